From an optimization exercise on the open Yosys and OpenROAD flow, aimed at small area, a short achievable clock period and few clock cycles per item; shortcuts taken in it are not production practice.
Where RTL was checked, it was by simulation tests only, not by an equivalence proof against the original.
Order is by start time. A run may have started before the one above it ended, and the first run may already hold edits.
Some runs may be left out. An edit can pass the tests and still lose a function that they never use.
For runs 2 to 5, 7, 8, 10 to 13, 15, 17 to 19, 25 and 26, only the layout was checked, not whether the RTL still works. The flow treats the clock pin as an ideal source, which a real chip does not have.

### design/flow/design.v
package fir_pkg;
    localparam int TAPS = 64;
    localparam int DW   = 16;
    localparam int CW   = 16;
    localparam int OW   = DW + CW + $clog2(TAPS);
    localparam int IW   = $clog2(TAPS);
    typedef logic signed [DW-1:0] sample_t;
    typedef logic signed [CW-1:0] coeff_t;
    typedef logic signed [OW-1:0] acc_t;
    typedef enum logic [1:0] {
        IDLE,
        MAC,
        DONE
    } state_t;
endpackage
module fir_coeff_rom (
    input  logic [fir_pkg::IW-1:0]        idx,
    output logic signed [fir_pkg::CW-1:0] coeff
);
    always_comb begin
        case (idx)
            6'd0: coeff =  16'sd512;
            6'd1: coeff =  16'sd496;
            6'd2: coeff =  16'sd480;
            6'd3: coeff =  16'sd464;
            6'd4: coeff =  16'sd448;
            6'd5: coeff =  16'sd432;
            6'd6: coeff =  16'sd416;
            6'd7: coeff =  16'sd400;
            6'd8: coeff =  16'sd384;
            6'd9: coeff =  16'sd368;
            6'd10: coeff =  16'sd352;
            6'd11: coeff =  16'sd336;
            6'd12: coeff =  16'sd320;
            6'd13: coeff =  16'sd304;
            6'd14: coeff =  16'sd288;
            6'd15: coeff =  16'sd272;
            6'd16: coeff =  16'sd256;
            6'd17: coeff =  16'sd240;
            6'd18: coeff =  16'sd224;
            6'd19: coeff =  16'sd208;
            6'd20: coeff =  16'sd192;
            6'd21: coeff =  16'sd176;
            6'd22: coeff =  16'sd160;
            6'd23: coeff =  16'sd144;
            6'd24: coeff =  16'sd128;
            6'd25: coeff =  16'sd112;
            6'd26: coeff =  16'sd96;
            6'd27: coeff =  16'sd80;
            6'd28: coeff =  16'sd64;
            6'd29: coeff =  16'sd48;
            6'd30: coeff =  16'sd32;
            6'd31: coeff =  16'sd16;
            6'd32: coeff =  16'sd0;
            6'd33: coeff = -16'sd16;
            6'd34: coeff = -16'sd32;
            6'd35: coeff = -16'sd48;
            6'd36: coeff = -16'sd64;
            6'd37: coeff = -16'sd80;
            6'd38: coeff = -16'sd96;
            6'd39: coeff = -16'sd112;
            6'd40: coeff = -16'sd128;
            6'd41: coeff = -16'sd144;
            6'd42: coeff = -16'sd160;
            6'd43: coeff = -16'sd176;
            6'd44: coeff = -16'sd192;
            6'd45: coeff = -16'sd208;
            6'd46: coeff = -16'sd224;
            6'd47: coeff = -16'sd240;
            6'd48: coeff = -16'sd256;
            6'd49: coeff = -16'sd272;
            6'd50: coeff = -16'sd288;
            6'd51: coeff = -16'sd304;
            6'd52: coeff = -16'sd320;
            6'd53: coeff = -16'sd336;
            6'd54: coeff = -16'sd352;
            6'd55: coeff = -16'sd368;
            6'd56: coeff = -16'sd384;
            6'd57: coeff = -16'sd400;
            6'd58: coeff = -16'sd416;
            6'd59: coeff = -16'sd432;
            6'd60: coeff = -16'sd448;
            6'd61: coeff = -16'sd464;
            6'd62: coeff = -16'sd480;
            6'd63: coeff = -16'sd496;
            default: coeff = '0;
        endcase
    end
endmodule
module fir_filter (
    input  logic                          clk,
    input  logic                          rst,
    input  logic signed [fir_pkg::DW-1:0] FIR_input,
    input  logic                          input_valid,
    output logic signed [fir_pkg::OW-1:0] FIR_output,
    output logic                          output_valid
);
    localparam int TAPS = fir_pkg::TAPS;
    localparam int DW   = fir_pkg::DW;
    localparam int CW   = fir_pkg::CW;
    localparam int IW   = fir_pkg::IW;
    fir_pkg::state_t  state;
    fir_pkg::state_t  state_nxt;
    logic [IW-1:0]    idx;
    fir_pkg::sample_t delay [0:TAPS-1];
    fir_pkg::acc_t    acc;
    fir_pkg::coeff_t  coeff;
    logic signed [DW+CW-1:0] prod;
    fir_pkg::acc_t    prod_ext;
    fir_coeff_rom u_rom (
        .idx   (idx),
        .coeff (coeff)
    );
    assign prod     = delay[idx] * coeff;
    assign prod_ext = fir_pkg::acc_t'(prod);
    always_ff @(posedge clk) begin
        if (rst) begin
            state <= fir_pkg::IDLE;
        end else begin
            state <= state_nxt;
        end
    end
    always_comb begin
        state_nxt = state;
        case (state)
            fir_pkg::IDLE: if (input_valid) state_nxt = fir_pkg::MAC;
            fir_pkg::MAC:  if (idx == IW'(TAPS - 1)) state_nxt = fir_pkg::DONE;
            fir_pkg::DONE: state_nxt = fir_pkg::IDLE;
            default: state_nxt = fir_pkg::IDLE;
        endcase
    end
    always_ff @(posedge clk) begin
        if (rst) begin
            for (int k = 0; k < TAPS; k++) delay[k] <= '0;
            acc          <= '0;
            idx          <= '0;
            FIR_output   <= '0;
            output_valid <= 1'b0;
        end else begin
            output_valid <= 1'b0;
            case (state)
                fir_pkg::IDLE: begin
                    if (input_valid) begin
                        for (int k = TAPS - 1; k > 0; k--) delay[k] <= delay[k-1];
                        delay[0] <= FIR_input;
                        acc      <= '0;
                        idx      <= '0;
                    end
                end
                fir_pkg::MAC: begin
                    acc <= acc + prod_ext;
                    idx <= idx + IW'(1);
                end
                fir_pkg::DONE: begin
                    FIR_output   <= acc;
                    output_valid <= 1'b1;
                end
                default: ;
            endcase
        end
    end
endmodule
### design/flow/run.sh
#!/bin/bash
# synth_recipe.tcl (not shown) runs the flow's synth.tcl, then flattens the netlist and writes it again
# the make line also repeats each setting of config.mk as NAME=value (left out here)
make -C /OpenROAD-flow-scripts/flow DESIGN_CONFIG=/design/flow/config.mk WORK_HOME=/design/flow/orfs CLKGATE_MAP_FILE= SYNTH_SCRIPT=/design/flow/synth_recipe.tcl finish
### design/flow/config.mk
export PLATFORM = sky130hd
export DESIGN_NAME = fir_filter
export DESIGN_NICKNAME = fir_filter
export VERILOG_FILES = /design/flow/design.v
export SDC_FILE = /design/flow/constraint.sdc
export NUM_CORES = 4
export LEC_CHECK = 0
export CAP_MARGIN = 20
export CORE_MARGIN = 2
export CORE_UTILIZATION = 40
export SLEW_MARGIN = 20
### design/flow/constraint.sdc
create_clock -name core_clock -period 12.0 [get_ports {clk}]
set_input_delay 2.4000 -clock core_clock [delete_from_list [all_inputs] [get_ports {clk}]]
set_output_delay 2.4000 -clock core_clock [all_outputs]
set_load 0.01 [all_outputs]
==> results of run 1 <==
## logic make-up (layout without fill, tap and decap cells)
logic type	Yosys count	after routing	synth area share [%]
buffers and inverters	797	694	5.82
DFF	1108	1108	41.6
adders and majority gates	322	322	10.5
AOI/OAI and AO/OA	1705	1705	19.0
muxes	15	15	0.291
and+or+nand+nor	2852	2852	22.3
other	1	6	0.00704
xor gates and xnor gates	27	27	0.444
## metal layers
metal	vias to the layer above	global-route usage (%)	part of all wire [%]
met2	2311	42.3	43
li1	22400	-	-
met5	-	0	0.031
met3	528	5.60	9.5
met1	23300	38.6	42
met4	8	13.1	5.4
## synth_stat cells, drive strengths merged, types with 14 or more instances
cell and number:
nor4 15, nor2 167, nor3 31, a21oi 1109
fa 208, inv 311, nand2 2249, a2111oi 26
a221oi 17, a22oi 411, a21o 23, ha 114
a22o 16, mux2i 14, buf 46, and2 18
nand3 44, clkbuf 440, nand3b 18, and3 92
xnor2 20, or2 63, o21ai 24, nand4 85
dfxtp 1108
## registers in the layout, summed over array words and instances, names as in the netlist
name and cells:
FIR_output 34, acc 34, coeff 7, delay 1024, idx 6, output_valid 1, state 2
## critical path, delay by kind of cell, from the launching register on
family                   cells  cell delay [ns]
flip-flops                   1             0.31
multiplexers                 1             0.91
AND/OR/NAND/NOR              7             3.04
AO/OA/AOI/OAI                8             2.06
buffers and inverters        5             0.84
adder cells (fa/ha/maj)      7             3.18
## metrics by stage
step,instances,area [µm²]
after floorplan,6830,53300
after global placement,8263,55200
after detailed placement,8263,55200
after CTS,8482,59500
after global routing,8482,59500
final,8484,59500
## how the worst max path moves through the flow
stage                     startpoint      end  slack [ns]  cells past startpoint
after floorplan               idx[0]  acc[34]        3.72                     31
after global placement        idx[2]  acc[34]        1.76                     28
after detailed placement      idx[2]  acc[36]        1.67                     25
after CTS                     idx[2]  acc[36]        1.62                     25
after global routing          idx[2]  acc[30]        1.15                     28
final                         idx[2]  acc[36]        1.50                     28
## area by class of cell
class,count,area [µm²],share of cell area [%]
Inverter,311,1170,1.96
Timing Repair Buffer,164,1490,2.51
Sequential cell,1108,22200,37.3
Tap cell,1755,2200,3.69
Clock inverter,51,851,1.43
Antenna cell,2,5.00,0.00842
Clock buffer,168,3370,5.66
Multi-Input combinational cell,4925,28200,47.4
==> impl_metrics.csv, run 1 <==
group,metric,value,unit
run_status,status,"no timing/DRC/antenna violations",
global_routing,grt_pass1_vias,44400,
clock_tree,cts.clk_slew.worst_paths,0.06,ns
clock_tree,cts_sinks,1108,
worst_hold_path,worstHoldStart,"delay[4][15]",
clock_tree,numCtsBuffers,115,
floorplan,core_area,132000,µm²
worst_setup_path,worstSetupStartpointType,"flop",
worst_setup_path,cp.arrival,11.11,ns
clock_tree,clk_latency,0.79,ns
finish,nNetsFinal,6966,
worst_hold_path,holdPathEnd,"delay[5][15]",
placed_design,place.gp.congestion,0.913,
worst_hold_path,hold_path.class,"flop to flop",
placed_design,portBuffers,53,
timing,fmax,95.3,MHz
timing,finClkSkew,0.0931,ns
floorplan,num_rows,133,
clock_tree,clk_path_buf_depth,3,
worst_setup_path,r2r-start,"idx[2]",
timing,fin_ws,1.50,ns
clock_tree,cts_max_level,3,
route,wl,197,mm
global_routing,grt_pass1_wl,290,mm
route,viasPerCell,5.73,
timing,setup_tns,0,ns
floorplan,ios,58,
floorplan,initial_core_util,40.4,%
finish,final_common_cell,"nand2_1",
logic_synthesis,synth_area_leader_cell,"dfxtp_1",
clock_tree,cts_root_buf,"clkbuf_16",
worst_setup_path,crit_top_cell,"fa_1",
route,drtAntennaViolNets,0,
logic_synthesis,ys.flop_type,"dfxtp_1",
finish,syn2layout_area_growth,11.6,%
worst_setup_path,required,12.61,ns
worst_setup_path,r2r_slack,1.50,ns
route,drc,0,
placed_design,dp_hpwl,128,mm
global_routing,gr-total-overflow,0,
logic_synthesis,synth_top_area_share,41.6,%
timing,holdWs,0.428,ns
timing,max-slew-margin-rel,7.80,%
worst_setup_path,rr_endpoint,"acc[36]",
global_routing,grtUsageTotal,28.1,%
logic_synthesis,synthArstFlopShare,0,%
clock_tree,hold_buffers,0,
worst_hold_path,hold_depth,2,
logic_synthesis,syn_inst,6827,
logic_synthesis,syn_area_per_cell,7.80,µm²
logic_synthesis,ys_types,83,
finish,fin_util,45.1,%
timing,post-route-period-util,87.5,%
floorplan,dieHeight,369,µm
logic_synthesis,yosysSeqAreaShare,41.6,%
floorplan,die_x,369,µm
global_routing,grt_max_degree,248,
timing,tightest_slew,1.38,ns
job,maxCapViolations,0,
logic_synthesis,ys_ff_latch,1108,
floorplan,die_area,136000,µm²
route,dr_total_vias,48600,
worst_setup_path,crit_fanout,35,
worst_setup_path,cp_slowest_cell,"or2_1",
finish,nFillCells,13200,
route,first_pass_iters,6,
logic_synthesis,netlist_area,53300,µm²
worst_setup_path,setup.worst_path.end_class,"flop",
worst_setup_path,r2r_cells,28,
timing,final_max_slew_viol_count,0,
logic_synthesis,ys_top_cells_by_area,"dfxtp_1 (42%), nand2_1 (16%), a21oi_1 (10%)",
timing,fin_crit,10.50,ns
logic_synthesis,synth_warnings,3,
route,post_drt_wl_per_cell,23.3,µm
placed_design,dp_slack,1.67,ns
clock_tree,postCtsSetupBuffers,0,
timing,hold_viol,0,
timing,finalSetupViolations,0,
route,drt_iter0_markers,6744,
global_routing,antenna_found_initial,7,
logic_synthesis,synth_edf_count,0,
worst_setup_path,critPathMaxStageDelay,0.91,ns
finish,drive_gt1_share,6.94,%
worst_setup_path,critPathKind,"flop to flop",
finish,layout_common_cells,"nand2_1 (2247), a21oi_1 (1109), dfxtp_1 (1106), a22oi_1 (411), inv_1 (311)",
clock_tree,cts_tree,"done",
timing,rsz0062_at_grt,"false",
clock_tree,cts-resized-gates,0,
Testbench counts, summed over its fixed seeds: cycles 158,408, items 2,400.
Power of run 1 is not shown: the default activity estimate is doubtful for this run.
==> run 2, diff against run 1 <==
--- a/design/flow/design.v
+++ b/design/flow/design.v
@@ -95,68 +95,45 @@
     output logic signed [fir_pkg::OW-1:0] FIR_output,
     output logic                          output_valid
 );
-    localparam int TAPS = fir_pkg::TAPS;
-    localparam int DW   = fir_pkg::DW;
-    localparam int CW   = fir_pkg::CW;
-    localparam int IW   = fir_pkg::IW;
-    fir_pkg::state_t  state;
-    fir_pkg::state_t  state_nxt;
-    logic [IW-1:0]    idx;
-    fir_pkg::sample_t delay [0:TAPS-1];
-    fir_pkg::acc_t    acc;
-    fir_pkg::coeff_t  coeff;
-    logic signed [DW+CW-1:0] prod;
-    fir_pkg::acc_t    prod_ext;
-    fir_coeff_rom u_rom (
-        .idx   (idx),
-        .coeff (coeff)
-    );
-    assign prod     = delay[idx] * coeff;
-    assign prod_ext = fir_pkg::acc_t'(prod);
+    localparam int DW = fir_pkg::DW;
+    localparam int NL = fir_pkg::TAPS - 1;    
+    localparam int UW = 26;                   
+    localparam int PW = 22;                   
+    logic                   iv_r;
+    logic signed [DW-1:0]   x_r;
+    logic signed [DW-1:0]   d [0:NL-1];
+    logic [5:0]             cnt;              
+    logic signed [UW-1:0]   u;
+    logic signed [PW-1:0]   p;
+    logic signed [DW-1:0]   d61, d62;
+    logic signed [DW:0]     s;
+    logic signed [UW-1:0]   t;
+    assign d61 = (cnt >= 6'd62) ? d[61] : '0;
+    assign d62 = (cnt == 6'd63) ? d[62] : '0;
+    assign s   = x_r + d62;
     always_ff @(posedge clk) begin
-        if (rst) begin
-            state <= fir_pkg::IDLE;
-        end else begin
-            state <= state_nxt;
+        x_r <= FIR_input;
+        if (rst) iv_r <= 1'b0;
+        else     iv_r <= input_valid;
+    end
+    always_ff @(posedge clk) begin
+        if (iv_r) begin
+            d[0] <= x_r;
+            for (int k = 1; k < NL; k++) d[k] <= d[k-1];
         end
-    end
-    always_comb begin
-        state_nxt = state;
-        case (state)
-            fir_pkg::IDLE: if (input_valid) state_nxt = fir_pkg::MAC;
-            fir_pkg::MAC:  if (idx == IW'(TAPS - 1)) state_nxt = fir_pkg::DONE;
-            fir_pkg::DONE: state_nxt = fir_pkg::IDLE;
-            default: state_nxt = fir_pkg::IDLE;
-        endcase
     end
     always_ff @(posedge clk) begin
         if (rst) begin
-            for (int k = 0; k < TAPS; k++) delay[k] <= '0;
-            acc          <= '0;
-            idx          <= '0;
-            FIR_output   <= '0;
-            output_valid <= 1'b0;
-        end else begin
-            output_valid <= 1'b0;
-            case (state)
-                fir_pkg::IDLE: begin
-                    if (input_valid) begin
-                        for (int k = TAPS - 1; k > 0; k--) delay[k] <= delay[k-1];
-                        delay[0] <= FIR_input;
-                        acc      <= '0;
-                        idx      <= '0;
-                    end
-                end
-                fir_pkg::MAC: begin
-                    acc <= acc + prod_ext;
-                    idx <= idx + IW'(1);
-                end
-                fir_pkg::DONE: begin
-                    FIR_output   <= acc;
-                    output_valid <= 1'b1;
-                end
-                default: ;
-            endcase
+            cnt <= '0;
+            u   <= '0;
+            p   <= '0;
+        end else if (iv_r) begin
+            if (cnt != 6'd63) cnt <= cnt + 6'd1;
+            u <= u - UW'(p) + (UW'(s) <<< 5) - UW'(s);
+            p <= p + PW'(x_r) - PW'(d61);
         end
     end
+    assign t            = u + (UW'(x_r) <<< 5);
+    assign FIR_output   = {{(fir_pkg::OW-UW-4){t[UW-1]}}, t, 4'b0000};
+    assign output_valid = iv_r;
 endmodule
==> run 2 against run 1 <==
Net effect:
- register-to-register slack gained 3.5 ns
- critical path depth shrank 15
- clock skew shrank 0.068 ns
- hold slack lost 0.034 ns
- routed wire length shrank 71%
==> impl_metrics.csv, run 2 <==
group,metric,value,unit
logic_synthesis,netlist_area,38600,µm²
clock_tree,hold_buffers,0,
finish,nNetsFinal,2315,
placed_design,portBuffers,53,
clock_tree,cts_root_buf,"clkbuf_16",
worst_setup_path,required,9.60,ns
floorplan,die_area,99100,µm²
worst_setup_path,endpoint,"FIR_output[34]",
finish,design_area,44000,µm²
timing,finalSetupViolations,0,
worst_setup_path,cp_top_family,"compound AO/OA/AOI/OAI gates",
placed_design,place_area,40700,µm²
logic_synthesis,ys.flop_type,"edfxtp_1",
floorplan,core_area,95300,µm²
worst_setup_path,rr_endpoint,"u[24]",
logic_synthesis,syn_area_per_cell,19.3,µm²
global_routing,grt_pass1_vias,16600,
logic_synthesis,ys_ff_latch,1079,
finish,largest_register_ffs,1008,
route,drc,0,
finish,syn2layout_area_growth,14.0,%
logic_synthesis,synth_edf_count,1008,
finish,fin_cells,3493,
clock_tree,cts-resized-gates,0,
run_status,status,"no timing/DRC/antenna violations",
timing,final_max_slew_viol_count,0,
clock_tree,postCtsSetupBuffers,0,
finish,final_common_cell,"edfxtp_1",
logic_synthesis,synth_most_common_cell,"edfxtp_1",
floorplan,die_x,315,µm
clock_tree,cts_tree,"done",
job,maxCapViolations,0,
worst_setup_path,r2r-start,"cnt[1]",
worst_setup_path,cp.arrival,4.61,ns
finish,layout_common_cells,"edfxtp_1 (1008), inv_1 (177), clkbuf_16 (104), ha_1 (97), nor2_1 (78)",
finish,drive_gt1_share,8.49,%
clock_tree,clk_path_buf_depth,3,
global_routing,gr-total-overflow,0,
worst_setup_path,setup.worst_path.end_class,"primary output",
timing,post-route-period-util,58.4,%
route,post_drt_wl_per_cell,16.5,µm
worst_setup_path,crit_buf_inv,2,
worst_setup_path,cp_slowest_cell,"clkdlybuf4s50_1",
route,first_pass_iters,5,
worst_hold_path,hold_path.class,"flop to flop",
logic_synthesis,ys_top_cells_by_area,"edfxtp_1 (78%), dfxtp_1 (3.7%), ha_1 (3.1%)",
route,drt_iter0_markers,1206,
worst_setup_path,r2r_cells,26,
worst_setup_path,critPathMaxStageDelay,0.67,ns
placed_design,dp_hpwl,32.6,mm
worst_setup_path,worstSetupStartpointType,"flop",
worst_setup_path,worst-path-stages,13,
worst_setup_path,path_cells,"ha_1, inv_1, fa_1, nor2b_1, o21ai_0, a21oi_1, nor4b_1, o211ai_1, a31oi_1, a211oi_1, nor4_1, nor3_2, clkdlybuf4s50_1",
logic_synthesis,synth_warnings,2,
finish,fin_util,46.2,%
global_routing,grt_pass1_wl,91.7,mm
global_routing,antenna_found_initial,1,
floorplan,num_rows,113,
timing,finClkSkew,0.0253,ns
finish,top_register,"d",
floorplan,dieHeight,315,µm
route,viasPerCell,4.67,
global_routing,grt_max_degree,224,
logic_synthesis,ys_types,73,
logic_synthesis,synth_top_area_share,78.4,%
timing,fmax,143,MHz
timing,rsz0062_at_grt,"false",
clock_tree,cts_max_level,3,
floorplan,ios,58,
clock_tree,numCtsBuffers,102,
logic_synthesis,synth_area_leader_cell,"edfxtp_1",
logic_synthesis,synthArstFlopShare,0,%
placed_design,dpl.cell_count,3299,
logic_synthesis,synth.top_cells.by_count,"edfxtp_1 (1008), inv_1 (177), ha_1 (97), nor2_1 (78), dfxtp_1 (71)",
clock_tree,cts_sinks,1079,
timing,fin_crit,7.01,ns
route,dr_total_vias,16300,
worst_setup_path,r2r_slack,5.02,ns
clock_tree,clk_latency,0.66,ns
worst_setup_path,critPathKind,"flop to primary output",
timing,hold_viol,0,
clock_tree,cts.clk_slew.worst_paths,0.06,ns
route,drtAntennaViolNets,0,
logic_synthesis,syn_inst,2006,
worst_setup_path,crit_fanout,9,
worst_setup_path,critPathLaunch,"x_r[0]",
route,wl,57.5,mm
global_routing,grtUsageTotal,11.7,%
placed_design,place.gp.congestion,0.859,
floorplan,initial_core_util,40.5,%
timing,setup_tns,0,ns
timing,max-slew-margin-rel,30.1,%
finish,reg_top3,"d: 1008 flops, u: 26 flops, p: 22 flops",
timing,tightest_slew,1.05,ns
logic_synthesis,yosysSeqAreaShare,82.0,%
[run 2: changes by cell type in the layout (fill, tap and decap cells not counted), moves of 32 or more]
cell,before,now
a22oi_1,411,1
buf_4,101,4
nand2_1,2247,37
dfxtp_1,1106,70
or2_2,62,4
edfxtp_1,0,1008
nand4_1,85,3
nor2_2,61,0
and3_1,91,11
fa_1,208,60
nand3_1,44,12
a21oi_1,1109,63
inv_1,311,177
[run 2: cell type report]
cell class                 instances  area (µm²)
antenna                            1        2.50
clock inverter                    68         632
clock buffer                     124        2690
inverter                         177         664
sequential                      1079       31700
timing repair buffer              64         677
fill                            8059       51300
tap                             1265        1580
multi-input combinational        715        6080
[run 2: how the worst min path moves through the flow]
stage	end	slack [ns]	from	depth (start not counted)
2_1_floorplan	d[10][0]	0.40	d[9][0]	0
3_3_place_gp	d[8][11]	0.40	d[7][11]	0
3_5_place_dp	d[10][14]	0.40	d[9][14]	0
4_1_cts	d[43][4]	0.40	d[42][4]	0
5_1_grt	d[51][12]	0.41	d[50][12]	0
6_report	d[43][4]	0.39	d[42][4]	0
[run 2: metrics by stage]
step	setup WS, ns	hold slack [ns]
floorplan	2.64	0.400
global placement	5.21	0.401
detailed placement	5.05	0.405
CTS	4.79	0.400
global route	4.49	0.407
finish	4.99	0.394
[run 2: cell families (layout without fill, tap and decap cells)]
group / Yosys count / after routing / share of synthesized area [%]
DFF: 1079 / 1079 / 82.0
and+or+nand+nor: 236 / 236 / 3.06
buffers and inverters: 215 / 433 / 2.26
AOI/OAI and AO/OA: 212 / 212 / 3.85
adders and majority gates: 157 / 157 / 6.25
xor gates and xnor gates: 77 / 77 / 1.75
muxes: 29 / 29 / 0.777
other: 1 / 5 / 0.00971
[run 2: worst register-to-register path, stage by stage, from the launching register on]
cell and delay, ns:
dfxtp_1 0.44, ha_1 0.28, and3_1 0.59, nand2_1 0.21, inv_1 0.09, ha_1 0.22, a21o_1 0.19, a21oi_2 0.17
o21bai_1 0.10, a211o_1 0.32, a31o_2 0.27, a221o_1 0.30, xnor2_1 0.27, inv_1 0.09, fa_1 0.48, fa_1 0.55
inv_1 0.05, ha_1 0.36, and3_1 0.24, a31o_2 0.25, a21oi_1 0.15, o2111ai_1 0.21, a41oi_2 0.31, o21ai_1 0.16
a41oi_1 0.28, xor2_1 0.16, o21ai_0 0.08
[run 2: per-layer routing]
metal	wire length (µm)	share of wire [%]	vias up	GRT usage, %
li1	-	-	7708	-
met2	24100	42	276	16.2
met3	2750	4.8	93	2.95
met5	0	0	-	0
met1	29500	51	8239	18.2
met4	1080	1.9	0	3.45
Power of run 2 is not shown: the default activity estimate is doubtful for this run.
==> run 3, diff against run 2 <==
--- a/design/flow/design.v
+++ b/design/flow/design.v
@@ -95,45 +95,36 @@
     output logic signed [fir_pkg::OW-1:0] FIR_output,
     output logic                          output_valid
 );
-    localparam int DW = fir_pkg::DW;
-    localparam int NL = fir_pkg::TAPS - 1;    
-    localparam int UW = 26;                   
-    localparam int PW = 22;                   
-    logic                   iv_r;
-    logic signed [DW-1:0]   x_r;
-    logic signed [DW-1:0]   d [0:NL-1];
-    logic [5:0]             cnt;              
-    logic signed [UW-1:0]   u;
-    logic signed [PW-1:0]   p;
-    logic signed [DW-1:0]   d61, d62;
-    logic signed [DW:0]     s;
-    logic signed [UW-1:0]   t;
-    assign d61 = (cnt >= 6'd62) ? d[61] : '0;
-    assign d62 = (cnt == 6'd63) ? d[62] : '0;
-    assign s   = x_r + d62;
+    localparam int DW   = fir_pkg::DW;
+    localparam int TAPS = fir_pkg::TAPS;
+    localparam int TW   = 26;                 
+    localparam int SW   = 22;                 
+    logic signed [DW-1:0]   d [0:TAPS-1];
+    logic [6:0]             cnt;              
+    logic signed [TW-1:0]   t;
+    logic signed [SW-1:0]   s;
+    logic signed [DW-1:0]   old;              
+    assign old = cnt[6] ? d[TAPS-1] : '0;
     always_ff @(posedge clk) begin
-        x_r <= FIR_input;
-        if (rst) iv_r <= 1'b0;
-        else     iv_r <= input_valid;
-    end
-    always_ff @(posedge clk) begin
-        if (iv_r) begin
-            d[0] <= x_r;
-            for (int k = 1; k < NL; k++) d[k] <= d[k-1];
+        if (input_valid) begin
+            d[0] <= FIR_input;
+            for (int k = 1; k < TAPS; k++) d[k] <= d[k-1];
         end
     end
     always_ff @(posedge clk) begin
         if (rst) begin
-            cnt <= '0;
-            u   <= '0;
-            p   <= '0;
-        end else if (iv_r) begin
-            if (cnt != 6'd63) cnt <= cnt + 6'd1;
-            u <= u - UW'(p) + (UW'(s) <<< 5) - UW'(s);
-            p <= p + PW'(x_r) - PW'(d61);
+            cnt          <= '0;
+            t            <= '0;
+            s            <= '0;
+            output_valid <= 1'b0;
+        end else begin
+            output_valid <= input_valid;
+            if (input_valid) begin
+                if (!cnt[6]) cnt <= cnt + 7'd1;
+                t <= t - TW'(s) + (TW'(old) <<< 5) + (TW'(FIR_input) <<< 5);
+                s <= s - SW'(old) + SW'(FIR_input);
+            end
         end
     end
-    assign t            = u + (UW'(x_r) <<< 5);
-    assign FIR_output   = {{(fir_pkg::OW-UW-4){t[UW-1]}}, t, 4'b0000};
-    assign output_valid = iv_r;
+    assign FIR_output = {{(fir_pkg::OW-TW-4){t[TW-1]}}, t, 4'b0000};
 endmodule
==> run 3 against run 2 <==
Net effect:
- still clean on timing, DRC and antenna
- area after synthesis down 4.5%
- final cell count down 9.1%
- critical path depth stayed put
- non-clock buffer count decreased by 2
- global-route usage is 0.85 points lower
- first-iteration DRC count down 3.8%
- clock-buffer cell count increased by 4
- via count fell by 11%
- clock skew decreased by 0.0014 ns
- critical path type is now primary input to flop
- largest cell class unchanged
==> impl_metrics.csv, run 3 <==
group,metric,value,unit
finish,final_common_cell,"edfxtp_1",
finish,syn2layout_area_growth,14.4,%
logic_synthesis,synth.top_cells.by_count,"edfxtp_1 (1024), inv_1 (182), fa_1 (62), ha_1 (57), dfxtp_1 (56)",
timing,final_max_slew_viol_count,0,
clock_tree,clk_latency,0.68,ns
route,viasPerCell,4.60,
finish,top_register,"d",
worst_hold_path,hold_path.class,"flop to flop",
finish,reg_top3,"d: 1024 flops, t: 26 flops, s: 22 flops",
logic_synthesis,yosysSeqAreaShare,86.4,%
timing,fmax,170,MHz
timing,fin_crit,5.89,ns
timing,max-slew-margin-rel,27.0,%
clock_tree,cts_tree,"done",
floorplan,ios,58,
logic_synthesis,synth_most_common_cell,"edfxtp_1",
route,wl,51.1,mm
global_routing,grt_pass1_vias,14600,
timing,hold_viol,0,
timing,finClkSkew,0.0239,ns
floorplan,core_area,91500,µm²
logic_synthesis,synth_edf_count,1024,
run_status,status,"no timing/DRC/antenna violations",
timing,rsz0062_at_grt,"false",
worst_setup_path,critPathMaxStageDelay,0.81,ns
clock_tree,cts_sinks,1080,
job,maxCapViolations,0,
logic_synthesis,ys_ff_latch,1080,
logic_synthesis,ys_top_cells_by_area,"edfxtp_1 (83%), fa_1 (3.4%), dfxtp_1 (3.0%)",
logic_synthesis,syn_inst,1770,
worst_setup_path,required,12.56,ns
timing,tightest_slew,1.10,ns
route,post_drt_wl_per_cell,16.1,µm
worst_setup_path,critPathKind,"primary input to flop",
finish,largest_register_ffs,1024,
clock_tree,clk_path_buf_depth,3,
route,drc,0,
floorplan,die_area,94700,µm²
global_routing,gr-total-overflow,0,
logic_synthesis,ys_types,59,
finish,nNetsFinal,2043,
logic_synthesis,synth_warnings,2,
global_routing,grt_pass1_wl,81.3,mm
logic_synthesis,netlist_area,36900,µm²
logic_synthesis,synthArstFlopShare,0,%
placed_design,portBuffers,53,
route,drtAntennaViolNets,0,
route,drt_iter0_markers,1160,
worst_setup_path,crit_fanout,8,
global_routing,antenna_found_initial,3,
clock_tree,hold_buffers,0,
worst_setup_path,path_cells,"clkdlybuf4s50_1, inv_1, fa_1, inv_1, fa_1, ha_1, a21oi_1, o211ai_1, a211oi_1, o31a_1, o21ai_0, a21boi_1, mux2_1",
logic_synthesis,synth_area_leader_cell,"edfxtp_1",
logic_synthesis,synth_top_area_share,83.3,%
floorplan,dieHeight,308,µm
logic_synthesis,ys.flop_type,"edfxtp_1",
finish,layout_common_cells,"edfxtp_1 (1024), inv_1 (182), clkbuf_16 (100), fa_1 (62), ha_1 (57)",
placed_design,place.gp.congestion,0.781,
floorplan,num_rows,111,
route,dr_total_vias,14600,
timing,post-route-period-util,49.1,%
worst_setup_path,cp_top_family,"adder cells",
placed_design,dp_hpwl,27.0,mm
worst_setup_path,setup.worst_path.end_class,"flop",
timing,setup_tns,0,ns
global_routing,grtUsageTotal,10.9,%
clock_tree,cts.clk_slew.worst_paths,0.06,ns
clock_tree,cts-resized-gates,0,
logic_synthesis,syn_area_per_cell,20.8,µm²
worst_setup_path,crit_buf_inv,3,
floorplan,initial_core_util,40.3,%
clock_tree,cts_root_buf,"clkbuf_16",
worst_setup_path,cp_slowest_cell,"clkdlybuf4s50_1",
route,first_pass_iters,5,
clock_tree,cts_max_level,3,
worst_setup_path,cp.arrival,6.45,ns
timing,finalSetupViolations,0,
floorplan,die_x,308,µm
clock_tree,numCtsBuffers,100,
finish,drive_gt1_share,8.61,%
global_routing,grt_max_degree,205,
clock_tree,postCtsSetupBuffers,0,
worst_setup_path,worstSetupStartpointType,"primary input",
==> run 3: cell types whose count changed in the layout (fill, tap and decap cells not counted), moves of 10 or more <==
cell      delta
nor2_1      -32
a21o_1      -11
xnor2_1     -24
edfxtp_1    +16
nand2_1     +16
xor2_1      -14
a21oi_1     -27
ha_1        -40
and2_1      -30
nor3_1      -10
dfxtp_1     -14
==> run 3: cell type report <==
class                      instances  area, µm²
inverter                         182        683
tap                             1186       1480
multi-input combinational        479       4200
sequential                      1080      31900
clock buffer                     128       2660
timing repair buffer              62        668
clock inverter                    56        648
fill                            7520      49300
antenna                            1       2.50
==> run 3: worst paths after layout <==
path	cells after the start	start	to	slack [ns]
min	0	d[56][13]	d[57][13]	0.40
max	13	FIR_input[15]	t[25]	6.11
min reg2reg	0	d[56][13]	d[57][13]	0.40
max reg2reg	13	cnt[6]	t[25]	7.73
==> run 3: per-layer routing <==
layer / up-vias / wire (µm) / GRT usage, %
met3: 116 / 3180 / 3.72
met2: 247 / 20900 / 14.3
met4: 4 / 1360 / 4.00
met1: 7396 / 25700 / 16.6
li1: 6831 / - / -
met5: - / 25 / 0
==> run 3: per-stage QoR <==
| stage | std cells | worst slack, ns | area [µm²] | utilization (%) | hold WS (ns) |
|---|---|---|---|---|---|
| 2_1_floorplan | 1773 | 6.49 | 36900 | - | 0.400 |
| 3_3_place_gp | 2988 | 5.48 | 38900 | 42.5 | 0.403 |
| 3_5_place_dp | 2988 | 5.43 | 38900 | 42.5 | 0.405 |
| 4_1_cts | 3172 | 6.15 | 42200 | 46.1 | 0.394 |
| 5_1_grt | 3173 | 5.83 | 42200 | 46.1 | 0.417 |
| 6_report | 3174 | 6.11 | 42200 | 46.1 | 0.398 |
==> run 3: worst register-to-register path: cells and delay by family, from the launching register on <==
kind	cells	cell delay [ns]
adder cells (fa/ha/maj)	2	1.05
multiplexers	1	0.34
AO/OA/AOI/OAI	8	1.37
AND/OR/NAND/NOR	1	0.51
flip-flops	1	0.84
buffers and inverters	1	0.05
==> run 3: cell families after synthesis <==
kind of cell    Yosys count  share of synthesized area, %
compound gates          143                          2.57
xor+xnor                 39                         0.926
fa+ha+maj               119                          5.30
buf+inv                 214                          2.30
flops                  1080                          86.4
mux                      24                         0.654
other cells               1                        0.0102
simple gates            150                          1.88
Power of run 3 is not shown: the default activity estimate is doubtful for this run.
==> run 4, diff against run 3 <==
==> design/flow/flow/run.sh (new file) <==
#!/bin/bash
# Standard layout, with timing repair aiming well past the required period.
set -euo pipefail
bash standard.sh SETUP_SLACK_MARGIN=8.5 finish > standard.log 2>&1
==> design/flow/standard.sh (new file) <==
#!/bin/bash
# synth_recipe.tcl (not shown) runs the flow's synth.tcl, then flattens the netlist and writes it again
# the make line also repeats each setting of config.mk as NAME=value (left out here)
make -C /OpenROAD-flow-scripts/flow DESIGN_CONFIG=/design/flow/config.mk WORK_HOME=/design/flow/orfs CLKGATE_MAP_FILE= SYNTH_SCRIPT=/design/flow/synth_recipe.tcl "${@:-finish}"
--- a/design/flow/config.mk
+++ b/design/flow/config.mk
@@ -5,7 +5,8 @@
 export SDC_FILE = /design/flow/constraint.sdc
 export NUM_CORES = 4
 export LEC_CHECK = 0
+export ABC_CLOCK_PERIOD_IN_PS = 3000
 export CAP_MARGIN = 20
 export CORE_MARGIN = 2
-export CORE_UTILIZATION = 40
+export CORE_UTILIZATION = 60
 export SLEW_MARGIN = 20
removed: design/flow/run.sh
==> run 4 against run 3 <==
Net effect:
- die area shrank 33%
- register-to-register slack improved by 0.23 ns
- highest routed layer is now met4
- hold slack gained 0.0036 ns
- critical endpoint unchanged
==> impl_metrics.csv, run 4 <==
group,metric,value,unit
worst_setup_path,critPathMaxStageDelay,0.52,ns
floorplan,dieHeight,252,µm
worst_setup_path,worstSetupStartpointType,"primary input",
floorplan,ios,58,
floorplan,core_area,60600,µm²
job,maxCapViolations,0,
timing,fin_crit,4.92,ns
run_status,status,"no timing/DRC/antenna violations",
worst_setup_path,crit_buf_inv,3,
clock_tree,numCtsBuffers,103,
finish,drive_gt1_share,22.8,%
clock_tree,cts.clk_slew.worst_paths,0.06,ns
finish,nFillCells,3601,
logic_synthesis,synth_compound_area_share,2.57,%
timing,finClkSkew,0.0196,ns
timing,rsz0062_at_grt,"true",
route,drtAntennaViolNets,0,
global_routing,gr-total-overflow,0,
logic_synthesis,ys_top_cells_by_area,"edfxtp_1 (83%), fa_1 (3.4%), dfxtp_1 (3.0%)",
timing,tightest_slew,1.20,ns
finish,num_antenna_cells,0,
worst_hold_path,hold_path.class,"flop to flop",
logic_synthesis,syn_inst,1770,
global_routing,antenna_found_initial,0,
finish,register_area,31900,µm²
worst_setup_path,crit_fanout,4,
clock_tree,clk_latency,0.65,ns
global_routing,grt_pass1_wl,83.1,mm
timing,hold_viol,0,
global_routing,grt_pass1_vias,15000,
floorplan,die_x,252,µm
logic_synthesis,netlist_area,36900,µm²
logic_synthesis,synth_area_leader_cell,"edfxtp_1",
clock_tree,clk_path_buf_depth,3,
worst_setup_path,critPathKind,"primary input to flop",
floorplan,num_rows,90,
clock_tree,cts_sinks,1080,
route,drt_iter0_markers,1128,
clock_tree,hold_buffers,0,
logic_synthesis,muxShareOfSynthArea,0.654,%
logic_synthesis,ys.flop_type,"edfxtp_1",
logic_synthesis,synth_edf_count,1024,
route,wl,53.5,mm
clock_tree,cts_tree,"done",
worst_setup_path,crit_top_cell,"fa_1",
logic_synthesis,synth_warnings,2,
logic_synthesis,synth-xor-area-share,0.926,%
worst_setup_path,required,12.53,ns
logic_synthesis,synthArstFlopShare,0,%
logic_synthesis,syn_area_per_cell,20.8,µm²
timing,finalSetupViolations,0,
timing,final_max_slew_viol_count,0,
finish,largest_register_ffs,1024,
logic_synthesis,synth_comb_area_leader,"adder cells",
placed_design,place.gp.congestion,0.833,
finish,fin_util,72.5,%
global_routing,grtUsageTotal,17.0,%
logic_synthesis,synth_top_area_share,83.3,%
worst_setup_path,cp.arrival,5.45,ns
timing,fin_ws,7.08,ns
logic_synthesis,yosysSeqAreaShare,86.4,%
worst_setup_path,cp_top_family,"adder cells",
route,viasPerCell,5.25,
timing,post-route-period-util,41.0,%
placed_design,portBuffers,53,
floorplan,initial_core_util,60.9,%
logic_synthesis,synth.top_cells.by_count,"edfxtp_1 (1024), inv_1 (182), fa_1 (62), ha_1 (57), dfxtp_1 (56)",
floorplan,die_area,63500,µm²
clock_tree,cts_root_buf,"clkbuf_16",
route,drc,0,
finish,reg_top3,"d: 1024 flops, t: 26 flops, s: 22 flops",
logic_synthesis,ys_types,59,
logic_synthesis,yosys.area_share.simple,1.88,%
finish,syn2layout_area_growth,19.0,%
placed_design,dp_hpwl,26.8,mm
timing,setup_tns,0,ns
timing,holdWs,0.402,ns
global_routing,grt_max_degree,221,
finish,nNetsFinal,2139,
logic_synthesis,synth_most_common_cell,"edfxtp_1",
worst_setup_path,path_cells,"buf_12, fa_1, inv_1, fa_1, inv_2, ha_4, o21a_1, o31a_4, a41oi_4, o31a_1, or3_1, a21boi_1, mux2_1",
finish,multi_input_area,5140,µm²
finish,top_register,"d",
route,first_pass_iters,4,
timing,max-slew-margin-rel,20.2,%
logic_synthesis,ys_ff_latch,1080,
finish,final_common_cell,"edfxtp_1",
worst_setup_path,cp_slowest_cell,"fa_1",
route,dr_total_vias,15100,
finish,layout_common_cells,"edfxtp_1 (1024), inv_1 (156), clkbuf_16 (105), buf_4 (64), buf_6 (62)",
timing,fmax,203,MHz
worst_setup_path,setup.worst_path.end_class,"flop",
route,post_drt_wl_per_cell,18.7,µm
logic_synthesis,synthAdderAreaFrac,5.30,%
placed_design,dp_slack,5.52,ns
clock_tree,cts_max_level,3,
## run 4: cell counts after synthesis
No cell type changed its count.
## run 4: path summary, 6_finish.rpt
kind	from	end	slack [ns]	cells past startpoint
setup / recovery	FIR_input[2]	t[25]	7.08	13
hold / removal	d[28][2]	d[29][2]	0.40	0
setup reg to reg	cnt[6]	t[25]	7.96	11
hold reg to reg	d[28][2]	d[29][2]	0.40	0
## run 4: layout make-up
class                      count  area share, %
timing repair buffer         155           3.94
clock buffer                 129           6.21
multi-input combinational    479           11.7
tap                          782           2.23
clock inverter                60           1.58
sequential                  1080           72.7
inverter                     182           1.62
## run 4: through the flow
| stage | area [µm²] | instances |
|---|---|---|
| finish | 43900 | 2867 |
| global route | 43900 | 2867 |
| CTS | 43400 | 2839 |
| detailed placement | 38700 | 2586 |
| global placement | 38700 | 2586 |
| floorplan | 37200 | 1773 |
## run 4: metal layers
layer	track usage [%]	up-vias	wire length (µm)	part of all wire (%)
li1	-	7033	-	-
met1	27.3	7676	26900	50
met2	23.1	250	23100	43
met3	3.08	105	1720	3.2
met4	7.20	0	1760	3.3
met5	0	-	0	0
## run 4: cells by family (layout without fill, tap and decap cells)
logic type | Yosys count | after routing
xor+xnor | 39 | 39
fa+ha+maj | 119 | 119
compound gates | 143 | 143
other cells | 1 | 4
mux | 24 | 24
simple gates | 150 | 150
buf+inv | 214 | 526
flops | 1080 | 1080
## run 4: repair_timing
action,4_1_cts,5_1_grt
setup endpoints to repair,886,353
gates cloned,4,1
endpoints found under the hold margin,0,0
pin swaps,64,60
setup buffers,60,27
resized for setup,407,78
Power of run 4 is not shown: the default activity estimate is doubtful for this run.
==> run 5, diff against run 4 <==
==> design/flow/flow/run.sh (replaced) <==
#!/bin/bash
# Standard layout, with timing repair aiming well past the required period and
# a clock tree without dummy loads.
set -euo pipefail
bash standard.sh SETUP_SLACK_MARGIN=8.5 \
  "CTS_ARGS=-sink_clustering_enable -repair_clock_nets -dont_use_dummy_load -sink_clustering_size 25 -sink_clustering_max_diameter 80" \
  finish > standard.log 2>&1
==> run 5 against run 4 <==
Net effect:
- first-iteration DRC count up 0.27%
- final cell count down 4.8%
- design area down 4.8%
- via count down 3.0%
- core utilization down 3.5 points
- sequential cell count unchanged
- fmax down 1.6%
- sequential share of layout area up 3.7 points
- die area unchanged
- clock-buffer cell count down 76
- setup slack worse by 0.081 ns
- clock skew up 0.069 ns
- critical endpoint unchanged
- largest cell class unchanged
- highest routed layer unchanged
==> impl_metrics.csv, run 5 <==
group,metric,value,unit
finish,drive_gt1_share,19.9,%
worst_setup_path,critPathKind,"primary input to flop",
route,viasPerCell,5.35,
finish,syn2layout_area_growth,13.3,%
worst_hold_path,hold_path.class,"flop to flop",
worst_setup_path,r2r-start,"cnt[6]",
finish,register_area,31900,µm²
timing,max-slew-margin-rel,25.2,%
timing,fin_crit,5.00,ns
route,drc,0,
finish,layout_common_cells,"edfxtp_1 (1024), inv_1 (155), fa_1 (61), buf_4 (58), clkbuf_16 (54)",
worst_setup_path,critPathLaunch,"FIR_input[4]",
floorplan,dieHeight,252,µm
logic_synthesis,yosysSeqAreaShare,86.4,%
run_status,status,"no timing/DRC/antenna violations",
placed_design,dp_hpwl,26.8,mm
finish,nFillCells,3795,
clock_tree,cts_max_level,2,
logic_synthesis,ys_top_cells_by_area,"edfxtp_1 (83%), fa_1 (3.4%), dfxtp_1 (3.0%)",
clock_tree,clk_latency,0.63,ns
logic_synthesis,synthArstFlopShare,0,%
timing,fmax,200,MHz
floorplan,core_area,60600,µm²
timing,tightest_slew,1.12,ns
route,post_drt_wl_per_cell,19.1,µm
route,drt_iter0_markers,1131,
clock_tree,clk_path_buf_depth,3,
clock_tree,cts_sinks,1080,
logic_synthesis,syn_inst,1770,
floorplan,die_area,63500,µm²
worst_setup_path,setup.worst_path.end_class,"flop",
route,drtAntennaViolNets,0,
timing,finClkSkew,0.0888,ns
route,dr_total_vias,14600,
finish,num_antenna_cells,0,
global_routing,gr-total-overflow,0,
logic_synthesis,synth_area_leader_cell,"edfxtp_1",
timing,hold_viol,0,
finish,reg_top3,"d: 1024 flops, t: 26 flops, s: 22 flops",
worst_setup_path,required,12.44,ns
worst_setup_path,rr_endpoint,"t[25]",
clock_tree,cts.clk_slew.worst_paths,0.09,ns
timing,finalSetupViolations,0,
worst_hold_path,hold_depth,0,
worst_setup_path,r2r_cells,11,
global_routing,grt_pass1_vias,14400,
global_routing,antenna_found_initial,0,
logic_synthesis,ys_types,59,
finish,final_common_cell,"edfxtp_1",
clock_tree,numCtsBuffers,53,
worst_setup_path,worstSetupStartpointType,"primary input",
finish,nNetsFinal,2088,
clock_tree,hold_buffers,0,
logic_synthesis,netlist_area,36900,µm²
worst_setup_path,r2r_slack,7.89,ns
clock_tree,cts_root_buf,"clkbuf_16",
logic_synthesis,syn_area_per_cell,20.8,µm²
global_routing,grt_pass1_wl,80.9,mm
logic_synthesis,synth_most_common_cell,"edfxtp_1",
placed_design,portBuffers,53,
route,first_pass_iters,5,
logic_synthesis,ys.flop_type,"edfxtp_1",
floorplan,die_x,252,µm
worst_setup_path,endpoint,"t[25]",
floorplan,num_rows,90,
timing,rsz0062_at_grt,"true",
floorplan,initial_core_util,60.9,%
worst_setup_path,crit_fanout,3,
finish,largest_register_ffs,1024,
finish,top_register,"d",
job,maxCapViolations,0,
logic_synthesis,synth_edf_count,1024,
timing,final_max_slew_viol_count,0,
route,wl,52.1,mm
clock_tree,cts_tree,"done",
timing,setup_tns,0,ns
logic_synthesis,synth.top_cells.by_count,"edfxtp_1 (1024), inv_1 (182), fa_1 (62), ha_1 (57), dfxtp_1 (56)",
global_routing,grt_max_degree,221,
worst_setup_path,cp.arrival,5.44,ns
logic_synthesis,synth_top_area_share,83.3,%
floorplan,ios,58,
timing,post-route-period-util,41.7,%
global_routing,grtUsageTotal,16.5,%
finish,multi_input_area,5230,µm²
logic_synthesis,ys_ff_latch,1080,
logic_synthesis,synth_warnings,2,
placed_design,place.gp.congestion,0.833,
==> run 5: cell counts after synthesis <==
Identical to the previous run, type by type.
==> run 5: worst min-delay path by stage <==
stage / start / to / slack, ns
4_1_cts: d[61][13] / d[62][13] / 0.35
5_1_grt: d[1][1] / d[2][1] / 0.36
6_report: d[61][13] / d[62][13] / 0.35
3_3_place_gp: d[45][5] / d[46][5] / 0.40
2_1_floorplan: d[9][0] / d[10][0] / 0.40
3_5_place_dp: d[10][5] / d[11][5] / 0.40
==> run 5: layout make-up <==
cell class,instances,area share [%]
Sequential cell,1080,76.4
Multi-Input combinational cell,480,12.5
Timing Repair Buffer,153,3.88
Clock buffer,53,3.17
Tap cell,782,2.34
Inverter,182,1.70
==> run 5: cells by family (layout without fill, tap and decap cells) <==
kind of cell	count (synthesis)	after routing	synth area share, %
AO/OA/AOI/OAI	143	143	2.57
AND/OR/NAND/NOR	150	151	1.88
flip-flops	1080	1080	86.4
XOR/XNOR	39	39	0.926
multiplexers	24	24	0.654
adder cells (fa/ha/maj)	119	119	5.30
buffers and inverters	214	388	2.30
other	1	4	0.0102
==> run 5: repair_timing <==
| action | in CTS | in global routing |
|---|---|---|
| gates resized for setup | 388 | 92 |
| pin swaps | 63 | 78 |
| gates cloned | 6 | 1 |
| setup endpoints to repair | 911 | 54 |
| setup buffers | 53 | 31 |
==> run 5: layer usage <==
metal	vias up	part of all wire (%)	GRT usage, %	wire length (µm)
li1	6835	-	-	-
met1	7476	50	26.8	26200
met2	207	43	23.0	22500
met3	101	3.2	2.42	1660
met4	0	3.3	6.09	1750
met5	-	0	0	0
==> run 5: metrics by stage <==
| stage | utilization, % | hold slack, ns | cells | setup WS (ns) | instance area (µm²) |
|---|---|---|---|---|---|
| detailed placement | 63.9 | 0.405 | 2586 | 5.52 | 38700 |
| finish | 69.0 | 0.354 | 2730 | 7.00 | 41800 |
| global route | 69.0 | 0.356 | 2730 | 6.84 | 41800 |
| floorplan | - | 0.400 | 1773 | 6.69 | 37200 |
| global placement | 63.9 | 0.402 | 2586 | 5.59 | 38700 |
| CTS | 68.1 | 0.348 | 2698 | 6.99 | 41200 |
==> run 5: worst max-delay path, cell delays in order <==
cell and delay, ns:
buf_4 0.13, fa_1 0.48, inv_1 0.05, fa_1 0.49, inv_2 0.05, ha_4 0.27, nand2_4 0.05, o21ai_2 0.12
a21o_1 0.12, a21o_1 0.14, a41oi_4 0.06, o31a_1 0.27, or3_1 0.31, a21boi_1 0.16, mux2_1 0.33
Power of run 5 is not shown: the default activity estimate is doubtful for this run.
==> run 6, diff against run 5 <==
--- a/design/flow/design.v
+++ b/design/flow/design.v
@@ -103,27 +103,29 @@
     logic [6:0]             cnt;              
     logic signed [TW-1:0]   t;
     logic signed [SW-1:0]   s;
+    logic                   empty;            
     logic signed [DW-1:0]   old;              
-    assign old = cnt[6] ? d[TAPS-1] : '0;
+    logic signed [TW-1:0]   a;                
+    logic signed [SW-1:0]   b;                
+    assign empty = (cnt == 7'd0);
+    assign old   = cnt[6] ? d[TAPS-1] : '0;
+    assign a     = empty ? '0 : t - TW'(s) + (TW'(old) <<< 5);
+    assign b     = empty ? '0 : s - SW'(old);
     always_ff @(posedge clk) begin
         if (input_valid) begin
             d[0] <= FIR_input;
             for (int k = 1; k < TAPS; k++) d[k] <= d[k-1];
+            t <= {a[TW-1:5] + (TW-5)'(FIR_input), a[4:0]};
+            s <= b + SW'(FIR_input);
         end
     end
     always_ff @(posedge clk) begin
         if (rst) begin
             cnt          <= '0;
-            t            <= '0;
-            s            <= '0;
             output_valid <= 1'b0;
         end else begin
             output_valid <= input_valid;
-            if (input_valid) begin
-                if (!cnt[6]) cnt <= cnt + 7'd1;
-                t <= t - TW'(s) + (TW'(old) <<< 5) + (TW'(FIR_input) <<< 5);
-                s <= s - SW'(old) + SW'(FIR_input);
-            end
+            if (input_valid && !cnt[6]) cnt <= cnt + 7'd1;
         end
     end
     assign FIR_output = {{(fir_pkg::OW-TW-4){t[TW-1]}}, t, 4'b0000};
==> design/flow/run.sh (new file) <==
#!/bin/bash
# synth_recipe.tcl (not shown) runs the flow's synth.tcl, then flattens the netlist and writes it again
# the make line also repeats each setting of config.mk as NAME=value (left out here)
make -C /OpenROAD-flow-scripts/flow DESIGN_CONFIG=/design/flow/config.mk WORK_HOME=/design/flow/orfs CLKGATE_MAP_FILE= SYNTH_SCRIPT=/design/flow/synth_recipe.tcl finish
--- a/design/flow/config.mk
+++ b/design/flow/config.mk
@@ -9,4 +9,7 @@
 export CAP_MARGIN = 20
 export CORE_MARGIN = 2
 export CORE_UTILIZATION = 60
+export CTS_CLUSTER_DIAMETER = 80
+export CTS_CLUSTER_SIZE = 25
+export SETUP_SLACK_MARGIN = 5
 export SLEW_MARGIN = 20
removed: design/flow/flow/run.sh
removed: design/flow/standard.sh
==> run 6 against run 5 <==
Net effect:
- non-clock buffer count shrank 91
- critical path depth up 6
- synthesized cell count up 4.4%
- clock-buffer cell count rose by 12
==> impl_metrics.csv, run 6 <==
group,metric,value,unit
timing,fmax,172,MHz
route,viasPerCell,5.43,
floorplan,ios,58,
finish,nNetsFinal,2075,
finish,num_antenna_cells,0,
logic_synthesis,ys_ff_latch,1080,
logic_synthesis,yosys.area_share.simple,2.80,%
route,post_drt_wl_per_cell,18.3,µm
clock_tree,cts_tree,"done",
timing,hold_viol,0,
logic_synthesis,syn_area_per_cell,20.4,µm²
clock_tree,numCtsBuffers,52,
global_routing,grt_pass1_wl,79.1,mm
route,drt_iter0_markers,1300,
timing,rsz0062_at_grt,"false",
finish,drive_gt1_share,4.74,%
timing,finalSetupViolations,0,
floorplan,die_area,64900,µm²
route,wl,51.3,mm
global_routing,grt_max_degree,205,
logic_synthesis,ys.flop_type,"edfxtp_1",
finish,final_common_cell,"edfxtp_1",
logic_synthesis,synth_edf_count,1072,
worst_setup_path,critPathLaunch,"cnt[6]",
route,first_pass_iters,5,
logic_synthesis,synthArstFlopShare,0,%
clock_tree,cts_root_buf,"clkbuf_16",
finish,fin_cells,2798,
floorplan,dieHeight,255,µm
timing,fin_crit,5.83,ns
clock_tree,cts_sinks,1080,
worst_setup_path,r2r-start,"cnt[6]",
worst_setup_path,setup.worst_path.end_class,"flop",
floorplan,initial_core_util,60.9,%
timing,setup_tns,0,ns
logic_synthesis,yosysSeqAreaShare,85.7,%
finish,top_register,"d",
worst_setup_path,critPathKind,"flop to flop",
timing,final_max_slew_viol_count,0,
logic_synthesis,syn_inst,1848,
worst_setup_path,required,12.35,ns
global_routing,grtUsageTotal,15.8,%
floorplan,die_x,255,µm
timing,max-slew-margin-rel,26.5,%
finish,syn2layout_area_growth,8.19,%
route,dr_total_vias,15200,
finish,reg_top3,"d: 1024 flops, t: 26 flops, s: 22 flops",
logic_synthesis,synth_comb_area_leader,"adder cells",
logic_synthesis,netlist_area,37700,µm²
logic_synthesis,synth.top_cells.by_count,"edfxtp_1 (1072), inv_1 (96), ha_1 (93), nor2_1 (76), a21oi_1 (64)",
floorplan,core_area,61900,µm²
clock_tree,cts-resized-gates,0,
logic_synthesis,synth_compound_area_share,3.90,%
worst_setup_path,crit_fanout,21,
job,maxCapViolations,0,
floorplan,num_rows,91,
route,drc,0,
finish,layout_common_cells,"edfxtp_1 (1072), inv_1 (96), ha_1 (93), nor2_1 (76), a21oi_1 (64)",
clock_tree,hold_buffers,0,
worst_hold_path,hold_path.class,"flop to flop",
finish,largest_register_ffs,1024,
global_routing,antenna_found_initial,1,
global_routing,grt_pass1_vias,14500,
clock_tree,clk_latency,0.62,ns
finish,design_area,40800,µm²
logic_synthesis,synth_area_leader_cell,"edfxtp_1",
worst_hold_path,worstHoldStart,"d[16][15]",
clock_tree,cts.clk_slew.worst_paths,0.09,ns
route,drtAntennaViolNets,0,
finish,nFillCells,4114,
run_status,status,"no timing/DRC/antenna violations",
worst_setup_path,cp.arrival,6.18,ns
worst_setup_path,worstSetupStartpointType,"flop",
logic_synthesis,synth-xor-area-share,1.86,%
timing,post-route-period-util,48.5,%
logic_synthesis,ys_types,65,
timing,finClkSkew,0.0368,ns
global_routing,gr-total-overflow,0,
logic_synthesis,synth_top_area_share,85.3,%
logic_synthesis,synthAdderAreaFrac,4.30,%
clock_tree,clk_path_buf_depth,3,
placed_design,place_area,39300,µm²
placed_design,portBuffers,53,
clock_tree,postCtsSetupBuffers,0,
clock_tree,cts_max_level,2,
logic_synthesis,synth_warnings,2,
logic_synthesis,synth_most_common_cell,"edfxtp_1",
logic_synthesis,muxShareOfSynthArea,0.0531,%
logic_synthesis,ys_top_cells_by_area,"edfxtp_1 (85%), ha_1 (3.1%), fa_1 (1.2%)",
placed_design,dpl.cell_count,2723,
placed_design,dp_hpwl,30.0,mm
placed_design,place.gp.congestion,0.831,
timing,tightest_slew,1.10,ns
## run 6: path summary, 6_finish.rpt
kind	slack, ns	cells past startpoint	to
min	0.40	0	d[17][15]
min reg2reg	0.40	0	d[17][15]
max reg2reg	6.17	21	t[25]
max	6.17	21	t[25]
## run 6: metrics by stage
stage	hold slack (ns)	setup WS (ns)	utilization, %
finish	0.398	6.17	65.9
global placement	0.400	6.24	63.4
CTS	0.402	6.17	65.9
floorplan	0.400	6.93	-
global route	0.393	5.76	65.9
detailed placement	0.405	6.24	63.4
## run 6: logic make-up (layout without fill, tap and decap cells)
family | count (synthesis) | count (layout)
DFF | 1080 | 1080
and+or+nand+nor | 226 | 226
AOI/OAI and AO/OA | 220 | 220
buffers and inverters | 123 | 233
adders and majority gates | 116 | 116
xor gates and xnor gates | 80 | 80
muxes | 2 | 2
other | 1 | 4
## run 6: layout make-up
type | instances | area (µm²) | area share, %
Tap cell | 837 | 1050 | 2.57
Clock inverter | 10 | 150 | 0.368
Multi-Input combinational cell | 648 | 4890 | 12.0
Timing Repair Buffer | 62 | 657 | 1.61
Clock buffer | 65 | 1370 | 3.36
Sequential cell | 1080 | 32400 | 79.2
Inverter | 96 | 360 | 0.883
## run 6: critical path: stages, from the launching register on
cell and delay, ns:
dfxtp_1 0.83, nand2_1 0.29, fa_1 0.57, inv_1 0.05
ha_1 0.33, and3_1 0.20, o21a_1 0.18, o311ai_1 0.39
a21oi_1 0.17, o21ai_1 0.36, o21ai_0 0.14, a21oi_1 0.19
xor2_1 0.17, nor2_1 0.06, ha_1 0.34, and3_1 0.21
a221oi_1 0.31, nand2_1 0.12, a41o_1 0.23, a21oi_2 0.15
xor2_1 0.18, xnor2_1 0.08
## run 6: metal layers
| metal | share of wire, % | GRT usage [%] | vias up |
|---|---|---|---|
| met3 | 4.3 | 2.55 | 74 |
| met2 | 41 | 21.7 | 265 |
| met1 | 52 | 26.5 | 7646 |
| li1 | - | - | 7213 |
| met5 | 0 | 0 | - |
| met4 | 2.1 | 4.44 | 0 |
Testbench counts for the RTL of run 6, summed over its fixed seeds: cycles 2,408, items 2,400.
Power of run 6 is not shown: the default activity estimate is doubtful for this run.
==> run 7, diff against run 6 <==
--- a/design/flow/design.v
+++ b/design/flow/design.v
@@ -105,18 +105,32 @@
     logic signed [SW-1:0]   s;
     logic                   empty;            
     logic signed [DW-1:0]   old;              
-    logic signed [TW-1:0]   a;                
-    logic signed [SW-1:0]   b;                
     assign empty = (cnt == 7'd0);
     assign old   = cnt[6] ? d[TAPS-1] : '0;
-    assign a     = empty ? '0 : t - TW'(s) + (TW'(old) <<< 5);
-    assign b     = empty ? '0 : s - SW'(old);
+    logic [TW-1:0] tm, sm, om, xm, u, v, p, q, t_new;
+    assign tm    = empty ? '0 : t;
+    assign sm    = ~(empty ? '0 : TW'(s));
+    assign om    = TW'(old) << 5;
+    assign xm    = TW'(FIR_input) << 5;
+    assign u     = tm ^ sm ^ om;
+    assign v     = {((tm & sm) | (tm & om) | (sm & om)), 1'b1};
+    assign p     = u ^ v ^ xm;
+    assign q     = {((u & v) | (u & xm) | (v & xm)), 1'b0};
+    assign t_new = p + q;
+    logic signed [SW-1:0] b;                  
+    logic [DW:0]          s_c;
+    logic [SW-DW-1:0]     b_up, b_dn, s_hi;
+    assign b    = empty ? '0 : s - SW'(old);
+    assign b_up = b[SW-1:DW] + 1'b1;
+    assign b_dn = b[SW-1:DW] - 1'b1;
+    assign s_c  = {1'b0, b[DW-1:0]} + {1'b0, FIR_input};
+    assign s_hi = (s_c[DW] == FIR_input[DW-1]) ? b[SW-1:DW] : s_c[DW] ? b_up : b_dn;
     always_ff @(posedge clk) begin
         if (input_valid) begin
             d[0] <= FIR_input;
             for (int k = 1; k < TAPS; k++) d[k] <= d[k-1];
-            t <= {a[TW-1:5] + (TW-5)'(FIR_input), a[4:0]};
-            s <= b + SW'(FIR_input);
+            t <= t_new;
+            s <= {s_hi, s_c[DW-1:0]};
         end
     end
     always_ff @(posedge clk) begin
==> design/flow/flow/run.sh (new file) <==
#!/bin/bash
# Standard layout, with timing repair aiming well past the required period and
# a clock tree without dummy loads.
set -euo pipefail
bash standard.sh SETUP_SLACK_MARGIN=8.5 \
  "CTS_ARGS=-sink_clustering_enable -repair_clock_nets -dont_use_dummy_load -sink_clustering_size 25 -sink_clustering_max_diameter 80" \
  finish > standard.log 2>&1
==> design/flow/standard.sh (new file) <==
#!/bin/bash
# synth_recipe.tcl (not shown) runs the flow's synth.tcl, then flattens the netlist and writes it again
# the make line also repeats each setting of config.mk as NAME=value (left out here)
make -C /OpenROAD-flow-scripts/flow DESIGN_CONFIG=/design/flow/config.mk WORK_HOME=/design/flow/orfs CLKGATE_MAP_FILE= SYNTH_SCRIPT=/design/flow/synth_recipe.tcl "${@:-finish}"
==> design/flow/config.mk (replaced) <==
export PLATFORM = sky130hd
export DESIGN_NAME = fir_filter
export DESIGN_NICKNAME = fir_filter
export VERILOG_FILES = /design/flow/design.v
export SDC_FILE = /design/flow/constraint.sdc
export NUM_CORES = 4
export LEC_CHECK = 0
export ABC_CLOCK_PERIOD_IN_PS = 1500
export CAP_MARGIN = 20
export CORE_MARGIN = 2
export CORE_UTILIZATION = 60
export SLEW_MARGIN = 20
removed: design/flow/run.sh
==> run 7 against run 6 <==
Net effect:
- non-clock buffer count up 85
- routed wire length up 0.88%
- area after synthesis down 1.5%
- final cell count down 4.4%
- sequential cell count unchanged
- clock skew up 0.023 ns
- global-route usage up 0.34 points
- fmax up 12%
- critical path depth down 1
- largest cell class unchanged
- die area down 1.4%
- core utilization up 1.8 points
- setup slack better by 0.62 ns
==> impl_metrics.csv, run 7 <==
group,metric,value,unit
logic_synthesis,syn_area_per_cell,21.7,µm²
logic_synthesis,ys.flop_type,"edfxtp_1",
logic_synthesis,synth_comb_area_leader,"adder cells",
floorplan,die_x,253,µm
floorplan,dieHeight,253,µm
clock_tree,cts_root_buf,"clkbuf_16",
timing,post-route-period-util,43.4,%
finish,top_register,"d",
worst_setup_path,cp.arrival,5.51,ns
finish,reg_top3,"d: 1024 flops, t: 26 flops, s: 22 flops",
timing,fmax,192,MHz
route,dr_total_vias,14600,
route,post_drt_wl_per_cell,19.3,µm
global_routing,grt_max_degree,173,
timing,fin_crit,5.20,ns
logic_synthesis,yosys.area_share.simple,2.69,%
placed_design,dp_hpwl,27.2,mm
finish,syn2layout_area_growth,11.9,%
timing,finalSetupViolations,0,
logic_synthesis,synth_area_leader_cell,"edfxtp_1",
job,maxCapViolations,0,
logic_synthesis,synthArstFlopShare,0,%
logic_synthesis,synth_top_area_share,86.6,%
logic_synthesis,yosysSeqAreaShare,87.0,%
logic_synthesis,synth.top_cells.by_count,"edfxtp_1 (1072), ha_1 (74), inv_1 (69), nand2_1 (66), nor2_1 (46)",
clock_tree,numCtsBuffers,51,
clock_tree,cts_sinks,1080,
global_routing,gr-total-overflow,0,
finish,fin_util,67.7,%
route,first_pass_iters,5,
logic_synthesis,ys_types,63,
timing,final_max_slew_viol_count,0,
finish,layout_common_cells,"edfxtp_1 (1072), inv_1 (61), buf_4 (61), nand2_1 (60), clkbuf_16 (51)",
placed_design,place.gp.congestion,0.816,
logic_synthesis,synth_compound_area_share,2.72,%
route,drc,0,
placed_design,portBuffers,53,
worst_setup_path,critPathKind,"primary input to flop",
placed_design,dpl.cell_count,2544,
finish,nNetsFinal,2024,
run_status,status,"no timing/DRC/antenna violations",
logic_synthesis,synth_warnings,2,
finish,num_antenna_cells,0,
route,drtAntennaViolNets,0,
floorplan,core_area,61500,µm²
finish,fin_cells,2675,
clock_tree,cts_max_level,2,
logic_synthesis,synth_most_common_cell,"edfxtp_1",
route,drt_iter0_markers,1399,
floorplan,die_area,64000,µm²
floorplan,initial_core_util,60.5,%
global_routing,grt_pass1_vias,14100,
logic_synthesis,ys_top_cells_by_area,"edfxtp_1 (87%), ha_1 (2.5%), fa_1 (2.4%)",
route,wl,51.8,mm
floorplan,ios,58,
route,viasPerCell,5.45,
worst_setup_path,required,12.31,ns
finish,drive_gt1_share,16.8,%
logic_synthesis,synthAdderAreaFrac,4.86,%
timing,hold_viol,0,
global_routing,grt_pass1_wl,79.7,mm
finish,largest_register_ffs,1024,
clock_tree,cts_tree,"done",
timing,rsz0062_at_grt,"true",
worst_setup_path,setup.worst_path.end_class,"flop",
logic_synthesis,ys_ff_latch,1080,
logic_synthesis,synth-xor-area-share,1.48,%
global_routing,antenna_found_initial,0,
timing,setup_tns,0,ns
clock_tree,hold_buffers,0,
timing,finClkSkew,0.0598,ns
logic_synthesis,synth_edf_count,1072,
timing,max-slew-margin-rel,32.1,%
worst_hold_path,hold_path.class,"flop to flop",
logic_synthesis,syn_inst,1710,
floorplan,num_rows,91,
clock_tree,clk_latency,0.62,ns
worst_setup_path,worstSetupStartpointType,"primary input",
finish,final_common_cell,"edfxtp_1",
clock_tree,cts.clk_slew.worst_paths,0.09,ns
clock_tree,clk_path_buf_depth,3,
timing,tightest_slew,1.02,ns
logic_synthesis,muxShareOfSynthArea,0.135,%
worst_setup_path,crit_fanout,3,
logic_synthesis,netlist_area,37200,µm²
global_routing,grtUsageTotal,16.2,%
## run 7: worst max-delay path, cell delays in order
cell and delay [ns]:
buf_12 0.08, ha_4 0.13, inv_2 0.03, fa_2 0.33, and2b_1 0.22, o31a_2 0.17
o211ai_4 0.10, a2111oi_4 0.41, o31a_1 0.20, o21a_1 0.16, nor2_4 0.06, ha_4 0.27
nand2_4 0.04, o31ai_4 0.19, nand2b_1 0.09, buf_4 0.14, buf_6 0.11, nor3_4 0.15
a31oi_1 0.07, xnor2_1 0.15
## run 7: cell families after synthesis
logic type / Yosys count
flops: 1080
simple gates: 204
compound gates: 144
fa+ha+maj: 118
buf+inv: 95
xor+xnor: 63
mux: 5
other cells: 1
## run 7: worst paths after layout
| kind | startpoint | depth (start not counted) | slack, ns | endpoint |
|---|---|---|---|---|
| max | FIR_input[0] | 20 | 6.80 | s[19] |
| min | d[1][12] | 0 | 0.39 | d[2][12] |
| max reg2reg | cnt[6] | 28 | 6.91 | s[19] |
| min reg2reg | d[1][12] | 0 | 0.39 | d[2][12] |
## run 7: repair_timing
item | 4_1_cts | 5_1_grt
setup buffers | 56 | 19
pin swaps | 44 | 56
resized for setup | 311 | 71
endpoints found under the setup margin | 903 | 71
gates cloned | 5 | 0
## run 7: metal layers
layer | part of all wire, % | global-route usage, %
met1 | 51 | 27.5
met2 | 43 | 21.8
met3 | 3.8 | 2.41
met4 | 2.1 | 4.92
met5 | 0 | 0
## run 7: final cells by class
type | count | area [µm²]
repair buffers | 147 | 1490
well taps | 790 | 988
inverters | 69 | 267
fillers | 3897 | 19900
clock buffers | 51 | 1280
flip-flops and latches | 1080 | 32400
multi-input cells | 538 | 5230
## run 7: metrics by stage
stage / worst slack (ns) / area, µm² / hold slack [ns]
2_1_floorplan: 6.37 / 37400 / 0.400
4_1_cts: 6.70 / 41200 / 0.392
3_5_place_dp: 5.22 / 38900 / 0.405
5_1_grt: 6.72 / 41600 / 0.394
6_report: 6.80 / 41600 / 0.387
3_3_place_gp: 5.34 / 38900 / 0.400
Power of run 7 is not shown: the default activity estimate is doubtful for this run.
==> run 8, diff against run 7 <==
--- a/design/flow/design.v
+++ b/design/flow/design.v
@@ -105,32 +105,34 @@
     logic signed [SW-1:0]   s;
     logic                   empty;            
     logic signed [DW-1:0]   old;              
+    logic signed [TW-1:0]   a;                
+    logic signed [SW-1:0]   b;                
     assign empty = (cnt == 7'd0);
     assign old   = cnt[6] ? d[TAPS-1] : '0;
-    logic [TW-1:0] tm, sm, om, xm, u, v, p, q, t_new;
-    assign tm    = empty ? '0 : t;
-    assign sm    = ~(empty ? '0 : TW'(s));
-    assign om    = TW'(old) << 5;
-    assign xm    = TW'(FIR_input) << 5;
-    assign u     = tm ^ sm ^ om;
-    assign v     = {((tm & sm) | (tm & om) | (sm & om)), 1'b1};
-    assign p     = u ^ v ^ xm;
-    assign q     = {((u & v) | (u & xm) | (v & xm)), 1'b0};
-    assign t_new = p + q;
-    logic signed [SW-1:0] b;                  
-    logic [DW:0]          s_c;
-    logic [SW-DW-1:0]     b_up, b_dn, s_hi;
-    assign b    = empty ? '0 : s - SW'(old);
+    assign a     = empty ? '0 : t - TW'(s) + (TW'(old) <<< 5);
+    assign b     = empty ? '0 : s - SW'(old);
+    logic [DW:0]          t_c, s_c;
+    logic [DW-1:0]        t_lo, s_lo;
+    logic [TW-DW-6:0]     t_hi;
+    logic [SW-DW-1:0]     s_hi;
+    logic [TW-DW-6:0]     a_up, a_dn;
+    logic [SW-DW-1:0]     b_up, b_dn;
+    assign a_up = a[TW-1:DW+5] + 1'b1;
+    assign a_dn = a[TW-1:DW+5] - 1'b1;
     assign b_up = b[SW-1:DW] + 1'b1;
     assign b_dn = b[SW-1:DW] - 1'b1;
+    assign t_c  = {1'b0, a[DW+4:5]} + {1'b0, FIR_input};
     assign s_c  = {1'b0, b[DW-1:0]} + {1'b0, FIR_input};
-    assign s_hi = (s_c[DW] == FIR_input[DW-1]) ? b[SW-1:DW] : s_c[DW] ? b_up : b_dn;
+    assign t_lo = t_c[DW-1:0];
+    assign s_lo = s_c[DW-1:0];
+    assign t_hi = (t_c[DW] == FIR_input[DW-1]) ? a[TW-1:DW+5] : t_c[DW] ? a_up : a_dn;
+    assign s_hi = (s_c[DW] == FIR_input[DW-1]) ? b[SW-1:DW]   : s_c[DW] ? b_up : b_dn;
     always_ff @(posedge clk) begin
         if (input_valid) begin
             d[0] <= FIR_input;
             for (int k = 1; k < TAPS; k++) d[k] <= d[k-1];
-            t <= t_new;
-            s <= {s_hi, s_c[DW-1:0]};
+            t <= {t_hi, t_lo, a[4:0]};
+            s <= {s_hi, s_lo};
         end
     end
     always_ff @(posedge clk) begin
==> run 8 against run 7 <==
Net effect:
- critical path depth rose by 7
- synthesized cell count up 3.9%
- clock skew up 0.041 ns
- non-clock buffer count rose by 15
- first-iteration DRC count is 2.5% lower
- core utilization up 0.77 points
- setup slack lost 0.19 ns
- register-to-register slack worse by 0.30 ns
- global-route usage increased by 0.34 points
- hold slack got worse by 0.049 ns
- design area increased by 1.5%
- clock-buffer cell count unchanged
- highest routed layer unchanged
==> impl_metrics.csv, run 8 <==
group,metric,value,unit
clock_tree,clk_latency,0.64,ns
worst_setup_path,worstSetupStartpointType,"flop",
timing,final_max_slew_viol_count,0,
worst_setup_path,rr_endpoint,"t[24]",
clock_tree,cts_max_level,2,
worst_setup_path,worst-path-stages,27,
global_routing,grtUsageTotal,16.5,%
timing,post-route-period-util,44.9,%
logic_synthesis,netlist_area,37400,µm²
worst_setup_path,critPathMaxStageDelay,0.49,ns
worst_setup_path,cp_slowest_cell,"fa_1",
finish,design_area,42200,µm²
clock_tree,cts_root_buf,"clkbuf_16",
worst_setup_path,critPathKind,"flop to flop",
clock_tree,cts.clk_slew.worst_paths,0.09,ns
global_routing,antenna_found_initial,0,
timing,setup_tns,0,ns
placed_design,place_area,39300,µm²
timing,fmax,185,MHz
global_routing,gr-total-overflow,0,
logic_synthesis,ys_top_cells_by_area,"edfxtp_1 (86%), ha_1 (2.9%), fa_1 (1.4%)",
logic_synthesis,synth.top_cells.by_count,"edfxtp_1 (1072), inv_1 (88), ha_1 (87), nor2_1 (73), xnor2_1 (47)",
finish,largest_register_ffs,1024,
worst_hold_path,holdPathEnd,"d[8][15]",
worst_hold_path,worstHoldStart,"d[7][15]",
logic_synthesis,syn_inst,1777,
floorplan,initial_core_util,60.7,%
logic_synthesis,synth_most_common_cell,"edfxtp_1",
run_status,status,"no timing/DRC/antenna violations",
global_routing,grt_pass1_wl,82.0,mm
finish,top_register,"d",
worst_hold_path,hold_path.class,"flop to flop",
logic_synthesis,ys_types,71,
route,drtAntennaViolNets,0,
floorplan,die_area,64400,µm²
timing,max-slew-margin-rel,39.1,%
floorplan,die_x,254,µm
worst_setup_path,cp_top_family,"compound AO/OA/AOI/OAI gates",
logic_synthesis,synthArstFlopShare,0,%
finish,nFillCells,3995,
placed_design,dp_hpwl,28.8,mm
logic_synthesis,ys.flop_type,"edfxtp_1",
placed_design,place.gp.congestion,0.835,
finish,multi_input_area,5520,µm²
logic_synthesis,synth_edf_count,1072,
floorplan,num_rows,91,
clock_tree,numCtsBuffers,51,
floorplan,core_area,61700,µm²
global_routing,grt_max_degree,203,
worst_setup_path,r2r-start,"cnt[6]",
finish,nNetsFinal,2104,
route,wl,53.8,mm
logic_synthesis,syn_area_per_cell,21.1,µm²
worst_setup_path,setup.worst_path.end_class,"flop",
logic_synthesis,synth_area_leader_cell,"edfxtp_1",
finish,drive_gt1_share,17.5,%
route,post_drt_wl_per_cell,19.2,µm
worst_setup_path,r2r_slack,6.61,ns
finish,final_common_cell,"edfxtp_1",
timing,tightest_slew,0.914,ns
finish,num_antenna_cells,0,
floorplan,dieHeight,254,µm
worst_setup_path,crit_buf_inv,5,
worst_setup_path,crit_fanout,6,
job,maxCapViolations,0,
timing,rsz0062_at_grt,"true",
timing,hold_viol,0,
timing,finClkSkew,0.101,ns
route,first_pass_iters,5,
logic_synthesis,ys_ff_latch,1080,
floorplan,ios,58,
timing,finalSetupViolations,0,
logic_synthesis,yosysSeqAreaShare,86.4,%
finish,layout_common_cells,"edfxtp_1 (1072), inv_1 (85), nor2_1 (68), buf_4 (65), ha_1 (60)",
worst_setup_path,cp.arrival,5.73,ns
finish,syn2layout_area_growth,12.8,%
global_routing,grt_pass1_vias,14900,
worst_setup_path,required,12.34,ns
logic_synthesis,synth_top_area_share,86.0,%
clock_tree,clk_path_buf_depth,3,
finish,reg_top3,"d: 1024 flops, t: 26 flops, s: 22 flops",
finish,register_area,32400,µm²
clock_tree,cts_sinks,1080,
route,drt_iter0_markers,1364,
worst_setup_path,r2r_cells,27,
clock_tree,cts_tree,"done",
route,viasPerCell,5.44,
route,dr_total_vias,15300,
placed_design,portBuffers,53,
worst_hold_path,hold_depth,0,
route,drc,0,
logic_synthesis,synth_warnings,2,
timing,fin_crit,5.39,ns
==> run 8: per-stage QoR <==
stage	worst slack, ns	instances	util, %	hold slack [ns]
after CTS	6.64	2786	67.6	0.330
after global routing	6.38	2807	68.5	0.336
after global placement	5.78	2657	63.6	0.400
final	6.61	2807	68.5	0.338
after detailed placement	5.74	2657	63.6	0.405
after floorplan	6.60	1780	-	0.400
==> run 8: cell type report <==
cell class,count,share of cell area [%]
sequential,1080,76.6
tap,837,2.48
multi-input combinational,589,13.1
inverter,88,0.782
timing repair buffer,162,4.07
clock buffer,51,3.02
==> run 8: cell families after synthesis <==
| family | count (synthesis) | synth area share (%) |
|---|---|---|
| xor+xnor | 76 | 1.78 |
| other cells | 1 | 0.0100 |
| buf+inv | 111 | 1.23 |
| simple gates | 210 | 2.76 |
| flops | 1080 | 86.4 |
| mux | 5 | 0.134 |
| compound gates | 181 | 3.39 |
| fa+ha+maj | 113 | 4.30 |
==> run 8: metal layers <==
metal	track usage [%]	vias to the layer above	wire length (µm)
met2	22.9	238	22600
met3	2.58	84	2090
li1	-	7145	-
met1	27.5	7809	27800
met4	4.44	0	1230
met5	0	-	0
==> run 8: what timing repair did <==
item / CTS / global route
pin swaps: 60 / 44
resized for setup: 300 / 81
setup buffers: 76 / 18
endpoints found under the setup margin: 920 / 739
hold buffers: 0 / 0
gates cloned: 2 / 3
==> run 8: worst max path at each step <==
stage,startpoint,endpoint,slack (ns)
2_1_floorplan,FIR_input[0],t[24],6.60
3_5_place_dp,FIR_input[0],t[24],5.74
5_1_grt,cnt[6],t[25],6.38
6_report,cnt[6],t[24],6.61
4_1_cts,cnt[6],t[24],6.64
3_3_place_gp,FIR_input[0],t[24],5.78
==> run 8: worst reg2reg max path, stage by stage (launching register included) <==
cell      delay (ns)
dfxtp_2         0.32
buf_6           0.12
and2_4          0.17
fa_1            0.49
ha_4            0.31
buf_4           0.11
buf_6           0.09
o21ai_4         0.05
a211oi_2        0.23
o31ai_2         0.12
buf_4           0.15
and2_4          0.15
nor2b_4         0.12
o21ai_2         0.06
a211oi_2        0.23
ha_1            0.28
a21o_1          0.21
a31o_4          0.21
a221o_1         0.36
a21boi_2        0.16
a21oi_2         0.08
inv_2           0.09
ha_4            0.20
nand3_1         0.08
mux2i_1         0.08
or3_1           0.33
a32o_1          0.23
xnor2_1         0.12
Power of run 8 is not shown: the default activity estimate is doubtful for this run.
==> run 9, diff against run 8 <==
--- a/design/flow/design.v
+++ b/design/flow/design.v
@@ -111,28 +111,12 @@
     assign old   = cnt[6] ? d[TAPS-1] : '0;
     assign a     = empty ? '0 : t - TW'(s) + (TW'(old) <<< 5);
     assign b     = empty ? '0 : s - SW'(old);
-    logic [DW:0]          t_c, s_c;
-    logic [DW-1:0]        t_lo, s_lo;
-    logic [TW-DW-6:0]     t_hi;
-    logic [SW-DW-1:0]     s_hi;
-    logic [TW-DW-6:0]     a_up, a_dn;
-    logic [SW-DW-1:0]     b_up, b_dn;
-    assign a_up = a[TW-1:DW+5] + 1'b1;
-    assign a_dn = a[TW-1:DW+5] - 1'b1;
-    assign b_up = b[SW-1:DW] + 1'b1;
-    assign b_dn = b[SW-1:DW] - 1'b1;
-    assign t_c  = {1'b0, a[DW+4:5]} + {1'b0, FIR_input};
-    assign s_c  = {1'b0, b[DW-1:0]} + {1'b0, FIR_input};
-    assign t_lo = t_c[DW-1:0];
-    assign s_lo = s_c[DW-1:0];
-    assign t_hi = (t_c[DW] == FIR_input[DW-1]) ? a[TW-1:DW+5] : t_c[DW] ? a_up : a_dn;
-    assign s_hi = (s_c[DW] == FIR_input[DW-1]) ? b[SW-1:DW]   : s_c[DW] ? b_up : b_dn;
     always_ff @(posedge clk) begin
         if (input_valid) begin
             d[0] <= FIR_input;
             for (int k = 1; k < TAPS; k++) d[k] <= d[k-1];
-            t <= {t_hi, t_lo, a[4:0]};
-            s <= {s_hi, s_lo};
+            t <= {a[TW-1:5] + (TW-5)'(FIR_input), a[4:0]};
+            s <= b + SW'(FIR_input);
         end
     end
     always_ff @(posedge clk) begin
--- a/design/flow/config.mk
+++ b/design/flow/config.mk
@@ -5,7 +5,7 @@
 export SDC_FILE = /design/flow/constraint.sdc
 export NUM_CORES = 4
 export LEC_CHECK = 0
-export ABC_CLOCK_PERIOD_IN_PS = 1500
+export ABC_CLOCK_PERIOD_IN_PS = 3000
 export CAP_MARGIN = 20
 export CORE_MARGIN = 2
 export CORE_UTILIZATION = 60
==> run 9 against run 8 <==
Net effect:
- core utilization fell by 0.14 points
- global-route usage about the same
- clock-buffer cell count unchanged
- first-iteration DRC count grew 5.9%
- still clean on timing, DRC and antenna
- sequential cell count stayed put
- design area rose by 0.16%
- clock skew down 0.019 ns
- fmax increased by 14%
- sequential share of layout area fell by 0.11 points
- setup slack better by 0.66 ns
- critical path depth decreased by 18
- non-clock buffer count shrank 18
==> impl_metrics.csv, run 9 <==
group,metric,value,unit
placed_design,place.gp.congestion,0.836,
timing,fin_crit,4.73,ns
timing,final_max_slew_viol_count,0,
clock_tree,cts_sinks,1080,
timing,finalSetupViolations,0,
placed_design,portBuffers,53,
logic_synthesis,synth.top_cells.by_count,"edfxtp_1 (1072), inv_1 (96), ha_1 (93), nor2_1 (76), a21oi_1 (64)",
finish,num_antenna_cells,0,
finish,final_common_cell,"edfxtp_1",
worst_hold_path,worstHoldStart,"d[13][7]",
route,viasPerCell,5.49,
finish,largest_register_ffs,1024,
logic_synthesis,ys.flop_type,"edfxtp_1",
logic_synthesis,syn_inst,1848,
worst_setup_path,cp.arrival,5.07,ns
placed_design,dp_hpwl,29.2,mm
floorplan,num_rows,91,
timing,post-route-period-util,39.4,%
floorplan,dieHeight,255,µm
floorplan,die_x,255,µm
finish,reg_top3,"d: 1024 flops, t: 26 flops, s: 22 flops",
worst_hold_path,holdPathEnd,"d[14][7]",
clock_tree,clk_latency,0.64,ns
finish,multi_input_area,5720,µm²
floorplan,die_area,64900,µm²
logic_synthesis,ys_types,65,
clock_tree,cts.clk_slew.worst_paths,0.10,ns
clock_tree,cts_root_buf,"clkbuf_16",
finish,nNetsFinal,2156,
logic_synthesis,ys_top_cells_by_area,"edfxtp_1 (85%), ha_1 (3.1%), fa_1 (1.2%)",
clock_tree,cts_max_level,2,
finish,nFillCells,3980,
worst_hold_path,hold_path.class,"flop to flop",
floorplan,ios,58,
finish,drive_gt1_share,15.9,%
logic_synthesis,synth_warnings,2,
global_routing,grtUsageTotal,16.5,%
timing,fmax,211,MHz
worst_setup_path,setup.worst_path.end_class,"flop",
finish,top_register,"d",
worst_setup_path,r2r_cells,22,
logic_synthesis,syn_area_per_cell,20.4,µm²
clock_tree,cts_tree,"done",
timing,rsz0062_at_grt,"true",
worst_setup_path,required,12.34,ns
finish,register_area,32400,µm²
clock_tree,hold_buffers,0,
global_routing,antenna_found_initial,0,
worst_setup_path,rr_endpoint,"t[25]",
finish,syn2layout_area_growth,12.1,%
finish,layout_common_cells,"edfxtp_1 (1072), inv_1 (94), nor2_1 (74), ha_1 (64), buf_6 (62)",
logic_synthesis,synth_edf_count,1072,
route,dr_total_vias,15700,
route,drt_iter0_markers,1445,
worst_setup_path,worstSetupStartpointType,"primary input",
logic_synthesis,synth_area_leader_cell,"edfxtp_1",
worst_hold_path,hold_depth,0,
route,drtAntennaViolNets,0,
worst_setup_path,r2r-start,"cnt[6]",
logic_synthesis,yosysSeqAreaShare,85.7,%
worst_setup_path,r2r_slack,7.29,ns
run_status,status,"no timing/DRC/antenna violations",
timing,fin_ws,7.27,ns
logic_synthesis,ys_ff_latch,1080,
global_routing,grt_pass1_vias,15000,
timing,setup_tns,0,ns
timing,hold_viol,0,
global_routing,grt_pass1_wl,82.4,mm
placed_design,dp_slack,6.46,ns
logic_synthesis,synth_top_area_share,85.3,%
timing,max-slew-margin-rel,34.1,%
logic_synthesis,synthArstFlopShare,0,%
worst_setup_path,critPathKind,"primary input to flop",
global_routing,grt_max_degree,183,
floorplan,core_area,61900,µm²
route,first_pass_iters,5,
finish,fin_util,68.3,%
global_routing,gr-total-overflow,0,
floorplan,initial_core_util,60.9,%
route,drc,0,
logic_synthesis,netlist_area,37700,µm²
logic_synthesis,synth_most_common_cell,"edfxtp_1",
timing,tightest_slew,0.988,ns
route,wl,53.6,mm
clock_tree,numCtsBuffers,51,
worst_setup_path,crit_fanout,19,
timing,finClkSkew,0.0825,ns
clock_tree,clk_path_buf_depth,3,
job,maxCapViolations,0,
route,post_drt_wl_per_cell,18.8,µm
==> run 9: changes by cell type after synthesis, moves of 8 or more <==
cell / change
nor3_1: +10
a21oi_1: +20
nand2_1: +15
o21ai_0: +8
nor2b_1: -8
inv_1: +8
==> run 9: how the worst max path moves through the flow <==
| stage | from | endpoint | slack [ns] | depth (start not counted) |
|---|---|---|---|---|
| after global placement | FIR_input[0] | t[25] | 6.52 | 12 |
| after global routing | cnt[6] | t[25] | 7.08 | 22 |
| final | FIR_input[15] | t[25] | 7.27 | 9 |
| after CTS | cnt[6] | t[25] | 7.34 | 22 |
| after detailed placement | FIR_input[0] | t[25] | 6.46 | 12 |
| after floorplan | FIR_input[0] | t[25] | 7.35 | 11 |
==> run 9: worst max-delay path: stages <==
cell and delay (ns):
clkdlybuf4s50_1 0.87, ha_1 0.62, and3_4 0.23, a221oi_2 0.24, nand2_1 0.09, a41o_1 0.22
a21oi_2 0.14, xor2_1 0.18, xnor2_1 0.08
==> run 9: final cells by class <==
type,instances,share of cell area (%)
clock buffers,51,3.02
inverters,96,0.852
flip-flops and latches,1080,76.5
multi-input cells,648,13.5
repair buffers,144,3.67
well taps,837,2.48
==> run 9: per-layer routing <==
metal	wire length, µm	vias to the layer above	GRT usage (%)	share of wire (%)
met5	0	-	0	0
met4	1260	0	5.03	2.3
met3	2500	85	2.52	4.7
met2	22700	338	23.0	42
met1	27100	7919	27.3	51
li1	-	7349	-	-
==> run 9: cells by family after synthesis <==
| group | Yosys count | share of synthesized area, % |
|---|---|---|
| compound gates | 220 | 3.90 |
| xor+xnor | 80 | 1.86 |
| fa+ha+maj | 116 | 4.30 |
| buf+inv | 123 | 1.35 |
| flops | 1080 | 85.7 |
| mux | 2 | 0.0531 |
| other cells | 1 | 0.00994 |
| simple gates | 226 | 2.80 |
==> run 9: through the flow <==
step	hold WS, ns	cell area (µm²)	instances
floorplan	0.400	38100	1851
global placement	0.401	39600	2724
detailed placement	0.405	39600	2724
CTS	0.321	41900	2841
global route	0.336	42300	2856
finish	0.333	42300	2856
==> run 9: what timing repair did <==
item | in CTS | in global routing
gates cloned | 2 | 1
pin swaps | 55 | 21
setup buffers | 64 | 14
resized for setup | 307 | 61
setup endpoints to repair | 1038 | 467
Testbench counts for the RTL of run 9, summed over its fixed seeds: cycles 2,408, items 2,400.
Power of run 9 is not shown: the default activity estimate is doubtful for this run.
==> run 10, diff against run 9 <==
--- a/design/flow/design.v
+++ b/design/flow/design.v
@@ -101,22 +101,33 @@
     localparam int SW   = 22;                 
     logic signed [DW-1:0]   d [0:TAPS-1];
     logic [6:0]             cnt;              
-    logic signed [TW-1:0]   t;
-    logic signed [SW-1:0]   s;
-    logic                   empty;            
-    logic signed [DW-1:0]   old;              
-    logic signed [TW-1:0]   a;                
-    logic signed [SW-1:0]   b;                
-    assign empty = (cnt == 7'd0);
-    assign old   = cnt[6] ? d[TAPS-1] : '0;
-    assign a     = empty ? '0 : t - TW'(s) + (TW'(old) <<< 5);
-    assign b     = empty ? '0 : s - SW'(old);
+    logic signed [TW-1:0]   t;                
+    logic signed [SW-1:0]   s;                
+    logic signed [TW-1:0]   y;                
+    logic signed [TW-1:0]   a, t_new;
+    logic signed [SW-1:0]   b, s_new;
+    fir_state u_state (
+        .t     (t),
+        .s     (s),
+        .d_old (d[TAPS-1]),
+        .cnt   (cnt),
+        .a     (a),
+        .b     (b)
+    );
+    fir_addx u_addx (
+        .a     (a),
+        .b     (b),
+        .x     (FIR_input),
+        .t_new (t_new),
+        .s_new (s_new)
+    );
     always_ff @(posedge clk) begin
+        y <= t_new;
         if (input_valid) begin
             d[0] <= FIR_input;
             for (int k = 1; k < TAPS; k++) d[k] <= d[k-1];
-            t <= {a[TW-1:5] + (TW-5)'(FIR_input), a[4:0]};
-            s <= b + SW'(FIR_input);
+            t <= t_new;
+            s <= s_new;
         end
     end
     always_ff @(posedge clk) begin
@@ -128,5 +139,41 @@
             if (input_valid && !cnt[6]) cnt <= cnt + 7'd1;
         end
     end
-    assign FIR_output = {{(fir_pkg::OW-TW-4){t[TW-1]}}, t, 4'b0000};
+    assign FIR_output = {{(fir_pkg::OW-TW-4){y[TW-1]}}, y, 4'b0000};
 endmodule
+module fir_state (
+    input  logic signed [25:0] t,
+    input  logic signed [21:0] s,
+    input  logic signed [15:0] d_old,
+    input  logic [6:0]         cnt,
+    output logic signed [25:0] a,
+    output logic signed [21:0] b
+);
+    logic                empty;
+    logic signed [15:0]  old;
+    assign empty = (cnt == 7'd0);
+    assign old   = cnt[6] ? d_old : '0;
+    assign a     = empty ? '0 : t - 26'(s) + (26'(old) <<< 5);
+    assign b     = empty ? '0 : s - 22'(old);
+endmodule
+module fir_addx (
+    input  logic signed [25:0] a,
+    input  logic signed [21:0] b,
+    input  logic signed [15:0] x,
+    output logic signed [25:0] t_new,
+    output logic signed [21:0] s_new
+);
+    logic [16:0] t_c, s_c;
+    logic [4:0]  a_hi, a_up, a_dn;
+    logic [5:0]  b_hi, b_up, b_dn;
+    assign a_hi = a[25:21];
+    assign b_hi = b[21:16];
+    assign a_up = a_hi + 1'b1;
+    assign a_dn = a_hi - 1'b1;
+    assign b_up = b_hi + 1'b1;
+    assign b_dn = b_hi - 1'b1;
+    assign t_c  = {1'b0, a[20:5]} + {1'b0, x};
+    assign s_c  = {1'b0, b[15:0]} + {1'b0, x};
+    assign t_new = {(t_c[16] == x[15]) ? a_hi : t_c[16] ? a_up : a_dn, t_c[15:0], a[4:0]};
+    assign s_new = {(s_c[16] == x[15]) ? b_hi : s_c[16] ? b_up : b_dn, s_c[15:0]};
+endmodule
==> design/flow/flow/run.sh (replaced) <==
#!/bin/bash
# The standard layout, with these changes to how it optimises:
#  - timing repair aims well past the required period (a setup margin),
#  - resizing may change a cell's footprint (the platform pins it otherwise),
#  - port buffers start as plain buffers instead of delay cells,
#  - the clock tree has no dummy loads.
set -euo pipefail
bash standard.sh \
  SETUP_SLACK_MARGIN=8.7 \
  MATCH_CELL_FOOTPRINT=0 \
  "BUFFER_PORTS_ARGS=-buffer_cell sky130_fd_sc_hd__buf_4" \
  "CTS_ARGS=-sink_clustering_enable -repair_clock_nets -dont_use_dummy_load -sink_clustering_size 25 -sink_clustering_max_diameter 80" \
  finish > standard.log 2>&1
--- a/design/flow/config.mk
+++ b/design/flow/config.mk
@@ -5,8 +5,10 @@
 export SDC_FILE = /design/flow/constraint.sdc
 export NUM_CORES = 4
 export LEC_CHECK = 0
-export ABC_CLOCK_PERIOD_IN_PS = 3000
+export ABC_CLOCK_PERIOD_IN_PS = 1500
 export CAP_MARGIN = 20
 export CORE_MARGIN = 2
 export CORE_UTILIZATION = 60
 export SLEW_MARGIN = 20
+export SYNTH_HIERARCHICAL = 1
+export SYNTH_MINIMUM_KEEP_SIZE = 0
==> run 10 against run 9 <==
Net effect:
- design area up 1.9%
- final cell count is 0.53% higher
- clock skew rose by 0.00089 ns
- fmax fell by 8.7%
- critical path type is now flop to flop
==> impl_metrics.csv, run 10 <==
group,metric,value,unit
logic_synthesis,synth_top_area_share,83.8,%
floorplan,die_area,66100,µm²
placed_design,dp_hpwl,32.2,mm
finish,largest_register_ffs,1024,
worst_hold_path,hold_path.class,"flop to flop",
finish,multi_input_area,6020,µm²
timing,setup_tns,0,ns
route,post_drt_wl_per_cell,20.1,µm
clock_tree,cts_max_level,2,
route,first_pass_iters,5,
route,drtAntennaViolNets,0,
global_routing,grtUsageTotal,17.2,%
route,dr_total_vias,15900,
logic_synthesis,synthArstFlopShare,0,%
clock_tree,cts_sinks,1106,
worst_setup_path,path_cells,"inv_2, ha_4, ha_2, fa_2, a21o_1, a221oi_4, o211ai_2, nand2_1, xor2_2, nor2_1, ha_1, a21oi_2, nand2_1, or4_4, a21oi_4, o21a_4, ha_4, a21o_1, a21oi_2, o2111ai_1, o31ai_1, xor2_1",
finish,num_antenna_cells,0,
logic_synthesis,ys_top_cells_by_area,"edfxtp_1 (84%), ha_1 (2.9%), dfxtp_1 (1.8%)",
finish,register_area,32900,µm²
floorplan,initial_core_util,60.8,%
floorplan,num_rows,92,
logic_synthesis,syn_area_per_cell,20.7,µm²
timing,max-slew-margin-rel,41.6,%
finish,syn2layout_area_growth,12.2,%
global_routing,grt_pass1_vias,15200,
worst_setup_path,required,12.35,ns
worst_setup_path,crit_buf_inv,1,
run_status,status,"no timing/DRC/antenna violations",
logic_synthesis,synth_area_leader_cell,"edfxtp_1",
global_routing,grt_max_degree,93,
logic_synthesis,synth.top_cells.by_count,"edfxtp_1 (1072), ha_1 (90), inv_1 (86), nor2_1 (73), a21oi_1 (64)",
worst_setup_path,crit_fanout,6,
timing,finClkSkew,0.0834,ns
worst_setup_path,critPathKind,"flop to flop",
clock_tree,numCtsBuffers,53,
finish,layout_common_cells,"edfxtp_1 (1072), inv_1 (84), buf_4 (75), nor2_1 (66), clkbuf_16 (58)",
timing,final_max_slew_viol_count,0,
logic_synthesis,ys_types,78,
route,wl,57.6,mm
clock_tree,clk_latency,0.64,ns
placed_design,place.gp.congestion,0.875,
finish,nFillCells,3957,
logic_synthesis,synth_edf_count,1072,
logic_synthesis,ys_ff_latch,1106,
logic_synthesis,yosysSeqAreaShare,85.6,%
logic_synthesis,netlist_area,38400,µm²
floorplan,die_x,257,µm
worst_setup_path,setup.worst_path.end_class,"flop",
finish,reg_top3,"d: 1024 flops, t: 26 flops, y: 26 flops",
worst_setup_path,worstSetupStartpointType,"flop",
timing,rsz0062_at_grt,"true",
worst_setup_path,cp.arrival,5.53,ns
clock_tree,cts.clk_slew.worst_paths,0.09,ns
logic_synthesis,synth_most_common_cell,"edfxtp_1",
worst_setup_path,cp_top_family,"compound AO/OA/AOI/OAI gates",
placed_design,portBuffers,53,
floorplan,ios,58,
clock_tree,hold_buffers,0,
timing,fin_crit,5.18,ns
clock_tree,cts_tree,"done",
finish,top_register,"d",
route,drt_iter0_markers,1473,
finish,final_common_cell,"edfxtp_1",
finish,fin_util,68.2,%
global_routing,antenna_found_initial,1,
global_routing,gr-total-overflow,0,
timing,post-route-period-util,43.2,%
finish,nNetsFinal,2162,
worst_setup_path,critPathMaxStageDelay,0.55,ns
floorplan,dieHeight,257,µm
route,viasPerCell,5.55,
route,drc,0,
logic_synthesis,synth_warnings,9,
timing,fmax,193,MHz
worst_setup_path,cp_slowest_cell,"or4_4",
logic_synthesis,syn_inst,1859,
timing,holdWs,0.372,ns
floorplan,core_area,63200,µm²
timing,tightest_slew,0.876,ns
timing,finalSetupViolations,0,
job,maxCapViolations,0,
clock_tree,cts_root_buf,"clkbuf_16",
timing,hold_viol,0,
finish,drive_gt1_share,18.9,%
logic_synthesis,ys.flop_type,"edfxtp_1",
clock_tree,clk_path_buf_depth,3,
global_routing,grt_pass1_wl,87.2,mm
-- run 10: layer usage --
layer	part of all wire (%)	up-vias	track usage [%]
li1	-	7387	-
met1	51	8184	28.9
met2	43	283	23.6
met3	4.0	89	2.55
met4	2.5	0	5.02
met5	0	-	0
-- run 10: kinds of logic (layout without fill, tap and decap cells) --
| group | count (synthesis) | after routing | synth area share (%) |
|---|---|---|---|
| other | 1 | 4 | 0.00976 |
| DFF | 1106 | 1106 | 85.6 |
| xor gates and xnor gates | 79 | 79 | 1.90 |
| buffers and inverters | 117 | 280 | 1.37 |
| adders and majority gates | 116 | 116 | 4.29 |
| muxes | 12 | 12 | 0.381 |
| AOI/OAI and AO/OA | 222 | 222 | 3.93 |
| and+or+nand+nor | 206 | 206 | 2.57 |
-- run 10: cell type report --
| type | count | area share [%] |
|---|---|---|
| Clock buffer | 53 | 3.08 |
| Inverter | 86 | 0.754 |
| Multi-Input combinational cell | 639 | 14.0 |
| Sequential cell | 1106 | 76.3 |
| Tap cell | 846 | 2.45 |
| Timing Repair Buffer | 141 | 3.44 |
-- run 10: worst register-to-register path, delay by kind of cell, from the launching register on --
kind,cells,cell delay (ns)
adders and majority gates,5,1.39
and+or+nand+nor,4,0.81
xor gates and xnor gates,2,0.31
AOI/OAI and AO/OA,10,1.84
DFF,1,0.45
buffers and inverters,1,0.13
-- run 10: timing repair --
action,CTS,global route
setup buffers,42,30
setup endpoints to repair,1070,182
resized for setup,158,67
cloned,5,0
pin swaps,57,32
-- run 10: final timing paths --
kind | startpoint | end | slack, ns | cells after the start
setup / recovery | s[1] | t[25] | 6.82 | 22
hold / removal | d[16][1] | d[17][1] | 0.37 | 0
setup reg to reg | s[1] | t[25] | 6.82 | 22
hold reg to reg | d[16][1] | d[17][1] | 0.37 | 0
-- run 10: per-stage QoR --
step                instances  cell area [µm²]  setup WS, ns
floorplan                1862            38800          6.89
global placement         2741            40100          6.34
detailed placement       2741            40100          6.30
CTS                      2841            42500          6.94
global route             2871            43100          6.64
finish                   2871            43100          6.82
-- run 10: modules after synthesis, one instance, submodules excluded --
module	cells	cell area [µm²]	times used
fir_filter	1145	33200	1
fir_state	475	3350	1
fir_addx	239	1910	1
Power of run 10 is not shown: the default activity estimate is doubtful for this run.
==> run 11, diff against run 10 <==
--- a/design/flow/design.v
+++ b/design/flow/design.v
@@ -151,10 +151,19 @@
 );
     logic                empty;
     logic signed [15:0]  old;
+    logic [25:0]         tm, sm, om, u, v;
+    logic [21:0]         sb, ob;
     assign empty = (cnt == 7'd0);
     assign old   = cnt[6] ? d_old : '0;
-    assign a     = empty ? '0 : t - 26'(s) + (26'(old) <<< 5);
-    assign b     = empty ? '0 : s - 22'(old);
+    assign tm    = empty ? '0 : t;
+    assign sm    = ~(empty ? '0 : 26'(s));
+    assign om    = 26'(old) << 5;
+    assign u     = tm ^ sm ^ om;
+    assign v     = {((tm & sm) | (tm & om) | (sm & om)), 1'b1};
+    assign sb    = empty ? '0 : s;
+    assign ob    = ~(22'(old));
+    fir_padd #(.W(26)) u_a (.a(u),  .b(v),  .cin(1'b0), .sum(a), .cout());
+    fir_padd #(.W(22)) u_b (.a(sb), .b(ob), .cin(1'b1), .sum(b), .cout());
 endmodule
 module fir_addx (
     input  logic signed [25:0] a,
@@ -163,7 +172,8 @@
     output logic signed [25:0] t_new,
     output logic signed [21:0] s_new
 );
-    logic [16:0] t_c, s_c;
+    logic [15:0] t_lo, s_lo;
+    logic        t_c, s_c;
     logic [4:0]  a_hi, a_up, a_dn;
     logic [5:0]  b_hi, b_up, b_dn;
     assign a_hi = a[25:21];
@@ -172,8 +182,36 @@
     assign a_dn = a_hi - 1'b1;
     assign b_up = b_hi + 1'b1;
     assign b_dn = b_hi - 1'b1;
-    assign t_c  = {1'b0, a[20:5]} + {1'b0, x};
-    assign s_c  = {1'b0, b[15:0]} + {1'b0, x};
-    assign t_new = {(t_c[16] == x[15]) ? a_hi : t_c[16] ? a_up : a_dn, t_c[15:0], a[4:0]};
-    assign s_new = {(s_c[16] == x[15]) ? b_hi : s_c[16] ? b_up : b_dn, s_c[15:0]};
-endmodule
+    fir_padd #(.W(16)) u_t (.a(a[20:5]),  .b(x), .cin(1'b0), .sum(t_lo), .cout(t_c));
+    fir_padd #(.W(16)) u_s (.a(b[15:0]),  .b(x), .cin(1'b0), .sum(s_lo), .cout(s_c));
+    assign t_new = {(t_c == x[15]) ? a_hi : t_c ? a_up : a_dn, t_lo, a[4:0]};
+    assign s_new = {(s_c == x[15]) ? b_hi : s_c ? b_up : b_dn, s_lo};
+endmodule
+module fir_padd #(
+    parameter int W = 16
+) (
+    input  logic [W-1:0] a,
+    input  logic [W-1:0] b,
+    input  logic         cin,
+    output logic [W-1:0] sum,
+    output logic         cout
+);
+    localparam int N  = W + 1;
+    localparam int LV = $clog2(N);
+    logic [(LV+1)*N-1:0] g, p;
+    assign g[N-1:0] = {a & b, cin};
+    assign p[N-1:0] = {a ^ b, 1'b0};
+    for (genvar l = 0; l < LV; l++) begin : g_lvl
+        for (genvar i = 0; i < N; i++) begin : g_bit
+            if (i >= (1 << l)) begin : g_op
+                assign g[(l+1)*N+i] = g[l*N+i] | (p[l*N+i] & g[l*N+i-(1<<l)]);
+                assign p[(l+1)*N+i] = p[l*N+i] & p[l*N+i-(1<<l)];
+            end else begin : g_pass
+                assign g[(l+1)*N+i] = g[l*N+i];
+                assign p[(l+1)*N+i] = p[l*N+i];
+            end
+        end
+    end
+    assign sum  = p[W:1] ^ g[LV*N+W-1:LV*N];
+    assign cout = g[LV*N+W];
+endmodule
==> run 11 against run 10 <==
Net effect:
- critical path depth up 2
- final cell count increased by 3.5%
- routed wire length increased by 5.1%
- register-to-register slack got worse by 0.61 ns
- highest routed layer unchanged
- still clean
- core utilization increased by 1.0 points
- synthesized cell count is 4.9% higher
- sequential cell count unchanged
- global-route usage rose by 0.79 points
==> impl_metrics.csv, run 11 <==
group,metric,value,unit
run_status,status,"no timing/DRC/antenna violations",
worst_setup_path,required,12.34,ns
worst_setup_path,cp.arrival,6.14,ns
timing,post-route-period-util,48.3,%
worst_setup_path,rr_endpoint,"t[24]",
logic_synthesis,syn_inst,1951,
finish,reg_top3,"d: 1024 flops, t: 26 flops, y: 26 flops",
logic_synthesis,netlist_area,39200,µm²
clock_tree,hold_buffers,0,
finish,nFillCells,4023,
global_routing,grtUsageTotal,18.0,%
route,viasPerCell,5.59,
placed_design,dp_hpwl,33.4,mm
route,dr_total_vias,16600,
worst_setup_path,crit_fanout,17,
finish,num_antenna_cells,0,
finish,syn2layout_area_growth,13.9,%
clock_tree,clk_path_buf_depth,3,
floorplan,ios,58,
finish,design_area,44600,µm²
global_routing,antenna_found_initial,1,
worst_setup_path,crit_buf_inv,2,
floorplan,die_x,260,µm
logic_synthesis,syn_area_per_cell,20.1,µm²
worst_hold_path,hold_depth,0,
worst_hold_path,hold_path.class,"flop to flop",
timing,fmax,173,MHz
timing,finalSetupViolations,0,
finish,top_register,"d",
timing,fin_crit,5.79,ns
finish,register_area,32900,µm²
logic_synthesis,synth_warnings,9,
route,drtAntennaViolNets,0,
worst_setup_path,r2r-start,"cnt[1]",
worst_setup_path,crit_top_cell,"a21oi_2",
clock_tree,cts_max_level,2,
timing,hold_viol,0,
floorplan,die_area,67400,µm²
clock_tree,clk_latency,0.63,ns
timing,setup_tns,0,ns
finish,nNetsFinal,2256,
route,wl,60.5,mm
floorplan,core_area,64500,µm²
worst_setup_path,critPathMaxStageDelay,0.48,ns
finish,multi_input_area,7520,µm²
worst_setup_path,r2r_cells,24,
timing,rsz0062_at_grt,"true",
worst_setup_path,r2r_slack,6.21,ns
floorplan,initial_core_util,60.8,%
placed_design,place.gp.congestion,0.860,
timing,tightest_slew,0.667,ns
worst_hold_path,holdPathEnd,"d[63][1]",
global_routing,grt_pass1_wl,92.7,mm
clock_tree,cts_sinks,1106,
worst_setup_path,critPathKind,"flop to flop",
global_routing,gr-total-overflow,0,
worst_setup_path,worstSetupStartpointType,"flop",
timing,fin_ws,6.21,ns
worst_setup_path,cp_slowest_cell,"fa_1",
placed_design,portBuffers,53,
worst_setup_path,cp_top_family,"compound AO/OA/AOI/OAI gates",
floorplan,dieHeight,260,µm
timing,finClkSkew,0.0629,ns
route,first_pass_iters,5,
floorplan,num_rows,93,
clock_tree,cts_tree,"done",
worst_setup_path,setup.worst_path.end_class,"flop",
placed_design,dp_slack,5.41,ns
finish,final_common_cell,"edfxtp_1",
job,maxCapViolations,0,
global_routing,grt_pass1_vias,16200,
global_routing,grt_max_degree,211,
clock_tree,cts.clk_slew.worst_paths,0.09,ns
finish,largest_register_ffs,1024,
finish,layout_common_cells,"edfxtp_1 (1072), buf_4 (69), clkbuf_16 (64), nand2_1 (60), and2_1 (59)",
clock_tree,numCtsBuffers,54,
timing,max-slew-margin-rel,54.9,%
route,post_drt_wl_per_cell,20.4,µm
finish,drive_gt1_share,21.6,%
worst_hold_path,worstHoldStart,"d[62][1]",
route,drt_iter0_markers,1669,
worst_setup_path,path_cells,"nor4_4, nand2_4, buf_12, and2_1, fa_1, ha_4, a21oi_4, nand2_2, o211ai_1, a21oi_2, or2_2, xor2_2, ha_4, a21oi_2, o21bai_1, a221oi_2, o41ai_2, a221o_1, inv_2, ha_1, a21o_1, a21oi_2, xnor2_1, mux2_4",
timing,final_max_slew_viol_count,0,
clock_tree,cts_root_buf,"clkbuf_16",
route,drc,0,
placed_design,place_area,41100,µm²
==> run 11: cell count changes in the layout (fill, tap and decap cells not counted), sizes merged, moves of 8 or more <==
cell and delta:
inv -42, conb +14, and3 +8, a21oi +15
nand2 +15, nor2 -32, nand3 +13, buf -8
and2 +59
==> run 11: worst register-to-register path, stage by stage, from the launching register on <==
cell      delay, ns
dfxtp_4        0.36
nor4_4         0.33
nand2_4        0.12
buf_12         0.17
and2_1         0.17
fa_1           0.48
ha_4           0.29
a21oi_4        0.19
nand2_2        0.09
o211ai_1       0.34
a21oi_2        0.12
or2_2          0.32
xor2_2         0.22
ha_4           0.25
a21oi_2        0.15
o21bai_1       0.09
a221oi_2       0.27
o41ai_2        0.14
a221o_1        0.36
inv_2          0.11
ha_1           0.24
a21o_1         0.19
a21oi_2        0.15
xnor2_1        0.09
mux2_4         0.26
==> run 11: what timing repair did <==
item | in CTS | in global routing
gates resized for setup | 197 | 76
setup buffers | 43 | 19
pin swaps | 58 | 45
setup endpoints to repair | 1100 | 343
gates cloned | 9 | 4
==> run 11: worst max path at each step <==
| stage | start | to | slack, ns | depth (start not counted) |
|---|---|---|---|---|
| 6_report | cnt[1] | t[24] | 6.21 | 24 |
| 3_5_place_dp | cnt[6] | t[25] | 5.41 | 23 |
| 4_1_cts | cnt[1] | t[25] | 6.15 | 24 |
| 3_3_place_gp | cnt[6] | t[25] | 5.55 | 23 |
| 2_1_floorplan | cnt[2] | t[25] | 6.36 | 26 |
| 5_1_grt | cnt[1] | t[25] | 5.91 | 24 |
==> run 11: stage by stage <==
step	hold slack, ns	std cells	utilization [%]
2_1_floorplan	0.400	1965	-
6_report	0.374	2972	69.2
3_5_place_dp	0.405	2843	63.8
5_1_grt	0.368	2972	69.2
3_3_place_gp	0.401	2843	63.8
4_1_cts	0.367	2949	68.1
==> run 11: cell type report <==
| class | count | area share [%] |
|---|---|---|
| multi-input combinational | 774 | 16.8 |
| inverter | 45 | 0.390 |
| timing repair buffer | 138 | 3.60 |
| sequential | 1106 | 73.7 |
| tap | 855 | 2.40 |
| clock buffer | 54 | 3.03 |
==> run 11: per-layer routing <==
| metal | GRT usage (%) | part of all wire (%) | vias to the layer above |
|---|---|---|---|
| met5 | 0 | 0 | - |
| met2 | 26.1 | 45 | 279 |
| met3 | 2.42 | 3.8 | 78 |
| met1 | 29.5 | 50 | 8467 |
| met4 | 4.36 | 1.8 | 0 |
| li1 | - | - | 7793 |
Power of run 11 is not shown: the default activity estimate is doubtful for this run.
==> run 12, diff against run 11 <==
--- a/design/flow/config.mk
+++ b/design/flow/config.mk
@@ -10,5 +10,3 @@
 export CORE_MARGIN = 2
 export CORE_UTILIZATION = 60
 export SLEW_MARGIN = 20
-export SYNTH_HIERARCHICAL = 1
-export SYNTH_MINIMUM_KEEP_SIZE = 0
==> run 12 against run 11 <==
Net effect:
- global-route usage down 0.66 points
- synthesized cell count shrank 2.6%
- design area decreased by 2.1%
- sequential share of layout area increased by 1.6 points
- via count down 2.1%
- still clean on timing, DRC and antenna
- area after synthesis down 1.5%
- hold slack lost 0.040 ns
- setup slack improved by 0.13 ns
- fmax grew 2.3%
- core utilization is 0.20 points lower
- clock skew grew 0.028 ns
==> impl_metrics.csv, run 12 <==
group,metric,value,unit
run_status,status,"no timing/DRC/antenna violations",
route,drtAntennaViolNets,0,
logic_synthesis,synth_compound_area_share,4.20,%
route,dr_wl_met3,2.25,mm
global_routing,grtUsageTotal,17.3,%
worst_setup_path,cp.arrival,6.00,ns
finish,num_antenna_cells,0,
logic_synthesis,ys.flop_type,"edfxtp_1",
worst_setup_path,r2r-start,"cnt[4]",
timing,final_max_slew_viol_count,0,
floorplan,ios,58,
logic_synthesis,netlist_area,38600,µm²
timing,hold_viol,0,
timing,max-slew-margin-rel,48.4,%
route,viasPerCell,5.55,
timing,post-route-period-util,47.2,%
timing,finClkSkew,0.0909,ns
clock_tree,cts.clk_slew.worst_paths,0.10,ns
clock_tree,cts_tree,"done",
worst_hold_path,hold_path.class,"flop to flop",
route,wl_met1,29.1,mm
worst_setup_path,crit_fanout,5,
route,wl,57.7,mm
finish,nFillCells,4026,
floorplan,core_area,63300,µm²
route,drc,0,
finish,drive_gt1_share,21.6,%
logic_synthesis,synth_edf_count,1072,
placed_design,dp_hpwl,30.2,mm
worst_hold_path,holdPathEnd,"d[2][12]",
timing,finalSetupViolations,0,
finish,nNetsFinal,2209,
finish,largest_register_ffs,1024,
clock_tree,cts_sinks,1106,
finish,final_common_cell,"edfxtp_1",
timing,holdWs,0.334,ns
global_routing,grt_pass1_vias,16000,
logic_synthesis,yosys.area_share.simple,3.17,%
worst_setup_path,critPathKind,"flop to flop",
logic_synthesis,yosysSeqAreaShare,85.1,%
worst_hold_path,worstHoldStart,"d[1][12]",
global_routing,antenna_found_initial,1,
finish,top_register,"d",
worst_setup_path,required,12.34,ns
logic_synthesis,syn_area_per_cell,20.3,µm²
logic_synthesis,synth_most_common_cell,"edfxtp_1",
route,wl_met2,25.2,mm
global_routing,gr-total-overflow,0,
worst_setup_path,r2r_slack,6.33,ns
timing,tightest_slew,0.774,ns
clock_tree,clk_latency,0.63,ns
finish,reg_top3,"d: 1024 flops, t: 26 flops, y: 26 flops",
worst_setup_path,rr_endpoint,"s[21]",
logic_synthesis,ys_ff_latch,1106,
logic_synthesis,synth_comb_area_leader,"compound AO/OA/AOI/OAI gates",
worst_setup_path,worstSetupStartpointType,"flop",
logic_synthesis,muxShareOfSynthArea,0.220,%
route,post_drt_wl_per_cell,19.7,µm
route,dr_total_vias,16300,
clock_tree,clk_path_buf_depth,3,
placed_design,place.gp.congestion,0.827,
finish,layout_common_cells,"edfxtp_1 (1072), buf_4 (93), nand2_1 (71), clkbuf_16 (59), inv_1 (57)",
logic_synthesis,syn_inst,1901,
timing,fmax,176,MHz
clock_tree,cts_max_level,2,
placed_design,portBuffers,53,
floorplan,dieHeight,258,µm
worst_setup_path,r2r_cells,28,
job,maxCapViolations,0,
logic_synthesis,synth_warnings,3,
logic_synthesis,synth-xor-area-share,2.31,%
logic_synthesis,synth_top_area_share,83.4,%
floorplan,initial_core_util,61.0,%
logic_synthesis,synthAdderAreaFrac,3.72,%
logic_synthesis,synth_area_leader_cell,"edfxtp_1",
route,first_pass_iters,5,
logic_synthesis,ys_types,86,
clock_tree,cts_root_buf,"clkbuf_16",
floorplan,num_rows,92,
worst_hold_path,hold_depth,0,
finish,syn2layout_area_growth,13.2,%
route,top_layer,"met4",
logic_synthesis,synthArstFlopShare,0,%
timing,rsz0062_at_grt,"true",
timing,setup_tns,0,ns
worst_setup_path,worst-path-stages,28,
floorplan,die_area,66400,µm²
floorplan,die_x,258,µm
global_routing,grt_pass1_wl,89.5,mm
global_routing,grt_max_degree,91,
route,drt_iter0_markers,1397,
worst_setup_path,cp_top_family,"compound AO/OA/AOI/OAI gates",
worst_setup_path,crit_buf_inv,3,
worst_setup_path,setup.worst_path.end_class,"flop",
timing,fin_crit,5.67,ns
worst_setup_path,critPathMaxStageDelay,0.41,ns
worst_setup_path,cp_slowest_cell,"a2111o_1",
clock_tree,numCtsBuffers,52,
clock_tree,hold_buffers,0,
logic_synthesis,ys_top_cells_by_area,"edfxtp_1 (83%), ha_1 (2.7%), dfxtp_1 (1.8%)",
logic_synthesis,synth.top_cells.by_count,"edfxtp_1 (1072), ha_1 (82), nand2_1 (75), inv_1 (67), xnor2_1 (67)",
==> run 12: kinds of logic after synthesis <==
group | after synthesis
AO/OA/AOI/OAI | 234
XOR/XNOR | 100
adder cells (fa/ha/maj) | 104
buffers and inverters | 107
flip-flops | 1106
multiplexers | 8
other | 1
AND/OR/NAND/NOR | 241
==> run 12: through the flow <==
stage / std cells / area, µm² / setup WS, ns / utilization [%]
after floorplan: 1904 / 39000 / 6.38 / -
after global placement: 2775 / 40300 / 5.25 / 63.7
after detailed placement: 2775 / 40300 / 5.06 / 63.7
after CTS: 2901 / 43000 / 6.37 / 67.9
after global routing: 2933 / 43700 / 6.10 / 69.0
final: 2933 / 43700 / 6.33 / 69.0
==> run 12: how the worst max path moves through the flow <==
stage | from | to | slack (ns)
2_1_floorplan | FIR_input[0] | s[21] | 6.38
3_3_place_gp | cnt[6] | s[21] | 5.25
3_5_place_dp | cnt[6] | s[21] | 5.06
4_1_cts | cnt[4] | t[24] | 6.37
5_1_grt | cnt[4] | s[20] | 6.10
6_report | cnt[4] | s[21] | 6.33
==> run 12: routing by layer <==
metal	up-vias	GRT usage, %
li1	7606	-
met1	8297	28.2
met2	285	25.1
met3	79	2.43
met4	0	4.75
met5	-	0
==> run 12: repair_timing <==
action | in CTS | in global routing
gates cloned | 9 | 1
gates resized for setup | 160 | 96
pin swaps | 62 | 53
endpoints found under the setup margin | 1099 | 207
setup buffers | 65 | 31
==> run 12: layout make-up <==
type / count / area (µm²) / share of cell area, %
Clock buffer: 52 / 1300 / 2.98
Inverter: 69 / 269 / 0.615
Multi-Input combinational cell: 694 / 6400 / 14.6
Sequential cell: 1106 / 32900 / 75.3
Tap cell: 846 / 1060 / 2.42
Timing Repair Buffer: 166 / 1770 / 4.05
Power of run 12 is not shown: the default activity estimate is doubtful for this run.
==> run 13, diff against run 12 <==
--- a/design/flow/design.v
+++ b/design/flow/design.v
@@ -104,31 +104,28 @@
     logic signed [TW-1:0]   t;                
     logic signed [SW-1:0]   s;                
     logic signed [TW-1:0]   y;                
+    logic                   empty;            
     logic signed [TW-1:0]   a, t_new;
     logic signed [SW-1:0]   b, s_new;
-    fir_state u_state (
-        .t     (t),
-        .s     (s),
-        .d_old (d[TAPS-1]),
-        .cnt   (cnt),
-        .a     (a),
-        .b     (b)
-    );
-    fir_addx u_addx (
-        .a     (a),
-        .b     (b),
-        .x     (FIR_input),
-        .t_new (t_new),
-        .s_new (s_new)
-    );
+    assign empty = (cnt == 7'd0);
+    assign a     = empty ? '0 : t - TW'(s) + (TW'(d[TAPS-1]) <<< 5);
+    assign b     = empty ? '0 : s - SW'(d[TAPS-1]);
+    assign t_new = {a[TW-1:5] + (TW-5)'(FIR_input), a[4:0]};
+    assign s_new = b + SW'(FIR_input);
     always_ff @(posedge clk) begin
         y <= t_new;
         if (input_valid) begin
             d[0] <= FIR_input;
-            for (int k = 1; k < TAPS; k++) d[k] <= d[k-1];
+            for (int k = 1; k < TAPS-1; k++) d[k] <= d[k-1];
             t <= t_new;
             s <= s_new;
         end
+    end
+    always_ff @(posedge clk) begin
+        if (rst)
+            d[TAPS-1] <= '0;
+        else if (input_valid)
+            d[TAPS-1] <= (cnt >= 7'(TAPS-1)) ? d[TAPS-2] : '0;
     end
     always_ff @(posedge clk) begin
         if (rst) begin
@@ -136,82 +133,8 @@
             output_valid <= 1'b0;
         end else begin
             output_valid <= input_valid;
-            if (input_valid && !cnt[6]) cnt <= cnt + 7'd1;
+            if (input_valid && cnt != 7'(TAPS-1)) cnt <= cnt + 7'd1;
         end
     end
     assign FIR_output = {{(fir_pkg::OW-TW-4){y[TW-1]}}, y, 4'b0000};
 endmodule
-module fir_state (
-    input  logic signed [25:0] t,
-    input  logic signed [21:0] s,
-    input  logic signed [15:0] d_old,
-    input  logic [6:0]         cnt,
-    output logic signed [25:0] a,
-    output logic signed [21:0] b
-);
-    logic                empty;
-    logic signed [15:0]  old;
-    logic [25:0]         tm, sm, om, u, v;
-    logic [21:0]         sb, ob;
-    assign empty = (cnt == 7'd0);
-    assign old   = cnt[6] ? d_old : '0;
-    assign tm    = empty ? '0 : t;
-    assign sm    = ~(empty ? '0 : 26'(s));
-    assign om    = 26'(old) << 5;
-    assign u     = tm ^ sm ^ om;
-    assign v     = {((tm & sm) | (tm & om) | (sm & om)), 1'b1};
-    assign sb    = empty ? '0 : s;
-    assign ob    = ~(22'(old));
-    fir_padd #(.W(26)) u_a (.a(u),  .b(v),  .cin(1'b0), .sum(a), .cout());
-    fir_padd #(.W(22)) u_b (.a(sb), .b(ob), .cin(1'b1), .sum(b), .cout());
-endmodule
-module fir_addx (
-    input  logic signed [25:0] a,
-    input  logic signed [21:0] b,
-    input  logic signed [15:0] x,
-    output logic signed [25:0] t_new,
-    output logic signed [21:0] s_new
-);
-    logic [15:0] t_lo, s_lo;
-    logic        t_c, s_c;
-    logic [4:0]  a_hi, a_up, a_dn;
-    logic [5:0]  b_hi, b_up, b_dn;
-    assign a_hi = a[25:21];
-    assign b_hi = b[21:16];
-    assign a_up = a_hi + 1'b1;
-    assign a_dn = a_hi - 1'b1;
-    assign b_up = b_hi + 1'b1;
-    assign b_dn = b_hi - 1'b1;
-    fir_padd #(.W(16)) u_t (.a(a[20:5]),  .b(x), .cin(1'b0), .sum(t_lo), .cout(t_c));
-    fir_padd #(.W(16)) u_s (.a(b[15:0]),  .b(x), .cin(1'b0), .sum(s_lo), .cout(s_c));
-    assign t_new = {(t_c == x[15]) ? a_hi : t_c ? a_up : a_dn, t_lo, a[4:0]};
-    assign s_new = {(s_c == x[15]) ? b_hi : s_c ? b_up : b_dn, s_lo};
-endmodule
-module fir_padd #(
-    parameter int W = 16
-) (
-    input  logic [W-1:0] a,
-    input  logic [W-1:0] b,
-    input  logic         cin,
-    output logic [W-1:0] sum,
-    output logic         cout
-);
-    localparam int N  = W + 1;
-    localparam int LV = $clog2(N);
-    logic [(LV+1)*N-1:0] g, p;
-    assign g[N-1:0] = {a & b, cin};
-    assign p[N-1:0] = {a ^ b, 1'b0};
-    for (genvar l = 0; l < LV; l++) begin : g_lvl
-        for (genvar i = 0; i < N; i++) begin : g_bit
-            if (i >= (1 << l)) begin : g_op
-                assign g[(l+1)*N+i] = g[l*N+i] | (p[l*N+i] & g[l*N+i-(1<<l)]);
-                assign p[(l+1)*N+i] = p[l*N+i] & p[l*N+i-(1<<l)];
-            end else begin : g_pass
-                assign g[(l+1)*N+i] = g[l*N+i];
-                assign p[(l+1)*N+i] = p[l*N+i];
-            end
-        end
-    end
-    assign sum  = p[W:1] ^ g[LV*N+W-1:LV*N];
-    assign cout = g[LV*N+W];
-endmodule
--- a/design/flow/config.mk
+++ b/design/flow/config.mk
@@ -5,7 +5,7 @@
 export SDC_FILE = /design/flow/constraint.sdc
 export NUM_CORES = 4
 export LEC_CHECK = 0
-export ABC_CLOCK_PERIOD_IN_PS = 1500
+export ABC_CLOCK_PERIOD_IN_PS = 100
 export CAP_MARGIN = 20
 export CORE_MARGIN = 2
 export CORE_UTILIZATION = 60
==> run 13 against run 12 <==
Net effect:
- fmax up 16%
- die area down 0.86%
- global-route usage down 0.53 points
- routed wire length down 3.2%
- largest cell class unchanged
- sequential cell count unchanged
- non-clock buffer count down 27
- first-iteration DRC count up 7.4%
- register-to-register slack better by 0.78 ns
- sequential share of layout area up 0.93 points
- still clean on timing, DRC and antenna
- synthesized cell count up 0.26%
- design area down 1.7%
==> impl_metrics.csv, run 13 <==
group,metric,value,unit
run_status,status,"no timing/DRC/antenna violations",
timing,fin_crit,4.89,ns
logic_synthesis,ys_ff_latch,1106,
logic_synthesis,synth_most_common_cell,"edfxtp_1",
logic_synthesis,synth_warnings,2,
timing,setup_tns,0,ns
worst_hold_path,hold_path.class,"flop to flop",
worst_hold_path,hold_depth,0,
logic_synthesis,synth_edf_count,1056,
timing,holdWs,0.360,ns
clock_tree,cts_sinks,1106,
route,wl,55.8,mm
worst_setup_path,worstSetupStartpointType,"flop",
clock_tree,clk_path_buf_depth,3,
floorplan,num_rows,92,
logic_synthesis,ys_types,60,
floorplan,die_x,257,µm
clock_tree,hold_buffers,0,
logic_synthesis,ys_top_cells_by_area,"edfxtp_1 (83%), ha_1 (3.0%), dfxtp_1 (2.6%)",
placed_design,place.gp.congestion,0.871,
route,dr_total_vias,15900,
logic_synthesis,synth_top_area_share,82.9,%
logic_synthesis,synth.top_cells.by_count,"edfxtp_1 (1056), inv_1 (115), nor2_1 (99), ha_1 (93), a21oi_1 (73)",
timing,rsz0062_at_grt,"true",
clock_tree,numCtsBuffers,52,
timing,finalSetupViolations,0,
placed_design,portBuffers,53,
timing,max-slew-margin-rel,62.0,%
finish,reg_top3,"d: 1024 flops, t: 26 flops, y: 26 flops",
route,viasPerCell,5.46,
logic_synthesis,synth_area_leader_cell,"edfxtp_1",
finish,top_register,"d",
logic_synthesis,ys.flop_type,"edfxtp_1",
global_routing,antenna_found_initial,1,
floorplan,dieHeight,257,µm
worst_setup_path,crit_fanout,6,
floorplan,core_area,63100,µm²
worst_setup_path,critPathKind,"flop to flop",
global_routing,grt_pass1_vias,15400,
placed_design,dp_hpwl,30.6,mm
worst_setup_path,setup.worst_path.end_class,"flop",
clock_tree,cts.clk_slew.worst_paths,0.09,ns
worst_setup_path,required,12.34,ns
clock_tree,cts_root_buf,"clkbuf_16",
clock_tree,cts_tree,"done",
global_routing,grt_pass1_wl,85.9,mm
worst_hold_path,holdPathEnd,"d[3][9]",
timing,tightest_slew,0.569,ns
finish,layout_common_cells,"edfxtp_1 (1056), inv_1 (109), nor2_1 (93), ha_1 (69), buf_4 (69)",
route,post_drt_wl_per_cell,19.1,µm
worst_setup_path,cp.arrival,5.22,ns
logic_synthesis,syn_inst,1906,
finish,drive_gt1_share,16.5,%
clock_tree,cts_max_level,2,
route,drc,0,
worst_hold_path,worstHoldStart,"d[2][9]",
global_routing,grt_max_degree,93,
route,first_pass_iters,7,
timing,finClkSkew,0.0725,ns
timing,final_max_slew_viol_count,0,
floorplan,ios,58,
global_routing,grtUsageTotal,16.8,%
finish,largest_register_ffs,1024,
worst_setup_path,rr_endpoint,"t[25]",
timing,hold_viol,0,
clock_tree,clk_latency,0.63,ns
timing,fmax,205,MHz
route,drtAntennaViolNets,0,
worst_setup_path,r2r-start,"d[63][3]",
logic_synthesis,synthArstFlopShare,0,%
floorplan,initial_core_util,60.7,%
floorplan,die_area,65800,µm²
logic_synthesis,yosysSeqAreaShare,85.5,%
logic_synthesis,syn_area_per_cell,20.1,µm²
finish,syn2layout_area_growth,12.2,%
job,maxCapViolations,0,
worst_setup_path,r2r_slack,7.11,ns
global_routing,gr-total-overflow,0,
finish,final_common_cell,"edfxtp_1",
logic_synthesis,netlist_area,38300,µm²
worst_setup_path,r2r_cells,20,
finish,nNetsFinal,2213,
timing,post-route-period-util,40.7,%
finish,num_antenna_cells,0,
route,drt_iter0_markers,1500,
run 13: critical path, stage by stage (launching register included):
cell       delay, ns
dfxtp_1         0.32
inv_1           0.13
fa_1            0.51
inv_1           0.07
ha_4            0.32
nand3_2         0.12
a211oi_4        0.33
o2111ai_2       0.21
nand4_1         0.12
nand2_2         0.09
o311ai_4        0.36
o21ai_0         0.12
a21oi_1         0.16
ha_1            0.31
a21oi_1         0.19
nor2_1          0.07
or3_1           0.31
o211a_1         0.29
nor4b_2         0.30
o21bai_4        0.18
xnor2_2         0.09
run 13: area by class of cell:
cell class | count | area [µm²]
Timing Repair Buffer | 139 | 1610
Tap cell | 846 | 1060
Multi-Input combinational cell | 663 | 5800
Inverter | 115 | 435
Sequential cell | 1106 | 32700
Fill cell | 4118 | 20100
Clock buffer | 52 | 1300
run 13: logic make-up (layout without fill, tap and decap cells):
| group | Yosys count | in the layout | share of synthesized area, % |
|---|---|---|---|
| DFF | 1106 | 1106 | 85.5 |
| AOI/OAI and AO/OA | 234 | 234 | 4.09 |
| adders and majority gates | 117 | 117 | 4.30 |
| buffers and inverters | 140 | 306 | 1.49 |
| muxes | 2 | 2 | 0.0523 |
| and+or+nand+nor | 235 | 235 | 2.96 |
| xor gates and xnor gates | 71 | 71 | 1.62 |
| other | 1 | 4 | 0.00980 |
run 13: stage by stage:
stage	instances	setup slack (ns)	utilization [%]	instance area [µm²]
2_1_floorplan	1909	7.37	-	38600
3_3_place_gp	2793	6.57	63.4	40000
3_5_place_dp	2793	6.48	63.4	40000
4_1_cts	2889	7.18	67.1	42400
5_1_grt	2921	6.91	68.1	43000
6_report	2921	7.11	68.1	43000
run 13: repair_timing:
action,4_1_cts,5_1_grt
setup endpoints to repair,1065,89
gates resized for setup,144,69
pin swaps,48,40
gates cloned,11,1
setup buffers,33,31
run 13: worst max path at each step:
| stage | start | endpoint | slack, ns | cells after the start |
|---|---|---|---|---|
| after detailed placement | s[2] | t[25] | 6.48 | 22 |
| after CTS | t[2] | t[25] | 7.18 | 21 |
| final | d[63][3] | t[25] | 7.11 | 20 |
| after floorplan | FIR_input[0] | t[25] | 7.37 | 11 |
| after global placement | s[2] | t[25] | 6.57 | 22 |
| after global routing | d[63][3] | t[25] | 6.91 | 20 |
run 13: layer usage:
| metal | track usage, % | vias up | routed length, µm |
|---|---|---|---|
| li1 | - | 7530 | - |
| met1 | 27.5 | 8078 | 28300 |
| met2 | 24.0 | 259 | 24100 |
| met3 | 2.79 | 70 | 2440 |
| met4 | 4.17 | 0 | 998 |
| met5 | 0 | - | 0 |
Power of run 13 is not shown: the default activity estimate is doubtful for this run.
==> run 14, diff against run 13 <==
--- a/design/flow/design.v
+++ b/design/flow/design.v
@@ -105,13 +105,26 @@
     logic signed [SW-1:0]   s;                
     logic signed [TW-1:0]   y;                
     logic                   empty;            
-    logic signed [TW-1:0]   a, t_new;
-    logic signed [SW-1:0]   b, s_new;
+    logic [TW-1:0]          t_new;
+    logic [SW-1:0]          s_new;
     assign empty = (cnt == 7'd0);
-    assign a     = empty ? '0 : t - TW'(s) + (TW'(d[TAPS-1]) <<< 5);
-    assign b     = empty ? '0 : s - SW'(d[TAPS-1]);
-    assign t_new = {a[TW-1:5] + (TW-5)'(FIR_input), a[4:0]};
-    assign s_new = b + SW'(FIR_input);
+    logic [TW-1:0] tm, sm, om, xm, tu, tv, tp, tq;
+    assign tm    = empty ? '0 : t;
+    assign sm    = ~(empty ? '0 : TW'(s));
+    assign om    = TW'(d[TAPS-1]) << 5;
+    assign xm    = TW'(FIR_input) << 5;
+    assign tu    = tm ^ sm ^ om;
+    assign tv    = {((tm & sm) | (tm & om) | (sm & om)), 1'b1};
+    assign tp    = tu ^ tv ^ xm;
+    assign tq    = {((tu & tv) | (tu & xm) | (tv & xm)), 1'b0};
+    assign t_new = tp + tq;
+    logic [SW-1:0] sa, so, sx, sp, sq;
+    assign sa    = empty ? '0 : s;
+    assign so    = ~(SW'(d[TAPS-1]));
+    assign sx    = SW'(FIR_input);
+    assign sp    = sa ^ so ^ sx;
+    assign sq    = {((sa & so) | (sa & sx) | (so & sx)), 1'b1};
+    assign s_new = sp + sq;
     always_ff @(posedge clk) begin
         y <= t_new;
         if (input_valid) begin
==> run 14 against run 13 <==
Net effect:
- routed wire length shrank 3.4%
- largest cell class unchanged
- register-to-register slack better by 0.71 ns
- synthesized cell count is 7.5% lower
- critical path type is now primary input to flop
- critical endpoint is now s[18]
- critical path depth down 7
- die area down 1.8%
- highest routed layer unchanged
- clock-buffer cell count down 1
- area after synthesis decreased by 1.9%
- clock skew fell by 0.010 ns
- design area grew 0.60%
==> impl_metrics.csv, run 14 <==
group,metric,value,unit
clock_tree,cts_tree,"done",
clock_tree,cts_sinks,1106,
global_routing,grt_pass1_vias,14500,
timing,fmax,229,MHz
logic_synthesis,ys_ff_latch,1106,
finish,num_antenna_cells,0,
placed_design,place.gp.congestion,0.785,
logic_synthesis,synth_warnings,2,
worst_setup_path,worstSetupStartpointType,"primary input",
clock_tree,cts_root_buf,"clkbuf_16",
route,post_drt_wl_per_cell,19.3,µm
route,drt_iter0_markers,1116,
floorplan,initial_core_util,60.7,%
finish,top_register,"d",
logic_synthesis,synth_area_leader_cell,"edfxtp_1",
worst_setup_path,cp_slowest_cell,"fa_1",
finish,nNetsFinal,2084,
logic_synthesis,syn_area_per_cell,21.3,µm²
timing,tightest_slew,0.533,ns
logic_synthesis,yosysSeqAreaShare,87.1,%
logic_synthesis,syn_inst,1763,
logic_synthesis,netlist_area,37600,µm²
logic_synthesis,synthArstFlopShare,0,%
logic_synthesis,ys_top_cells_by_area,"edfxtp_1 (84%), fa_1 (2.8%), dfxtp_1 (2.7%)",
route,dr_total_vias,15000,
timing,final_max_slew_viol_count,0,
timing,post-route-period-util,36.5,%
job,maxCapViolations,0,
logic_synthesis,synth_edf_count,1056,
run_status,status,"no timing/DRC/antenna violations",
floorplan,core_area,61800,µm²
clock_tree,numCtsBuffers,51,
global_routing,grt_pass1_wl,81.6,mm
finish,layout_common_cells,"edfxtp_1 (1056), inv_1 (86), buf_6 (71), clkbuf_16 (64), buf_4 (57)",
timing,hold_viol,0,
finish,drive_gt1_share,21.5,%
route,viasPerCell,5.38,
floorplan,ios,58,
logic_synthesis,ys.flop_type,"edfxtp_1",
logic_synthesis,synth.top_cells.by_count,"edfxtp_1 (1056), inv_1 (101), nor2_1 (57), ha_1 (56), fa_1 (53)",
global_routing,grtUsageTotal,16.5,%
timing,finalSetupViolations,0,
route,drtAntennaViolNets,0,
clock_tree,clk_path_buf_depth,3,
global_routing,grt_max_degree,91,
timing,setup_tns,0,ns
logic_synthesis,synth-xor-area-share,1.61,%
global_routing,gr-total-overflow,0,
worst_hold_path,hold_path.class,"flop to flop",
route,wl,54.0,mm
floorplan,die_x,254,µm
worst_setup_path,path_cells,"buf_8, inv_8, fa_1, inv_2, fa_2, a21o_1, a21oi_4, o211a_4, buf_6, o211a_4, o311ai_4, a21oi_2, xnor2_1",
worst_setup_path,critPathKind,"primary input to flop",
timing,rsz0062_at_grt,"true",
finish,largest_register_ffs,1024,
worst_setup_path,cp_top_family,"compound AO/OA/AOI/OAI gates",
floorplan,num_rows,91,
clock_tree,clk_latency,0.61,ns
route,drc,0,
logic_synthesis,ys_types,58,
worst_setup_path,required,12.37,ns
finish,syn2layout_area_growth,15.1,%
logic_synthesis,synthAdderAreaFrac,4.69,%
worst_setup_path,crit_fanout,3,
logic_synthesis,synth_most_common_cell,"edfxtp_1",
worst_setup_path,critPathMaxStageDelay,0.56,ns
floorplan,die_area,64600,µm²
logic_synthesis,yosys.area_share.simple,2.03,%
finish,final_common_cell,"edfxtp_1",
logic_synthesis,synth_comb_area_leader,"adder cells",
logic_synthesis,muxShareOfSynthArea,0.0533,%
placed_design,dp_hpwl,28.3,mm
clock_tree,cts.clk_slew.worst_paths,0.09,ns
worst_setup_path,crit_top_cell,"o211a_4",
worst_setup_path,setup.worst_path.end_class,"flop",
clock_tree,cts_max_level,2,
timing,finClkSkew,0.0621,ns
worst_setup_path,cp.arrival,4.75,ns
logic_synthesis,synth_top_area_share,84.4,%
logic_synthesis,synth_compound_area_share,3.07,%
finish,reg_top3,"d: 1024 flops, t: 26 flops, y: 26 flops",
worst_setup_path,crit_buf_inv,4,
timing,max-slew-margin-rel,64.5,%
floorplan,dieHeight,254,µm
timing,fin_crit,4.37,ns
route,first_pass_iters,5,
global_routing,antenna_found_initial,0,
worst_setup_path,r2r_slack,7.82,ns
placed_design,portBuffers,53,
## run 14: cell count changes in the layout (fill, tap and decap cells not counted), moves of 10 or more
cell       delta
nor2_1       -45
inv_1        -23
a2bb2oi_1    -16
ha_4         +15
xor2_1       -12
ha_1         -47
buf_4        -12
nor3_1       -16
buf_6        +24
a21oi_4      +10
a21oi_1      -30
nand2_1      +12
a22oi_1      +16
fa_1         +31
## run 14: layout make-up
type | count | area [µm²]
timing repair buffer | 166 | 2080
tap | 837 | 1050
fill | 3775 | 18600
clock buffer | 51 | 1280
sequential | 1106 | 32800
inverter | 102 | 407
multi-input combinational | 529 | 5650
## run 14: per-layer routing
layer	track usage (%)	routed length, µm	vias to the layer above
met5	0	0	-
met4	3.70	954	0
met3	2.81	2220	66
met2	24.0	24100	225
met1	26.8	26700	7725
li1	-	-	6998
## run 14: final timing paths
kind | start | end | cells past startpoint
max | FIR_input[1] | s[18] | 13
min | d[5][15] | d[6][15] | 0
max reg2reg | cnt[2] | t[24] | 16
min reg2reg | d[5][15] | d[6][15] | 0
## run 14: cells by family after synthesis
group	count (synthesis)
adders and majority gates	109
xor gates and xnor gates	68
buffers and inverters	131
other	1
muxes	2
and+or+nand+nor	168
DFF	1106
AOI/OAI and AO/OA	178
## run 14: stage by stage
stage | instance area [µm²] | instances | hold WS, ns | util, % | setup slack [ns]
6_report | 43200 | 2791 | 0.393 | 69.9 | 7.63
2_1_floorplan | 37900 | 1766 | 0.400 | - | 7.28
3_3_place_gp | 39300 | 2641 | 0.401 | 63.6 | 6.51
4_1_cts | 42300 | 2763 | 0.383 | 68.5 | 7.65
3_5_place_dp | 39300 | 2641 | 0.405 | 63.6 | 6.36
5_1_grt | 43200 | 2791 | 0.385 | 69.9 | 7.58
## run 14: repair_timing
item | in CTS | in global routing
pin swaps | 71 | 62
setup buffers | 61 | 23
resized for setup | 239 | 114
cloned | 10 | 5
hold buffers | 0 | 0
setup endpoints to repair | 1099 | 557
Testbench counts for the RTL of run 14, summed over its fixed seeds: cycles 2,408, items 2,400.
Power of run 14 is not shown: the default activity estimate is doubtful for this run.
==> run 15, diff against run 14 <==
--- a/design/flow/design.v
+++ b/design/flow/design.v
@@ -104,27 +104,31 @@
     logic signed [TW-1:0]   t;                
     logic signed [SW-1:0]   s;                
     logic signed [TW-1:0]   y;                
-    logic                   empty;            
-    logic [TW-1:0]          t_new;
-    logic [SW-1:0]          s_new;
-    assign empty = (cnt == 7'd0);
-    logic [TW-1:0] tm, sm, om, xm, tu, tv, tp, tq;
-    assign tm    = empty ? '0 : t;
-    assign sm    = ~(empty ? '0 : TW'(s));
-    assign om    = TW'(d[TAPS-1]) << 5;
-    assign xm    = TW'(FIR_input) << 5;
-    assign tu    = tm ^ sm ^ om;
-    assign tv    = {((tm & sm) | (tm & om) | (sm & om)), 1'b1};
-    assign tp    = tu ^ tv ^ xm;
-    assign tq    = {((tu & tv) | (tu & xm) | (tv & xm)), 1'b0};
-    assign t_new = tp + tq;
-    logic [SW-1:0] sa, so, sx, sp, sq;
-    assign sa    = empty ? '0 : s;
-    assign so    = ~(SW'(d[TAPS-1]));
-    assign sx    = SW'(FIR_input);
-    assign sp    = sa ^ so ^ sx;
-    assign sq    = {((sa & so) | (sa & sx) | (so & sx)), 1'b1};
-    assign s_new = sp + sq;
+    logic [TW-1:0]          tx, to, ta, t_new;
+    logic [SW-1:0]          sx, so, sa, s_new;
+    fir_pre u_pre (
+        .t     (t),
+        .s     (s),
+        .d_old (d[TAPS-1]),
+        .empty (cnt == 7'd0),
+        .tx    (tx),
+        .to    (to),
+        .ta    (ta),
+        .sx    (sx),
+        .so    (so),
+        .sa    (sa)
+    );
+    fir_post u_post (
+        .x     (FIR_input),
+        .tx    (tx),
+        .to    (to),
+        .ta    (ta),
+        .sx    (sx),
+        .so    (so),
+        .sa    (sa),
+        .t_new (t_new),
+        .s_new (s_new)
+    );
     always_ff @(posedge clk) begin
         y <= t_new;
         if (input_valid) begin
@@ -151,3 +155,53 @@
     end
     assign FIR_output = {{(fir_pkg::OW-TW-4){y[TW-1]}}, y, 4'b0000};
 endmodule
+module fir_pre (
+    input  logic [25:0] t,
+    input  logic [21:0] s,
+    input  logic [15:0] d_old,
+    input  logic        empty,
+    output logic [25:0] tx,
+    output logic [25:0] to,
+    output logic [25:0] ta,
+    output logic [21:0] sx,
+    output logic [21:0] so,
+    output logic [21:0] sa
+);
+    logic [25:0] tm, sm, om, u, v;
+    logic [21:0] ss, os;
+    assign tm = empty ? '0 : t;
+    assign sm = ~(empty ? '0 : {{4{s[21]}}, s});
+    assign om = {{5{d_old[15]}}, d_old, 5'b0};
+    assign u  = tm ^ sm ^ om;
+    assign v  = {((tm & sm) | (tm & om) | (sm & om)), 1'b1};
+    assign tx = u ^ v;
+    assign to = u | v;
+    assign ta = u & v;
+    assign ss = empty ? '0 : s;
+    assign os = ~{{6{d_old[15]}}, d_old};
+    assign sx = ss ^ os;
+    assign so = ss | os;
+    assign sa = ss & os;
+endmodule
+module fir_post (
+    input  logic [15:0] x,
+    input  logic [25:0] tx,
+    input  logic [25:0] to,
+    input  logic [25:0] ta,
+    input  logic [21:0] sx,
+    input  logic [21:0] so,
+    input  logic [21:0] sa,
+    output logic [25:0] t_new,
+    output logic [21:0] s_new
+);
+    logic [25:0] xt, tp, tq;
+    logic [21:0] xs, sp, sq;
+    assign xt    = {{5{x[15]}}, x, 5'b0};
+    assign xs    = {{6{x[15]}}, x};
+    assign tp    = tx ^ xt;
+    assign tq    = {((xt & to) | (~xt & ta)), 1'b0};
+    assign sp    = sx ^ xs;
+    assign sq    = {((xs & so) | (~xs & sa)), 1'b1};
+    assign t_new = tp + tq;
+    assign s_new = sp + sq;
+endmodule
--- a/design/flow/config.mk
+++ b/design/flow/config.mk
@@ -10,3 +10,5 @@
 export CORE_MARGIN = 2
 export CORE_UTILIZATION = 60
 export SLEW_MARGIN = 20
+export SYNTH_HIERARCHICAL = 1
+export SYNTH_MINIMUM_KEEP_SIZE = 0
==> run 15 against run 14 <==
Net effect:
- critical path depth fell by 2
- hold slack got worse by 0.031 ns
- die area rose by 4.1%
- area after synthesis rose by 4.2%
- critical endpoint is now t[25]
- largest cell class unchanged
- highest routed layer unchanged
==> impl_metrics.csv, run 15 <==
group,metric,value,unit
worst_setup_path,cp.arrival,4.77,ns
worst_setup_path,required,12.32,ns
worst_setup_path,r2r-start,"cnt[0]",
finish,largest_register_ffs,1024,
timing,post-route-period-util,37.1,%
worst_setup_path,worstSetupStartpointType,"primary input",
logic_synthesis,netlist_area,39100,µm²
global_routing,grt_pass1_wl,89.7,mm
finish,syn2layout_area_growth,14.8,%
finish,register_area,32800,µm²
finish,nFillCells,3977,
route,viasPerCell,5.53,
logic_synthesis,syn_inst,1935,
clock_tree,numCtsBuffers,53,
clock_tree,cts_sinks,1106,
timing,rsz0062_at_grt,"true",
clock_tree,cts_tree,"done",
global_routing,antenna_found_initial,0,
finish,drive_gt1_share,23.9,%
finish,num_antenna_cells,0,
run_status,status,"no timing/DRC/antenna violations",
route,wl,59.4,mm
finish,final_common_cell,"edfxtp_1",
floorplan,core_area,64500,µm²
worst_setup_path,critPathKind,"primary input to flop",
worst_hold_path,hold_depth,0,
timing,tightest_slew,1.06,ns
worst_setup_path,cp_slowest_cell,"or3_4",
floorplan,dieHeight,259,µm
clock_tree,hold_buffers,0,
timing,fin_crit,4.45,ns
worst_setup_path,critPathMaxStageDelay,0.41,ns
floorplan,num_rows,93,
placed_design,dp_hpwl,31.3,mm
route,drc,0,
floorplan,ios,58,
job,maxCapViolations,0,
finish,reg_top3,"d: 1024 flops, t: 26 flops, y: 26 flops",
timing,finalSetupViolations,0,
worst_hold_path,hold_path.class,"flop to flop",
route,post_drt_wl_per_cell,20.0,µm
logic_synthesis,synth_warnings,9,
global_routing,grt_pass1_vias,15900,
floorplan,initial_core_util,60.7,%
placed_design,portBuffers,53,
worst_setup_path,r2r_slack,7.57,ns
clock_tree,clk_path_buf_depth,3,
clock_tree,clk_latency,0.63,ns
timing,fmax,225,MHz
global_routing,grt_max_degree,113,
timing,setup_tns,0,ns
worst_hold_path,holdPathEnd,"d[8][11]",
clock_tree,cts.clk_slew.worst_paths,0.09,ns
global_routing,gr-total-overflow,0,
route,drtAntennaViolNets,0,
floorplan,die_x,259,µm
route,drt_iter0_markers,1222,
worst_setup_path,r2r_cells,23,
logic_synthesis,syn_area_per_cell,20.2,µm²
worst_setup_path,crit_fanout,5,
placed_design,place.gp.congestion,0.813,
finish,nNetsFinal,2270,
finish,top_register,"d",
worst_hold_path,worstHoldStart,"d[7][11]",
timing,max-slew-margin-rel,29.2,%
finish,multi_input_area,7500,µm²
timing,final_max_slew_viol_count,0,
worst_setup_path,rr_endpoint,"t[25]",
floorplan,die_area,67300,µm²
worst_setup_path,path_cells,"buf_12, mux2_4, ha_4, a21o_1, a2111o_1, or3_4, a21oi_4, buf_6, o2111ai_4, o211ai_2, xnor2_1",
clock_tree,cts_root_buf,"clkbuf_16",
global_routing,grtUsageTotal,17.4,%
timing,hold_viol,0,
timing,finClkSkew,0.0674,ns
finish,layout_common_cells,"edfxtp_1 (1056), ha_1 (81), inv_1 (75), buf_4 (66), clkbuf_16 (63)",
clock_tree,cts_max_level,2,
route,first_pass_iters,5,
route,dr_total_vias,16400,
worst_setup_path,setup.worst_path.end_class,"flop",
[run 15: cell count changes in the layout (fill, tap and decap cells not counted), moves of 14 or more]
cell,before,now
ha_1,22,81
a22oi_1,16,0
a21oi_2,11,25
fa_1,51,1
nor2_1,48,28
ha_4,31,47
nor2_4,2,20
a32o_1,0,16
xnor2_1,37,60
mux2_4,0,20
xor2_1,13,42
mux2_2,0,19
[run 15: area by class of cell]
type,instances,area share (%)
inverter,87,0.771
clock buffer,53,2.95
sequential,1106,72.9
multi-input combinational,709,16.7
timing repair buffer,160,4.33
tap,855,2.38
[run 15: timing repair]
| item | 4_1_cts | 5_1_grt |
|---|---|---|
| pin swaps | 36 | 87 |
| endpoints found under the hold margin | 0 | 0 |
| resized for setup | 215 | 142 |
| setup endpoints to repair | 1125 | 420 |
| setup buffers | 42 | 41 |
| gates cloned | 9 | 3 |
[run 15: metrics by stage]
step	hold slack (ns)	utilization [%]	setup WS, ns	cell area, µm²	std cells
global placement	0.400	63.6	6.50	41000	2822
CTS	0.360	68.0	7.60	43800	2926
detailed placement	0.405	63.6	6.40	41000	2822
finish	0.362	69.7	7.55	44900	2970
floorplan	0.400	-	7.40	39700	1938
global route	0.346	69.7	7.40	44900	2970
[run 15: routing by layer]
layer / global-route usage, % / vias to the layer above / part of all wire (%)
met5: 0 / - / 0
met2: 25.4 / 278 / 45
met4: 4.61 / 0 / 2.3
met1: 27.7 / 8404 / 49
li1: - / 7644 / -
met3: 2.71 / 97 / 4.0
[run 15: worst max-delay path, delay by kind of cell]
kind,cells,cell delay (ns)
xor+xnor,1,0.10
compound gates,5,1.02
buf+inv,2,0.26
simple gates,1,0.41
mux,1,0.31
fa+ha+maj,1,0.25
[run 15: worst max-delay path by stage]
stage                       from        end  slack, ns  depth (start not counted)
global placement     input_valid   d[51][8]       6.50                          4
finish              FIR_input[4]      t[25]       7.55                         11
detailed placement   input_valid  d[31][12]       6.40                          4
global route              cnt[4]      t[25]       7.40                         21
CTS                       cnt[0]      t[19]       7.60                         19
floorplan           FIR_input[4]      t[19]       7.40                          9
Power of run 15 is not shown: the default activity estimate is doubtful for this run.
==> run 16, diff against run 15 <==
==> design/flow/design.v: back to that of run 14 <==
--- a/design/flow/flow/run.sh
+++ b/design/flow/flow/run.sh
@@ -9,5 +9,5 @@
   SETUP_SLACK_MARGIN=8.7 \
   MATCH_CELL_FOOTPRINT=0 \
   "BUFFER_PORTS_ARGS=-buffer_cell sky130_fd_sc_hd__buf_4" \
-  "CTS_ARGS=-sink_clustering_enable -repair_clock_nets -dont_use_dummy_load -sink_clustering_size 25 -sink_clustering_max_diameter 80" \
+  "CTS_ARGS=-sink_clustering_enable -repair_clock_nets -dont_use_dummy_load -sink_clustering_size 30 -sink_clustering_max_diameter 100 -buf_list {sky130_fd_sc_hd__clkbuf_8 sky130_fd_sc_hd__clkbuf_16}" \
   finish > standard.log 2>&1
--- a/design/flow/config.mk
+++ b/design/flow/config.mk
@@ -10,5 +10,3 @@
 export CORE_MARGIN = 2
 export CORE_UTILIZATION = 60
 export SLEW_MARGIN = 20
-export SYNTH_HIERARCHICAL = 1
-export SYNTH_MINIMUM_KEEP_SIZE = 0
==> run 16 against run 15 <==
Net effect:
- still clean
- synthesized cell count is 8.9% lower
- sequential cell count is the same
- register-to-register slack gained 0.24 ns
- non-clock buffer count is 9 higher
- first-iteration DRC count shrank 3.2%
- sequential share of layout area is 3.3 points higher
- routed wire length decreased by 9.3%
- via count down 8.3%
- core utilization fell by 0.14 points
- setup slack gained 0.094 ns
- critical path type unchanged
- critical endpoint is now s[20]
- largest cell class unchanged
- highest routed layer unchanged
==> impl_metrics.csv, run 16 <==
group,metric,value,unit
run_status,status,"no timing/DRC/antenna violations",
global_routing,gr-total-overflow,0,
logic_synthesis,synth_warnings,2,
finish,final_common_cell,"edfxtp_1",
floorplan,initial_core_util,60.7,%
timing,final_max_slew_viol_count,0,
worst_setup_path,worst-path-stages,12,
worst_setup_path,critPathMaxStageDelay,0.51,ns
worst_setup_path,worstSetupStartpointType,"primary input",
timing,post-route-period-util,36.3,%
route,first_pass_iters,7,
timing,setup_tns,0,ns
job,maxCapViolations,0,
route,viasPerCell,5.40,
worst_setup_path,cp_slowest_cell,"fa_1",
finish,layout_common_cells,"edfxtp_1 (1056), inv_1 (83), buf_4 (67), buf_6 (64), clkbuf_16 (56)",
global_routing,antenna_found_initial,0,
logic_synthesis,ys_types,58,
logic_synthesis,ys_ff_latch,1106,
clock_tree,cts_max_level,2,
floorplan,ios,58,
worst_setup_path,critPathLaunch,"FIR_input[1]",
timing,hold_viol,0,
logic_synthesis,synth_area_leader_cell,"edfxtp_1",
finish,reg_top3,"d: 1024 flops, t: 26 flops, y: 26 flops",
finish,nFillCells,3791,
finish,nNetsFinal,2079,
global_routing,grtUsageTotal,16.3,%
timing,finalSetupViolations,0,
timing,rsz0062_at_grt,"true",
placed_design,portBuffers,53,
logic_synthesis,synth.top_cells.by_count,"edfxtp_1 (1056), inv_1 (101), nor2_1 (57), ha_1 (56), fa_1 (53)",
timing,holdWs,0.379,ns
worst_setup_path,r2r_slack,7.81,ns
logic_synthesis,netlist_area,37600,µm²
global_routing,grt_pass1_wl,80.9,mm
logic_synthesis,synth_most_common_cell,"edfxtp_1",
global_routing,grt_pass1_vias,14500,
placed_design,place.gp.congestion,0.785,
finish,syn2layout_area_growth,14.5,%
logic_synthesis,synth_edf_count,1056,
clock_tree,cts.clk_slew.worst_paths,0.11,ns
clock_tree,clk_latency,0.60,ns
route,post_drt_wl_per_cell,19.3,µm
floorplan,die_x,254,µm
clock_tree,cts_root_buf,"clkbuf_16",
worst_setup_path,setup.worst_path.end_class,"flop",
worst_setup_path,path_cells,"buf_8, inv_8, fa_1, inv_2, fa_2, a21o_1, a21oi_4, o211a_4, o21ai_4, nor3_4, nor3_1, a311oi_1",
logic_synthesis,synthArstFlopShare,0,%
logic_synthesis,syn_area_per_cell,21.3,µm²
logic_synthesis,synth_top_area_share,84.4,%
worst_setup_path,required,12.38,ns
worst_setup_path,cp_top_family,"compound AO/OA/AOI/OAI gates",
clock_tree,clk_path_buf_depth,3,
finish,register_area,32800,µm²
logic_synthesis,syn_inst,1763,
floorplan,num_rows,91,
route,drt_iter0_markers,1183,
global_routing,grt_max_degree,91,
timing,fin_crit,4.35,ns
placed_design,place_area,39300,µm²
clock_tree,hold_buffers,0,
route,dr_total_vias,15100,
floorplan,dieHeight,254,µm
floorplan,die_area,64600,µm²
clock_tree,numCtsBuffers,43,
timing,finClkSkew,0.0509,ns
timing,tightest_slew,0.558,ns
worst_setup_path,r2r_cells,17,
worst_setup_path,crit_buf_inv,3,
worst_hold_path,hold_path.class,"flop to flop",
worst_setup_path,cp.arrival,4.73,ns
worst_setup_path,critPathKind,"primary input to flop",
clock_tree,cts_tree,"done",
logic_synthesis,yosysSeqAreaShare,87.1,%
worst_setup_path,crit_fanout,3,
finish,multi_input_area,5640,µm²
finish,top_register,"d",
clock_tree,cts_sinks,1106,
finish,drive_gt1_share,21.6,%
finish,num_antenna_cells,0,
route,wl,53.9,mm
finish,largest_register_ffs,1024,
route,drc,0,
logic_synthesis,ys.flop_type,"edfxtp_1",
logic_synthesis,ys_top_cells_by_area,"edfxtp_1 (84%), fa_1 (2.8%), dfxtp_1 (2.7%)",
timing,max-slew-margin-rel,62.8,%
worst_setup_path,r2r-start,"cnt[4]",
placed_design,dp_hpwl,28.3,mm
floorplan,core_area,61800,µm²
route,drtAntennaViolNets,0,
worst_setup_path,endpoint,"s[20]",
worst_setup_path,rr_endpoint,"t[15]",
finish,design_area,43000,µm²
timing,fmax,230,MHz
run 16: cell types whose count changed in the layout (fill, tap and decap cells not counted), moves of 12 or more:
cell and change:
a32o_1 -16, ha_4 -17, o21ai_1 -15, a21oi_2 -13, xnor2_1 -22, nor2_1 +21
ha_1 -56, xor2_1 -29, a22oi_1 +16, fa_1 +47, nor2_4 -17, mux2_2 -19
mux2_4 -20, xor2_2 -12
run 16: worst min-delay path by stage:
stage	cells after the start	slack, ns	startpoint	end
CTS	0	0.38	d[59][1]	d[60][1]
global route	0	0.36	d[57][1]	d[58][1]
finish	0	0.38	d[57][1]	d[58][1]
detailed placement	0	0.40	d[12][13]	d[13][13]
floorplan	0	0.40	d[9][0]	d[10][0]
global placement	0	0.40	d[0][14]	d[1][14]
run 16: layer usage:
layer	vias to the layer above	wire [µm]	GRT usage (%)
met3	61	2080	2.61
met1	7783	27000	26.6
met4	0	991	3.95
li1	6986	-	-
met5	-	0	0
met2	225	23900	23.6
run 16: area by class of cell:
class                           instances  share of cell area [%]
Sequential cell                      1106                    76.2
Multi-Input combinational cell        529                    13.1
Inverter                              102                   0.951
Timing Repair Buffer                  169                    4.84
Tap cell                              837                    2.43
Clock buffer                           43                    2.50
run 16: cell families (layout without fill, tap and decap cells):
group           after synthesis  count (layout)  synth area share [%]
other cells                   1               4               0.00999
compound gates              178             178                  3.07
fa+ha+maj                   109             109                  4.69
buf+inv                     131             314                  1.43
xor+xnor                     68              68                  1.61
mux                           2               2                0.0533
simple gates                168             168                  2.03
flops                      1106            1106                  87.1
run 16: repair_timing:
action | in CTS | in global routing
gates cloned | 10 | 5
gates resized for setup | 252 | 106
endpoints found under the setup margin | 1098 | 484
setup buffers | 58 | 29
pin swaps | 65 | 58
hold endpoints to repair | 0 | 0
run 16: per-stage QoR:
| stage | setup WS [ns] | std cells | utilization (%) |
|---|---|---|---|
| 2_1_floorplan | 7.28 | 1766 | - |
| 3_3_place_gp | 6.51 | 2641 | 63.6 |
| 3_5_place_dp | 6.36 | 2641 | 63.6 |
| 4_1_cts | 7.69 | 2752 | 68.2 |
| 5_1_grt | 7.61 | 2786 | 69.6 |
| 6_report | 7.65 | 2786 | 69.6 |
Testbench counts for the RTL of run 16, summed over its fixed seeds: cycles 2,408, items 2,400.
Power of run 16 is not shown: the default activity estimate is doubtful for this run.
==> run 17, diff against run 16 <==
--- a/design/flow/design.v
+++ b/design/flow/design.v
@@ -104,27 +104,31 @@
     logic signed [TW-1:0]   t;                
     logic signed [SW-1:0]   s;                
     logic signed [TW-1:0]   y;                
-    logic                   empty;            
-    logic [TW-1:0]          t_new;
-    logic [SW-1:0]          s_new;
-    assign empty = (cnt == 7'd0);
-    logic [TW-1:0] tm, sm, om, xm, tu, tv, tp, tq;
-    assign tm    = empty ? '0 : t;
-    assign sm    = ~(empty ? '0 : TW'(s));
-    assign om    = TW'(d[TAPS-1]) << 5;
-    assign xm    = TW'(FIR_input) << 5;
-    assign tu    = tm ^ sm ^ om;
-    assign tv    = {((tm & sm) | (tm & om) | (sm & om)), 1'b1};
-    assign tp    = tu ^ tv ^ xm;
-    assign tq    = {((tu & tv) | (tu & xm) | (tv & xm)), 1'b0};
-    assign t_new = tp + tq;
-    logic [SW-1:0] sa, so, sx, sp, sq;
-    assign sa    = empty ? '0 : s;
-    assign so    = ~(SW'(d[TAPS-1]));
-    assign sx    = SW'(FIR_input);
-    assign sp    = sa ^ so ^ sx;
-    assign sq    = {((sa & so) | (sa & sx) | (so & sx)), 1'b1};
-    assign s_new = sp + sq;
+    logic [TW-1:0]          tx, to, ta, t_new;
+    logic [SW-1:0]          sx, so, sa, s_new;
+    fir_pre u_pre (
+        .t     (t),
+        .s     (s),
+        .d_old (d[TAPS-1]),
+        .empty (cnt == 7'd0),
+        .tx    (tx),
+        .to    (to),
+        .ta    (ta),
+        .sx    (sx),
+        .so    (so),
+        .sa    (sa)
+    );
+    fir_post u_post (
+        .x     (FIR_input),
+        .tx    (tx),
+        .to    (to),
+        .ta    (ta),
+        .sx    (sx),
+        .so    (so),
+        .sa    (sa),
+        .t_new (t_new),
+        .s_new (s_new)
+    );
     always_ff @(posedge clk) begin
         y <= t_new;
         if (input_valid) begin
@@ -151,3 +155,94 @@
     end
     assign FIR_output = {{(fir_pkg::OW-TW-4){y[TW-1]}}, y, 4'b0000};
 endmodule
+module fir_pre (
+    input  logic [25:0] t,
+    input  logic [21:0] s,
+    input  logic [15:0] d_old,
+    input  logic        empty,
+    output logic [25:0] tx,
+    output logic [25:0] to,
+    output logic [25:0] ta,
+    output logic [21:0] sx,
+    output logic [21:0] so,
+    output logic [21:0] sa
+);
+    logic [25:0] tm, sm, om, u, v;
+    logic [21:0] ss, os;
+    assign tm = empty ? '0 : t;
+    assign sm = ~(empty ? '0 : {{4{s[21]}}, s});
+    assign om = {{5{d_old[15]}}, d_old, 5'b0};
+    assign u  = tm ^ sm ^ om;
+    assign v  = {((tm & sm) | (tm & om) | (sm & om)), 1'b1};
+    assign tx = u ^ v;
+    assign to = u | v;
+    assign ta = u & v;
+    assign ss = empty ? '0 : s;
+    assign os = ~{{6{d_old[15]}}, d_old};
+    assign sx = ss ^ os;
+    assign so = ss | os;
+    assign sa = ss & os;
+endmodule
+module fir_post (
+    input  logic [15:0] x,
+    input  logic [25:0] tx,
+    input  logic [25:0] to,
+    input  logic [25:0] ta,
+    input  logic [21:0] sx,
+    input  logic [21:0] so,
+    input  logic [21:0] sa,
+    output logic [25:0] t_new,
+    output logic [21:0] s_new
+);
+    logic [25:0] tp, tg, tc;
+    logic [21:0] sp, sg, sc;
+    fir_pg #(.W(26), .SH(5), .CIN(0)) u_tpg (.x(x), .cx(tx), .co(to), .ca(ta), .p(tp), .g(tg));
+    fir_pg #(.W(22), .SH(0), .CIN(1)) u_spg (.x(x), .cx(sx), .co(so), .ca(sa), .p(sp), .g(sg));
+    fir_carry #(.W(26)) u_tc (.p(tp), .g(tg), .c(tc));
+    fir_carry #(.W(22)) u_sc (.p(sp), .g(sg), .c(sc));
+    assign t_new = tp ^ tc;
+    assign s_new = sp ^ sc;
+endmodule
+module fir_pg #(
+    parameter int W   = 26,
+    parameter int SH  = 5,
+    parameter int CIN = 0
+) (
+    input  logic [15:0]  x,
+    input  logic [W-1:0] cx,
+    input  logic [W-1:0] co,
+    input  logic [W-1:0] ca,
+    output logic [W-1:0] p,
+    output logic [W-1:0] g
+);
+    logic [W-1:0] xe, sm, cy;
+    assign xe = W'({{(W-16){x[15]}}, x} << SH);
+    assign sm = cx ^ xe;
+    assign cy = {((xe[W-2:0] & co[W-2:0]) | (~xe[W-2:0] & ca[W-2:0])), 1'(CIN)};
+    assign p  = sm ^ cy;
+    assign g  = sm & cy;
+endmodule
+module fir_carry #(
+    parameter int W = 26
+) (
+    input  logic [W-1:0] p,
+    input  logic [W-1:0] g,
+    output logic [W-1:0] c
+);
+    localparam int LV = $clog2(W);
+    logic [(LV+1)*W-1:0] gg, pp;
+    assign gg[W-1:0] = g;
+    assign pp[W-1:0] = p;
+    for (genvar l = 0; l < LV; l++) begin : g_lvl
+        for (genvar i = 0; i < W; i++) begin : g_bit
+            if (i >= (1 << l)) begin : g_op
+                assign gg[(l+1)*W+i] = gg[l*W+i] | (pp[l*W+i] & gg[l*W+i-(1<<l)]);
+                assign pp[(l+1)*W+i] = pp[l*W+i] & pp[l*W+i-(1<<l)];
+            end else begin : g_pass
+                assign gg[(l+1)*W+i] = gg[l*W+i];
+                assign pp[(l+1)*W+i] = pp[l*W+i];
+            end
+        end
+    end
+    assign c = {gg[(LV+1)*W-2:LV*W], 1'b0};
+endmodule
--- a/design/flow/flow/run.sh
+++ b/design/flow/flow/run.sh
@@ -9,5 +9,5 @@
   SETUP_SLACK_MARGIN=8.7 \
   MATCH_CELL_FOOTPRINT=0 \
   "BUFFER_PORTS_ARGS=-buffer_cell sky130_fd_sc_hd__buf_4" \
-  "CTS_ARGS=-sink_clustering_enable -repair_clock_nets -dont_use_dummy_load -sink_clustering_size 30 -sink_clustering_max_diameter 100 -buf_list {sky130_fd_sc_hd__clkbuf_8 sky130_fd_sc_hd__clkbuf_16}" \
+  "CTS_ARGS=-sink_clustering_enable -repair_clock_nets -dont_use_dummy_load -sink_clustering_size 25 -sink_clustering_max_diameter 80" \
   finish > standard.log 2>&1
--- a/design/flow/config.mk
+++ b/design/flow/config.mk
@@ -10,3 +10,5 @@
 export CORE_MARGIN = 2
 export CORE_UTILIZATION = 60
 export SLEW_MARGIN = 20
+export SYNTH_HIERARCHICAL = 1
+export SYNTH_MINIMUM_KEEP_SIZE = 0
==> run 17 against run 16 <==
Net effect:
- area after synthesis grew 4.3%
- synthesized cell count grew 9.4%
- sequential share of layout area shrank 2.7 points
- non-clock buffer count shrank 26
- largest cell class unchanged
- first-iteration DRC count grew 9.5%
- final cell count grew 5.7%
- highest routed layer unchanged
- clock skew grew 0.026 ns
- register-to-register slack lost 0.11 ns
- critical path depth grew 7
- fmax grew 1.3%
- setup slack gained 0.054 ns
==> impl_metrics.csv, run 17 <==
group,metric,value,unit
logic_synthesis,netlist_area,39200,µm²
route,drtAntennaViolNets,0,
finish,multi_input_area,7200,µm²
finish,largest_register_ffs,1024,
clock_tree,cts_tree,"done",
clock_tree,clk_path_buf_depth,3,
worst_setup_path,critPathMaxStageDelay,0.46,ns
finish,nFillCells,4049,
finish,top_register,"d",
worst_setup_path,crit_top_cell,"ha_4",
global_routing,met1_usage,26.6,%
worst_hold_path,hold_path.class,"flop to flop",
timing,setup_tns,0,ns
logic_synthesis,syn_area_per_cell,20.3,µm²
placed_design,dp_hpwl,30.3,mm
route,post_drt_wl_per_cell,20.0,µm
worst_setup_path,path_cells,"inv_4, ha_4, or4b_4, nor3_4, clkbuf_16, clkinv_16, a21oi_4, o21a_1, ha_4, inv_2, mux2_4, ha_4, a21oi_4, o211ai_1, a221o_1, buf_6, o311ai_4, a21oi_2, xor2_1",
floorplan,die_area,67400,µm²
floorplan,core_area,64500,µm²
clock_tree,numCtsBuffers,54,
logic_synthesis,syn_inst,1929,
timing,rsz0062_at_grt,"true",
floorplan,ios,58,
worst_setup_path,required,12.33,ns
worst_setup_path,r2r_cells,19,
worst_setup_path,worstSetupStartpointType,"flop",
route,drc,0,
clock_tree,clk_latency,0.62,ns
clock_tree,cts_max_level,2,
finish,register_area,32800,µm²
finish,drive_gt1_share,22.7,%
timing,tightest_slew,1.01,ns
worst_setup_path,crit_fanout,6,
clock_tree,cts_root_buf,"clkbuf_16",
finish,syn2layout_area_growth,13.8,%
floorplan,initial_core_util,60.8,%
global_routing,grt_use_met2,26.2,%
timing,hold_viol,0,
route,first_pass_iters,5,
clock_tree,cts.clk_slew.worst_paths,0.09,ns
placed_design,dpl.cell_count,2807,
timing,finalSetupViolations,0,
logic_synthesis,synth_warnings,9,
placed_design,place.gp.congestion,0.785,
global_routing,gr-total-overflow,0,
finish,final_common_cell,"edfxtp_1",
timing,post-route-period-util,35.8,%
timing,max-slew-margin-rel,32.5,%
timing,fin_crit,4.30,ns
placed_design,portBuffers,53,
finish,design_area,44600,µm²
timing,finClkSkew,0.0769,ns
run_status,status,"no timing/DRC/antenna violations",
worst_setup_path,setup.worst_path.end_class,"flop",
route,dr_total_vias,16100,
floorplan,dieHeight,260,µm
global_routing,grt_pass1_vias,16000,
finish,num_antenna_cells,0,
route,viasPerCell,5.47,
finish,fin_cells,2946,
floorplan,num_rows,93,
clock_tree,hold_buffers,0,
global_routing,antenna_found_initial,0,
global_routing,grt_use_met3,2.40,%
floorplan,die_x,260,µm
global_routing,grt.busiest_layer,"met1",
global_routing,grt_max_degree,100,
clock_tree,cts_sinks,1106,
placed_design,dp_slack,6.79,ns
job,maxCapViolations,0,
global_routing,grt_pass1_wl,89.6,mm
worst_setup_path,cp_slowest_cell,"or4b_4",
timing,fmax,233,MHz
worst_setup_path,critPathKind,"flop to flop",
timing,final_max_slew_viol_count,0,
global_routing,grtUsageTotal,17.2,%
finish,nNetsFinal,2246,
finish,layout_common_cells,"edfxtp_1 (1056), ha_1 (83), clkbuf_16 (70), inv_1 (68), xor2_1 (67)",
route,drt_iter0_markers,1295,
worst_setup_path,cp.arrival,4.63,ns
worst_hold_path,hold_depth,0,
timing,fin_ws,7.70,ns
placed_design,place_area,40900,µm²
route,wl,58.9,mm
finish,reg_top3,"d: 1024 flops, t: 26 flops, y: 26 flops",
run 17: area by class of cell:
class | count | share of cell area (%)
sequential | 1106 | 73.5
multi-input combinational | 705 | 16.2
timing repair buffer | 143 | 4.08
clock buffer | 54 | 3.03
tap | 855 | 2.40
inverter | 80 | 0.755
timing repair inverter | 3 | 0.0870
run 17: layer usage:
| metal | wire length [µm] | vias up |
|---|---|---|
| met5 | 0 | - |
| met4 | 1460 | 0 |
| met3 | 2160 | 91 |
| met2 | 26800 | 264 |
| met1 | 28400 | 8220 |
| li1 | - | 7538 |
run 17: timing repair:
action                                  in CTS  in global routing
pin swaps                                   63                 45
endpoints found under the setup margin    1111                652
setup buffers                               43                 20
resized for setup                          189                 89
cloned                                      17                  5
run 17: path summary, 6_finish.rpt:
| kind | start | slack, ns | to |
|---|---|---|---|
| worst max-delay path | cnt[0] | 7.70 | t[23] |
| worst min-delay path | d[9][12] | 0.37 | d[10][12] |
| worst max register to register | cnt[0] | 7.70 | t[23] |
| worst min register to register | d[9][12] | 0.37 | d[10][12] |
run 17: critical path: cells and delay by family, from the launching register on:
kind	cells	cell delay [ns]
AO/OA/AOI/OAI	7	1.47
AND/OR/NAND/NOR	2	0.64
buffers and inverters	5	0.56
adder cells (fa/ha/maj)	3	0.53
flip-flops	1	0.35
multiplexers	1	0.27
XOR/XNOR	1	0.19
run 17: stage by stage:
stage,hold WS (ns),util [%]
6_report,0.366,69.1
5_1_grt,0.367,69.1
4_1_cts,0.366,68.0
3_5_place_dp,0.405,63.5
3_3_place_gp,0.401,63.5
2_1_floorplan,0.400,-
Power of run 17 is not shown: the default activity estimate is doubtful for this run.
==> run 18, diff against run 17 <==
==> design/flow/design.v (replaced) <==
package fir_pkg;
    localparam int TAPS = 64;
    localparam int DW   = 16;
    localparam int CW   = 16;
    localparam int OW   = DW + CW + $clog2(TAPS);
    localparam int IW   = $clog2(TAPS);
    typedef logic signed [DW-1:0] sample_t;
    typedef logic signed [CW-1:0] coeff_t;
    typedef logic signed [OW-1:0] acc_t;
    typedef enum logic [1:0] {
        IDLE,
        MAC,
        DONE
    } state_t;
endpackage
module fir_coeff_rom (
    input  logic [fir_pkg::IW-1:0]        idx,
    output logic signed [fir_pkg::CW-1:0] coeff
);
    always_comb begin
        case (idx)
            6'd0: coeff =  16'sd512;
            6'd1: coeff =  16'sd496;
            6'd2: coeff =  16'sd480;
            6'd3: coeff =  16'sd464;
            6'd4: coeff =  16'sd448;
            6'd5: coeff =  16'sd432;
            6'd6: coeff =  16'sd416;
            6'd7: coeff =  16'sd400;
            6'd8: coeff =  16'sd384;
            6'd9: coeff =  16'sd368;
            6'd10: coeff =  16'sd352;
            6'd11: coeff =  16'sd336;
            6'd12: coeff =  16'sd320;
            6'd13: coeff =  16'sd304;
            6'd14: coeff =  16'sd288;
            6'd15: coeff =  16'sd272;
            6'd16: coeff =  16'sd256;
            6'd17: coeff =  16'sd240;
            6'd18: coeff =  16'sd224;
            6'd19: coeff =  16'sd208;
            6'd20: coeff =  16'sd192;
            6'd21: coeff =  16'sd176;
            6'd22: coeff =  16'sd160;
            6'd23: coeff =  16'sd144;
            6'd24: coeff =  16'sd128;
            6'd25: coeff =  16'sd112;
            6'd26: coeff =  16'sd96;
            6'd27: coeff =  16'sd80;
            6'd28: coeff =  16'sd64;
            6'd29: coeff =  16'sd48;
            6'd30: coeff =  16'sd32;
            6'd31: coeff =  16'sd16;
            6'd32: coeff =  16'sd0;
            6'd33: coeff = -16'sd16;
            6'd34: coeff = -16'sd32;
            6'd35: coeff = -16'sd48;
            6'd36: coeff = -16'sd64;
            6'd37: coeff = -16'sd80;
            6'd38: coeff = -16'sd96;
            6'd39: coeff = -16'sd112;
            6'd40: coeff = -16'sd128;
            6'd41: coeff = -16'sd144;
            6'd42: coeff = -16'sd160;
            6'd43: coeff = -16'sd176;
            6'd44: coeff = -16'sd192;
            6'd45: coeff = -16'sd208;
            6'd46: coeff = -16'sd224;
            6'd47: coeff = -16'sd240;
            6'd48: coeff = -16'sd256;
            6'd49: coeff = -16'sd272;
            6'd50: coeff = -16'sd288;
            6'd51: coeff = -16'sd304;
            6'd52: coeff = -16'sd320;
            6'd53: coeff = -16'sd336;
            6'd54: coeff = -16'sd352;
            6'd55: coeff = -16'sd368;
            6'd56: coeff = -16'sd384;
            6'd57: coeff = -16'sd400;
            6'd58: coeff = -16'sd416;
            6'd59: coeff = -16'sd432;
            6'd60: coeff = -16'sd448;
            6'd61: coeff = -16'sd464;
            6'd62: coeff = -16'sd480;
            6'd63: coeff = -16'sd496;
            default: coeff = '0;
        endcase
    end
endmodule
module fir_filter (
    input  logic                          clk,
    input  logic                          rst,
    input  logic signed [fir_pkg::DW-1:0] FIR_input,
    input  logic                          input_valid,
    output logic signed [fir_pkg::OW-1:0] FIR_output,
    output logic                          output_valid
);
    localparam int DW = fir_pkg::DW;
    localparam int NL = fir_pkg::TAPS - 1;    
    localparam int AW = 26;                   
    logic signed [DW-1:0]   d [0:NL-1];
    logic [5:0]             cnt;              
    logic [AW-1:0]          as, ac;           
    logic [AW-1:0]          bs, bc;           
    logic signed [AW-1:0]   y;                
    logic [DW-1:0]          x;
    logic [DW-1:0]          od;               
    assign x  = FIR_input;
    assign od = (cnt == 6'(NL)) ? d[NL-1] : '0;
    logic [AW-1:0] xe, oe, a1, a2, a3, a4, a5, a6, a7, a8, an_s, an_c;
    assign xe = AW'({{(AW-DW){x[DW-1]}}, x});
    assign oe = AW'({{(AW-DW){od[DW-1]}}, od});
    fir_csa #(.W(AW), .CI(1)) u_a1 (.a(as), .b(ac), .c(~bs), .s(a1), .cy(a2));
    fir_csa #(.W(AW), .CI(1)) u_a2 (.a(~bc), .b(oe << 5), .c(a1), .s(a3), .cy(a4));
    fir_csa #(.W(AW), .CI(0)) u_a3 (.a(a2), .b(a3), .c(a4), .s(a5), .cy(a6));
    fir_csa #(.W(AW), .CI(0)) u_a4 (.a(a5), .b(a6), .c(xe << 5), .s(a7), .cy(a8));
    fir_csa #(.W(AW), .CI(1)) u_a5 (.a(a7), .b(a8), .c(~xe), .s(an_s), .cy(an_c));
    logic [AW-1:0] b1, b2, bn_s, bn_c;
    fir_csa #(.W(AW), .CI(1)) u_b1 (.a(bs), .b(bc), .c(~oe), .s(b1), .cy(b2));
    fir_csa #(.W(AW), .CI(0)) u_b2 (.a(b1), .b(b2), .c(xe), .s(bn_s), .cy(bn_c));
    logic [AW-1:0] ar, t_new;
    logic [4:0]    ar_up, ar_dn;
    fir_ares u_ares (.as(as), .ac(ac), .a(ar), .up(ar_up), .dn(ar_dn));
    fir_tadd u_tadd (.a(ar), .up(ar_up), .dn(ar_dn), .x(x), .t(t_new));
    always_ff @(posedge clk) begin
        y <= t_new;
        if (input_valid) begin
            d[0] <= x;
            for (int k = 1; k < NL; k++) d[k] <= d[k-1];
        end
    end
    always_ff @(posedge clk) begin
        if (rst) begin
            cnt          <= '0;
            as           <= '0;
            ac           <= '0;
            bs           <= '0;
            bc           <= '0;
            output_valid <= 1'b0;
        end else begin
            output_valid <= input_valid;
            if (input_valid) begin
                if (cnt != 6'(NL)) cnt <= cnt + 6'd1;
                as <= an_s;
                ac <= an_c;
                bs <= bn_s;
                bc <= bn_c;
            end
        end
    end
    assign FIR_output = {{(fir_pkg::OW-AW-4){y[AW-1]}}, y, 4'b0000};
endmodule
module fir_csa #(
    parameter int W  = 26,
    parameter int CI = 0
) (
    input  logic [W-1:0] a,
    input  logic [W-1:0] b,
    input  logic [W-1:0] c,
    output logic [W-1:0] s,
    output logic [W-1:0] cy
);
    assign s  = a ^ b ^ c;
    assign cy = {((a[W-2:0] & b[W-2:0]) | (a[W-2:0] & c[W-2:0]) | (b[W-2:0] & c[W-2:0])), 1'(CI)};
endmodule
module fir_ares (
    input  logic [25:0] as,
    input  logic [25:0] ac,
    output logic [25:0] a,
    output logic [4:0]  up,
    output logic [4:0]  dn
);
    assign a  = as + ac;
    assign up = a[25:21] + 5'd1;
    assign dn = a[25:21] - 5'd1;
endmodule
module fir_tadd (
    input  logic [25:0] a,
    input  logic [4:0]  up,
    input  logic [4:0]  dn,
    input  logic [15:0] x,
    output logic [25:0] t
);
    logic [16:0] lo;
    assign lo = {1'b0, a[20:5]} + {1'b0, x};
    assign t  = {(lo[16] == x[15]) ? a[25:21] : lo[16] ? up : dn, lo[15:0], a[4:0]};
endmodule
--- a/design/flow/flow/run.sh
+++ b/design/flow/flow/run.sh
@@ -9,5 +9,5 @@
   SETUP_SLACK_MARGIN=8.7 \
   MATCH_CELL_FOOTPRINT=0 \
   "BUFFER_PORTS_ARGS=-buffer_cell sky130_fd_sc_hd__buf_4" \
-  "CTS_ARGS=-sink_clustering_enable -repair_clock_nets -dont_use_dummy_load -sink_clustering_size 25 -sink_clustering_max_diameter 80" \
+  "CTS_ARGS=-sink_clustering_enable -repair_clock_nets -dont_use_dummy_load -sink_clustering_size 30 -sink_clustering_max_diameter 100 -buf_list {sky130_fd_sc_hd__clkbuf_8 sky130_fd_sc_hd__clkbuf_16}" \
   finish > standard.log 2>&1
==> run 18 against run 17 <==
Net effect:
- clock-buffer cell count shrank 7
- via count grew 3.0%
- sequential cell count grew 39
- clock skew grew 0.0073 ns
- non-clock buffer count shrank 15
- sequential share of layout area shrank 1.5 points
- area after synthesis grew 6.3%
==> impl_metrics.csv, run 18 <==
group,metric,value,unit
worst_setup_path,required,12.43,ns
placed_design,portBuffers,53,
worst_setup_path,crit_fanout,5,
finish,nNetsFinal,2423,
global_routing,gr-total-overflow,0,
route,drc,0,
logic_synthesis,ys.flop_type,"edfxtp_1",
timing,fmax,244,MHz
clock_tree,cts.clk_slew.worst_paths,0.10,ns
placed_design,place.gp.congestion,0.778,
floorplan,core_area,68700,µm²
logic_synthesis,synthArstFlopShare,0,%
route,viasPerCell,5.33,
finish,top_register,"d",
global_routing,grt_pass1_vias,16400,
worst_hold_path,hold_path.class,"flop to flop",
clock_tree,clk_latency,0.62,ns
timing,tightest_slew,0.709,ns
worst_setup_path,setup.worst_path.end_class,"flop",
floorplan,die_area,71500,µm²
route,drt_iter0_markers,1297,
route,first_pass_iters,4,
logic_synthesis,synth_edf_count,1008,
worst_setup_path,critPathKind,"flop to flop",
floorplan,ios,58,
route,wl,60.3,mm
timing,fin_crit,4.10,ns
timing,max-slew-margin-rel,52.4,%
worst_setup_path,worstSetupStartpointType,"flop",
clock_tree,cts_root_buf,"clkbuf_16",
timing,setup_tns,0,ns
finish,layout_common_cells,"edfxtp_1 (1008), nor2_1 (129), fa_1 (125), mux2i_1 (119), dfxtp_1 (89)",
logic_synthesis,syn_inst,2053,
clock_tree,hold_buffers,0,
worst_setup_path,cp.arrival,4.53,ns
logic_synthesis,synth_most_common_cell,"edfxtp_1",
floorplan,initial_core_util,60.6,%
finish,drive_gt1_share,17.6,%
timing,hold_viol,0,
timing,final_max_slew_viol_count,0,
floorplan,num_rows,96,
floorplan,die_x,267,µm
logic_synthesis,ys_ff_latch,1145,
finish,nFillCells,4577,
route,dr_total_vias,16600,
global_routing,grt_max_degree,110,
finish,final_common_cell,"edfxtp_1",
run_status,status,"no timing/DRC/antenna violations",
finish,num_antenna_cells,0,
logic_synthesis,synth_area_leader_cell,"edfxtp_1",
job,maxCapViolations,0,
logic_synthesis,netlist_area,41600,µm²
timing,finalSetupViolations,0,
logic_synthesis,synth_warnings,8,
timing,finClkSkew,0.0842,ns
timing,rsz0062_at_grt,"true",
clock_tree,cts_sinks,1145,
timing,post-route-period-util,34.1,%
clock_tree,numCtsBuffers,47,
finish,largest_register_ffs,1008,
global_routing,grtUsageTotal,17.1,%
global_routing,grt_pass1_wl,93.8,mm
clock_tree,cts_tree,"done",
logic_synthesis,ys_top_cells_by_area,"edfxtp_1 (73%), fa_1 (8.5%), dfxtp_1 (6.6%)",
floorplan,dieHeight,267,µm
global_routing,antenna_found_initial,1,
placed_design,dp_hpwl,34.1,mm
logic_synthesis,syn_area_per_cell,20.3,µm²
route,drtAntennaViolNets,0,
route,post_drt_wl_per_cell,19.4,µm
logic_synthesis,ys_types,84,
logic_synthesis,yosysSeqAreaShare,79.3,%
clock_tree,cts_max_level,2,
logic_synthesis,synth_top_area_share,72.7,%
clock_tree,clk_path_buf_depth,3,
logic_synthesis,synth.top_cells.by_count,"edfxtp_1 (1008), fa_1 (177), dfxtp_1 (137), nor2_1 (133), mux2i_1 (120)",
finish,syn2layout_area_growth,10.5,%
-- run 18: kinds of logic after synthesis --
kind of cell               count (synthesis)  synth area share, %
buffers and inverters                    149                 1.68
xor gates and xnor gates                  46                 1.32
muxes                                    120                 2.88
AOI/OAI and AO/OA                        122                 2.26
other                                      8               0.0721
DFF                                     1145                 79.3
adders and majority gates                220                 9.80
and+or+nand+nor                          243                 2.71
-- run 18: modules after synthesis, one instance, submodules excluded, excerpt --
module | cells inside | cell area [µm²] | flops+latches | times used
fir_tadd | 129 | 1030 | 0 | 1
fir_filter | 1525 | 35300 | 1145 | 1
fir_ares | 203 | 1560 | 0 | 1
-- run 18: critical path: stages (launching register included) --
cell       delay [ns]
dfxtp_2          0.37
ha_4             0.14
inv_2            0.03
fa_2             0.35
nor2b_2          0.14
o31a_1           0.27
nor4_4           0.07
a2111o_1         0.42
a21boi_2         0.18
o21ai_2          0.08
a21boi_2         0.15
nor4_1           0.06
a311o_1          0.31
ha_4             0.30
nand3_4          0.10
nor3_4           0.14
nand2_2          0.09
o211ai_4         0.25
clkbuf_16        0.20
mux2i_2          0.19
mux2i_1          0.08
-- run 18: worst paths after layout --
check | from | end | slack [ns] | cells after the start
setup / recovery | as[0] | y[24] | 7.90 | 20
hold / removal | d[2][15] | d[3][15] | 0.38 | 0
setup reg to reg | as[0] | y[24] | 7.90 | 20
hold reg to reg | d[2][15] | d[3][15] | 0.38 | 0
-- run 18: layout make-up --
cell class                 instances  area (µm²)  share of cell area (%)
clock buffer                      47        1180                    2.56
inverter                          89         340                   0.740
multi-input combinational        773        8670                    18.8
sequential                      1145       33100                    72.0
tap                              931        1160                    2.53
timing repair buffer             128        1550                    3.36
-- run 18: stage by stage --
step	instance area, µm²	setup WS (ns)	util [%]	instances	hold WS [ns]
3_3_place_gp	43200	6.72	62.9	3003	0.401
2_1_floorplan	41900	7.93	-	2066	0.400
3_5_place_dp	43200	6.63	62.9	3003	0.405
6_report	46000	7.90	66.9	3113	0.382
5_1_grt	46000	7.69	66.9	3113	0.381
4_1_cts	45600	7.83	66.3	3095	0.380
-- run 18: what timing repair did --
item                                    4_1_cts  5_1_grt
endpoints found under the setup margin     1084      686
setup buffers                                39       14
pin swaps                                    99       37
gates cloned                                  6        4
resized for setup                           212       55
-- run 18: metal layers --
metal  vias to the layer above  share of wire (%)  global-route usage, %
met5                         -                  0                      0
met4                         0                1.8                   4.00
met3                        71                2.7                   2.08
met2                       185                 43                   24.0
met1                      8617                 52                   29.0
li1                       7725                  -                      -
Power of run 18 is not shown: the default activity estimate is doubtful for this run.
==> run 19, diff against run 18 <==
--- a/design/flow/config.mk
+++ b/design/flow/config.mk
@@ -10,5 +10,3 @@
 export CORE_MARGIN = 2
 export CORE_UTILIZATION = 60
 export SLEW_MARGIN = 20
-export SYNTH_HIERARCHICAL = 1
-export SYNTH_MINIMUM_KEEP_SIZE = 0
==> run 19 against run 18 <==
Net effect:
- critical path type unchanged
- critical path depth increased by 1
- highest routed layer unchanged
- clock skew down 0.0073 ns
- register-to-register slack worse by 0.41 ns
- sequential share of layout area decreased by 0.10 points
==> impl_metrics.csv, run 19 <==
group,metric,value,unit
logic_synthesis,netlist_area,41400,µm²
worst_hold_path,hold_path.class,"flop to flop",
route,viasPerCell,5.27,
worst_setup_path,crit_top_cell,"nor2_1",
worst_setup_path,crit_fanout,3,
global_routing,gr-total-overflow,0,
timing,finalSetupViolations,0,
worst_setup_path,worstSetupStartpointType,"flop",
floorplan,core_area,68500,µm²
logic_synthesis,synthArstFlopShare,0,%
run_status,status,"no timing/DRC/antenna violations",
clock_tree,clk_path_buf_depth,3,
timing,hold_viol,0,
floorplan,dieHeight,267,µm
logic_synthesis,syn_inst,2185,
placed_design,dp_slack,6.61,ns
clock_tree,cts_max_level,2,
worst_setup_path,critPathLaunch,"as[1]",
route,wl,61.1,mm
route,first_pass_iters,5,
finish,fin_util,67.2,%
global_routing,grt_pass1_wl,96.0,mm
worst_setup_path,cp.arrival,5.03,ns
clock_tree,cts.clk_slew.worst_paths,0.11,ns
worst_setup_path,r2r_cells,21,
placed_design,place.gp.congestion,0.788,
route,post_drt_wl_per_cell,18.9,µm
global_routing,antenna_found_initial,0,
logic_synthesis,synth_most_common_cell,"edfxtp_1",
timing,tightest_slew,0.783,ns
timing,fin_crit,4.51,ns
clock_tree,cts_root_buf,"clkbuf_16",
worst_setup_path,path_cells,"inv_1, fa_2, nor2b_2, o31a_1, o21a_4, a22o_1, nor2_1, nor2_1, nor2_1, xnor2_1, ha_2, or3_4, o41ai_4, o211ai_1, buf_4, nand2_4, ha_4, a21o_1, a31oi_2, mux2i_2, xnor2_1",
finish,syn2layout_area_growth,11.0,%
worst_setup_path,setup.worst_path.end_class,"flop",
clock_tree,cts_sinks,1144,
finish,top_register,"d",
worst_setup_path,cp_slowest_cell,"or3_4",
timing,final_max_slew_viol_count,0,
timing,fin_ws,7.49,ns
global_routing,grt_pass1_vias,17000,
clock_tree,numCtsBuffers,46,
floorplan,num_rows,96,
finish,largest_register_ffs,1008,
worst_setup_path,critPathKind,"flop to flop",
logic_synthesis,yosysSeqAreaShare,79.6,%
finish,layout_common_cells,"edfxtp_1 (1008), inv_1 (264), fa_1 (131), nor2_1 (126), dfxtp_1 (101)",
job,maxCapViolations,0,
timing,max-slew-margin-rel,47.5,%
finish,final_common_cell,"edfxtp_1",
timing,post-route-period-util,37.5,%
finish,register_area,33000,µm²
route,dr_total_vias,17000,
clock_tree,cts_tree,"done",
logic_synthesis,synth_area_leader_cell,"edfxtp_1",
global_routing,grt_max_degree,102,
clock_tree,clk_latency,0.63,ns
route,drc,0,
global_routing,grtUsageTotal,17.6,%
logic_synthesis,ys_ff_latch,1144,
logic_synthesis,syn_area_per_cell,19.0,µm²
worst_setup_path,r2r-start,"as[1]",
logic_synthesis,ys.flop_type,"edfxtp_1",
route,drtAntennaViolNets,0,
timing,finClkSkew,0.0769,ns
worst_setup_path,required,12.53,ns
timing,rsz0062_at_grt,"true",
floorplan,initial_core_util,60.5,%
route,drt_iter0_markers,1258,
timing,setup_tns,0,ns
timing,fmax,222,MHz
logic_synthesis,synth_edf_count,1008,
finish,multi_input_area,7790,µm²
finish,num_antenna_cells,0,
clock_tree,hold_buffers,0,
logic_synthesis,synth.top_cells.by_count,"edfxtp_1 (1008), inv_1 (301), fa_1 (158), dfxtp_1 (136), nor2_1 (127)",
logic_synthesis,synth_top_area_share,73.0,%
logic_synthesis,ys_top_cells_by_area,"edfxtp_1 (73%), fa_1 (7.6%), dfxtp_1 (6.6%)",
worst_setup_path,r2r_slack,7.49,ns
worst_setup_path,critPathMaxStageDelay,0.42,ns
placed_design,portBuffers,53,
logic_synthesis,synth_warnings,2,
worst_setup_path,rr_endpoint,"y[24]",
floorplan,die_x,267,µm
finish,nFillCells,4510,
worst_setup_path,endpoint,"y[24]",
logic_synthesis,ys_types,58,
floorplan,ios,58,
finish,nNetsFinal,2587,
placed_design,dp_hpwl,34.9,mm
floorplan,die_area,71200,µm²
finish,drive_gt1_share,17.6,%
[run 19: changes by cell type in the layout (fill, tap and decap cells not counted), sizes merged, moves of 21 or more]
cell	delta
a211oi	+38
mux2i	-51
nand2	-21
buf	+25
inv	+212
[run 19: metal layers]
layer / global-route usage [%] / wire, µm / part of all wire [%] / up-vias
met4: 4.30 / 1330 / 2.2 / 0
met2: 25.4 / 26600 / 44 / 203
li1: - / - / - / 7956
met3: 2.50 / 1940 / 3.2 / 78
met1: 28.6 / 31200 / 51 / 8775
met5: 0 / 0 / 0 / -
[run 19: timing repair]
action                                  in CTS  in global routing
gates cloned                                12                  1
setup buffers                               63                 16
endpoints found under the setup margin     941                347
gates resized for setup                    210                 42
pin swaps                                  118                 43
[run 19: area by class of cell]
cell class | instances | share of cell area [%]
clock buffer | 46 | 2.50
inverter | 302 | 2.49
multi-input combinational | 700 | 16.9
sequential | 1144 | 71.9
tap | 882 | 2.40
timing repair buffer | 155 | 3.80
[run 19: worst min-delay path by stage]
stage,startpoint,to,depth (start not counted),slack (ns)
detailed placement,d[10][12],d[11][12],0,0.40
global route,d[14][9],d[15][9],0,0.38
floorplan,d[9][0],d[10][0],0,0.40
global placement,d[19][14],d[20][14],0,0.40
finish,d[12][9],d[13][9],0,0.37
CTS,d[12][9],d[13][9],0,0.36
[run 19: stage by stage]
stage | cells | area (µm²) | hold slack [ns]
after global routing | 3229 | 46000 | 0.378
after global placement | 3091 | 43100 | 0.400
after floorplan | 2188 | 41700 | 0.400
final | 3229 | 46000 | 0.373
after detailed placement | 3091 | 43100 | 0.405
after CTS | 3212 | 45700 | 0.359
[run 19: cells by family after synthesis]
family / after synthesis / synth area share (%)
buffers and inverters: 345 / 3.23
flip-flops: 1144 / 79.6
XOR/XNOR: 66 / 1.40
AO/OA/AOI/OAI: 139 / 2.41
adder cells (fa/ha/maj): 219 / 9.48
other: 1 / 0.00905
AND/OR/NAND/NOR: 200 / 2.14
multiplexers: 71 / 1.72
[run 19: worst max-delay path: cells and delay by family (launching register included)]
family / cells / cell delay, ns
AOI/OAI and AO/OA: 7 / 1.59
and+or+nand+nor: 6 / 0.82
adders and majority gates: 3 / 0.80
DFF: 1 / 0.38
buffers and inverters: 2 / 0.28
xor gates and xnor gates: 2 / 0.27
muxes: 1 / 0.27
Power of run 19 is not shown: the default activity estimate is doubtful for this run.
==> run 20, diff against run 19 <==
--- a/design/flow/design.v
+++ b/design/flow/design.v
@@ -170,7 +170,10 @@
     output logic [4:0]  up,
     output logic [4:0]  dn
 );
-    assign a  = as + ac;
+    logic [25:0] p, g, c;
+    fir_pg #(.W(26)) u_pg (.a(as), .b(ac), .p(p), .g(g));
+    fir_carry #(.W(26)) u_c (.p(p), .g(g), .c(c), .cout());
+    assign a  = p ^ c;
     assign up = a[25:21] + 5'd1;
     assign dn = a[25:21] - 5'd1;
 endmodule
@@ -181,7 +184,46 @@
     input  logic [15:0] x,
     output logic [25:0] t
 );
-    logic [16:0] lo;
-    assign lo = {1'b0, a[20:5]} + {1'b0, x};
-    assign t  = {(lo[16] == x[15]) ? a[25:21] : lo[16] ? up : dn, lo[15:0], a[4:0]};
-endmodule
+    logic [15:0] p, g, c;
+    logic        co;
+    fir_pg #(.W(16)) u_pg (.a(a[20:5]), .b(x), .p(p), .g(g));
+    fir_carry #(.W(16)) u_c (.p(p), .g(g), .c(c), .cout(co));
+    assign t = {(co == x[15]) ? a[25:21] : co ? up : dn, p ^ c, a[4:0]};
+endmodule
+module fir_pg #(
+    parameter int W = 26
+) (
+    input  logic [W-1:0] a,
+    input  logic [W-1:0] b,
+    output logic [W-1:0] p,
+    output logic [W-1:0] g
+);
+    assign p = a ^ b;
+    assign g = a & b;
+endmodule
+module fir_carry #(
+    parameter int W = 26
+) (
+    input  logic [W-1:0] p,
+    input  logic [W-1:0] g,
+    output logic [W-1:0] c,
+    output logic         cout
+);
+    localparam int LV = $clog2(W);
+    logic [(LV+1)*W-1:0] gg, pp;
+    assign gg[W-1:0] = g;
+    assign pp[W-1:0] = p;
+    for (genvar l = 0; l < LV; l++) begin : g_lvl
+        for (genvar i = 0; i < W; i++) begin : g_bit
+            if (i >= (1 << l)) begin : g_op
+                assign gg[(l+1)*W+i] = gg[l*W+i] | (pp[l*W+i] & gg[l*W+i-(1<<l)]);
+                assign pp[(l+1)*W+i] = pp[l*W+i] & pp[l*W+i-(1<<l)];
+            end else begin : g_pass
+                assign gg[(l+1)*W+i] = gg[l*W+i];
+                assign pp[(l+1)*W+i] = pp[l*W+i];
+            end
+        end
+    end
+    assign c    = {gg[(LV+1)*W-2:LV*W], 1'b0};
+    assign cout = gg[(LV+1)*W-1];
+endmodule
--- a/design/flow/config.mk
+++ b/design/flow/config.mk
@@ -10,3 +10,5 @@
 export CORE_MARGIN = 2
 export CORE_UTILIZATION = 60
 export SLEW_MARGIN = 20
+export SYNTH_HIERARCHICAL = 1
+export SYNTH_MINIMUM_KEEP_SIZE = 0
==> run 20 against run 19 <==
Net effect:
- synthesized cell count fell by 9.2%
- fmax rose by 20%
- setup slack improved by 0.75 ns
- die area fell by 0.55%
- non-clock buffer count fell by 38
- clock skew rose by 0.0072 ns
- hold slack got worse by 0.010 ns
- first-iteration DRC count fell by 5.0%
- area after synthesis fell by 0.56%
- critical path type unchanged
- critical endpoint is now y[20]
==> impl_metrics.csv, run 20 <==
group,metric,value,unit
run_status,status,"no timing/DRC/antenna violations",
worst_setup_path,worstSetupStartpointType,"flop",
worst_setup_path,critPathKind,"flop to flop",
worst_setup_path,path_cells,"ha_4, a21o_4, a31oi_4, buf_4, nand2_2, a21o_1, a21o_1, a21o_1, xor2_2, ha_4, o21a_1, o211a_1, a21oi_2, a21oi_2, a221o_1, xor2_1",
placed_design,dp_slack,6.51,ns
global_routing,grt_pass1_wl,93.2,mm
global_routing,gr-total-overflow,0,
floorplan,num_rows,96,
timing,fin_ws,8.25,ns
floorplan,initial_core_util,60.3,%
placed_design,portBuffers,53,
finish,fin_cells,2986,
clock_tree,cts.clk_slew.worst_paths,0.11,ns
timing,final_max_slew_viol_count,0,
worst_setup_path,setup.worst_path.end_class,"flop",
route,viasPerCell,5.40,
worst_setup_path,cp_top_family,"compound AO/OA/AOI/OAI gates",
route,drtAntennaViolNets,0,
worst_setup_path,crit_buf_inv,1,
clock_tree,hold_buffers,0,
floorplan,die_x,266,µm
timing,fmax,267,MHz
timing,tightest_slew,0.627,ns
finish,layout_common_cells,"edfxtp_1 (1008), mux2i_1 (119), fa_1 (119), nor2_1 (118), dfxtp_1 (88)",
clock_tree,cts_sinks,1145,
worst_hold_path,hold_path.class,"flop to flop",
global_routing,antenna_found_initial,0,
finish,top_register,"d",
timing,finClkSkew,0.0841,ns
route,first_pass_iters,5,
timing,rsz0062_at_grt,"true",
global_routing,grt_max_degree,203,
clock_tree,cts_tree,"done",
timing,setup_tns,0,ns
timing,max-slew-margin-rel,58.2,%
worst_setup_path,crit_top_cell,"a21o_1",
worst_setup_path,crit_fanout,4,
floorplan,core_area,68300,µm²
worst_setup_path,cp_slowest_cell,"dfxtp_4",
worst_setup_path,cp.arrival,4.21,ns
clock_tree,cts_max_level,2,
floorplan,die_area,70800,µm²
floorplan,ios,58,
placed_design,dp_hpwl,33.0,mm
route,post_drt_wl_per_cell,20.2,µm
logic_synthesis,syn_inst,1985,
worst_setup_path,critPathMaxStageDelay,0.37,ns
timing,post-route-period-util,31.3,%
route,drt_iter0_markers,1195,
clock_tree,cts_root_buf,"clkbuf_16",
placed_design,dpl.cell_count,2881,
job,maxCapViolations,0,
route,drc,0,
global_routing,grtUsageTotal,17.2,%
timing,hold_viol,0,
route,wl,60.3,mm
finish,nNetsFinal,2344,
timing,fin_crit,3.75,ns
finish,design_area,45400,µm²
route,dr_total_vias,16100,
floorplan,dieHeight,266,µm
clock_tree,clk_path_buf_depth,3,
finish,num_antenna_cells,0,
placed_design,place_area,42700,µm²
logic_synthesis,syn_area_per_cell,20.8,µm²
finish,syn2layout_area_growth,10.1,%
logic_synthesis,netlist_area,41200,µm²
clock_tree,clk_latency,0.62,ns
clock_tree,numCtsBuffers,47,
worst_setup_path,required,12.46,ns
finish,drive_gt1_share,17.1,%
global_routing,grt_pass1_vias,15900,
timing,finalSetupViolations,0,
logic_synthesis,synth_warnings,8,
finish,largest_register_ffs,1008,
finish,final_common_cell,"edfxtp_1",
placed_design,place.gp.congestion,0.774,
[run 20: cell type report]
type                       count  area [µm²]
clock buffer                  47        1180
fill                        4458       23000
inverter                      76         289
multi-input combinational    719        8260
sequential                  1145       33100
tap                          882        1100
timing repair buffer         117        1450
[run 20: final timing paths]
path                            startpoint        to  slack (ns)  cells after the start
worst max-delay path                 ac[1]     y[20]        8.25                     16
worst min-delay path              d[6][15]  d[7][15]        0.36                      0
worst max register to register       ac[1]     y[20]        8.25                     16
worst min register to register    d[6][15]  d[7][15]        0.36                      0
[run 20: what timing repair did]
action / in CTS / in global routing
pin swaps: 106 / 21
cloned: 11 / 3
resized for setup: 191 / 39
setup endpoints to repair: 1041 / 377
setup buffers: 36 / 8
[run 20: through the flow]
step	utilization, %	hold slack, ns
2_1_floorplan	-	0.400
3_3_place_gp	62.5	0.401
3_5_place_dp	62.5	0.405
4_1_cts	66.0	0.359
5_1_grt	66.4	0.362
6_report	66.4	0.363
[run 20: per-layer routing]
metal  part of all wire, %  wire length (µm)  GRT usage (%)  up-vias
li1                      -                 -              -     7418
met1                    52             31600           29.6     8471
met2                    43             25800           23.6      180
met3                   3.3              2010           2.50       60
met4                   1.5               918           3.43        0
met5                     0                 0              0        -
Testbench counts for the RTL of run 20, summed over its fixed seeds: cycles 2,408, items 2,400.
Power of run 20 is not shown: the default activity estimate is doubtful for this run.
==> run 21, diff against run 20 <==
--- a/design/flow/flow/run.sh
+++ b/design/flow/flow/run.sh
@@ -6,7 +6,7 @@
 #  - the clock tree has no dummy loads.
 set -euo pipefail
 bash standard.sh \
-  SETUP_SLACK_MARGIN=8.7 \
+  SETUP_SLACK_MARGIN=8.3 \
   MATCH_CELL_FOOTPRINT=0 \
   "BUFFER_PORTS_ARGS=-buffer_cell sky130_fd_sc_hd__buf_4" \
   "CTS_ARGS=-sink_clustering_enable -repair_clock_nets -dont_use_dummy_load -sink_clustering_size 30 -sink_clustering_max_diameter 100 -buf_list {sky130_fd_sc_hd__clkbuf_8 sky130_fd_sc_hd__clkbuf_16}" \
==> run 21 against run 20 <==
Net effect:
- critical path depth fell by 8
- global-route usage fell by 0.47 points
- non-clock buffer count fell by 12
- area after synthesis did not move
- die area did not move
- setup slack improved by 0.0045 ns
- clock-buffer cell count rose by 1
- design area fell by 1.5%
- sequential cell count did not move
- final cell count fell by 0.40%
- sequential share of layout area rose by 1.0 points
- largest cell class unchanged
==> impl_metrics.csv, run 21 <==
group,metric,value,unit
finish,syn2layout_area_growth,8.45,%
timing,tightest_slew,0.919,ns
global_routing,grtUsageTotal,16.7,%
global_routing,grt_pass1_vias,16000,
route,drc,0,
route,drt_iter0_markers,1163,
timing,hold_viol,0,
worst_hold_path,hold_depth,0,
worst_setup_path,r2r_cells,17,
worst_setup_path,critPathKind,"primary input to flop",
placed_design,place.gp.congestion,0.771,
clock_tree,cts_tree,"done",
finish,largest_register_ffs,1008,
worst_setup_path,cp_slowest_cell,"buf_4",
worst_setup_path,cp_top_family,"multiplexers",
logic_synthesis,syn_area_per_cell,20.8,µm²
finish,drive_gt1_share,11.7,%
route,drtAntennaViolNets,0,
floorplan,dieHeight,266,µm
clock_tree,numCtsBuffers,48,
clock_tree,cts.clk_slew.worst_paths,0.11,ns
route,first_pass_iters,4,
finish,nFillCells,4531,
clock_tree,hold_buffers,0,
worst_setup_path,cp.arrival,4.22,ns
route,dr_total_vias,16000,
logic_synthesis,netlist_area,41200,µm²
clock_tree,cts_root_buf,"clkbuf_16",
timing,rsz0062_at_grt,"true",
clock_tree,clk_path_buf_depth,3,
timing,finClkSkew,0.0866,ns
timing,final_max_slew_viol_count,0,
worst_setup_path,worstSetupStartpointType,"primary input",
worst_setup_path,setup.worst_path.end_class,"flop",
global_routing,gr-total-overflow,0,
clock_tree,cts_sinks,1145,
worst_setup_path,worst-path-stages,8,
placed_design,portBuffers,53,
worst_setup_path,critPathMaxStageDelay,0.39,ns
worst_setup_path,required,12.47,ns
placed_design,dp_hpwl,32.8,mm
global_routing,grt_pass1_wl,90.8,mm
floorplan,initial_core_util,60.3,%
global_routing,antenna_found_initial,0,
job,maxCapViolations,0,
logic_synthesis,syn_inst,1985,
clock_tree,clk_latency,0.62,ns
run_status,status,"no timing/DRC/antenna violations",
worst_setup_path,crit_buf_inv,1,
floorplan,core_area,68300,µm²
floorplan,die_x,266,µm
worst_setup_path,path_cells,"buf_4, ha_1, and3_4, a21oi_2, nand2_2, a31o_4, mux2i_1, mux2i_1",
logic_synthesis,synth_warnings,8,
finish,top_register,"d",
finish,num_antenna_cells,0,
timing,setup_tns,0,ns
floorplan,ios,58,
timing,fmax,267,MHz
timing,finalSetupViolations,0,
timing,fin_crit,3.75,ns
finish,final_common_cell,"edfxtp_1",
floorplan,num_rows,96,
timing,post-route-period-util,31.2,%
clock_tree,cts_max_level,2,
timing,max-slew-margin-rel,38.7,%
route,viasPerCell,5.39,
route,wl,57.5,mm
global_routing,grt_max_degree,106,
worst_setup_path,crit_top_cell,"mux2i_1",
worst_setup_path,crit_fanout,25,
floorplan,die_area,70800,µm²
worst_hold_path,hold_path.class,"flop to flop",
finish,nNetsFinal,2332,
timing,holdWs,0.375,ns
route,post_drt_wl_per_cell,19.4,µm
finish,layout_common_cells,"edfxtp_1 (1008), fa_1 (168), dfxtp_1 (123), mux2i_1 (119), nor2_1 (118)",
run 21: final timing paths:
| kind | start | to | slack, ns |
|---|---|---|---|
| worst max-delay path | FIR_input[15] | y[25] | 8.25 |
| worst min-delay path | d[60][3] | d[61][3] | 0.37 |
| worst max register to register | ac[1] | y[25] | 8.25 |
| worst min register to register | d[60][3] | d[61][3] | 0.37 |
run 21: per-layer routing:
layer	wire (µm)	vias to the layer above	global-route usage [%]
li1	-	7406	-
met1	30100	8365	28.3
met2	24200	184	22.8
met3	1920	87	2.47
met4	1350	0	4.62
met5	0	-	0
run 21: cell type report:
| cell class | count | area [µm²] | area share, % |
|---|---|---|---|
| clock buffer | 48 | 1200 | 2.69 |
| tap | 882 | 1100 | 2.47 |
| sequential | 1145 | 33000 | 73.9 |
| inverter | 76 | 289 | 0.647 |
| multi-input combinational | 718 | 8030 | 18.0 |
| timing repair buffer | 105 | 1020 | 2.29 |
run 21: stage by stage:
step                instance area (µm²)  worst slack (ns)  cells  util, %
global route                      44700              8.07   2974     65.4
global placement                  42700              6.55   2885     62.4
floorplan                         41400              8.11   1998        -
CTS                               44400              8.29   2957     65.0
detailed placement                42700              6.45   2885     62.4
finish                            44700              8.25   2974     65.4
run 21: worst register-to-register path: cells and delay by family (launching register included):
kind	cells	cell delay [ns]
AOI/OAI and AO/OA	9	1.77
xor gates and xnor gates	1	0.25
adders and majority gates	2	0.50
buffers and inverters	2	0.25
DFF	1	0.37
muxes	2	0.41
and+or+nand+nor	1	0.04
run 21: repair_timing:
action,4_1_cts,5_1_grt
gates resized for setup,66,35
pin swaps,29,48
gates cloned,5,1
setup endpoints to repair,948,422
setup buffers,19,16
Power of run 21 is not shown: the default activity estimate is doubtful for this run.
==> run 22, diff against run 21 <==
--- a/design/flow/design.v
+++ b/design/flow/design.v
@@ -214,16 +214,25 @@
     assign gg[W-1:0] = g;
     assign pp[W-1:0] = p;
     for (genvar l = 0; l < LV; l++) begin : g_lvl
-        for (genvar i = 0; i < W; i++) begin : g_bit
-            if (i >= (1 << l)) begin : g_op
-                assign gg[(l+1)*W+i] = gg[l*W+i] | (pp[l*W+i] & gg[l*W+i-(1<<l)]);
-                assign pp[(l+1)*W+i] = pp[l*W+i] & pp[l*W+i-(1<<l)];
-            end else begin : g_pass
-                assign gg[(l+1)*W+i] = gg[l*W+i];
-                assign pp[(l+1)*W+i] = pp[l*W+i];
-            end
-        end
+        fir_ks_level #(.W(W), .D(1 << l)) u_lvl (
+            .p  (pp[l*W +: W]),
+            .g  (gg[l*W +: W]),
+            .po (pp[(l+1)*W +: W]),
+            .go (gg[(l+1)*W +: W])
+        );
     end
     assign c    = {gg[(LV+1)*W-2:LV*W], 1'b0};
     assign cout = gg[(LV+1)*W-1];
 endmodule
+module fir_ks_level #(
+    parameter int W = 26,
+    parameter int D = 1
+) (
+    input  logic [W-1:0] p,
+    input  logic [W-1:0] g,
+    output logic [W-1:0] po,
+    output logic [W-1:0] go
+);
+    assign go = {g[W-1:D] | (p[W-1:D] & g[W-1-D:0]), g[D-1:0]};
+    assign po = {p[W-1:D] & p[W-1-D:0], p[D-1:0]};
+endmodule
--- a/design/flow/flow/run.sh
+++ b/design/flow/flow/run.sh
@@ -6,7 +6,7 @@
 #  - the clock tree has no dummy loads.
 set -euo pipefail
 bash standard.sh \
-  SETUP_SLACK_MARGIN=8.3 \
+  SETUP_SLACK_MARGIN=8.7 \
   MATCH_CELL_FOOTPRINT=0 \
   "BUFFER_PORTS_ARGS=-buffer_cell sky130_fd_sc_hd__buf_4" \
   "CTS_ARGS=-sink_clustering_enable -repair_clock_nets -dont_use_dummy_load -sink_clustering_size 30 -sink_clustering_max_diameter 100 -buf_list {sky130_fd_sc_hd__clkbuf_8 sky130_fd_sc_hd__clkbuf_16}" \
==> run 22 against run 21 <==
Net effect:
- non-clock buffer count shrank 3
- routed wire length grew 8.1%
- core utilization grew 0.69 points
- via count grew 4.8%
- clock-buffer cell count shrank 3
- register-to-register slack gained 0.22 ns
- clock skew shrank 0.034 ns
- sequential cell count is the same
- fmax grew 6.1%
- setup slack gained 0.22 ns
- sequential share of layout area shrank 2.4 points
- final cell count grew 5.5%
==> impl_metrics.csv, run 22 <==
group,metric,value,unit
finish,syn2layout_area_growth,9.11,%
timing,hold_viol,0,
timing,finalSetupViolations,0,
clock_tree,cts.clk_slew.worst_paths,0.11,ns
timing,post-route-period-util,29.4,%
placed_design,portBuffers,53,
worst_setup_path,crit_fanout,7,
worst_setup_path,r2r_cells,12,
timing,fin_ws,8.47,ns
placed_design,dpl.cell_count,3056,
timing,max-slew-margin-rel,53.7,%
worst_hold_path,hold_path.class,"flop to flop",
timing,fmax,283,MHz
timing,setup_tns,0,ns
floorplan,die_x,270,µm
floorplan,initial_core_util,60.5,%
finish,layout_common_cells,"edfxtp_1 (1008), a21o_1 (140), fa_1 (125), mux2i_1 (119), nor2_1 (105)",
clock_tree,hold_buffers,0,
clock_tree,cts_sinks,1145,
floorplan,die_area,72800,µm²
timing,rsz0062_at_grt,"true",
run_status,status,"no timing/DRC/antenna violations",
worst_setup_path,critPathMaxStageDelay,0.54,ns
global_routing,grt_max_degree,111,
global_routing,grtUsageTotal,17.2,%
timing,tightest_slew,0.694,ns
placed_design,place.gp.congestion,0.822,
finish,fin_cells,3139,
placed_design,dp_slack,6.53,ns
route,top_layer,"met4",
floorplan,dieHeight,270,µm
job,maxCapViolations,0,
worst_setup_path,cp_slowest_cell,"fa_2",
logic_synthesis,syn_area_per_cell,19.8,µm²
finish,top_register,"d",
timing,final_max_slew_viol_count,0,
worst_setup_path,cp.arrival,3.99,ns
global_routing,grt_pass1_vias,17000,
worst_setup_path,critPathKind,"flop to flop",
clock_tree,clk_latency,0.62,ns
route,drt_iter0_markers,1254,
worst_setup_path,setup.worst_path.end_class,"flop",
finish,final_common_cell,"edfxtp_1",
placed_design,dp_hpwl,35.6,mm
timing,holdWs,0.402,ns
worst_setup_path,worstSetupStartpointType,"flop",
clock_tree,cts_root_buf,"clkbuf_16",
floorplan,num_rows,97,
route,dr_wl_met3,2.04,mm
logic_synthesis,netlist_area,42400,µm²
timing,finClkSkew,0.0530,ns
worst_setup_path,r2r-start,"cnt[1]",
clock_tree,cts_tree,"done",
timing,fin_crit,3.53,ns
worst_setup_path,critPathLaunch,"cnt[1]",
logic_synthesis,synth_warnings,8,
worst_setup_path,endpoint,"as[7]",
worst_setup_path,crit_top_cell,"fa_2",
route,post_drt_wl_per_cell,19.8,µm
clock_tree,cts_max_level,2,
route,drc,0,
worst_setup_path,cp_top_family,"adder cells",
clock_tree,numCtsBuffers,45,
route,drtAntennaViolNets,0,
worst_setup_path,crit_buf_inv,2,
route,viasPerCell,5.36,
floorplan,ios,58,
finish,drive_gt1_share,15.4,%
logic_synthesis,syn_inst,2141,
route,dr_total_vias,16800,
route,wl,62.2,mm
global_routing,antenna_found_initial,2,
worst_setup_path,required,12.45,ns
route,wl_met2,27.1,mm
finish,largest_register_ffs,1008,
floorplan,core_area,70000,µm²
finish,nNetsFinal,2438,
worst_setup_path,r2r_slack,8.47,ns
worst_setup_path,path_cells,"ha_4, nand2_4, and2b_4, buf_12, buf_6, and2_4, fa_2, fa_2, fa_2, fa_2, mux2i_1, nor2_1",
route,first_pass_iters,5,
global_routing,gr-total-overflow,0,
worst_setup_path,worst-path-stages,12,
worst_setup_path,rr_endpoint,"as[7]",
route,wl_met1,31.8,mm
global_routing,grt_pass1_wl,97.4,mm
clock_tree,clk_path_buf_depth,3,
[run 22: layer usage]
metal  vias up  GRT usage [%]
li1       7765              -
met1      8782           28.9
met2       200           24.5
met3        68           2.20
met4         0           4.01
met5         -              0
[run 22: cell type report]
| class | count | area, µm² |
|---|---|---|
| sequential | 1145 | 33100 |
| antenna | 1 | 2.50 |
| timing repair buffer | 102 | 1460 |
| multi-input combinational | 834 | 9110 |
| fill | 4710 | 23800 |
| clock buffer | 45 | 1130 |
| inverter | 72 | 274 |
| tap | 940 | 1180 |
[run 22: worst register-to-register path: stages (launching register included)]
cell,delay [ns]
dfxtp_4,0.37
ha_4,0.17
nand2_4,0.07
and2b_4,0.21
buf_12,0.15
buf_6,0.11
and2_4,0.15
fa_2,0.54
fa_2,0.45
fa_2,0.54
fa_2,0.42
mux2i_1,0.14
nor2_1,0.05
[run 22: metrics by stage]
| stage | cell area, µm² | utilization [%] |
|---|---|---|
| after floorplan | 42700 | - |
| after global placement | 43700 | 62.4 |
| after detailed placement | 43700 | 62.4 |
| after CTS | 45800 | 65.4 |
| after global routing | 46300 | 66.1 |
| final | 46300 | 66.1 |
[run 22: worst min path at each step]
| stage | from | cells after the start | slack, ns | to |
|---|---|---|---|---|
| after global placement | d[33][2] | 0 | 0.40 | d[34][2] |
| final | d[5][13] | 0 | 0.40 | d[6][13] |
| after floorplan | d[9][0] | 0 | 0.40 | d[10][0] |
| after detailed placement | d[9][7] | 0 | 0.40 | d[10][7] |
| after CTS | d[5][13] | 0 | 0.40 | d[6][13] |
| after global routing | d[8][10] | 0 | 0.40 | d[9][10] |
[run 22: repair_timing]
action / CTS / global route
setup buffers: 15 / 6
cloned: 10 / 6
gates resized for setup: 192 / 67
pin swaps: 77 / 22
setup endpoints to repair: 1041 / 451
Testbench counts for the RTL of run 22, summed over its fixed seeds: cycles 2,408, items 2,400.
Power of run 22 is not shown: the default activity estimate is doubtful for this run.
==> run 23, diff against run 22 <==
--- a/design/flow/design.v
+++ b/design/flow/design.v
@@ -100,13 +100,14 @@
     localparam int AW = 26;                   
     logic signed [DW-1:0]   d [0:NL-1];
     logic [5:0]             cnt;              
+    logic                   full;             
     logic [AW-1:0]          as, ac;           
     logic [AW-1:0]          bs, bc;           
     logic signed [AW-1:0]   y;                
     logic [DW-1:0]          x;
     logic [DW-1:0]          od;               
     assign x  = FIR_input;
-    assign od = (cnt == 6'(NL)) ? d[NL-1] : '0;
+    assign od = full ? d[NL-1] : '0;
     logic [AW-1:0] xe, oe, a1, a2, a3, a4, a5, a6, a7, a8, an_s, an_c;
     assign xe = AW'({{(AW-DW){x[DW-1]}}, x});
     assign oe = AW'({{(AW-DW){od[DW-1]}}, od});
@@ -132,6 +133,7 @@
     always_ff @(posedge clk) begin
         if (rst) begin
             cnt          <= '0;
+            full         <= 1'b0;
             as           <= '0;
             ac           <= '0;
             bs           <= '0;
@@ -140,7 +142,8 @@
         end else begin
             output_valid <= input_valid;
             if (input_valid) begin
-                if (cnt != 6'(NL)) cnt <= cnt + 6'd1;
+                if (!full) cnt <= cnt + 6'd1;
+                if (cnt == 6'(NL-1)) full <= 1'b1;
                 as <= an_s;
                 ac <= an_c;
                 bs <= bn_s;
==> run 23 against run 22 <==
Net effect:
- register-to-register slack improved by 0.25 ns
- die area barely moved
- setup slack better by 0.052 ns
- sequential share of layout area rose by 0.30 points
- clock skew up 0.019 ns
- hold slack worse by 0.038 ns
- fmax rose by 1.5%
- core utilization fell by 0.24 points
- sequential cell count rose by 1
- via count down 1.6%
- critical endpoint is now FIR_output[32]
- largest cell class unchanged
- highest routed layer unchanged
==> impl_metrics.csv, run 23 <==
group,metric,value,unit
timing,max-slew-margin-rel,38.8,%
route,post_drt_wl_per_cell,18.7,µm
worst_setup_path,required,9.60,ns
global_routing,grt_max_degree,204,
route,first_pass_iters,4,
clock_tree,clk_latency,0.61,ns
clock_tree,cts_root_buf,"clkbuf_16",
route,dr_total_vias,16600,
logic_synthesis,netlist_area,42400,µm²
worst_setup_path,cp_top_family,"flip-flops",
placed_design,portBuffers,53,
worst_setup_path,setup.worst_path.end_class,"primary output",
timing,finalSetupViolations,0,
timing,post-route-period-util,29.0,%
finish,layout_common_cells,"edfxtp_1 (1008), fa_1 (146), a21o_1 (142), mux2i_1 (119), nor2_1 (112)",
worst_setup_path,cp.arrival,1.08,ns
placed_design,dp_hpwl,33.9,mm
global_routing,antenna_found_initial,0,
finish,syn2layout_area_growth,8.80,%
floorplan,core_area,70000,µm²
worst_setup_path,worstSetupStartpointType,"flop",
worst_setup_path,critPathMaxStageDelay,0.40,ns
worst_setup_path,r2r_slack,8.72,ns
route,drc,0,
worst_hold_path,hold_path.class,"flop to flop",
worst_setup_path,cp_slowest_cell,"dfxtp_4",
run_status,status,"no timing/DRC/antenna violations",
route,wl,59.0,mm
clock_tree,cts_sinks,1146,
finish,largest_register_ffs,1008,
logic_synthesis,syn_inst,2137,
finish,drive_gt1_share,15.0,%
clock_tree,clk_path_buf_depth,3,
finish,num_antenna_cells,0,
finish,final_common_cell,"edfxtp_1",
worst_setup_path,path_cells,"buf_4",
finish,fin_cells,3147,
timing,fin_crit,3.48,ns
finish,nNetsFinal,2448,
timing,rsz0062_at_grt,"true",
clock_tree,cts.clk_slew.worst_paths,0.10,ns
route,drtAntennaViolNets,0,
logic_synthesis,syn_area_per_cell,19.8,µm²
clock_tree,cts_tree,"done",
floorplan,dieHeight,270,µm
route,viasPerCell,5.26,
finish,top_register,"d",
logic_synthesis,synth_warnings,8,
worst_setup_path,crit_buf_inv,1,
clock_tree,numCtsBuffers,46,
global_routing,grt_pass1_wl,93.9,mm
floorplan,ios,58,
timing,tightest_slew,0.918,ns
placed_design,dpl.cell_count,3052,
timing,hold_viol,0,
clock_tree,cts_max_level,2,
floorplan,num_rows,97,
floorplan,die_x,270,µm
worst_setup_path,critPathKind,"flop to primary output",
floorplan,initial_core_util,60.5,%
worst_setup_path,crit_fanout,9,
clock_tree,hold_buffers,0,
floorplan,die_area,72800,µm²
timing,fmax,287,MHz
timing,finClkSkew,0.0718,ns
job,maxCapViolations,0,
global_routing,grtUsageTotal,16.4,%
route,drt_iter0_markers,1074,
placed_design,place.gp.congestion,0.839,
timing,setup_tns,0,ns
timing,final_max_slew_viol_count,0,
global_routing,grt_pass1_vias,16900,
global_routing,gr-total-overflow,0,
-- run 23: cell count changes in the layout (fill, tap and decap cells not counted), sizes merged, moves of 7 or more --
cell,change
and2,-16
buf,+14
nor2,+7
inv,+14
-- run 23: final cells by class --
cell class | instances | area (µm²)
clock buffers | 46 | 1150
fillers | 4737 | 23900
inverters | 87 | 334
multi-input cells | 816 | 8870
flip-flops and latches | 1146 | 33100
well taps | 940 | 1180
repair buffers | 112 | 1430
-- run 23: metal layers --
| layer | track usage [%] | vias to the layer above | wire [µm] |
|---|---|---|---|
| met5 | 0 | - | 0 |
| met4 | 3.44 | 0 | 1010 |
| met3 | 2.22 | 62 | 1530 |
| met2 | 24.2 | 143 | 26200 |
| met1 | 26.8 | 8616 | 30300 |
| li1 | - | 7730 | - |
-- run 23: timing repair --
action,in CTS,in global routing
gates resized for setup,110,98
setup buffers,12,26
cloned,7,4
setup endpoints to repair,1067,415
endpoints found under the hold margin,0,0
pin swaps,17,69
-- run 23: through the flow --
stage	hold WS, ns	utilization, %	area [µm²]	worst slack (ns)
after floorplan	0.400	-	42700	8.28
after global placement	0.400	62.4	43700	6.71
after detailed placement	0.405	62.4	43700	6.63
after CTS	0.355	64.9	45500	8.47
after global routing	0.360	65.8	46100	8.45
final	0.364	65.8	46100	8.52
-- run 23: path summary, 6_finish.rpt --
kind / from / to / depth (start not counted)
min: d[3][11] / d[4][11] / 0
max reg2reg: ac[2] / y[22] / 13
min reg2reg: d[3][11] / d[4][11] / 0
max: y[25] / FIR_output[32] / 1
Testbench counts for the RTL of run 23, summed over its fixed seeds: cycles 2,408, items 2,400.
Power of run 23 is not shown: the default activity estimate is doubtful for this run.
==> run 24, diff against run 23 <==
--- a/design/flow/flow/run.sh
+++ b/design/flow/flow/run.sh
@@ -6,7 +6,7 @@
 #  - the clock tree has no dummy loads.
 set -euo pipefail
 bash standard.sh \
-  SETUP_SLACK_MARGIN=8.7 \
+  SETUP_SLACK_MARGIN=8.45 \
   MATCH_CELL_FOOTPRINT=0 \
   "BUFFER_PORTS_ARGS=-buffer_cell sky130_fd_sc_hd__buf_4" \
   "CTS_ARGS=-sink_clustering_enable -repair_clock_nets -dont_use_dummy_load -sink_clustering_size 30 -sink_clustering_max_diameter 100 -buf_list {sky130_fd_sc_hd__clkbuf_8 sky130_fd_sc_hd__clkbuf_16}" \
==> run 24 against run 23 <==
Net effect:
- register-to-register slack worse by 0.14 ns
- global-route usage down 0.34 points
- non-clock buffer count down 40
- final cell count down 1.3%
- via count down 1.5%
- die area unchanged
- routed wire length down 2.8%
- clock-buffer cell count down 1
- fmax down 1.4%
- core utilization down 1.5 points
- synthesized cell count unchanged
==> impl_metrics.csv, run 24 <==
group,metric,value,unit
run_status,status,"no timing/DRC/antenna violations",
finish,nNetsFinal,2407,
timing,hold_viol,0,
clock_tree,cts.clk_slew.worst_paths,0.10,ns
finish,multi_input_area,8620,µm²
floorplan,core_area,70000,µm²
route,drtAntennaViolNets,0,
finish,largest_register_ffs,1008,
global_routing,gr-total-overflow,0,
global_routing,grt_pass1_vias,16400,
route,post_drt_wl_per_cell,18.5,µm
timing,tightest_slew,1.09,ns
floorplan,die_area,72800,µm²
timing,final_max_slew_viol_count,0,
clock_tree,hold_buffers,0,
global_routing,grt_max_degree,201,
finish,layout_common_cells,"edfxtp_1 (1008), fa_1 (175), a21o_1 (142), dfxtp_1 (131), mux2i_1 (119)",
timing,fin_crit,3.53,ns
finish,drive_gt1_share,7.62,%
finish,design_area,45000,µm²
worst_setup_path,setup.worst_path.end_class,"flop",
floorplan,dieHeight,270,µm
global_routing,grtUsageTotal,16.1,%
finish,register_area,33000,µm²
timing,post-route-period-util,29.4,%
placed_design,portBuffers,53,
clock_tree,cts_root_buf,"clkbuf_16",
worst_setup_path,required,12.49,ns
clock_tree,clk_path_buf_depth,3,
logic_synthesis,synth_warnings,8,
worst_setup_path,critPathKind,"primary input to flop",
floorplan,initial_core_util,60.5,%
finish,fin_util,64.3,%
finish,syn2layout_area_growth,6.31,%
placed_design,place_area,43600,µm²
worst_setup_path,r2r-start,"as[5]",
global_routing,grt_pass1_wl,92.2,mm
worst_setup_path,cp_slowest_cell,"a21o_4",
clock_tree,cts_sinks,1146,
logic_synthesis,syn_inst,2137,
timing,finalSetupViolations,0,
clock_tree,numCtsBuffers,45,
finish,num_antenna_cells,0,
route,viasPerCell,5.25,
clock_tree,cts_tree,"done",
timing,fmax,283,MHz
timing,setup_tns,0,ns
route,first_pass_iters,4,
placed_design,place.gp.congestion,0.803,
finish,nFillCells,4838,
timing,finClkSkew,0.0594,ns
logic_synthesis,netlist_area,42400,µm²
floorplan,num_rows,97,
clock_tree,clk_latency,0.62,ns
worst_setup_path,cp.arrival,4.02,ns
worst_setup_path,cp_top_family,"compound AO/OA/AOI/OAI gates",
placed_design,dp_hpwl,34.5,mm
floorplan,die_x,270,µm
timing,rsz0062_at_grt,"true",
worst_setup_path,crit_top_cell,"a21o_1",
worst_setup_path,worstSetupStartpointType,"primary input",
route,wl,57.4,mm
route,drt_iter0_markers,1142,
route,drc,0,
global_routing,antenna_found_initial,1,
floorplan,ios,58,
worst_setup_path,path_cells,"buf_12, ha_4, a21o_1, a21o_1, a21o_1, a21o_4, mux2i_1, mux2i_1",
worst_setup_path,critPathMaxStageDelay,0.27,ns
clock_tree,cts_max_level,2,
worst_setup_path,crit_fanout,5,
finish,top_register,"d",
timing,max-slew-margin-rel,27.2,%
finish,final_common_cell,"edfxtp_1",
logic_synthesis,syn_area_per_cell,19.8,µm²
worst_hold_path,hold_path.class,"flop to flop",
worst_setup_path,crit_buf_inv,1,
worst_setup_path,critPathLaunch,"FIR_input[1]",
job,maxCapViolations,0,
worst_hold_path,worstHoldStart,"d[1][2]",
route,dr_total_vias,16300,
-- run 24: path summary, 6_finish.rpt --
check / endpoint / slack [ns] / cells past startpoint
hold reg to reg: d[2][2] / 0.37 / 0
setup reg to reg: y[23] / 8.58 / 14
setup / recovery: y[23] / 8.47 / 8
hold / removal: d[2][2] / 0.37 / 0
-- run 24: area by class of cell --
type,count,share of cell area [%]
Clock buffer,45,2.50
Multi-Input combinational cell,816,19.1
Timing Repair Buffer,72,1.65
Tap cell,940,2.61
Inverter,87,0.733
Sequential cell,1146,73.4
-- run 24: metrics by stage --
stage / instances / hold slack (ns) / worst slack [ns]
2_1_floorplan: 2150 / 0.400 / 8.28
3_3_place_gp: 3052 / 0.401 / 6.71
3_5_place_dp: 3052 / 0.405 / 6.62
4_1_cts: 3099 / 0.376 / 8.44
5_1_grt: 3106 / 0.379 / 8.39
6_report: 3106 / 0.373 / 8.47
-- run 24: layer usage --
| layer | GRT usage [%] | part of all wire, % | wire length [µm] | vias up |
|---|---|---|---|---|
| met5 | 0 | 0 | 0 | - |
| met4 | 3.45 | 1.9 | 1100 | 0 |
| met3 | 2.27 | 2.7 | 1560 | 69 |
| met2 | 22.7 | 43 | 24700 | 150 |
| met1 | 27.1 | 52 | 30000 | 8427 |
| li1 | - | - | - | 7650 |
-- run 24: what timing repair did --
action / CTS / global route
endpoints found under the setup margin: 1015 / 376
setup buffers: 0 / 6
resized for setup: 31 / 24
pin swaps: 0 / 8
cloned: 2 / 1
Power of run 24 is not shown: the default activity estimate is doubtful for this run.
==> run 25, diff against run 24 <==
--- a/design/flow/design.v
+++ b/design/flow/design.v
@@ -111,18 +111,24 @@
     logic [AW-1:0] xe, oe, a1, a2, a3, a4, a5, a6, a7, a8, an_s, an_c;
     assign xe = AW'({{(AW-DW){x[DW-1]}}, x});
     assign oe = AW'({{(AW-DW){od[DW-1]}}, od});
-    fir_csa #(.W(AW), .CI(1)) u_a1 (.a(as), .b(ac), .c(~bs), .s(a1), .cy(a2));
-    fir_csa #(.W(AW), .CI(1)) u_a2 (.a(~bc), .b(oe << 5), .c(a1), .s(a3), .cy(a4));
-    fir_csa #(.W(AW), .CI(0)) u_a3 (.a(a2), .b(a3), .c(a4), .s(a5), .cy(a6));
-    fir_csa #(.W(AW), .CI(0)) u_a4 (.a(a5), .b(a6), .c(xe << 5), .s(a7), .cy(a8));
-    fir_csa #(.W(AW), .CI(1)) u_a5 (.a(a7), .b(a8), .c(~xe), .s(an_s), .cy(an_c));
+    fir_csa #(.W(AW)) u_a1 (.a(as), .b(ac), .c(~bs), .s(a1), .cy(a2[AW-1:1]));
+    assign a2[0] = 1'b1;
+    fir_csa #(.W(AW)) u_a2 (.a(~bc), .b(oe << 5), .c(a1), .s(a3), .cy(a4[AW-1:1]));
+    assign a4[0] = 1'b1;
+    fir_csa #(.W(AW)) u_a3 (.a(a2), .b(a3), .c(a4), .s(a5), .cy(a6[AW-1:1]));
+    assign a6[0] = 1'b0;
+    fir_csa #(.W(AW)) u_a4 (.a(a5), .b(a6), .c(xe << 5), .s(a7), .cy(a8[AW-1:1]));
+    assign a8[0] = 1'b0;
+    fir_csa_ci #(.W(AW), .CI(1)) u_a5 (.a(a7), .b(a8), .c(~xe), .s(an_s), .cy(an_c));
     logic [AW-1:0] b1, b2, bn_s, bn_c;
-    fir_csa #(.W(AW), .CI(1)) u_b1 (.a(bs), .b(bc), .c(~oe), .s(b1), .cy(b2));
-    fir_csa #(.W(AW), .CI(0)) u_b2 (.a(b1), .b(b2), .c(xe), .s(bn_s), .cy(bn_c));
+    fir_csa #(.W(AW)) u_b1 (.a(bs), .b(bc), .c(~oe), .s(b1), .cy(b2[AW-1:1]));
+    assign b2[0] = 1'b0;
+    fir_csa_ci #(.W(AW), .CI(1)) u_b2 (.a(b1), .b(b2), .c(xe), .s(bn_s), .cy(bn_c));
     logic [AW-1:0] ar, t_new;
     logic [4:0]    ar_up, ar_dn;
     fir_ares u_ares (.as(as), .ac(ac), .a(ar), .up(ar_up), .dn(ar_dn));
-    fir_tadd u_tadd (.a(ar), .up(ar_up), .dn(ar_dn), .x(x), .t(t_new));
+    fir_tadd u_tadd (.a(ar), .up(ar_up), .dn(ar_dn), .x(x), .t(t_new[AW-1:5]));
+    assign t_new[4:0] = ar[4:0];
     always_ff @(posedge clk) begin
         y <= t_new;
         if (input_valid) begin
@@ -154,6 +160,18 @@
     assign FIR_output = {{(fir_pkg::OW-AW-4){y[AW-1]}}, y, 4'b0000};
 endmodule
 module fir_csa #(
+    parameter int W = 26
+) (
+    input  logic [W-1:0] a,
+    input  logic [W-1:0] b,
+    input  logic [W-1:0] c,
+    output logic [W-1:0] s,
+    output logic [W-1:1] cy
+);
+    assign s  = a ^ b ^ c;
+    assign cy = (a[W-2:0] & b[W-2:0]) | (a[W-2:0] & c[W-2:0]) | (b[W-2:0] & c[W-2:0]);
+endmodule
+module fir_csa_ci #(
     parameter int W  = 26,
     parameter int CI = 0
 ) (
@@ -185,13 +203,13 @@
     input  logic [4:0]  up,
     input  logic [4:0]  dn,
     input  logic [15:0] x,
-    output logic [25:0] t
+    output logic [25:5] t
 );
     logic [15:0] p, g, c;
     logic        co;
     fir_pg #(.W(16)) u_pg (.a(a[20:5]), .b(x), .p(p), .g(g));
     fir_carry #(.W(16)) u_c (.p(p), .g(g), .c(c), .cout(co));
-    assign t = {(co == x[15]) ? a[25:21] : co ? up : dn, p ^ c, a[4:0]};
+    assign t = {(co == x[15]) ? a[25:21] : co ? up : dn, p ^ c};
 endmodule
 module fir_pg #(
     parameter int W = 26
@@ -220,9 +238,11 @@
         fir_ks_level #(.W(W), .D(1 << l)) u_lvl (
             .p  (pp[l*W +: W]),
             .g  (gg[l*W +: W]),
-            .po (pp[(l+1)*W +: W]),
-            .go (gg[(l+1)*W +: W])
+            .po (pp[(l+1)*W + (1 << l) +: W - (1 << l)]),
+            .go (gg[(l+1)*W + (1 << l) +: W - (1 << l)])
         );
+        assign pp[(l+1)*W +: (1 << l)] = pp[l*W +: (1 << l)];
+        assign gg[(l+1)*W +: (1 << l)] = gg[l*W +: (1 << l)];
     end
     assign c    = {gg[(LV+1)*W-2:LV*W], 1'b0};
     assign cout = gg[(LV+1)*W-1];
@@ -231,11 +251,11 @@
     parameter int W = 26,
     parameter int D = 1
 ) (
-    input  logic [W-1:0] p,
-    input  logic [W-1:0] g,
-    output logic [W-1:0] po,
-    output logic [W-1:0] go
-);
-    assign go = {g[W-1:D] | (p[W-1:D] & g[W-1-D:0]), g[D-1:0]};
-    assign po = {p[W-1:D] & p[W-1-D:0], p[D-1:0]};
-endmodule
+    input  logic [W-1:0]   p,
+    input  logic [W-1:0]   g,
+    output logic [W-D-1:0] po,
+    output logic [W-D-1:0] go
+);
+    assign go = g[W-1:D] | (p[W-1:D] & g[W-1-D:0]);
+    assign po = p[W-1:D] & p[W-1-D:0];
+endmodule
--- a/design/flow/flow/run.sh
+++ b/design/flow/flow/run.sh
@@ -6,7 +6,7 @@
 #  - the clock tree has no dummy loads.
 set -euo pipefail
 bash standard.sh \
-  SETUP_SLACK_MARGIN=8.45 \
+  SETUP_SLACK_MARGIN=8.7 \
   MATCH_CELL_FOOTPRINT=0 \
   "BUFFER_PORTS_ARGS=-buffer_cell sky130_fd_sc_hd__buf_4" \
   "CTS_ARGS=-sink_clustering_enable -repair_clock_nets -dont_use_dummy_load -sink_clustering_size 30 -sink_clustering_max_diameter 100 -buf_list {sky130_fd_sc_hd__clkbuf_8 sky130_fd_sc_hd__clkbuf_16}" \
==> run 25 against run 24 <==
Net effect:
- hold slack improved by 0.011 ns
- synthesized cell count is 2.7% lower
- non-clock buffer count up 56
- core utilization increased by 3.0 points
- fmax is 0.72% higher
- critical path type is now flop to primary output
==> impl_metrics.csv, run 25 <==
group,metric,value,unit
run_status,status,"no timing/DRC/antenna violations",
clock_tree,cts_max_level,2,
route,first_pass_iters,4,
global_routing,grt_pass1_vias,16500,
timing,final_max_slew_viol_count,0,
finish,nFillCells,4569,
timing,post-route-period-util,29.2,%
worst_hold_path,worstHoldStart,"d[13][7]",
timing,hold_viol,0,
timing,max-slew-margin-rel,55.1,%
worst_setup_path,rr_endpoint,"y[25]",
floorplan,num_rows,96,
finish,drive_gt1_share,16.5,%
timing,fmax,285,MHz
placed_design,place.gp.congestion,0.809,
worst_setup_path,cp_slowest_cell,"dfxtp_4",
worst_hold_path,hold_depth,0,
placed_design,portBuffers,53,
timing,finalSetupViolations,0,
worst_setup_path,r2r_cells,13,
global_routing,grt_pass1_wl,91.8,mm
timing,fin_crit,3.51,ns
global_routing,grtUsageTotal,16.5,%
finish,syn2layout_area_growth,10.7,%
worst_setup_path,path_cells,"buf_4",
global_routing,met1_usage,27.6,%
clock_tree,cts_tree,"done",
global_routing,grt_use_met2,23.3,%
worst_setup_path,critPathMaxStageDelay,0.40,ns
route,post_drt_wl_per_cell,18.9,µm
finish,largest_register_ffs,1008,
placed_design,dp_slack,6.62,ns
clock_tree,cts.clk_slew.worst_paths,0.11,ns
route,drtAntennaViolNets,0,
floorplan,dieHeight,268,µm
timing,fin_ws,8.49,ns
timing,setup_tns,0,ns
worst_setup_path,cp.arrival,1.11,ns
route,viasPerCell,5.26,
floorplan,initial_core_util,60.8,%
worst_setup_path,required,9.60,ns
floorplan,die_area,72000,µm²
clock_tree,cts_root_buf,"clkbuf_16",
worst_setup_path,r2r_slack,8.72,ns
clock_tree,clk_path_buf_depth,3,
placed_design,dp_hpwl,33.5,mm
job,maxCapViolations,0,
route,dr_total_vias,16600,
timing,rsz0062_at_grt,"true",
global_routing,antenna_found_initial,1,
logic_synthesis,netlist_area,42000,µm²
floorplan,die_x,268,µm
clock_tree,cts_sinks,1146,
logic_synthesis,syn_area_per_cell,20.2,µm²
route,drc,0,
worst_hold_path,holdPathEnd,"d[14][7]",
worst_setup_path,crit_fanout,9,
route,wl,59.6,mm
worst_setup_path,setup.worst_path.end_class,"primary output",
worst_setup_path,cp_top_family,"flip-flops",
finish,layout_common_cells,"edfxtp_1 (1008), fa_1 (144), a21o_1 (139), mux2i_1 (119), nor2_1 (112)",
global_routing,grt_max_degree,206,
finish,top_register,"d",
finish,nNetsFinal,2463,
finish,num_antenna_cells,0,
logic_synthesis,synth_warnings,8,
floorplan,ios,58,
global_routing,grt_use_met3,2.05,%
floorplan,core_area,68900,µm²
worst_setup_path,crit_buf_inv,1,
worst_setup_path,r2r-start,"as[1]",
worst_hold_path,hold_path.class,"flop to flop",
clock_tree,clk_latency,0.64,ns
logic_synthesis,syn_inst,2079,
global_routing,gr-total-overflow,0,
timing,tightest_slew,0.673,ns
route,drt_iter0_markers,1116,
timing,finClkSkew,0.0993,ns
finish,final_common_cell,"edfxtp_1",
worst_setup_path,critPathKind,"flop to primary output",
global_routing,grt.busiest_layer,"met1",
worst_setup_path,worstSetupStartpointType,"flop",
worst_setup_path,worst-path-stages,1,
clock_tree,numCtsBuffers,45,
==> run 25: routing by layer <==
metal  up-vias  wire length [µm]
met3        67              1660
li1       7765                 -
met4         0              1150
met2       177             25500
met5         -                 0
met1      8569             31300
==> run 25: what timing repair did <==
item                                    4_1_cts  5_1_grt
resized for setup                           139      119
pin swaps                                    26       75
cloned                                       11        3
hold buffers                                  0        0
endpoints found under the setup margin     1074      526
setup buffers                                11       41
==> run 25: final cells by class <==
type | instances | area, µm² | area share [%]
inverter | 87 | 334 | 0.720
tap | 931 | 1160 | 2.51
sequential | 1146 | 33200 | 71.5
multi-input combinational | 816 | 8970 | 19.3
clock buffer | 45 | 1130 | 2.43
timing repair buffer | 128 | 1660 | 3.57
==> run 25: metrics by stage <==
stage / hold slack, ns / utilization, % / cells / instance area (µm²)
after floorplan: 0.400 / - / 2096 / 42300
after global placement: 0.400 / 63.3 / 3042 / 43700
after detailed placement: 0.405 / 63.3 / 3042 / 43700
after CTS: 0.379 / 66.2 / 3109 / 45600
after global routing: 0.380 / 67.3 / 3153 / 46400
final: 0.384 / 67.3 / 3153 / 46400
==> run 25: worst max path at each step <==
| stage | from | slack [ns] | end |
|---|---|---|---|
| global placement | input_valid | 6.75 | bs[25] |
| global route | y[25] | 8.44 | FIR_output[32] |
| CTS | y[25] | 8.45 | FIR_output[31] |
| detailed placement | input_valid | 6.62 | d[40][15] |
| floorplan | FIR_input[1] | 8.20 | y[23] |
| finish | y[25] | 8.49 | FIR_output[31] |
Power of run 25 is not shown: the default activity estimate is doubtful for this run.
==> run 26, diff against run 25 <==
--- a/design/flow/flow/run.sh
+++ b/design/flow/flow/run.sh
@@ -6,7 +6,7 @@
 #  - the clock tree has no dummy loads.
 set -euo pipefail
 bash standard.sh \
-  SETUP_SLACK_MARGIN=8.7 \
+  SETUP_SLACK_MARGIN=9.0 \
   MATCH_CELL_FOOTPRINT=0 \
   "BUFFER_PORTS_ARGS=-buffer_cell sky130_fd_sc_hd__buf_4" \
   "CTS_ARGS=-sink_clustering_enable -repair_clock_nets -dont_use_dummy_load -sink_clustering_size 30 -sink_clustering_max_diameter 100 -buf_list {sky130_fd_sc_hd__clkbuf_8 sky130_fd_sc_hd__clkbuf_16}" \
==> run 26 against run 25 <==
Net effect:
- still clean on timing, DRC and antenna
- die area is the same
- routed wire length is 4.6% higher
- area after synthesis is the same
- fmax fell by 0.69%
- critical path type unchanged
- critical endpoint is now FIR_output[37]
- highest routed layer unchanged
==> impl_metrics.csv, run 26 <==
group,metric,value,unit
run_status,status,"no timing/DRC/antenna violations",
clock_tree,clk_latency,0.62,ns
worst_setup_path,crit_fanout,9,
floorplan,initial_core_util,60.8,%
worst_setup_path,critPathMaxStageDelay,0.41,ns
global_routing,grt_pass1_vias,17200,
worst_setup_path,worst-path-stages,1,
timing,finalSetupViolations,0,
clock_tree,cts_sinks,1146,
timing,fin_crit,3.53,ns
timing,tightest_slew,0.571,ns
timing,max-slew-margin-rel,61.9,%
worst_setup_path,cp.arrival,1.13,ns
global_routing,grtUsageTotal,17.6,%
timing,fmax,283,MHz
clock_tree,clk_path_buf_depth,3,
finish,nNetsFinal,2502,
worst_setup_path,cp_top_family,"flip-flops",
worst_setup_path,worstSetupStartpointType,"flop",
placed_design,place.gp.congestion,0.788,
worst_setup_path,critPathKind,"flop to primary output",
clock_tree,cts_tree,"done",
timing,rsz0062_at_grt,"true",
clock_tree,cts.clk_slew.worst_paths,0.10,ns
route,first_pass_iters,4,
global_routing,grt_max_degree,75,
finish,num_antenna_cells,0,
worst_setup_path,path_cells,"buf_4",
clock_tree,cts_root_buf,"clkbuf_16",
worst_hold_path,hold_depth,0,
placed_design,dp_hpwl,33.6,mm
route,dr_total_vias,17000,
finish,top_register,"d",
worst_setup_path,crit_buf_inv,1,
global_routing,grt_pass1_wl,97.1,mm
floorplan,num_rows,96,
finish,largest_register_ffs,1008,
timing,finClkSkew,0.0531,ns
route,post_drt_wl_per_cell,19.5,µm
finish,drive_gt1_share,21.1,%
job,maxCapViolations,0,
worst_hold_path,hold_path.class,"flop to flop",
logic_synthesis,netlist_area,42000,µm²
worst_setup_path,cp_slowest_cell,"dfxtp_4",
finish,layout_common_cells,"edfxtp_1 (1008), a21o_1 (141), mux2i_1 (119), nor2_1 (111), fa_1 (102)",
route,drt_iter0_markers,1130,
timing,hold_viol,0,
floorplan,dieHeight,268,µm
worst_setup_path,required,9.60,ns
timing,final_max_slew_viol_count,0,
timing,post-route-period-util,29.4,%
logic_synthesis,syn_inst,2079,
route,wl,62.4,mm
finish,syn2layout_area_growth,12.9,%
route,viasPerCell,5.33,
floorplan,die_x,268,µm
clock_tree,numCtsBuffers,46,
global_routing,antenna_found_initial,0,
route,drc,0,
floorplan,core_area,68900,µm²
finish,design_area,47400,µm²
placed_design,portBuffers,53,
clock_tree,cts_max_level,2,
timing,setup_tns,0,ns
logic_synthesis,synth_warnings,8,
worst_setup_path,setup.worst_path.end_class,"primary output",
floorplan,ios,58,
finish,final_common_cell,"edfxtp_1",
worst_setup_path,r2r_cells,9,
route,drtAntennaViolNets,0,
clock_tree,hold_buffers,0,
floorplan,die_area,72000,µm²
placed_design,place_area,43800,µm²
logic_synthesis,syn_area_per_cell,20.2,µm²
global_routing,gr-total-overflow,0,
run 26: cell count changes in the layout (fill, tap and decap cells not counted), sizes merged:
cell    delta
buf       +25
clkbuf    +14
run 26: routing by layer:
layer | track usage (%) | vias up | wire (µm)
met3 | 2.31 | 63 | 2010
li1 | - | 7862 | -
met1 | 29.1 | 8903 | 31900
met5 | 0 | - | 0
met2 | 25.4 | 200 | 27500
met4 | 3.84 | 0 | 1020
run 26: what timing repair did:
item / CTS / global route
resized for setup: 265 / 78
setup buffers: 45 / 28
pin swaps: 97 / 56
setup endpoints to repair: 1091 / 104
gates cloned: 27 / 1
run 26: final timing paths:
path,startpoint,end,slack [ns]
worst max-delay path,y[25],FIR_output[37],8.47
worst min-delay path,d[17][15],d[18][15],0.39
worst max register to register,d[62][15],as[21],8.75
worst min register to register,d[17][15],d[18][15],0.39
run 26: stage by stage:
stage	utilization (%)	worst slack [ns]	cells	hold WS, ns
floorplan	-	8.20	2096	0.400
global placement	63.5	6.79	3045	0.401
detailed placement	63.5	6.68	3045	0.405
CTS	67.8	8.42	3163	0.379
global route	68.7	8.42	3192	0.398
finish	68.7	8.47	3192	0.387
run 26: cell type report:
class                           instances  area (µm²)
Timing Repair Buffer                  166        2370
Tap cell                              931        1160
Sequential cell                      1146       33200
Fill cell                            4509       21600
Inverter                               87         364
Multi-Input combinational cell        816        9140
Clock buffer                           46        1150
Power of run 26 is not shown: the default activity estimate is doubtful for this run.
==> run 27, diff against run 26 <==
==> design/flow/design.v: back to that of run 23 <==
==> design/flow/flow/run.sh (replaced) <==
#!/bin/bash
# The standard layout, with these changes to how it optimises:
#  - timing repair aims well past the required period (a setup margin),
#  - resizing may change a cell's footprint (the platform pins it otherwise),
#  - port buffers start as plain buffers instead of delay cells,
#  - the clock tree has no dummy loads.
set -euo pipefail
bash standard.sh \
  SETUP_SLACK_MARGIN=8.7 \
  MATCH_CELL_FOOTPRINT=0 \
  "BUFFER_PORTS_ARGS=-buffer_cell sky130_fd_sc_hd__buf_4" \
  "CTS_ARGS=-sink_clustering_enable -repair_clock_nets -dont_use_dummy_load -sink_clustering_size 20 -sink_clustering_max_diameter 80 -buf_list {sky130_fd_sc_hd__clkbuf_8} -root_buf sky130_fd_sc_hd__clkbuf_16" \
  finish > standard.log 2>&1
==> run 27 against run 26 <==
Net effect:
- highest routed layer unchanged
- sequential cell count is the same
- register-to-register slack is essentially flat
- sequential share of layout area grew 1.8 points
- critical path type unchanged
==> impl_metrics.csv, run 27 <==
group,metric,value,unit
floorplan,num_rows,97,
worst_setup_path,crit_fanout,9,
floorplan,initial_core_util,60.5,%
floorplan,die_x,270,µm
timing,fin_crit,3.52,ns
clock_tree,clk_path_buf_depth,3,
floorplan,ios,58,
worst_setup_path,cp.arrival,1.12,ns
finish,final_common_cell,"edfxtp_1",
timing,rsz0062_at_grt,"true",
job,maxCapViolations,0,
timing,max-slew-margin-rel,37.7,%
finish,drive_gt1_share,16.9,%
timing,fmax,284,MHz
route,dr_total_vias,16700,
finish,num_antenna_cells,0,
placed_design,place_area,43700,µm²
worst_hold_path,hold_path.class,"flop to flop",
timing,finClkSkew,0.0458,ns
placed_design,dp_hpwl,33.9,mm
global_routing,grtUsageTotal,16.8,%
placed_design,portBuffers,53,
logic_synthesis,syn_area_per_cell,19.8,µm²
timing,holdWs,0.412,ns
worst_setup_path,setup.worst_path.end_class,"primary output",
clock_tree,numCtsBuffers,69,
timing,tightest_slew,0.934,ns
finish,top_register,"d",
timing,final_max_slew_viol_count,0,
clock_tree,cts_max_level,3,
timing,hold_viol,0,
finish,nNetsFinal,2482,
floorplan,die_area,72800,µm²
floorplan,core_area,70000,µm²
route,viasPerCell,5.24,
clock_tree,clk_latency,0.59,ns
finish,layout_common_cells,"edfxtp_1 (1008), fa_1 (147), a21o_1 (142), mux2i_1 (119), nor2_1 (112)",
route,drtAntennaViolNets,0,
worst_setup_path,cp_top_family,"flip-flops",
placed_design,place.gp.congestion,0.839,
worst_setup_path,crit_buf_inv,1,
finish,largest_register_ffs,1008,
worst_setup_path,critPathMaxStageDelay,0.40,ns
route,wl,60.5,mm
global_routing,antenna_found_initial,0,
route,drt_iter0_markers,1190,
timing,finalSetupViolations,0,
logic_synthesis,synth_warnings,8,
global_routing,gr-total-overflow,0,
worst_setup_path,critPathKind,"flop to primary output",
timing,setup_tns,0,ns
route,first_pass_iters,5,
worst_setup_path,cp_slowest_cell,"dfxtp_4",
finish,syn2layout_area_growth,8.90,%
run_status,status,"no timing/DRC/antenna violations",
route,drc,0,
clock_tree,cts_tree,"done",
timing,post-route-period-util,29.3,%
floorplan,dieHeight,270,µm
route,post_drt_wl_per_cell,19.0,µm
global_routing,grt_max_degree,113,
clock_tree,cts_root_buf,"clkbuf_16",
worst_setup_path,worstSetupStartpointType,"flop",
logic_synthesis,netlist_area,42400,µm²
clock_tree,cts.clk_slew.worst_paths,0.11,ns
global_routing,grt_pass1_vias,17100,
clock_tree,hold_buffers,0,
finish,design_area,46100,µm²
worst_setup_path,required,9.60,ns
global_routing,grt_pass1_wl,95.5,mm
finish,fin_util,65.9,%
logic_synthesis,syn_inst,2137,
worst_setup_path,path_cells,"buf_4",
clock_tree,cts_sinks,1146,
## run 27: metal layers
| metal | up-vias | global-route usage (%) | wire [µm] |
|---|---|---|---|
| li1 | 7780 | - | - |
| met1 | 8641 | 27.2 | 31000 |
| met2 | 170 | 24.3 | 26400 |
| met3 | 87 | 2.37 | 1600 |
| met4 | 0 | 4.78 | 1520 |
| met5 | - | 0 | 0 |
## run 27: worst paths after layout
kind / endpoint / slack (ns) / startpoint / cells after the start
worst max register to register: y[22] / 8.75 / as[6] / 14
worst max-delay path: FIR_output[32] / 8.48 / y[25] / 1
worst min-delay path: d[14][8] / 0.41 / d[13][8] / 0
worst min register to register: d[14][8] / 0.41 / d[13][8] / 0
## run 27: cell type report
cell class,instances,area (µm²)
Tap cell,940,1180
Sequential cell,1146,33200
Clock buffer,69,1050
Multi-Input combinational cell,816,8880
Inverter,87,334
Fill cell,4740,23900
Timing Repair Buffer,123,1540
## run 27: worst register-to-register path: stages, from the launching register on
cell and delay [ns]:
dfxtp_2 0.36, ha_1 0.35, and2_1 0.20, a21o_1 0.18
a21o_1 0.20, a21o_1 0.17, a21o_1 0.19, xor2_2 0.23
ha_4 0.25, and2_4 0.15, a21o_1 0.17, a21o_1 0.19
a21o_4 0.23, mux2i_1 0.12, mux2i_1 0.17
## run 27: repair_timing
item / CTS / global route
setup buffers: 10 / 38
cloned: 8 / 4
endpoints found under the setup margin: 1067 / 112
gates resized for setup: 106 / 118
pin swaps: 13 / 75
## run 27: through the flow
step	setup slack [ns]	cells
finish	8.48	3181
global route	8.41	3181
CTS	8.42	3139
detailed placement	6.63	3052
global placement	6.71	3052
floorplan	8.28	2150
Testbench counts for the RTL of run 27, summed over its fixed seeds: cycles 2,408, items 2,400.
Power of run 27 is not shown: the default activity estimate is doubtful for this run.

-- afterwards: timing with drivers on the ports --
In the flow no input, the clock included, has a driving cell. The finished layouts below were timed again as built, in two steps.
Step 1: set_driving_cell puts a clkbuf_16 on clk and a buf_2 on each other input, an assumption about the parent block.
Step 2 times the ports against the registers' clock, not the clock port: input delays grow and output delays shrink by t, the midpoint of the rising clock arrivals with the driver on.
Three values: ideal, step 1, step 2; two values: the first two.
| run | t (ns) | setup WS [ns] | slew at the worst register clock pin (ns) | cell pins on the clock port's net |
|---|---|---|---|---|
| run 1 | 0.824 | 1.502 / 1.502 / 1.502 | 0.07 / 0.07 | 1 |
| run 2 | 0.719 | 4.986 / 4.923 / 5.017 | 0.07 / 0.07 | 1 |
| run 3 | 0.726 | 6.111 / 6.151 / 5.425 | 0.07 / 0.07 | 1 |
| run 4 | 0.700 | 7.077 / 7.084 / 6.384 | 0.07 / 0.07 | 1 |
| run 5 | 0.657 | 6.995 / 7.004 / 6.347 | 0.09 / 0.09 | 1 |
| run 6 | 0.667 | 6.175 / 6.175 / 6.175 | 0.10 / 0.10 | 1 |
| run 7 | 0.660 | 6.797 / 6.798 / 6.138 | 0.09 / 0.09 | 1 |
| run 8 | 0.642 | 6.607 / 6.607 / 6.255 | 0.10 / 0.10 | 1 |
| run 9 | 0.661 | 7.267 / 7.293 / 6.642 | 0.10 / 0.10 | 1 |
| run 10 | 0.656 | 6.816 / 6.816 / 6.499 | 0.10 / 0.10 | 1 |
| run 11 | 0.657 | 6.206 / 6.206 / 6.206 | 0.10 / 0.10 | 1 |
| run 12 | 0.652 | 6.333 / 6.333 / 5.847 | 0.10 / 0.10 | 1 |
| run 13 | 0.664 | 7.113 / 7.113 / 6.784 | 0.09 / 0.09 | 1 |
| run 14 | 0.645 | 7.626 / 7.633 / 6.988 | 0.09 / 0.09 | 1 |
| run 15 | 0.658 | 7.553 / 7.561 / 6.902 | 0.10 / 0.10 | 1 |
| run 16 | 0.641 | 7.647 / 7.660 / 7.019 | 0.11 / 0.11 | 1 |
| run 17 | 0.653 | 7.701 / 7.701 / 7.089 | 0.10 / 0.10 | 1 |
| run 18 | 0.641 | 7.904 / 7.904 / 7.513 | 0.11 / 0.11 | 1 |
| run 19 | 0.647 | 7.495 / 7.495 / 6.864 | 0.11 / 0.11 | 1 |
| run 20 | 0.650 | 8.248 / 8.248 / 7.703 | 0.11 / 0.11 | 1 |
| run 21 | 0.641 | 8.252 / 8.255 / 7.646 | 0.11 / 0.11 | 1 |
| run 22 | 0.658 | 8.467 / 8.405 / 7.887 | 0.11 / 0.11 | 1 |
| run 23 | 0.641 | 8.519 / 8.457 / 7.930 | 0.11 / 0.11 | 1 |
| run 24 | 0.656 | 8.468 / 8.350 / 7.694 | 0.11 / 0.11 | 1 |
| run 25 | 0.658 | 8.494 / 8.427 / 7.919 | 0.12 / 0.12 | 1 |
| run 26 | 0.654 | 8.469 / 8.406 / 7.938 | 0.11 / 0.11 | 1 |
| run 27 | 0.637 | 8.478 / 8.414 / 7.925 | 0.12 / 0.12 | 1 |
After both steps every run listed still meets setup and hold. For run 24, which loses most, drivers alone change the setup slack by -0.118 ns; drivers and shift together by -0.774 ns.
